Background: an optimization exercise with open tools, aiming at small area, a short achievable clock period and few clock cycles. Do not read the settings as production practice. The RTL was checked by simulation tests, not by an equivalence proof against the original design. The runs stand in the order in which they began. Some may have run side by side, so a run need not build on the results above it, and the first need not be the original design. Not every run is shown, and edits may drop behaviour that the tests do not exercise.

File: design/flow/config.mk
export PLATFORM = sky130hd
export DESIGN_NAME = normalized_cross_correlation
export DESIGN_NICKNAME = normalized_cross_correlation
export VERILOG_FILES = /design/flow/design.v
export SDC_FILE = /design/flow/constraint.sdc
export NUM_CORES = 4
export LEC_CHECK = 0
export CAP_MARGIN = 20
export CORE_MARGIN = 2
export CORE_UTILIZATION = 40
export SLEW_MARGIN = 20
File: design/flow/constraint.sdc
create_clock -name core_clock -period 11.0 [get_ports {clk}]
set_input_delay 2.2000 -clock core_clock [delete_from_list [all_inputs] [get_ports {clk}]]
set_output_delay 2.2000 -clock core_clock [all_outputs]
set_load 0.01 [all_outputs]
File: design/flow/design.v
package ncc_pkg;
    localparam int MAX_WINDOW_PIXELS = 65536;
    localparam int COUNT_W = 17;
    localparam int SUM_W   = 24;
    localparam int SQ_W    = 32;
    localparam int MUL_A_W = 128;
    localparam int MUL_B_W = 64;
    localparam int QUO_W   = 30;
    localparam int ROOT_W  = 15;
    localparam int STEP_W  = 5;
    localparam logic [COUNT_W-1:0] COUNT_MAX = '1;
    localparam logic [2:0] MUL_V1 = 3'd0;
    localparam logic [2:0] MUL_V2 = 3'd1;
    localparam logic [2:0] MUL_P1 = 3'd2;
    localparam logic [2:0] MUL_P2 = 3'd3;
    localparam logic [2:0] MUL_A2 = 3'd4;
    localparam logic [2:0] MUL_W1 = 3'd5;
    localparam logic [2:0] MUL_W2 = 3'd6;
    localparam logic [2:0] MUL_D  = 3'd7;
    typedef struct packed {
        logic       accept;
        logic       mul_go;
        logic [2:0] mul_sel;
        logic       chk;
        logic       div_load;
        logic       div_test;
        logic       div_step;
        logic       sqrt_step;
        logic [3:0] sqrt_bit;
        logic       emit;
    } ncc_cmd_t;
    typedef struct packed {
        logic mul_done;
        logic degen;
        logic sat;
    } ncc_status_t;
endpackage
import ncc_pkg::*;
module ncc_mul
(
    input  logic               clk,
    input  logic               rst_n,
    input  logic               go,
    input  logic [ncc_pkg::MUL_A_W-1:0] a,
    input  logic [ncc_pkg::MUL_B_W-1:0] b,
    output logic               done,
    output logic [ncc_pkg::MUL_A_W-1:0] product
);
    logic               busy_reg, busy_next;
    logic               done_reg, done_next;
    logic [MUL_A_W-1:0] a_reg, a_next;
    logic [MUL_B_W-1:0] b_reg, b_next;
    logic [MUL_A_W-1:0] acc_reg, acc_next;
    always_comb
    begin
        busy_next = busy_reg;
        done_next = 1'b0;
        a_next    = a_reg;
        b_next    = b_reg;
        acc_next  = acc_reg;
        if (busy_reg)
        begin
            if (b_reg == '0)
            begin
                busy_next = 1'b0;
                done_next = 1'b1;
            end
            else
            begin
                if (b_reg[0])
                    acc_next = acc_reg + a_reg;
                a_next = a_reg << 1;
                b_next = b_reg >> 1;
            end
        end
        else if (go && !done_reg)
        begin
            busy_next = 1'b1;
            a_next    = a;
            b_next    = b;
            acc_next  = '0;
        end
    end
    always_ff @(posedge clk or negedge rst_n)
    begin
        if (!rst_n)
        begin
            busy_reg <= 1'b0;
            done_reg <= 1'b0;
        end
        else
        begin
            busy_reg <= busy_next;
            done_reg <= done_next;
        end
    end
    always_ff @(posedge clk)
    begin
        a_reg   <= a_next;
        b_reg   <= b_next;
        acc_reg <= acc_next;
    end
    assign done    = done_reg;
    assign product = acc_reg;
endmodule
import ncc_pkg::*;
module ncc_ctrl
(
    input  logic        clk,
    input  logic        rst_n,
    input  logic        pixel_valid,
    output logic        pixel_ready,
    input  logic        last_pixel,
    output logic        result_valid,
    input  logic        result_ready,
    output ncc_pkg::ncc_cmd_t    cmd,
    input  ncc_pkg::ncc_status_t status
);
    localparam logic [3:0] ST_ACC  = 4'd0;
    localparam logic [3:0] ST_MV1  = 4'd1;
    localparam logic [3:0] ST_MV2  = 4'd2;
    localparam logic [3:0] ST_CHK  = 4'd3;
    localparam logic [3:0] ST_MP1  = 4'd4;
    localparam logic [3:0] ST_MP2  = 4'd5;
    localparam logic [3:0] ST_MA2  = 4'd6;
    localparam logic [3:0] ST_MW1  = 4'd7;
    localparam logic [3:0] ST_MD   = 4'd8;
    localparam logic [3:0] ST_DLD  = 4'd9;
    localparam logic [3:0] ST_DSAT = 4'd10;
    localparam logic [3:0] ST_DIV  = 4'd11;
    localparam logic [3:0] ST_SQRT = 4'd12;
    localparam logic [3:0] ST_EMIT = 4'd13;
    localparam logic [3:0] ST_MW2  = 4'd14;
    logic [3:0]        state_reg, state_next;
    logic [STEP_W-1:0] cnt_reg, cnt_next;
    logic              valid_reg, valid_next;
    logic              accept;
    logic              slot_free;
    assign pixel_ready = (state_reg == ST_ACC);
    assign accept      = pixel_valid && pixel_ready;
    assign slot_free   = !valid_reg || result_ready;
    always_comb
    begin
        state_next    = state_reg;
        cnt_next      = cnt_reg;
        cmd           = '0;
        cmd.accept    = accept;
        cmd.sqrt_bit  = cnt_reg[3:0];
        unique case (state_reg)
            ST_ACC:
                if (accept && last_pixel)
                    state_next = ST_MV1;
            ST_MV1:
            begin
                cmd.mul_go  = 1'b1;
                cmd.mul_sel = MUL_V1;
                if (status.mul_done)
                    state_next = ST_MV2;
            end
            ST_MV2:
            begin
                cmd.mul_go  = 1'b1;
                cmd.mul_sel = MUL_V2;
                if (status.mul_done)
                    state_next = ST_MW1;
            end
            ST_MW1:
            begin
                cmd.mul_go  = 1'b1;
                cmd.mul_sel = MUL_W1;
                if (status.mul_done)
                    state_next = ST_MW2;
            end
            ST_MW2:
            begin
                cmd.mul_go  = 1'b1;
                cmd.mul_sel = MUL_W2;
                if (status.mul_done)
                    state_next = ST_CHK;
            end
            ST_CHK:
            begin
                cmd.chk    = 1'b1;
                state_next = status.degen ? ST_EMIT : ST_MP1;
            end
            ST_MP1:
            begin
                cmd.mul_go  = 1'b1;
                cmd.mul_sel = MUL_P1;
                if (status.mul_done)
                    state_next = ST_MP2;
            end
            ST_MP2:
            begin
                cmd.mul_go  = 1'b1;
                cmd.mul_sel = MUL_P2;
                if (status.mul_done)
                    state_next = ST_MA2;
            end
            ST_MA2:
            begin
                cmd.mul_go  = 1'b1;
                cmd.mul_sel = MUL_A2;
                if (status.mul_done)
                    state_next = ST_MD;
            end
            ST_MD:
            begin
                cmd.mul_go  = 1'b1;
                cmd.mul_sel = MUL_D;
                if (status.mul_done)
                    state_next = ST_DLD;
            end
            ST_DLD:
            begin
                cmd.div_load = 1'b1;
                state_next   = ST_DSAT;
            end
            ST_DSAT:
            begin
                cmd.div_test = 1'b1;
                cnt_next     = STEP_W'(QUO_W - 1);
                state_next   = status.sat ? ST_EMIT : ST_DIV;
            end
            ST_DIV:
            begin
                cmd.div_step = 1'b1;
                if (cnt_reg == '0)
                begin
                    cnt_next   = STEP_W'(ROOT_W - 1);
                    state_next = ST_SQRT;
                end
                else
                    cnt_next = cnt_reg - 1'b1;
            end
            ST_SQRT:
            begin
                cmd.sqrt_step = 1'b1;
                if (cnt_reg == '0)
                    state_next = ST_EMIT;
                else
                    cnt_next = cnt_reg - 1'b1;
            end
            ST_EMIT:
                if (slot_free)
                begin
                    cmd.emit   = 1'b1;
                    state_next = ST_ACC;
                end
            default:
                state_next = ST_ACC;
        endcase
    end
    always_comb
    begin
        valid_next = valid_reg;
        if (result_ready)
            valid_next = 1'b0;
        if (cmd.emit)
            valid_next = 1'b1;
    end
    always_ff @(posedge clk or negedge rst_n)
    begin
        if (!rst_n)
        begin
            state_reg <= ST_ACC;
            cnt_reg   <= '0;
            valid_reg <= 1'b0;
        end
        else
        begin
            state_reg <= state_next;
            cnt_reg   <= cnt_next;
            valid_reg <= valid_next;
        end
    end
    assign result_valid = valid_reg;
endmodule
import ncc_pkg::*;
module ncc_dp
(
    input  logic               clk,
    input  logic               rst_n,
    input  ncc_pkg::ncc_cmd_t           cmd,
    output ncc_pkg::ncc_status_t        status,
    input  logic [7:0]         scene_pixel,
    input  logic [7:0]         templ_pixel,
    output logic signed [15:0] correlation,
    output logic               degenerate
);
    logic [COUNT_W-1:0] count_reg;
    logic [SUM_W-1:0]   ss_reg, st_reg;
    logic [SQ_W-1:0]    sss_reg, stt_reg, sts_reg;
    logic [48:0]        v1_reg, p1_reg;
    logic [47:0]        v2_reg, p2_reg;
    logic [48:0]        w1_reg;
    logic [47:0]        w2_reg;
    logic [97:0]        d_reg;
    logic [MUL_A_W-1:0] a2_reg, dvs_reg;
    logic [QUO_W-1:0]   quo_reg;
    logic [ROOT_W-1:0]  root_reg;
    logic               deg_reg, sat_reg;
    logic [15:0]        corr_reg;
    logic               degenerate_reg;
    logic [MUL_A_W-1:0] mul_a;
    logic [MUL_B_W-1:0] mul_b;
    logic               mul_done;
    logic [MUL_A_W-1:0] mul_product;
    logic               neg;
    logic [48:0]        mag;
    logic [63:0]        a_val;
    logic [MUL_A_W-1:0] dvs_half;
    logic [ROOT_W-1:0]  trial;
    logic [QUO_W-1:0]   trial_sq;
    logic [15:0]        q16;
    logic [15:0]        corr_next;
    logic               grow;
    assign neg   = p1_reg < 49'(p2_reg);
    assign mag   = neg ? 49'(p2_reg) - p1_reg : p1_reg - 49'(p2_reg);
    assign a_val = {mag, 15'b0};
    always_comb
    begin
        case (cmd.mul_sel)
            MUL_V1:
            begin
                mul_a = MUL_A_W'(count_reg);
                mul_b = MUL_B_W'(sss_reg);
            end
            MUL_V2:
            begin
                mul_a = MUL_A_W'(ss_reg);
                mul_b = MUL_B_W'(ss_reg);
            end
            MUL_P1:
            begin
                mul_a = MUL_A_W'(count_reg);
                mul_b = MUL_B_W'(sts_reg);
            end
            MUL_P2:
            begin
                mul_a = MUL_A_W'(ss_reg);
                mul_b = MUL_B_W'(st_reg);
            end
            MUL_A2:
            begin
                mul_a = MUL_A_W'(a_val);
                mul_b = a_val;
            end
            MUL_W1:
            begin
                mul_a = MUL_A_W'(count_reg);
                mul_b = MUL_B_W'(stt_reg);
            end
            MUL_W2:
            begin
                mul_a = MUL_A_W'(st_reg);
                mul_b = MUL_B_W'(st_reg);
            end
            MUL_D:
            begin
                mul_a = MUL_A_W'(v1_reg - 49'(v2_reg));
                mul_b = MUL_B_W'(w1_reg - 49'(w2_reg));
            end
            default:
            begin
                mul_a = '0;
                mul_b = '0;
            end
        endcase
    end
    ncc_mul u_mul (
        .clk     (clk),
        .rst_n   (rst_n),
        .go      (cmd.mul_go),
        .a       (mul_a),
        .b       (mul_b),
        .done    (mul_done),
        .product (mul_product)
    );
    assign grow = (32'(count_reg) < MAX_WINDOW_PIXELS) && (count_reg != COUNT_MAX);
    always_ff @(posedge clk or negedge rst_n)
    begin
        if (!rst_n)
        begin
            count_reg <= '0;
            ss_reg    <= '0;
            st_reg    <= '0;
            sss_reg   <= '0;
            stt_reg   <= '0;
            sts_reg   <= '0;
        end
        else if (cmd.emit)
        begin
            count_reg <= '0;
            ss_reg    <= '0;
            st_reg    <= '0;
            sss_reg   <= '0;
            stt_reg   <= '0;
            sts_reg   <= '0;
        end
        else if (cmd.accept && grow)
        begin
            count_reg <= count_reg + 1'b1;
            ss_reg    <= ss_reg + SUM_W'(scene_pixel);
            st_reg    <= st_reg + SUM_W'(templ_pixel);
            sss_reg   <= sss_reg + SQ_W'({8'b0, scene_pixel} * {8'b0, scene_pixel});
            stt_reg   <= stt_reg + SQ_W'({8'b0, templ_pixel} * {8'b0, templ_pixel});
            sts_reg   <= sts_reg + SQ_W'({8'b0, scene_pixel} * {8'b0, templ_pixel});
        end
    end
    assign dvs_half = dvs_reg >> 1;
    assign trial    = root_reg | (ROOT_W'(1) << cmd.sqrt_bit);
    assign trial_sq = trial * trial;
    always_ff @(posedge clk)
    begin
        if (mul_done)
        begin
            case (cmd.mul_sel)
                MUL_V1:  v1_reg <= mul_product[48:0];
                MUL_V2:  v2_reg <= mul_product[47:0];
                MUL_P1:  p1_reg <= mul_product[48:0];
                MUL_P2:  p2_reg <= mul_product[47:0];
                MUL_A2:  a2_reg <= mul_product;
                MUL_W1:  w1_reg <= mul_product[48:0];
                MUL_W2:  w2_reg <= mul_product[47:0];
                MUL_D:   d_reg  <= mul_product[97:0];
                default: ;
            endcase
        end
        if (cmd.chk)
            deg_reg <= status.degen;
        if (cmd.div_load)
        begin
            dvs_reg  <= {d_reg, 30'b0};
            quo_reg  <= '0;
            root_reg <= '0;
        end
        if (cmd.div_test)
            sat_reg <= status.sat;
        if (cmd.div_step)
        begin
            dvs_reg <= dvs_half;
            if (a2_reg >= dvs_half)
            begin
                a2_reg  <= a2_reg - dvs_half;
                quo_reg <= {quo_reg[QUO_W-2:0], 1'b1};
            end
            else
                quo_reg <= {quo_reg[QUO_W-2:0], 1'b0};
        end
        if (cmd.sqrt_step && trial_sq <= quo_reg)
            root_reg <= trial;
        if (cmd.emit)
        begin
            corr_reg       <= corr_next;
            degenerate_reg <= deg_reg;
        end
    end
    assign q16 = sat_reg ? 16'h8000 : {1'b0, root_reg};
    always_comb
    begin
        if (deg_reg)
            corr_next = '0;
        else if (neg)
            corr_next = 16'(17'h10000 - 17'(q16));
        else if (sat_reg)
            corr_next = 16'h7FFF;
        else
            corr_next = q16;
    end
    assign status.mul_done = mul_done;
    assign status.degen    = (count_reg == '0) || (v1_reg <= 49'(v2_reg)) || (w1_reg <= 49'(w2_reg));
    assign status.sat      = a2_reg >= dvs_reg;
    assign correlation = $signed(corr_reg);
    assign degenerate  = degenerate_reg;
endmodule
import ncc_pkg::*;
module normalized_cross_correlation
(
    input  logic               clk,
    input  logic               rst_n,
    input  logic               pixel_valid,
    output logic               pixel_ready,
    input  logic [7:0]         scene_pixel,
    input  logic [7:0]         templ_pixel,
    input  logic               last_pixel,
    output logic               result_valid,
    input  logic               result_ready,
    output logic signed [15:0] correlation,
    output logic               degenerate
);
    ncc_pkg::ncc_cmd_t    cmd;
    ncc_pkg::ncc_status_t status;
    ncc_ctrl u_ctrl (
        .clk          (clk),
        .rst_n        (rst_n),
        .pixel_valid  (pixel_valid),
        .pixel_ready  (pixel_ready),
        .last_pixel   (last_pixel),
        .result_valid (result_valid),
        .result_ready (result_ready),
        .cmd          (cmd),
        .status       (status)
    );
    ncc_dp u_dp (
        .clk         (clk),
        .rst_n       (rst_n),
        .cmd         (cmd),
        .status      (status),
        .scene_pixel (scene_pixel),
        .templ_pixel (templ_pixel),
        .correlation (correlation),
        .degenerate  (degenerate)
    );
endmodule
File: design/flow/run.sh
#!/bin/bash
# synth_recipe.tcl (not shown) runs the flow's synth.tcl, then flattens the netlist and writes it again
# the make line also repeats each setting of config.mk as NAME=value (left out here)
make -C /OpenROAD-flow-scripts/flow DESIGN_CONFIG=/design/flow/config.mk WORK_HOME=/design/flow/orfs CLKGATE_MAP_FILE= SYNTH_SCRIPT=/design/flow/synth_recipe.tcl finish
==> flow_summary.toml, run 1 <==
[run_status]
status = "finished clean"

[clocking]
insertion_delay_ns = 0.82
cts.sinks = 1202
cts_buffer_depth = 3
hold_buffers = 0
root_buffer = "clkbuf_16"
cts_setup_buffers = 0
clk_pin_slew_ns = 0.06
h-tree-depth = 4
cts_tree = "done"
cts_resized = 0
cts_made_buffers = 142

[die]
floorplan.die_area_sq_um = 231000
start_util_pct = 40.1
die_x_um = 481
io_pins = 40
coreArea_sq_um = 227000
rows = 175
die_y_um = 481

[timing]
fin_crit_sh_pct = 85.6
setup_viol_count_final = 0
relSlewSlack_pct = 17.2
finalHoldViolCount = 0
clock_skew_ns = 0.0445
period_minus_slack_ns = 9.42
tightestPinTransition_ns = 1.24
max_clock_freq_ghz = 0.106
fin_setup_tns_ns = 0
drv_slew = 0
rsz0062_at_grt = "false"

[final_layout]
fin_nets = 10994
final_cell_mix = "nand2_1, edfxtp_1, inv_1"
nFillCells = 22127
area_growth_pct = 8.68
layout_commonest_cell = "nand2_1"
stdcell_area_sq_um = 98800
drive_above_1_share_pct = 4.36

[global_route]
antenna_found_initial = 22
grt_use_total_pct = 25.1
grt_max_degree = 172
grt_pass1_vias = 73096
grt_pass1_wl_um = 449000
grt_remaining_overflow = 0

[setup_path]
critPathMaxFanout = 15
r2r-end = "u_dp.root_reg[11]"
arrival_ns = 9.91
critical_path.max_stage_delay_ns = 0.56
cp-start-kind = "flip-flop"
crit_end = "u_dp.root_reg[11]"
cp_slowest_cell = "dfrtp_1"
worstSetupStartpoint = "u_ctrl.cnt_reg[2]"
r2r_cells = 36
crit_path_end_kind = "flip-flop"
reg2reg_slack_ns = 1.58
reg2reg_from = "u_ctrl.cnt_reg[2]"
worstSetupPathType = "reg -> reg"
cpMostUsedCell = "fa_1"
cp.required_ns = 11.50

[place]
numPortBuffers = 39
post-dp-hpwl_um = 225000
gp_congestion = 0.948
dpl_cell_area_sq_um = 94200

[synth]
ys.flop_type = "edfxtp_1"
ys_seq_area_share_pct = 37.3
ys_warn_count = 3
synth_edf_count = 900
synth-async-reset-ratio_pct = 14.4
synth_cell_types = 105
synth_cells = 10073
ys_seq_elements = 1202
syn_avg_cell_area_sq_um = 9.03
syn-cell-area_sq_um = 91000
syn-num-nets = 11181

[drt]
drt-vias-per-instance = 5.79
wl_um = 296000
num_vias = 75445
first_pass_iters = 8
antenna_left = 0
drt-initial-drc-count = 7634
drt-wirelength-per-cell_um = 22.8
route.detailed.drc = 0

[flow_run]
cap_violations = 0

[min_path]
min_path_type = "reg -> reg"
holdPathStages = 2
min_from = "u_dp.d_reg[97]"
per-layer routing:
layer	GRT usage, %	part of all wire (%)	vias to the layer above
met5	0	0.015	-
met4	10.4	4.4	6
met3	3.77	7.1	495
met2	39.2	44	2679
met1	34.8	44	36876
li1	-	-	35389
worst min-delay path by stage:
| stage | end |
|---|---|
| 2_1_floorplan | u_dp.degenerate_reg |
| 3_3_place_gp | u_dp.dvs_reg[127] |
| 3_5_place_dp | u_dp.dvs_reg[127] |
| 4_1_cts | u_dp.dvs_reg[127] |
| 5_1_grt | u_dp.dvs_reg[127] |
| 6_report | u_dp.dvs_reg[127] |
layout make-up:
| cell class | instances | area [sq um] | area share, % |
|---|---|---|---|
| Antenna cell | 8 | 20.0 | 0.0203 |
| Clock buffer | 177 | 3830 | 3.87 |
| Clock inverter | 85 | 791 | 0.800 |
| Inverter | 871 | 3270 | 3.31 |
| Multi-Input combinational cell | 7537 | 52100 | 52.7 |
| Sequential cell | 1202 | 33900 | 34.3 |
| Tap cell | 3009 | 3760 | 3.81 |
| Timing Repair Buffer | 132 | 1120 | 1.13 |
Yosys cell counts (81+ instances only):
library cell	count	area share (%)
xor2_1	241	2.3
dfxtp_1	129	2.8
nor2_1	860	3.5
a21oi_1	817	4.5
o21ai_0	651	3.6
edfxtp_1	900	30
nand4_1	226	1.6
o21bai_1	154	1.3
a31oi_1	166	1.1
dfrtp_1	173	4.8
xnor2_1	335	3.2
inv_1	867	3.6
nand3_1	142	0.78
a21o_1	346	2.9
nand2_1	1249	5.2
fa_1	233	5.1
clkbuf_1	388	1.6
nor3_1	118	0.65
ha_1	854	12
nand2b_1	81	0.56
and2_1	104	0.72
nor2b_1	87	0.60
critical path, delay by kind of cell, from the launching register on:
kind / cells / cell delay [ns]
adder cells (fa/ha/maj): 8 / 3.68
AO/OA/AOI/OAI: 11 / 2.34
flip-flops: 1 / 0.56
XOR/XNOR: 1 / 0.09
buffers and inverters: 8 / 1.04
AND/OR/NAND/NOR: 8 / 1.42
kinds of logic (layout without fill, tap and decap cells):
group           count (synthesis)  in the layout  share of synthesized area [%]
compound gates               2726           2726                           18.9
xor+xnor                      576            576                           5.55
fa+ha+maj                    1087           1087                           16.9
buf+inv                      1334           1265                           5.60
flops                        1202           1202                           37.3
mux                            35             35                          0.396
other cells                     2             10                        0.00826
simple gates                 3111           3111                           15.4
metrics by stage:
stage | instances | utilization [%] | setup slack (ns) | hold slack (ns)
after CTS | 13013 | 43.6 | 1.59 | 0.476
final | 13021 | 43.6 | 1.58 | 0.471
after floorplan | 10073 | - | 0.900 | 0.424
after global placement | 12751 | 41.6 | 1.55 | 0.456
after global routing | 13018 | 43.6 | 0.870 | 0.508
after detailed placement | 12751 | 41.6 | 1.54 | 0.468
Testbench counts, summed over its fixed seeds: cycles 132,415.
Power of run 1 is left out: the tool's default activity adds up to more than one toggle a clock period on the data nets, which glitch-free logic cannot reach.
==> inputs of run 2 (changes only) <==
==> design/flow/design.v (replaced) <==
package ncc_pkg;
    localparam int MAX_WINDOW_PIXELS = 65536;
    localparam int COUNT_W = 17;    
    localparam int SUM_W   = 24;    
    localparam int SQ_W    = 32;    
    localparam int V_W     = 47;    
    localparam int M_W     = 46;    
    localparam int R_W     = 92;    
endpackage
import ncc_pkg::*;
module ncc_mul
(
    input  logic [16:0] rem,
    input  logic [15:0] root,
    input  logic [1:0]  bits,
    output logic [16:0] rem_next,
    output logic [15:0] root_next
);
    logic [18:0] rem_sh;
    logic [18:0] trial;
    logic [18:0] diff;
    assign rem_sh = {rem, bits};
    assign trial  = {root[14:0], 2'b01};
    assign diff   = rem_sh - trial;
    always_comb
    begin
        if (!diff[18])
        begin
            rem_next  = diff[16:0];
            root_next = {root[14:0], 1'b1};
        end
        else
        begin
            rem_next  = rem_sh[16:0];
            root_next = {root[14:0], 1'b0};
        end
    end
endmodule
import ncc_pkg::*;
module ncc_ctrl
(
    input  logic               clk,
    input  logic               rst_n,
    input  logic               load,
    output logic               full,
    input  logic [COUNT_W-1:0] n_in,
    input  logic [SUM_W-1:0]   ss_in,
    input  logic [SUM_W-1:0]   st_in,
    input  logic [SQ_W-1:0]    sss_in,
    input  logic [SQ_W-1:0]    stt_in,
    input  logic [SQ_W-1:0]    sst_in,
    output logic               result_valid,
    input  logic               result_ready,
    output logic signed [15:0] correlation,
    output logic               degenerate
);
    localparam logic [2:0] ST_IDLE = 3'd0;
    localparam logic [2:0] ST_INIT = 3'd1;
    localparam logic [2:0] ST_S1   = 3'd2;
    localparam logic [2:0] ST_XFER = 3'd3;
    localparam logic [2:0] ST_S2   = 3'd4;
    localparam logic [2:0] ST_DIV  = 3'd5;
    localparam logic [2:0] ST_FIN  = 3'd6;
    localparam logic [2:0] ST_DONE = 3'd7;
    logic [2:0]         state;
    logic               full_reg;
    logic               valid_reg;
    logic [5:0]         j;
    logic [SUM_W-1:0]   n1;
    logic [SUM_W-1:0]   a1, b1;
    logic [SQ_W-1:0]    x1, x2, x3;
    logic [V_W-1:0]     pv, pw, pc;
    logic [M_W-1:0]     ad, ae, be;
    logic               xt;
    logic               neg, deg;
    logic [1:0]         qb;
    logic [16:0]        rem;
    logic [15:0]        root;
    logic [15:0]        corr_reg;
    logic               deg_reg;
    logic               nb, ab, bb;
    logic [V_W-1:0]     pv_s1, pw_s1, pc_s1;
    assign nb = n1[j[4:0]];
    assign ab = a1[j[4:0]];
    assign bb = b1[j[4:0]];
    assign pv_s1 = {pv[V_W-2:0], 1'b0} + (nb ? V_W'(x1) : '0) - (ab ? V_W'(a1) : '0);
    assign pw_s1 = {pw[V_W-2:0], 1'b0} + (nb ? V_W'(x2) : '0) - (bb ? V_W'(b1) : '0);
    assign pc_s1 = {pc[V_W-2:0], 1'b0} + (nb ? V_W'(x3) : '0) - (ab ? V_W'(b1) : '0);
    logic [V_W-1:0]     c_abs;
    logic [M_W-1:0]     k_src;
    logic [5:0]         k2;
    assign c_abs = pc[V_W-1] ? -pc : pc;
    assign k_src = pw[M_W-1:0] | (pc[M_W-1:0] ^ {M_W{pc[V_W-1]}});
    always_comb
    begin
        k2 = 6'd1;
        for (int i = 0; i < M_W - 1; i++)
            if (k_src[i])
                k2 = 6'(i + 2);
        if (k_src[M_W-1])
            k2 = 6'(M_W);
    end
    logic [4:0]         k1;
    logic [SUM_W-1:0]   k1_src;
    assign k1_src = n1 | a1 | b1;
    always_comb
    begin
        k1 = '0;
        for (int i = 0; i < SUM_W; i++)
            if (k1_src[i])
                k1 = 5'(i);
    end
    logic [M_W:0]       sd, se;
    assign sd = {1'b0, ad} + (pw[0] ? {1'b0, pv[M_W-1:0]} : '0);
    assign se = {1'b0, ae} + (be[0] ? {1'b0, pc[M_W-1:0]} : '0);
    logic [R_W:0]       xr;
    logic [R_W+1:0]     diff;
    logic               q;
    assign xr   = {xt, ae, be};
    assign diff = {1'b0, xr} - {2'b0, ad, pw[M_W-1:0]};
    assign q    = !diff[R_W+1];
    logic [16:0]        rem_nx;
    logic [15:0]        root_nx;
    ncc_mul u_sqrt (
        .rem       (rem),
        .root      (root),
        .bits      (qb),
        .rem_next  (rem_nx),
        .root_next (root_nx)
    );
    logic [15:0]        corr_nx;
    logic               emit;
    always_comb
    begin
        if (deg)
            corr_nx = '0;
        else if (neg)
            corr_nx = -root;
        else if (root[15])
            corr_nx = 16'h7FFF;
        else
            corr_nx = root;
    end
    assign emit = (state == ST_DONE) && (!valid_reg || result_ready);
    always_ff @(posedge clk or negedge rst_n)
    begin
        if (!rst_n)
        begin
            state     <= ST_IDLE;
            full_reg  <= 1'b0;
            valid_reg <= 1'b0;
        end
        else
        begin
            if (load)
                full_reg <= 1'b1;
            if (result_ready)
                valid_reg <= 1'b0;
            if (emit)
                valid_reg <= 1'b1;
            case (state)
                ST_IDLE:
                    if (full_reg)
                        state <= ST_INIT;
                ST_INIT:
                    state <= ST_S1;
                ST_S1:
                    if (j == '0)
                    begin
                        state    <= ST_XFER;
                        full_reg <= 1'b0;
                    end
                ST_XFER:
                    state <= ((pv == '0) || (pw == '0)) ? ST_DONE : ST_S2;
                ST_S2:
                    if (j == '0)
                        state <= ST_DIV;
                ST_DIV:
                    if (j == '0)
                        state <= ST_FIN;
                ST_FIN:
                    state <= ST_DONE;
                ST_DONE:
                    if (emit)
                        state <= ST_IDLE;
                default:
                    state <= ST_IDLE;
            endcase
        end
    end
    always_ff @(posedge clk)
    begin
        if (load)
        begin
            n1 <= SUM_W'(n_in);
            a1 <= ss_in;
            b1 <= st_in;
            x1 <= sss_in;
            x2 <= stt_in;
            x3 <= sst_in;
        end
        case (state)
            ST_INIT:
            begin
                j  <= 6'(k1);
                pv <= '0;
                pw <= '0;
                pc <= '0;
            end
            ST_S1:
            begin
                pv <= pv_s1;
                pw <= pw_s1;
                pc <= pc_s1;
                j  <= j - 1'b1;
            end
            ST_XFER:
            begin
                deg <= (pv == '0) || (pw == '0);
                neg <= pc[V_W-1];
                pc  <= c_abs;
                be  <= c_abs[M_W-1:0];
                ad  <= '0;
                ae  <= '0;
                j   <= k2 - 1'b1;
            end
            ST_S2:
            begin
                ad <= sd[M_W:1];
                pw <= {1'b0, sd[0], pw[M_W-1:1]};
                ae <= se[M_W:1];
                be <= {se[0], be[M_W-1:1]};
                xt <= 1'b0;
                qb <= '0;
                rem  <= '0;
                root <= '0;
                if (j == '0)
                    j <= 6'd30;
                else
                    j <= j - 1'b1;
            end
            ST_DIV:
            begin
                {xt, ae, be} <= {(q ? diff[R_W-1:0] : xr[R_W-1:0]), 1'b0};
                qb <= {qb[0], q};
                if (j[0])
                begin
                    rem  <= rem_nx;
                    root <= root_nx;
                end
                j <= j - 1'b1;
            end
            ST_FIN:
            begin
                rem  <= rem_nx;
                root <= root_nx;
            end
            ST_DONE:
                if (emit)
                begin
                    corr_reg <= corr_nx;
                    deg_reg  <= deg;
                end
            default: ;
        endcase
    end
    assign full         = full_reg;
    assign result_valid = valid_reg;
    assign correlation  = $signed(corr_reg);
    assign degenerate   = deg_reg;
endmodule
import ncc_pkg::*;
module ncc_dp
(
    input  logic               clk,
    input  logic               take,       
    input  logic               first,      
    input  logic [7:0]         s,
    input  logic [7:0]         t,
    output logic [COUNT_W-1:0] n_next,
    output logic [SUM_W-1:0]   ss_next,
    output logic [SUM_W-1:0]   st_next,
    output logic [SQ_W-1:0]    sss_next,
    output logic [SQ_W-1:0]    stt_next,
    output logic [SQ_W-1:0]    sst_next
);
    logic [COUNT_W-1:0] n_reg;
    logic [SUM_W-1:0]   ss_reg, st_reg;
    logic [SQ_W-1:0]    sss_reg, stt_reg, sst_reg;
    logic               grow;
    assign grow = first || !n_reg[COUNT_W-1];
    always_comb
    begin
        n_next   = first ? '0 : n_reg;
        ss_next  = first ? '0 : ss_reg;
        st_next  = first ? '0 : st_reg;
        sss_next = first ? '0 : sss_reg;
        stt_next = first ? '0 : stt_reg;
        sst_next = first ? '0 : sst_reg;
        if (grow)
        begin
            n_next   = n_next + 1'b1;
            ss_next  = ss_next + SUM_W'(s);
            st_next  = st_next + SUM_W'(t);
            sss_next = sss_next + SQ_W'(16'(s) * 16'(s));
            stt_next = stt_next + SQ_W'(16'(t) * 16'(t));
            sst_next = sst_next + SQ_W'(16'(s) * 16'(t));
        end
    end
    always_ff @(posedge clk)
    begin
        if (take)
        begin
            n_reg   <= n_next;
            ss_reg  <= ss_next;
            st_reg  <= st_next;
            sss_reg <= sss_next;
            stt_reg <= stt_next;
            sst_reg <= sst_next;
        end
    end
endmodule
import ncc_pkg::*;
module normalized_cross_correlation
(
    input  logic               clk,
    input  logic               rst_n,
    input  logic               pixel_valid,
    output logic               pixel_ready,
    input  logic [7:0]         scene_pixel,
    input  logic [7:0]         templ_pixel,
    input  logic               last_pixel,
    output logic               result_valid,
    input  logic               result_ready,
    output logic signed [15:0] correlation,
    output logic               degenerate
);
    logic               in_v, in_last, first;
    logic [7:0]         in_s, in_t;
    logic               hold, take, full;
    logic [COUNT_W-1:0] n_nx;
    logic [SUM_W-1:0]   ss_nx, st_nx;
    logic [SQ_W-1:0]    sss_nx, stt_nx, sst_nx;
    assign hold        = in_last && full;
    assign take        = in_v && !hold;
    assign pixel_ready = !(in_v && hold);
    always_ff @(posedge clk or negedge rst_n)
    begin
        if (!rst_n)
        begin
            in_v  <= 1'b0;
            first <= 1'b1;
        end
        else
        begin
            in_v <= (in_v && hold) || pixel_valid;
            if (take)
                first <= in_last;
        end
    end
    always_ff @(posedge clk)
    begin
        if (pixel_ready)
        begin
            in_s    <= scene_pixel;
            in_t    <= templ_pixel;
            in_last <= last_pixel;
        end
    end
    ncc_dp u_dp (
        .clk      (clk),
        .take     (take),
        .first    (first),
        .s        (in_s),
        .t        (in_t),
        .n_next   (n_nx),
        .ss_next  (ss_nx),
        .st_next  (st_nx),
        .sss_next (sss_nx),
        .stt_next (stt_nx),
        .sst_next (sst_nx)
    );
    ncc_ctrl u_post (
        .clk          (clk),
        .rst_n        (rst_n),
        .load         (take && in_last),
        .full         (full),
        .n_in         (n_nx),
        .ss_in        (ss_nx),
        .st_in        (st_nx),
        .sss_in       (sss_nx),
        .stt_in       (stt_nx),
        .sst_in       (sst_nx),
        .result_valid (result_valid),
        .result_ready (result_ready),
        .correlation  (correlation),
        .degenerate   (degenerate)
    );
endmodule
==> run 2 against run 1 <==
  * Routed wire length decreased by 40%
  * Cell count decreased by 33%
  * Synthesized area decreased by 33%
  * Clock-buffer cell count decreased by 84
  * Sequential cell count decreased by 516
  * Global-route usage decreased by 2.6 points
  * Synthesized cell count decreased by 33%
  * Non-clock buffer count decreased by 46
  * Largest cell class unchanged
  * Highest routed layer unchanged
==> flow_summary.toml, run 2 <==
[drt]
drt-initial-drc-count = 4312
wl_um = 179000
drt-wirelength-per-cell_um = 20.5
drt-vias-per-instance = 5.68
route.detailed.drc = 0
num_vias = 49667
first_pass_iters = 5
antenna_left = 0

[min_path]
min_from = "u_dp.sst_reg[0]"
min_path_type = "reg -> reg"

[final_layout]
drive_above_1_share_pct = 4.03
top_regs = "u_post.pc: 47 flops, u_post.pv: 47 flops, u_post.pw: 47 flops"
fin_nets = 7396
final_cells = 8741
nFillCells = 14549
layout_commonest_cell = "edfxtp_1"
area_growth_pct = 8.95
final_cell_mix = "edfxtp_1, inv_1, nor2_1"

[clocking]
cts_setup_buffers = 0
insertion_delay_ns = 0.74
cts_resized = 0
clk_pin_slew_ns = 0.06
hold_buffers = 0
cts_tree = "done"
cts.sinks = 686
root_buffer = "clkbuf_16"
cts_made_buffers = 84
cts_buffer_depth = 3
h-tree-depth = 3

[timing]
tightestPinTransition_ns = 1.30
relSlewSlack_pct = 12.3
drv_slew = 0
setup_viol_count_final = 0
fin_crit_sh_pct = 68.9
timing.hold.ws_ns = 0.560
period_minus_slack_ns = 7.57
fin_setup_tns_ns = 0
max_clock_freq_ghz = 0.132
rsz0062_at_grt = "false"
finalHoldViolCount = 0
clock_skew_ns = 0.0602
worst_slack_ns = 3.43

[synth]
syn-num-nets = 7471
synth_cell_types = 91
synth-async-reset-ratio_pct = 1.02
syn_avg_cell_area_sq_um = 9.01
syn-cell-area_sq_um = 60600
ys.flop_type = "edfxtp_1"
synth_top_area_cell = "edfxtp_1"
yosysMostFrequentCell = "edfxtp_1"
synth_edf_count = 679
synth_area_leaders = "edfxtp_1, ha_1, fa_1"
ys_seq_area_share_pct = 33.9
ys_seq_elements = 686
ys_warn_count = 4
yosysTopAreaCellShare_pct = 33.6
synth_cells = 6730
synth_common_cells = "edfxtp_1, inv_1, nor2_1"

[setup_path]
critPathTopFamily = "compound AO/OA/AOI/OAI gates"
reg2reg_slack_ns = 3.43
crit_buf_inv = 4
arrival_ns = 7.99
critical_path.max_stage_delay_ns = 0.85
crit_path_end_kind = "flip-flop"
cp-start-kind = "flip-flop"
cp.required_ns = 11.42
critPathMaxFanout = 65
cp_slowest_cell = "edfxtp_1"
worstSetupPathType = "reg -> reg"
reg2reg_from = "u_post.j[1]"
crit_chain = "mux4_2, mux4_2, inv_1, o22ai_4, buf_4, nand2_1, fa_1, inv_1, ha_1, a21o_1, a21o_1, a2111oi_2, o311ai_0, buf_4, a21oi_1, o211ai_1, a21oi_1, a22oi_1, a221o_1, a221oi_1, xnor2_1, nor2_1"
worstSetupStartpoint = "u_post.j[1]"

[die]
floorplan.die_area_sq_um = 155000
io_pins = 40
die_x_um = 393
start_util_pct = 40.4
rows = 142
coreArea_sq_um = 150000
die_y_um = 393

[global_route]
grt_max_degree = 164
grt_use_total_pct = 22.5
grt_remaining_overflow = 0
antenna_found_initial = 3
grt_pass1_wl_um = 277000
grt_pass1_vias = 47343

[flow_run]
cap_violations = 0

[run_status]
status = "finished clean"

[place]
post-dp-hpwl_um = 138000
pre_cts_ws_ns = 3.61
gp_congestion = 0.924
dp.cells = 8585
numPortBuffers = 39
run 2: cell count changes in the layout (fill, tap and decap cells not counted), moves of 216 or more:
cell	change
a21oi_1	-367
ha_1	-298
edfxtp_1	-221
inv_1	-216
nand2_1	-677
nor2_1	-217
o21ai_0	-312
run 2: final cells by class:
type | instances | area, sq um | share of cell area [%]
Sequential cell | 686 | 20600 | 31.1
Timing Repair Buffer | 86 | 756 | 1.14
Antenna cell | 2 | 5.00 | 0.00758
Clock inverter | 61 | 783 | 1.19
Tap cell | 2016 | 2520 | 3.82
Inverter | 656 | 2460 | 3.73
Clock buffer | 93 | 2140 | 3.23
Multi-Input combinational cell | 5141 | 36800 | 55.7
run 2: logic make-up after synthesis:
logic type               after synthesis  share of synthesized area (%)
multiplexers                          44                           1.13
flip-flops                           686                           33.9
AND/OR/NAND/NOR                     2170                           17.1
adder cells (fa/ha/maj)              720                           16.9
AO/OA/AOI/OAI                       1685                           17.8
XOR/XNOR                             522                           7.54
buffers and inverters                903                           5.63
run 2: metrics by stage:
| stage | instance area, sq um | utilization, % |
|---|---|---|
| 3_5_place_dp | 63100 | 42.0 |
| 6_report | 66100 | 44.0 |
| 4_1_cts | 66000 | 44.0 |
| 2_1_floorplan | 60600 | - |
| 5_1_grt | 66100 | 44.0 |
| 3_3_place_gp | 63100 | 42.0 |
run 2: worst reg2reg max path: stages, from the launching register on:
cell	delay, ns
edfxtp_1	0.85
mux4_2	0.34
mux4_2	0.23
inv_1	0.06
o22ai_4	0.60
buf_4	0.67
nand2_1	0.20
fa_1	0.50
inv_1	0.07
ha_1	0.29
a21o_1	0.18
a21o_1	0.21
a2111oi_2	0.51
o311ai_0	0.22
buf_4	0.20
a21oi_1	0.53
o211ai_1	0.19
a21oi_1	0.29
a22oi_1	0.21
a221o_1	0.40
a221oi_1	0.34
xnor2_1	0.16
nor2_1	0.05
run 2: layer usage:
layer,global-route usage (%),vias to the layer above,share of wire [%]
met2,35.7,1529,45
met5,0,-,0.019
li1,-,23901,-
met3,2.83,328,5.6
met1,31.4,23905,46
met4,8.37,4,3.9
run 2: final timing paths:
path,to,cells past startpoint
max in group asynchronous,u_post.state[0],1
max reg2reg,u_post.pw[46],22
min reg2reg,u_post.x3[0],2
min in group asynchronous,u_post.full_reg,1
min,u_post.x3[0],2
max,u_post.pw[46],22
Testbench counts for the RTL of run 2, summed over its fixed seeds: cycles 45,234.
Power of run 2 is not shown: the default activity estimate is doubtful for this run.
==> inputs of run 3 (changes only) <==
--- a/design/flow/design.v
+++ b/design/flow/design.v
@@ -37,4 +37,21 @@
     end
 endmodule
+module ncc_csa
+(
+    input  logic [V_W-1:0]   p,
+    input  logic             n_bit,
+    input  logic [SQ_W-1:0]  xv,
+    input  logic             a_bit,
+    input  logic [SUM_W-1:0] yv,
+    output logic [2*V_W-1:0] cs
+);
+    logic [V_W-1:0] a, b, c, s, m;
+    assign a  = {p[V_W-2:0], 1'b0};
+    assign b  = n_bit ? {{(V_W-SQ_W){1'b0}}, xv} : '0;
+    assign c  = a_bit ? ~{{(V_W-SUM_W){1'b0}}, yv} : '0;
+    assign s  = a ^ b ^ c;
+    assign m  = (a & b) | (a & c) | (b & c);
+    assign cs = {s, m[V_W-2:0], a_bit};
+endmodule
 import ncc_pkg::*;
 module ncc_ctrl
@@ -67,10 +84,12 @@
     logic               valid_reg;
     logic [5:0]         j;
-    logic [SUM_W-1:0]   n1;
+    logic [COUNT_W-1:0] n1;
     logic [SUM_W-1:0]   a1, b1;
     logic [SQ_W-1:0]    x1, x2, x3;
+    logic               nb, ab, bb;
     logic [V_W-1:0]     pv, pw, pc;
     logic [M_W-1:0]     ad, ae, be;
-    logic               xt;
+    logic [1:0]         vh;
+    logic               sub;
     logic               neg, deg;
     logic [1:0]         qb;
@@ -79,16 +98,16 @@
     logic [15:0]        corr_reg;
     logic               deg_reg;
-    logic               nb, ab, bb;
-    logic [V_W-1:0]     pv_s1, pw_s1, pc_s1;
-    assign nb = n1[j[4:0]];
-    assign ab = a1[j[4:0]];
-    assign bb = b1[j[4:0]];
-    assign pv_s1 = {pv[V_W-2:0], 1'b0} + (nb ? V_W'(x1) : '0) - (ab ? V_W'(a1) : '0);
-    assign pw_s1 = {pw[V_W-2:0], 1'b0} + (nb ? V_W'(x2) : '0) - (bb ? V_W'(b1) : '0);
-    assign pc_s1 = {pc[V_W-2:0], 1'b0} + (nb ? V_W'(x3) : '0) - (ab ? V_W'(b1) : '0);
-    logic [V_W-1:0]     c_abs;
+    logic [4:0]         k1;
+    logic [SUM_W-1:0]   k1_src;
     logic [M_W-1:0]     k_src;
     logic [5:0]         k2;
-    assign c_abs = pc[V_W-1] ? -pc : pc;
+    assign k1_src = SUM_W'(n1) | a1 | b1;
+    always_comb
+    begin
+        k1 = '0;
+        for (int i = 0; i < SUM_W; i++)
+            if (k1_src[i])
+                k1 = 5'(i);
+    end
     assign k_src = pw[M_W-1:0] | (pc[M_W-1:0] ^ {M_W{pc[V_W-1]}});
     always_comb
@@ -101,23 +120,59 @@
             k2 = 6'(M_W);
     end
-    logic [4:0]         k1;
-    logic [SUM_W-1:0]   k1_src;
-    assign k1_src = n1 | a1 | b1;
+    logic [4:0]         bsel;
+    logic [SUM_W-1:0]   n1x;
+    assign bsel = (state == ST_INIT) ? k1 : j[4:0];
+    assign n1x  = SUM_W'(n1);
+    logic [V_W-1:0]     x_1, y_1, x_2, y_2, x_3, y_3;
+    logic               ci_1, ci_2, ci_3;
+    logic [V_W:0]       sum_1, sum_2, sum_3;
+    logic [V_W+V_W-1:0] cs_1, cs_2, cs_3;
+    logic [93:0]        dv, dd;
+    ncc_csa u_cs1 (.p(pv), .n_bit(nb), .xv(x1), .a_bit(ab), .yv(a1), .cs(cs_1));
+    ncc_csa u_cs2 (.p(pw), .n_bit(nb), .xv(x2), .a_bit(bb), .yv(b1), .cs(cs_2));
+    ncc_csa u_cs3 (.p(pc), .n_bit(nb), .xv(x3), .a_bit(ab), .yv(b1), .cs(cs_3));
+    assign dv = {vh, ae, be};
+    assign dd = {2'b00, ad, pw[M_W-1:0]} ^ {94{sub}};
     always_comb
     begin
-        k1 = '0;
-        for (int i = 0; i < SUM_W; i++)
-            if (k1_src[i])
-                k1 = 5'(i);
+        x_1 = cs_1[2*V_W-1:V_W];
+        y_1 = cs_1[V_W-1:0];
+        ci_1 = 1'b0;
+        x_2 = cs_2[2*V_W-1:V_W];
+        y_2 = cs_2[V_W-1:0];
+        ci_2 = 1'b0;
+        x_3 = cs_3[2*V_W-1:V_W];
+        y_3 = cs_3[V_W-1:0];
+        ci_3 = 1'b0;
+        if (state == ST_XFER)
+        begin
+            x_3  = pc ^ {V_W{pc[V_W-1]}};
+            y_3  = '0;
+            ci_3 = pc[V_W-1];
+        end
+        if (state == ST_S2)
+        begin
+            x_1 = V_W'(ad);
+            y_1 = pw[0] ? V_W'(pv[M_W-1:0]) : '0;
+            x_2 = V_W'(ae);
+            y_2 = be[0] ? V_W'(pc[M_W-1:0]) : '0;
+        end
+        if (state == ST_DIV)
+        begin
+            x_1  = dv[46:0];
+            y_1  = dd[46:0];
+            ci_1 = sub;
+            x_2  = dv[93:47];
+            y_2  = dd[93:47];
+            ci_2 = sum_1[V_W];
+        end
     end
-    logic [M_W:0]       sd, se;
-    assign sd = {1'b0, ad} + (pw[0] ? {1'b0, pv[M_W-1:0]} : '0);
-    assign se = {1'b0, ae} + (be[0] ? {1'b0, pc[M_W-1:0]} : '0);
-    logic [R_W:0]       xr;
-    logic [R_W+1:0]     diff;
+    assign sum_1 = {1'b0, x_1} + {1'b0, y_1} + (V_W+1)'(ci_1);
+    assign sum_2 = {1'b0, x_2} + {1'b0, y_2} + (V_W+1)'(ci_2);
+    assign sum_3 = {1'b0, x_3} + {1'b0, y_3} + (V_W+1)'(ci_3);
+    logic [93:0]        dsum;
     logic               q;
-    assign xr   = {xt, ae, be};
-    assign diff = {1'b0, xr} - {2'b0, ad, pw[M_W-1:0]};
-    assign q    = !diff[R_W+1];
+    assign dsum = {sum_2[V_W-1:0], sum_1[V_W-1:0]};
+    assign q    = !dsum[93];
     logic [16:0]        rem_nx;
     logic [15:0]        root_nx;
@@ -166,5 +221,5 @@
                     state <= ST_S1;
                 ST_S1:
-                    if (j == '0)
+                    if (j == 6'h3F)
                     begin
                         state    <= ST_XFER;
@@ -193,5 +248,5 @@
         if (load)
         begin
-            n1 <= SUM_W'(n_in);
+            n1 <= n_in;
             a1 <= ss_in;
             b1 <= st_in;
@@ -200,8 +255,14 @@
             x3 <= sst_in;
         end
+        if ((state == ST_INIT) || (state == ST_S1))
+        begin
+            nb <= n1x[bsel];
+            ab <= a1[bsel];
+            bb <= b1[bsel];
+        end
         case (state)
             ST_INIT:
             begin
-                j  <= 6'(k1);
+                j  <= 6'(k1) - 1'b1;
                 pv <= '0;
                 pw <= '0;
@@ -210,7 +271,7 @@
             ST_S1:
             begin
-                pv <= pv_s1;
-                pw <= pw_s1;
-                pc <= pc_s1;
+                pv <= sum_1[V_W-1:0];
+                pw <= sum_2[V_W-1:0];
+                pc <= sum_3[V_W-1:0];
                 j  <= j - 1'b1;
             end
@@ -219,6 +280,6 @@
                 deg <= (pv == '0) || (pw == '0);
                 neg <= pc[V_W-1];
-                pc  <= c_abs;
-                be  <= c_abs[M_W-1:0];
+                pc  <= sum_3[V_W-1:0];
+                be  <= sum_3[M_W-1:0];
                 ad  <= '0;
                 ae  <= '0;
@@ -227,10 +288,11 @@
             ST_S2:
             begin
-                ad <= sd[M_W:1];
-                pw <= {1'b0, sd[0], pw[M_W-1:1]};
-                ae <= se[M_W:1];
-                be <= {se[0], be[M_W-1:1]};
-                xt <= 1'b0;
-                qb <= '0;
+                ad  <= sum_1[M_W:1];
+                pw  <= {1'b0, sum_1[0], pw[M_W-1:1]};
+                ae  <= sum_2[M_W:1];
+                be  <= {sum_2[0], be[M_W-1:1]};
+                vh  <= '0;
+                sub <= 1'b1;
+                qb  <= '0;
                 rem  <= '0;
                 root <= '0;
@@ -242,6 +304,7 @@
             ST_DIV:
             begin
-                {xt, ae, be} <= {(q ? diff[R_W-1:0] : xr[R_W-1:0]), 1'b0};
-                qb <= {qb[0], q};
+                {vh, ae, be} <= {dsum[92:0], 1'b0};
+                sub <= q;
+                qb  <= {qb[0], q};
                 if (j[0])
                 begin
@@ -288,35 +351,42 @@
     logic [SUM_W-1:0]   ss_reg, st_reg;
     logic [SQ_W-1:0]    sss_reg, stt_reg, sst_reg;
-    logic               grow;
-    assign grow = first || !n_reg[COUNT_W-1];
+    logic               add;
+    logic [7:0]         sg, tg;
+    logic [15:0]        s_sq, t_sq;
+    assign add = take && (first || !n_reg[COUNT_W-1]);
+    assign sg  = add ? s : 8'd0;
+    assign tg  = add ? t : 8'd0;
     always_comb
     begin
-        n_next   = first ? '0 : n_reg;
-        ss_next  = first ? '0 : ss_reg;
-        st_next  = first ? '0 : st_reg;
-        sss_next = first ? '0 : sss_reg;
-        stt_next = first ? '0 : stt_reg;
-        sst_next = first ? '0 : sst_reg;
-        if (grow)
+        s_sq = '0;
+        t_sq = '0;
+        for (int i = 0; i < 8; i++)
         begin
-            n_next   = n_next + 1'b1;
-            ss_next  = ss_next + SUM_W'(s);
-            st_next  = st_next + SUM_W'(t);
-            sss_next = sss_next + SQ_W'(16'(s) * 16'(s));
-            stt_next = stt_next + SQ_W'(16'(t) * 16'(t));
-            sst_next = sst_next + SQ_W'(16'(s) * 16'(t));
+            s_sq = s_sq + (16'(sg[i]) << (2 * i));
+            t_sq = t_sq + (16'(tg[i]) << (2 * i));
+            for (int k = i + 1; k < 8; k++)
+            begin
+                s_sq = s_sq + (16'(sg[i] & sg[k]) << (i + k + 1));
+                t_sq = t_sq + (16'(tg[i] & tg[k]) << (i + k + 1));
+            end
         end
     end
+    always_comb
+    begin
+        n_next   = (first ? '0 : n_reg) + COUNT_W'(add);
+        ss_next  = (first ? '0 : ss_reg) + SUM_W'(sg);
+        st_next  = (first ? '0 : st_reg) + SUM_W'(tg);
+        sss_next = (first ? '0 : sss_reg) + SQ_W'(s_sq);
+        stt_next = (first ? '0 : stt_reg) + SQ_W'(t_sq);
+        sst_next = (first ? '0 : sst_reg) + SQ_W'(16'(sg) * 16'(tg));
+    end
     always_ff @(posedge clk)
     begin
-        if (take)
-        begin
-            n_reg   <= n_next;
-            ss_reg  <= ss_next;
-            st_reg  <= st_next;
-            sss_reg <= sss_next;
-            stt_reg <= stt_next;
-            sst_reg <= sst_next;
-        end
+        n_reg   <= n_next;
+        ss_reg  <= ss_next;
+        st_reg  <= st_next;
+        sss_reg <= sss_next;
+        stt_reg <= stt_next;
+        sst_reg <= sst_next;
     end
 endmodule
==> run 3 against run 2 <==
  * Still clean
  * Utilization increased by 0.083 points
  * Synthesized cell count fell by 19%
  * Clock skew is 0.017 ns lower
  * Via count down 17%
  * Non-clock buffer count increased by 16
  * Worst hold slack worse by 0.057 ns
  * Sequential share of layout area grew 2.8 points
  * Cell area decreased by 15%
  * Critical path depth rose by 10
  * Fmax is 17% lower
  * Global-route usage up 2.8 points
  * Critical path type unchanged
==> flow_summary.toml, run 3 <==
[synth]
synthAdderAreaFrac_pct = 15.2
ys.flop_type = "edfxtp_1"
ys_warn_count = 4
synth_cells = 5482
synthXorXnorAreaFrac_pct = 7.48
yosysTopAreaCellShare_pct = 30.5
syn_avg_cell_area_sq_um = 9.39
synth_area_leaders = "edfxtp_1, ha_1, fa_1"
ys_seq_elements = 691
ys_seq_area_share_pct = 37.1
syn-num-nets = 6024
synth_edf_count = 523
synth-compound-area-share_pct = 15.4
muxShareOfSynthArea_pct = 2.83
synth-async-reset-ratio_pct = 1.01
yosys.area_share.simple_pct = 18.1
synth_cell_types = 97
yosysMostFrequentCell = "nor2_1"
synth_comb_area_leader = "simple AND/OR/NAND/NOR gates"
syn-cell-area_sq_um = 51500
synth_common_cells = "nor2_1, edfxtp_1, nand2_1"
synth_top_area_cell = "edfxtp_1"

[clocking]
cts_tree = "done"
insertion_delay_ns = 0.72
cts_buffer_depth = 3
root_buffer = "clkbuf_16"
cts_resized = 0
cts_setup_buffers = 0
hold_buffers = 0
h-tree-depth = 3
cts_made_buffers = 83
clk_pin_slew_ns = 0.06
cts.sinks = 691

[min_path]
min_path_type = "reg -> reg"

[place]
post-dp-hpwl_um = 124000
pre_cts_ws_ns = 2.03
gp_congestion = 0.947
numPortBuffers = 39

[timing]
rsz0062_at_grt = "false"
max_clock_freq_ghz = 0.109
clock_skew_ns = 0.0434
fin_setup_tns_ns = 0
relSlewSlack_pct = 14.4
finalHoldViolCount = 0
worst_slack_ns = 1.86
drv_slew = 0
tightestPinTransition_ns = 1.27
period_minus_slack_ns = 9.14
fin_crit_sh_pct = 83.1
setup_viol_count_final = 0

[setup_path]
worstSetupPathType = "reg -> reg"
cp.required_ns = 11.39
arrival_ns = 9.53
critical_path.max_stage_delay_ns = 0.79
cpMostUsedCell = "a21oi_1"
cp-start-kind = "flip-flop"
cp_slowest_cell = "dfrtp_1"
crit_path_end_kind = "flip-flop"
critPathMaxFanout = 49

[die]
die_y_um = 363
floorplan.die_area_sq_um = 132000
rows = 131
die_x_um = 363
coreArea_sq_um = 128000
io_pins = 40
start_util_pct = 40.3

[final_layout]
diodes = 0
final_cell_mix = "nor2_1, edfxtp_1, nand2_1"
drive_above_1_share_pct = 4.71
fin_nets = 5934
top_regs = "u_post.pc: 47 flops, u_post.pv: 47 flops, u_post.pw: 47 flops"
area_growth_pct = 9.34
layout_commonest_cell = "nor2_1"

[global_route]
gr-usage-met1_pct = 34.7
grt_remaining_overflow = 0
grt_pass1_wl_um = 254000
grt.met3_usage_pct = 4.16
grtUsageMet2_pct = 40.9
grt_use_total_pct = 25.3
grt-busiest-layer = "met2"
grt_max_degree = 172
antenna_found_initial = 5
grt_pass1_vias = 40493

[drt]
antenna_left = 0
route.detailed.drc = 0
wl_um = 168000
drt-vias-per-instance = 5.81
drt-initial-drc-count = 3823
num_vias = 41408
first_pass_iters = 6
drt-wirelength-per-cell_um = 23.5

[flow_run]
cap_violations = 0

[run_status]
status = "finished clean"
run 3: changes by cell type after synthesis, sizes merged, moves of 139 or more:
cell	change
inv	-408
ha	-208
dfxtp	+161
edfxtp	-156
nand2	-140
a21oi	-139
run 3: worst paths after layout:
path | to | start | cells after the start | slack [ns]
min in group asynchronous | u_post.valid_reg | rst_n | 1 | 2.00
setup / recovery | u_post.ae[41] | u_post.state[2] | 32 | 1.86
setup reg to reg | u_post.ae[41] | u_post.state[2] | 32 | 1.86
hold / removal | u_dp.sss_reg[23] | u_dp.sss_reg[23] | 2 | 0.50
max in group asynchronous | u_post.state[0] | rst_n | 1 | 8.32
hold reg to reg | u_dp.sss_reg[23] | u_dp.sss_reg[23] | 2 | 0.50
run 3: through the flow:
| step | utilization, % | cells | hold slack (ns) | area (sq um) |
|---|---|---|---|---|
| floorplan | - | 5482 | 0.421 | 51500 |
| global route | 44.1 | 7123 | 0.527 | 56300 |
| finish | 44.1 | 7123 | 0.504 | 56300 |
| detailed placement | 41.9 | 6966 | 0.491 | 53500 |
| CTS | 44.0 | 7120 | 0.499 | 56200 |
| global placement | 41.9 | 6966 | 0.477 | 53500 |
run 3: cell families after synthesis:
| logic type | count (synthesis) |
|---|---|
| muxes | 145 |
| xor gates and xnor gates | 439 |
| AOI/OAI and AO/OA | 1243 |
| adders and majority gates | 521 |
| and+or+nand+nor | 1918 |
| buffers and inverters | 525 |
| DFF | 691 |
run 3: area by class of cell:
class	instances	area [sq um]
fill	12290	71400
multi-input combinational	4266	30500
sequential	691	19100
clock buffer	109	2320
tap	1662	2080
timing repair buffer	102	933
inverter	248	933
clock inverter	45	433
run 3: metal layers:
layer | routed length, um | share of wire, %
met3 | 11900 | 7.1
met5 | 0 | 0
met2 | 76300 | 45
met4 | 5490 | 3.3
met1 | 74100 | 44
run 3: worst max-delay path: cells and delay by family, from the launching register on:
kind	cells	cell delay (ns)
buffers and inverters	3	0.83
adder cells (fa/ha/maj)	3	1.01
XOR/XNOR	1	0.29
AO/OA/AOI/OAI	20	4.66
flip-flops	1	0.79
AND/OR/NAND/NOR	5	1.19
Testbench counts for the RTL of run 3, summed over its fixed seeds: cycles 45,234.
Power of run 3 is left out: the tool's default activity adds up to more than one toggle a clock period on the data nets, which glitch-free logic cannot reach.
==> inputs of run 4 (changes only) <==
--- a/design/flow/config.mk
+++ b/design/flow/config.mk
@@ -9,3 +9,4 @@
 export CORE_MARGIN = 2
 export CORE_UTILIZATION = 40
+export SETUP_SLACK_MARGIN = 5
 export SLEW_MARGIN = 20
==> run 4 against run 3 <==
  * Critical path depth did not move
  * Cell area is 6.9% higher
  * Global-route usage rose by 1.0 points
  * Synthesized cell count unchanged
  * Via count up 3.7%
  * Largest cell class unchanged
==> flow_summary.toml, run 4 <==
[synth]
ys_seq_elements = 691
ys_warn_count = 4
synth_top_area_cell = "edfxtp_1"
ys.flop_type = "edfxtp_1"
synth_edf_count = 523
synth_cells = 5482
synth_common_cells = "nor2_1, edfxtp_1, nand2_1"
syn_avg_cell_area_sq_um = 9.39
yosysMostFrequentCell = "nor2_1"
syn-cell-area_sq_um = 51500
yosysTopAreaCellShare_pct = 30.5
ys_seq_area_share_pct = 37.1
synth_area_leaders = "edfxtp_1, ha_1, fa_1"
syn-num-nets = 6024
synth-async-reset-ratio_pct = 1.01
synth_cell_types = 97

[setup_path]
worstSetupPathType = "reg -> reg"
critical_path.max_stage_delay_ns = 0.64
critPathMaxFanout = 28
cp.required_ns = 11.40
crit_path_end_kind = "flip-flop"
reg2reg_slack_ns = 3.73
cp_slowest_cell = "dfrtp_4"
cp-start-kind = "flip-flop"
arrival_ns = 7.67
cpMostUsedCell = "o21a_1"

[place]
gp_congestion = 0.959
dp.cells = 6963
dpl_cell_area_sq_um = 53600
post-dp-hpwl_um = 124000
numPortBuffers = 39

[die]
start_util_pct = 40.3
floorplan.die_area_sq_um = 132000
coreArea_sq_um = 128000
die_y_um = 363
rows = 131
io_pins = 40
die_x_um = 363

[clocking]
cts_buffer_depth = 3
cts_made_buffers = 82
h-tree-depth = 3
cts.sinks = 691
clk_pin_slew_ns = 0.06
insertion_delay_ns = 0.71
cts_tree = "done"
root_buffer = "clkbuf_16"
hold_buffers = 0

[final_layout]
layout_commonest_cell = "nor2_1"
fin_util_pct = 47.1
area_growth_pct = 16.9
fin_nets = 6087
drive_above_1_share_pct = 12.8
final_cells = 7275
diodes = 0
final_cell_mix = "nor2_1, edfxtp_1, nand2_1"
top_regs = "u_post.pc: 47 flops, u_post.pv: 47 flops, u_post.pw: 47 flops"
stdcell_area_sq_um = 60200
nFillCells = 11869

[min_path]
min_path_type = "reg -> reg"

[drt]
num_vias = 42923
wl_um = 177000
drt-initial-drc-count = 3844
antenna_left = 0
route.detailed.drc = 0
first_pass_iters = 5
drt-wirelength-per-cell_um = 24.3
drt-vias-per-instance = 5.90

[timing]
fin_setup_tns_ns = 0
fin_crit_sh_pct = 66.1
rsz0062_at_grt = "true"
period_minus_slack_ns = 7.27
drv_slew = 0
setup_viol_count_final = 0
tightestPinTransition_ns = 1.20
finalHoldViolCount = 0
max_clock_freq_ghz = 0.138
clock_skew_ns = 0.0402
relSlewSlack_pct = 19.4

[run_status]
status = "finished clean"

[global_route]
grt_max_degree = 128
grt_pass1_vias = 42107
grt_use_total_pct = 26.3
grt_remaining_overflow = 0
grt_pass1_wl_um = 264000
antenna_found_initial = 5

[flow_run]
cap_violations = 0
==> run 4: layout make-up <==
cell class	instances	area (sq um)	share of cell area, %
tap	1662	2080	3.46
clock inverter	42	512	0.851
clock buffer	110	2330	3.88
inverter	248	957	1.59
sequential	691	19100	31.8
timing repair inverter	1	7.51	0.0125
timing repair buffer	251	2510	4.18
multi-input combinational	4270	32600	54.3
==> run 4: cell families after synthesis <==
logic type               Yosys count  share of synthesized area, %
flip-flops                       691                          37.1
adder cells (fa/ha/maj)          521                          15.2
AO/OA/AOI/OAI                   1243                          15.4
multiplexers                     145                          2.83
XOR/XNOR                         439                          7.48
AND/OR/NAND/NOR                 1918                          18.1
buffers and inverters            525                          3.94
==> run 4: layer usage <==
metal / vias up / GRT usage [%] / share of wire [%]
li1: 19614 / - / -
met1: 21283 / 35.8 / 43
met2: 1685 / 42.1 / 46
met3: 337 / 4.72 / 7.7
met4: 4 / 9.36 / 3.8
met5: - / 0 / 0.017
==> run 4: repair_timing <==
item	CTS	global route
cloned	13	0
gates resized for setup	278	202
pin swaps	139	154
setup buffers	105	42
setup endpoints to repair	285	201
==> run 4: stage by stage <==
step / setup slack (ns) / hold slack (ns)
after floorplan: 3.45 / 0.421
final: 3.73 / 0.511
after global placement: 2.32 / 0.479
after detailed placement: 2.19 / 0.501
after CTS: 3.91 / 0.509
after global routing: 3.54 / 0.529
==> run 4: critical path: cells and delay by family, from the launching register on <==
family	cells	cell delay, ns
DFF	1	0.64
and+or+nand+nor	4	0.41
adders and majority gates	3	0.77
buffers and inverters	4	0.87
AOI/OAI and AO/OA	20	4.11
xor gates and xnor gates	1	0.14
==> run 4: path summary, 6_finish.rpt <==
| kind | startpoint | endpoint | depth (start not counted) |
|---|---|---|---|
| worst max-delay path | u_post.state[0] | u_post.pw[46] | 32 |
| worst min-delay path | u_dp.stt_reg[18] | u_dp.stt_reg[18] | 2 |
| worst max register to register | u_post.state[0] | u_post.pw[46] | 32 |
| worst min register to register | u_dp.stt_reg[18] | u_dp.stt_reg[18] | 2 |
| max in group asynchronous | rst_n | u_post.state[0] | 1 |
| min in group asynchronous | rst_n | in_v | 1 |
Power of run 4 is left out for the same reason.
==> inputs of run 5 (changes only) <==
--- a/design/flow/design.v
+++ b/design/flow/design.v
@@ -37,20 +37,58 @@
     end
 endmodule
-module ncc_csa
+module ncc_add
+#(
+    parameter int W       = 47,
+    parameter bit LATE_CI = 1'b0
+)
 (
-    input  logic [V_W-1:0]   p,
-    input  logic             n_bit,
-    input  logic [SQ_W-1:0]  xv,
-    input  logic             a_bit,
-    input  logic [SUM_W-1:0] yv,
-    output logic [2*V_W-1:0] cs
+    input  logic [W-1:0] a,
+    input  logic [W-1:0] b,
+    input  logic         ci,
+    output logic [W:0]   s
 );
-    logic [V_W-1:0] a, b, c, s, m;
-    assign a  = {p[V_W-2:0], 1'b0};
-    assign b  = n_bit ? {{(V_W-SQ_W){1'b0}}, xv} : '0;
-    assign c  = a_bit ? ~{{(V_W-SUM_W){1'b0}}, yv} : '0;
-    assign s  = a ^ b ^ c;
-    assign m  = (a & b) | (a & c) | (b & c);
-    assign cs = {s, m[V_W-2:0], a_bit};
+    localparam int L = 6;    
+    logic [W:0] g [0:2*L];
+    logic [W:0] p [0:2*L];
+    logic [W:0] c;
+    always_comb
+    begin
+        g[0][0] = LATE_CI ? 1'b0 : ci;
+        p[0][0] = LATE_CI;
+        for (int i = 0; i < W; i++)
+        begin
+            g[0][i+1] = a[i] & b[i];
+            p[0][i+1] = a[i] ^ b[i];
+        end
+        for (int l = 0; l < L; l++)
+        begin
+            g[l+1] = g[l];
+            p[l+1] = p[l];
+            for (int i = 0; i <= W; i++)
+                if (((i + 1) % (1 << (l + 1))) == 0)
+                begin
+                    g[l+1][i] = g[l][i] | (p[l][i] & g[l][i-(1<<l)]);
+                    p[l+1][i] = p[l][i] & p[l][i-(1<<l)];
+                end
+        end
+        for (int l = L - 2; l >= 0; l--)
+        begin
+            g[2*L-1-l] = g[2*L-2-l];
+            p[2*L-1-l] = p[2*L-2-l];
+            for (int i = 0; i <= W; i++)
+                if ((((i + 1) % (1 << (l + 1))) == (1 << l)) && (i >= (1 << (l + 1))))
+                begin
+                    g[2*L-1-l][i] = g[2*L-2-l][i] | (p[2*L-2-l][i] & g[2*L-2-l][i-(1<<l)]);
+                    p[2*L-1-l][i] = p[2*L-2-l][i] & p[2*L-2-l][i-(1<<l)];
+                end
+        end
+        g[2*L] = g[2*L-1];
+        p[2*L] = p[2*L-1];
+        for (int i = 0; i <= W; i++)
+            c[i] = LATE_CI ? (g[2*L][i] | (p[2*L][i] & ci)) : g[2*L][i];
+        for (int i = 0; i < W; i++)
+            s[i] = p[0][i+1] ^ c[i];
+        s[W] = c[W];
+    end
 endmodule
 import ncc_pkg::*;
@@ -88,4 +126,5 @@
     logic [SQ_W-1:0]    x1, x2, x3;
     logic               nb, ab, bb;
+    logic               ph;
     logic [V_W-1:0]     pv, pw, pc;
     logic [M_W-1:0]     ad, ae, be;
@@ -127,48 +166,42 @@
     logic               ci_1, ci_2, ci_3;
     logic [V_W:0]       sum_1, sum_2, sum_3;
-    logic [V_W+V_W-1:0] cs_1, cs_2, cs_3;
     logic [93:0]        dv, dd;
-    ncc_csa u_cs1 (.p(pv), .n_bit(nb), .xv(x1), .a_bit(ab), .yv(a1), .cs(cs_1));
-    ncc_csa u_cs2 (.p(pw), .n_bit(nb), .xv(x2), .a_bit(bb), .yv(b1), .cs(cs_2));
-    ncc_csa u_cs3 (.p(pc), .n_bit(nb), .xv(x3), .a_bit(ab), .yv(b1), .cs(cs_3));
     assign dv = {vh, ae, be};
     assign dd = {2'b00, ad, pw[M_W-1:0]} ^ {94{sub}};
+    logic               s1a, s1b, s2, dvs, xfer;
+    assign s1a  = (state == ST_S1) && !ph;
+    assign s1b  = (state == ST_S1) && ph;
+    assign s2   = (state == ST_S2);
+    assign dvs  = (state == ST_DIV);
+    assign xfer = (state == ST_XFER);
     always_comb
     begin
-        x_1 = cs_1[2*V_W-1:V_W];
-        y_1 = cs_1[V_W-1:0];
-        ci_1 = 1'b0;
-        x_2 = cs_2[2*V_W-1:V_W];
-        y_2 = cs_2[V_W-1:0];
-        ci_2 = 1'b0;
-        x_3 = cs_3[2*V_W-1:V_W];
-        y_3 = cs_3[V_W-1:0];
-        ci_3 = 1'b0;
-        if (state == ST_XFER)
-        begin
-            x_3  = pc ^ {V_W{pc[V_W-1]}};
-            y_3  = '0;
-            ci_3 = pc[V_W-1];
-        end
-        if (state == ST_S2)
-        begin
-            x_1 = V_W'(ad);
-            y_1 = pw[0] ? V_W'(pv[M_W-1:0]) : '0;
-            x_2 = V_W'(ae);
-            y_2 = be[0] ? V_W'(pc[M_W-1:0]) : '0;
-        end
-        if (state == ST_DIV)
-        begin
-            x_1  = dv[46:0];
-            y_1  = dd[46:0];
-            ci_1 = sub;
-            x_2  = dv[93:47];
-            y_2  = dd[93:47];
-            ci_2 = sum_1[V_W];
-        end
-    end
-    assign sum_1 = {1'b0, x_1} + {1'b0, y_1} + (V_W+1)'(ci_1);
-    assign sum_2 = {1'b0, x_2} + {1'b0, y_2} + (V_W+1)'(ci_2);
-    assign sum_3 = {1'b0, x_3} + {1'b0, y_3} + (V_W+1)'(ci_3);
+        x_1  = ({V_W{s1a}} & {pv[V_W-2:0], 1'b0})
+             | ({V_W{s1b}} & pv)
+             | ({V_W{s2}}  & V_W'(ad))
+             | ({V_W{dvs}} & dv[46:0]);
+        y_1  = ({V_W{s1a && nb}} & V_W'(x1))
+             | ({V_W{s1b && ab}} & ~(V_W'(a1)))
+             | ({V_W{s2 && pw[0]}} & V_W'(pv[M_W-1:0]))
+             | ({V_W{dvs}} & dd[46:0]);
+        ci_1 = (s1b && ab) || (dvs && sub);
+        x_2  = ({V_W{s1a}} & {pw[V_W-2:0], 1'b0})
+             | ({V_W{s1b}} & pw)
+             | ({V_W{s2}}  & V_W'(ae))
+             | ({V_W{dvs}} & dv[93:47]);
+        y_2  = ({V_W{s1a && nb}} & V_W'(x2))
+             | ({V_W{s1b && bb}} & ~(V_W'(b1)))
+             | ({V_W{s2 && be[0]}} & V_W'(pc[M_W-1:0]))
+             | ({V_W{dvs}} & dd[93:47]);
+        ci_2 = (s1b && bb) || (dvs && sum_1[V_W]);
+        x_3  = ({V_W{s1a}} & {pc[V_W-2:0], 1'b0})
+             | ({V_W{s1b || xfer}} & (pc ^ {V_W{xfer && pc[V_W-1]}}));
+        y_3  = ({V_W{s1a && nb}} & V_W'(x3))
+             | ({V_W{s1b && ab}} & ~(V_W'(b1)));
+        ci_3 = (s1b && ab) || (xfer && pc[V_W-1]);
+    end
+    ncc_add #(.W(V_W), .LATE_CI(1'b0)) u_lane1 (.a(x_1), .b(y_1), .ci(ci_1), .s(sum_1));
+    ncc_add #(.W(V_W), .LATE_CI(1'b1)) u_lane2 (.a(x_2), .b(y_2), .ci(ci_2), .s(sum_2));
+    ncc_add #(.W(V_W), .LATE_CI(1'b0)) u_lane3 (.a(x_3), .b(y_3), .ci(ci_3), .s(sum_3));
     logic [93:0]        dsum;
     logic               q;
@@ -221,5 +254,5 @@
                     state <= ST_S1;
                 ST_S1:
-                    if (j == 6'h3F)
+                    if (ph && (j == 6'h3F))
                     begin
                         state    <= ST_XFER;
@@ -255,5 +288,5 @@
             x3 <= sst_in;
         end
-        if ((state == ST_INIT) || (state == ST_S1))
+        if ((state == ST_INIT) || s1b)
         begin
             nb <= n1x[bsel];
@@ -264,4 +297,5 @@
             ST_INIT:
             begin
+                ph <= 1'b0;
                 j  <= 6'(k1) - 1'b1;
                 pv <= '0;
@@ -274,5 +308,7 @@
                 pw <= sum_2[V_W-1:0];
                 pc <= sum_3[V_W-1:0];
-                j  <= j - 1'b1;
+                ph <= !ph;
+                if (ph)
+                    j <= j - 1'b1;
             end
             ST_XFER:
@@ -337,5 +373,5 @@
 (
     input  logic               clk,
-    input  logic               take,       
+    input  logic               cnt,        
     input  logic               first,      
     input  logic [7:0]         s,
@@ -351,10 +387,8 @@
     logic [SUM_W-1:0]   ss_reg, st_reg;
     logic [SQ_W-1:0]    sss_reg, stt_reg, sst_reg;
-    logic               add;
     logic [7:0]         sg, tg;
     logic [15:0]        s_sq, t_sq;
-    assign add = take && (first || !n_reg[COUNT_W-1]);
-    assign sg  = add ? s : 8'd0;
-    assign tg  = add ? t : 8'd0;
+    assign sg = s;
+    assign tg = t;
     always_comb
     begin
@@ -374,5 +408,5 @@
     always_comb
     begin
-        n_next   = (first ? '0 : n_reg) + COUNT_W'(add);
+        n_next   = (first ? '0 : n_reg) + COUNT_W'(cnt);
         ss_next  = (first ? '0 : ss_reg) + SUM_W'(sg);
         st_next  = (first ? '0 : st_reg) + SUM_W'(tg);
@@ -406,13 +440,17 @@
     output logic               degenerate
 );
-    logic               in_v, in_last, first;
+    logic               in_v, in_c, in_last;
     logic [7:0]         in_s, in_t;
-    logic               hold, take, full;
+    logic               first, pend, full;
+    logic               accept, close, load, first_nx, use_nx;
     logic [COUNT_W-1:0] n_nx;
     logic [SUM_W-1:0]   ss_nx, st_nx;
     logic [SQ_W-1:0]    sss_nx, stt_nx, sst_nx;
-    assign hold        = in_last && full;
-    assign take        = in_v && !hold;
-    assign pixel_ready = !(in_v && hold);
+    assign close       = in_v && in_last;
+    assign pixel_ready = !(pend || (close && full));
+    assign accept      = pixel_valid && pixel_ready;
+    assign load        = (close || pend) && !full;
+    assign first_nx    = load || (first && !in_v);
+    assign use_nx      = first_nx || !n_nx[COUNT_W-1];
     always_ff @(posedge clk or negedge rst_n)
     begin
@@ -420,25 +458,25 @@
         begin
             in_v  <= 1'b0;
+            in_c  <= 1'b0;
             first <= 1'b1;
+            pend  <= 1'b0;
         end
         else
         begin
-            in_v <= (in_v && hold) || pixel_valid;
-            if (take)
-                first <= in_last;
+            in_v  <= accept;
+            in_c  <= accept && use_nx;
+            first <= first_nx;
+            pend  <= (close || pend) && full;
         end
     end
     always_ff @(posedge clk)
     begin
-        if (pixel_ready)
-        begin
-            in_s    <= scene_pixel;
-            in_t    <= templ_pixel;
-            in_last <= last_pixel;
-        end
+        in_s    <= (accept && use_nx) ? scene_pixel : 8'd0;
+        in_t    <= (accept && use_nx) ? templ_pixel : 8'd0;
+        in_last <= last_pixel;
     end
     ncc_dp u_dp (
         .clk      (clk),
-        .take     (take),
+        .cnt      (in_c),
         .first    (first),
         .s        (in_s),
@@ -454,5 +492,5 @@
         .clk          (clk),
         .rst_n        (rst_n),
-        .load         (take && in_last),
+        .load         (load),
         .full         (full),
         .n_in         (n_nx),
==> run 5 against run 4 <==
  * Still clean on timing, DRC and antenna
  * Register-to-register slack better by 1.4 ns
  * Cell area down 9.9%
  * Utilization fell by 2.0 points
  * Global-route usage decreased by 1.8 points
  * Synthesized area decreased by 5.8%
  * Clock-buffer cell count did not move
  * Routed wire length is 9.8% lower
  * First-iteration DRC count up 13%
  * Sequential share of layout area increased by 3.4 points
==> flow_summary.toml, run 5 <==
[die]
rows = 127
floorplan.die_area_sq_um = 124000
die_x_um = 352
io_pins = 40
coreArea_sq_um = 120000
die_y_um = 352
start_util_pct = 40.4

[timing]
clock_skew_ns = 0.0343
rsz0062_at_grt = "false"
setup_viol_count_final = 0
relSlewSlack_pct = 17.2
drv_slew = 0
fin_setup_tns_ns = 0
fin_crit_sh_pct = 53.7
period_minus_slack_ns = 5.90
finalHoldViolCount = 0
tightestPinTransition_ns = 1.23
max_clock_freq_ghz = 0.169

[place]
dpl_cell_area_sq_um = 50200
post-dp-hpwl_um = 112000
numPortBuffers = 39
gp_congestion = 0.941

[setup_path]
reg2reg_slack_ns = 5.10
reg2reg_from = "u_post.state[0]"
cp.required_ns = 11.37
r2r-end = "u_post.ae[44]"
critPathMaxFanout = 20
crit_path_end_kind = "flip-flop"
arrival_ns = 6.27
worstSetupPathType = "reg -> reg"
cp-start-kind = "flip-flop"
r2r_cells = 21

[synth]
yosysTopAreaCellShare_pct = 31.4
ys.flop_type = "edfxtp_1"
yosys.area_share.simple_pct = 15.3
synth-compound-area-share_pct = 15.4
ys_seq_elements = 694
syn-num-nets = 5494
synth_edf_count = 507
synth-async-reset-ratio_pct = 1.30
syn-cell-area_sq_um = 48500
synthXorXnorAreaFrac_pct = 6.88
synth_area_leaders = "edfxtp_1, ha_1, dfxtp_1"
muxShareOfSynthArea_pct = 5.65
synth_cell_types = 86
synthAdderAreaFrac_pct = 12.9
syn_avg_cell_area_sq_um = 9.61
synth_comb_area_leader = "compound AO/OA/AOI/OAI gates"
synth_cells = 5047
ys_warn_count = 10
ys_seq_area_share_pct = 39.2
yosysMostFrequentCell = "edfxtp_1"
synth_common_cells = "edfxtp_1, nor2_1, nand2_1"
synth_top_area_cell = "edfxtp_1"

[final_layout]
stdcell_area_sq_um = 54200
fin_nets = 5412
area_growth_pct = 11.8
final_cell_mix = "edfxtp_1, nor2_1, nand2_1"
top_regs = "u_post.pc: 47 flops, u_post.pv: 47 flops, u_post.pw: 47 flops"
layout_commonest_cell = "edfxtp_1"
drive_above_1_share_pct = 7.69

[min_path]
holdPathStages = 1
min_to = "first"
min_path_type = "reg -> reg"
min_from = "in_v"

[global_route]
grt_max_degree = 132
antenna_found_initial = 1
gr-usage-met1_pct = 32.9
grt.met3_usage_pct = 3.44
grt_pass1_wl_um = 237000
grt_use_total_pct = 24.6
grtUsageMet2_pct = 39.9
grt_remaining_overflow = 0
grt_pass1_vias = 37776
grt-busiest-layer = "met2"

[run_status]
status = "finished clean"

[drt]
first_pass_iters = 8
wl_um = 160000
drt-vias-per-instance = 5.95
route.detailed.drc = 0
num_vias = 39525
drt-wirelength-per-cell_um = 24.0
drt-initial-drc-count = 4355
antenna_left = 0

[clocking]
clk_pin_slew_ns = 0.07
cts_made_buffers = 79
cts_tree = "done"
cts_buffer_depth = 3
hold_buffers = 0
insertion_delay_ns = 0.66
cts.sinks = 694
h-tree-depth = 3
root_buffer = "clkbuf_16"

[flow_run]
cap_violations = 0
==> run 5: cell types whose count changed after synthesis, moves of 46 or more <==
cell | before | now
and2_1 | 191 | 83
a21oi_1 | 311 | 220
mux2i_1 | 141 | 221
nor2b_1 | 182 | 104
nor2_1 | 572 | 500
o21ai_0 | 314 | 248
and3_1 | 99 | 44
o22ai_1 | 113 | 165
fa_1 | 173 | 123
a211oi_1 | 41 | 87
==> run 5: through the flow <==
| step | hold slack [ns] | setup slack [ns] | instances | util (%) |
|---|---|---|---|---|
| finish | 0.449 | 5.10 | 6645 | 45.1 |
| global route | 0.456 | 4.96 | 6642 | 45.1 |
| detailed placement | 0.438 | 3.08 | 6432 | 41.8 |
| CTS | 0.445 | 4.92 | 6607 | 44.6 |
| global placement | 0.435 | 3.09 | 6432 | 41.8 |
| floorplan | 0.421 | 5.14 | 5047 | - |
==> run 5: cell type report <==
class	instances	area [sq um]
timing repair buffer	152	1610
fill	11430	65900
multi-input combinational	3765	27800
timing repair inverter	1	11.3
clock inverter	36	379
sequential	694	19100
clock buffer	110	2260
tap	1612	2020
antenna	3	7.51
inverter	272	1050
==> run 5: how the worst max path moves through the flow <==
stage | start | end | cells after the start
final | u_post.state[0] | u_post.ae[44] | 21
after CTS | u_post.state[2] | u_post.be[45] | 24
after global placement | u_post.state[0] | u_post.be[45] | 21
after global routing | first | u_post.x3[28] | 22
after detailed placement | u_post.state[0] | u_post.be[45] | 26
after floorplan | first | u_post.x3[26] | 25
==> run 5: cell families (layout without fill, tap and decap cells) <==
| logic type | count (synthesis) | in the layout |
|---|---|---|
| buffers and inverters | 592 | 571 |
| XOR/XNOR | 381 | 381 |
| other | 0 | 3 |
| flip-flops | 694 | 694 |
| AO/OA/AOI/OAI | 1138 | 1138 |
| multiplexers | 247 | 247 |
| AND/OR/NAND/NOR | 1569 | 1573 |
| adder cells (fa/ha/maj) | 426 | 426 |
==> run 5: repair_timing <==
action,4_1_cts,5_1_grt
gates resized for setup,92,86
setup buffers,25,29
pin swaps,10,21
endpoints found under the setup margin,331,195
gates cloned,4,6
hold endpoints to repair,0,0
==> run 5: layer usage <==
metal	vias to the layer above	wire, um
met5	-	12
met3	365	13200
li1	18069	-
met1	19269	65700
met4	2	7330
met2	1820	73500
==> run 5: worst max-delay path: stages, from the launching register on <==
cell       delay [ns]
dfrtp_4          0.60
clkinv_16        0.15
buf_16           0.20
and3_4           0.20
buf_4            0.16
nand2_8          0.19
buf_6            0.27
o22ai_1          0.12
a221o_1          0.33
ha_1             0.37
nand4_1          0.23
or4_4            0.58
nor2_2           0.18
and3_1           0.20
nand4_1          0.22
a211oi_4         0.27
buf_4            0.20
o21ai_1          0.16
o311a_1          0.40
o21bai_2         0.15
xnor2_1          0.22
o22ai_1          0.14
Testbench counts for the RTL of run 5, summed over its fixed seeds: cycles 47,345.
Power of run 5 is not shown: the default activity estimate is doubtful for this run.
==> inputs of run 6 (changes only) <==
--- a/design/flow/design.v
+++ b/design/flow/design.v
@@ -170,9 +170,4 @@
     assign dd = {2'b00, ad, pw[M_W-1:0]} ^ {94{sub}};
     logic               s1a, s1b, s2, dvs, xfer;
-    assign s1a  = (state == ST_S1) && !ph;
-    assign s1b  = (state == ST_S1) && ph;
-    assign s2   = (state == ST_S2);
-    assign dvs  = (state == ST_DIV);
-    assign xfer = (state == ST_XFER);
     always_comb
     begin
@@ -231,4 +226,34 @@
     end
     assign emit = (state == ST_DONE) && (!valid_reg || result_ready);
+    logic [2:0]         state_nx;
+    always_comb
+    begin
+        state_nx = state;
+        case (state)
+            ST_IDLE:
+                if (full_reg)
+                    state_nx = ST_INIT;
+            ST_INIT:
+                state_nx = ST_S1;
+            ST_S1:
+                if (ph && (j == 6'h3F))
+                    state_nx = ST_XFER;
+            ST_XFER:
+                state_nx = ((pv == '0) || (pw == '0)) ? ST_DONE : ST_S2;
+            ST_S2:
+                if (j == '0)
+                    state_nx = ST_DIV;
+            ST_DIV:
+                if (j == '0)
+                    state_nx = ST_FIN;
+            ST_FIN:
+                state_nx = ST_DONE;
+            ST_DONE:
+                if (emit)
+                    state_nx = ST_IDLE;
+            default:
+                state_nx = ST_IDLE;
+        endcase
+    end
     always_ff @(posedge clk or negedge rst_n)
     begin
@@ -238,41 +263,26 @@
             full_reg  <= 1'b0;
             valid_reg <= 1'b0;
+            s1a       <= 1'b0;
+            s1b       <= 1'b0;
+            s2        <= 1'b0;
+            dvs       <= 1'b0;
+            xfer      <= 1'b0;
         end
         else
         begin
+            state <= state_nx;
+            s1a   <= (state_nx == ST_S1) && ((state == ST_INIT) || ph);
+            s1b   <= (state_nx == ST_S1) && (state == ST_S1) && !ph;
+            s2    <= (state_nx == ST_S2);
+            dvs   <= (state_nx == ST_DIV);
+            xfer  <= (state_nx == ST_XFER);
             if (load)
                 full_reg <= 1'b1;
+            if ((state == ST_S1) && (state_nx == ST_XFER))
+                full_reg <= 1'b0;
             if (result_ready)
                 valid_reg <= 1'b0;
             if (emit)
                 valid_reg <= 1'b1;
-            case (state)
-                ST_IDLE:
-                    if (full_reg)
-                        state <= ST_INIT;
-                ST_INIT:
-                    state <= ST_S1;
-                ST_S1:
-                    if (ph && (j == 6'h3F))
-                    begin
-                        state    <= ST_XFER;
-                        full_reg <= 1'b0;
-                    end
-                ST_XFER:
-                    state <= ((pv == '0) || (pw == '0)) ? ST_DONE : ST_S2;
-                ST_S2:
-                    if (j == '0)
-                        state <= ST_DIV;
-                ST_DIV:
-                    if (j == '0)
-                        state <= ST_FIN;
-                ST_FIN:
-                    state <= ST_DONE;
-                ST_DONE:
-                    if (emit)
-                        state <= ST_IDLE;
-                default:
-                    state <= ST_IDLE;
-            endcase
         end
     end
@@ -387,32 +397,23 @@
     logic [SUM_W-1:0]   ss_reg, st_reg;
     logic [SQ_W-1:0]    sss_reg, stt_reg, sst_reg;
-    logic [7:0]         sg, tg;
-    logic [15:0]        s_sq, t_sq;
-    assign sg = s;
-    assign tg = t;
-    always_comb
-    begin
-        s_sq = '0;
-        t_sq = '0;
-        for (int i = 0; i < 8; i++)
-        begin
-            s_sq = s_sq + (16'(sg[i]) << (2 * i));
-            t_sq = t_sq + (16'(tg[i]) << (2 * i));
-            for (int k = i + 1; k < 8; k++)
-            begin
-                s_sq = s_sq + (16'(sg[i] & sg[k]) << (i + k + 1));
-                t_sq = t_sq + (16'(tg[i] & tg[k]) << (i + k + 1));
-            end
-        end
-    end
-    always_comb
-    begin
-        n_next   = (first ? '0 : n_reg) + COUNT_W'(cnt);
-        ss_next  = (first ? '0 : ss_reg) + SUM_W'(sg);
-        st_next  = (first ? '0 : st_reg) + SUM_W'(tg);
-        sss_next = (first ? '0 : sss_reg) + SQ_W'(s_sq);
-        stt_next = (first ? '0 : stt_reg) + SQ_W'(t_sq);
-        sst_next = (first ? '0 : sst_reg) + SQ_W'(16'(sg) * 16'(tg));
-    end
+    logic [SUM_W:0]     ss_sum, st_sum;
+    assign n_next = (first ? '0 : n_reg) + COUNT_W'(cnt);
+    ncc_add #(.W(SUM_W), .LATE_CI(1'b0)) u_ss (
+        .a  (first ? '0 : ss_reg),
+        .b  (SUM_W'(s)),
+        .ci (1'b0),
+        .s  (ss_sum)
+    );
+    ncc_add #(.W(SUM_W), .LATE_CI(1'b0)) u_st (
+        .a  (first ? '0 : st_reg),
+        .b  (SUM_W'(t)),
+        .ci (1'b0),
+        .s  (st_sum)
+    );
+    assign ss_next = ss_sum[SUM_W-1:0];
+    assign st_next = st_sum[SUM_W-1:0];
+    ncc_sqacc u_sss (.a(s), .acc(first ? '0 : sss_reg), .y(sss_next));
+    ncc_sqacc u_stt (.a(t), .acc(first ? '0 : stt_reg), .y(stt_next));
+    ncc_mulacc u_sst (.a(s), .b(t), .acc(first ? '0 : sst_reg), .y(sst_next));
     always_ff @(posedge clk)
     begin
@@ -425,4 +426,201 @@
     end
 endmodule
+module ncc_sqacc
+(
+    input  logic [7:0]  a,
+    input  logic [31:0] acc,
+    output logic [31:0] y
+);
+    logic m_w1, m_w2, m_w3, m_w4, m_w5, m_w6, m_w7, m_w8, m_w9, m_w10, m_w11, m_w12, m_w13, m_w14, m_w15, m_w16, m_w17, m_w18, m_w19, m_w20, m_w21, m_w22, m_w23, m_w24, m_w25, m_w26, m_w27, m_w28, m_w29, m_w30, m_w31, m_w32, m_w33, m_w34, m_w35, m_w36, m_w37, m_w38, m_w39, m_w40, m_w41, m_w42, m_w43, m_w44, m_w45, m_w46, m_w47, m_w48, m_w49, m_w50, m_w51, m_w52, m_w53, m_w54, m_w55, m_w56;
+    logic [31:0] r0, r1;
+    logic [32:0]   s;
+    assign m_w1 = acc[6] ^ (a[0] & a[5]);
+    assign m_w2 = acc[6] & (a[0] & a[5]);
+    assign m_w3 = acc[7] ^ (a[0] & a[6]);
+    assign m_w4 = acc[7] & (a[0] & a[6]);
+    assign m_w5 = acc[8] ^ (a[0] & a[7]) ^ (a[1] & a[6]);
+    assign m_w6 = (acc[8] & (a[0] & a[7])) | (acc[8] & (a[1] & a[6])) | ((a[0] & a[7]) & (a[1] & a[6]));
+    assign m_w7 = (a[2] & a[5]) ^ (a[3] & a[4]);
+    assign m_w8 = (a[2] & a[5]) & (a[3] & a[4]);
+    assign m_w9 = acc[9] ^ (a[1] & a[7]) ^ (a[2] & a[6]);
+    assign m_w10 = (acc[9] & (a[1] & a[7])) | (acc[9] & (a[2] & a[6])) | ((a[1] & a[7]) & (a[2] & a[6]));
+    assign m_w11 = acc[10] ^ (a[2] & a[7]) ^ (a[3] & a[6]);
+    assign m_w12 = (acc[10] & (a[2] & a[7])) | (acc[10] & (a[3] & a[6])) | ((a[2] & a[7]) & (a[3] & a[6]));
+    assign m_w13 = acc[4] ^ (a[0] & a[3]);
+    assign m_w14 = acc[4] & (a[0] & a[3]);
+    assign m_w15 = acc[5] ^ (a[0] & a[4]);
+    assign m_w16 = acc[5] & (a[0] & a[4]);
+    assign m_w17 = m_w1 ^ (a[1] & a[4]) ^ (a[2] & a[3]);
+    assign m_w18 = (m_w1 & (a[1] & a[4])) | (m_w1 & (a[2] & a[3])) | ((a[1] & a[4]) & (a[2] & a[3]));
+    assign m_w19 = m_w2 ^ m_w3 ^ (a[1] & a[5]);
+    assign m_w20 = (m_w2 & m_w3) | (m_w2 & (a[1] & a[5])) | (m_w3 & (a[1] & a[5]));
+    assign m_w21 = m_w4 ^ m_w5 ^ m_w7;
+    assign m_w22 = (m_w4 & m_w5) | (m_w4 & m_w7) | (m_w5 & m_w7);
+    assign m_w23 = m_w6 ^ m_w8 ^ m_w9;
+    assign m_w24 = (m_w6 & m_w8) | (m_w6 & m_w9) | (m_w8 & m_w9);
+    assign m_w25 = m_w10 ^ m_w11 ^ (a[4] & a[5]);
+    assign m_w26 = (m_w10 & m_w11) | (m_w10 & (a[4] & a[5])) | (m_w11 & (a[4] & a[5]));
+    assign m_w27 = m_w12 ^ acc[11] ^ (a[3] & a[7]);
+    assign m_w28 = (m_w12 & acc[11]) | (m_w12 & (a[3] & a[7])) | (acc[11] & (a[3] & a[7]));
+    assign m_w29 = acc[12] ^ (a[4] & a[7]) ^ (a[5] & a[6]);
+    assign m_w30 = (acc[12] & (a[4] & a[7])) | (acc[12] & (a[5] & a[6])) | ((a[4] & a[7]) & (a[5] & a[6]));
+    assign m_w31 = acc[2] ^ (a[0] & a[1]);
+    assign m_w32 = acc[2] & (a[0] & a[1]);
+    assign m_w33 = acc[3] ^ (a[0] & a[2]);
+    assign m_w34 = acc[3] & (a[0] & a[2]);
+    assign m_w35 = m_w13 ^ (a[1] & a[2]) ^ a[2];
+    assign m_w36 = (m_w13 & (a[1] & a[2])) | (m_w13 & a[2]) | ((a[1] & a[2]) & a[2]);
+    assign m_w37 = m_w14 ^ m_w15 ^ (a[1] & a[3]);
+    assign m_w38 = (m_w14 & m_w15) | (m_w14 & (a[1] & a[3])) | (m_w15 & (a[1] & a[3]));
+    assign m_w39 = m_w16 ^ m_w17 ^ a[3];
+    assign m_w40 = (m_w16 & m_w17) | (m_w16 & a[3]) | (m_w17 & a[3]);
+    assign m_w41 = m_w18 ^ m_w19 ^ (a[2] & a[4]);
+    assign m_w42 = (m_w18 & m_w19) | (m_w18 & (a[2] & a[4])) | (m_w19 & (a[2] & a[4]));
+    assign m_w43 = m_w20 ^ m_w21 ^ a[4];
+    assign m_w44 = (m_w20 & m_w21) | (m_w20 & a[4]) | (m_w21 & a[4]);
+    assign m_w45 = m_w22 ^ m_w23 ^ (a[3] & a[5]);
+    assign m_w46 = (m_w22 & m_w23) | (m_w22 & (a[3] & a[5])) | (m_w23 & (a[3] & a[5]));
+    assign m_w47 = m_w24 ^ m_w25 ^ a[5];
+    assign m_w48 = (m_w24 & m_w25) | (m_w24 & a[5]) | (m_w25 & a[5]);
+    assign m_w49 = m_w26 ^ m_w27 ^ (a[4] & a[6]);
+    assign m_w50 = (m_w26 & m_w27) | (m_w26 & (a[4] & a[6])) | (m_w27 & (a[4] & a[6]));
+    assign m_w51 = m_w28 ^ m_w29 ^ a[6];
+    assign m_w52 = (m_w28 & m_w29) | (m_w28 & a[6]) | (m_w29 & a[6]);
+    assign m_w53 = m_w30 ^ acc[13] ^ (a[5] & a[7]);
+    assign m_w54 = (m_w30 & acc[13]) | (m_w30 & (a[5] & a[7])) | (acc[13] & (a[5] & a[7]));
+    assign m_w55 = acc[14] ^ (a[6] & a[7]) ^ a[7];
+    assign m_w56 = (acc[14] & (a[6] & a[7])) | (acc[14] & a[7]) | ((a[6] & a[7]) & a[7]);
+    assign r0 = {acc[31], acc[30], acc[29], acc[28], acc[27], acc[26], acc[25], acc[24], acc[23], acc[22], acc[21], acc[20], acc[19], acc[18], acc[17], acc[16], m_w56, m_w54, m_w52, m_w50, m_w48, m_w46, m_w44, m_w42, m_w40, m_w38, m_w36, m_w34, m_w32, m_w31, acc[1], acc[0]};
+    assign r1 = {1'b0, 1'b0, 1'b0, 1'b0, 1'b0, 1'b0, 1'b0, 1'b0, 1'b0, 1'b0, 1'b0, 1'b0, 1'b0, 1'b0, 1'b0, 1'b0, acc[15], m_w55, m_w53, m_w51, m_w49, m_w47, m_w45, m_w43, m_w41, m_w39, m_w37, m_w35, m_w33, a[1], 1'b0, a[0]};
+    ncc_add #(.W(32), .LATE_CI(1'b0)) u_add (.a(r0), .b(r1), .ci(1'b0), .s(s));
+    assign y = s[31:0];
+endmodule
+module ncc_mulacc
+(
+    input  logic [7:0]  a,
+    input  logic [7:0]  b,
+    input  logic [31:0] acc,
+    output logic [31:0] y
+);
+    logic m_w1, m_w2, m_w3, m_w4, m_w5, m_w6, m_w7, m_w8, m_w9, m_w10, m_w11, m_w12, m_w13, m_w14, m_w15, m_w16, m_w17, m_w18, m_w19, m_w20, m_w21, m_w22, m_w23, m_w24, m_w25, m_w26, m_w27, m_w28, m_w29, m_w30, m_w31, m_w32, m_w33, m_w34, m_w35, m_w36, m_w37, m_w38, m_w39, m_w40, m_w41, m_w42, m_w43, m_w44, m_w45, m_w46, m_w47, m_w48, m_w49, m_w50, m_w51, m_w52, m_w53, m_w54, m_w55, m_w56, m_w57, m_w58, m_w59, m_w60, m_w61, m_w62, m_w63, m_w64, m_w65, m_w66, m_w67, m_w68, m_w69, m_w70, m_w71, m_w72, m_w73, m_w74, m_w75, m_w76, m_w77, m_w78, m_w79, m_w80, m_w81, m_w82, m_w83, m_w84, m_w85, m_w86, m_w87, m_w88, m_w89, m_w90, m_w91, m_w92, m_w93, m_w94, m_w95, m_w96, m_w97, m_w98, m_w99, m_w100, m_w101, m_w102, m_w103, m_w104, m_w105, m_w106, m_w107, m_w108, m_w109, m_w110, m_w111, m_w112;
+    logic [31:0] r0, r1;
+    logic [32:0]   s;
+    assign m_w1 = acc[5] ^ (a[0] & b[5]);
+    assign m_w2 = acc[5] & (a[0] & b[5]);
+    assign m_w3 = acc[6] ^ (a[0] & b[6]) ^ (a[1] & b[5]);
+    assign m_w4 = (acc[6] & (a[0] & b[6])) | (acc[6] & (a[1] & b[5])) | ((a[0] & b[6]) & (a[1] & b[5]));
+    assign m_w5 = (a[2] & b[4]) ^ (a[3] & b[3]);
+    assign m_w6 = (a[2] & b[4]) & (a[3] & b[3]);
+    assign m_w7 = acc[7] ^ (a[0] & b[7]) ^ (a[1] & b[6]);
+    assign m_w8 = (acc[7] & (a[0] & b[7])) | (acc[7] & (a[1] & b[6])) | ((a[0] & b[7]) & (a[1] & b[6]));
+    assign m_w9 = (a[2] & b[5]) ^ (a[3] & b[4]) ^ (a[4] & b[3]);
+    assign m_w10 = ((a[2] & b[5]) & (a[3] & b[4])) | ((a[2] & b[5]) & (a[4] & b[3])) | ((a[3] & b[4]) & (a[4] & b[3]));
+    assign m_w11 = (a[5] & b[2]) ^ (a[6] & b[1]);
+    assign m_w12 = (a[5] & b[2]) & (a[6] & b[1]);
+    assign m_w13 = acc[8] ^ (a[1] & b[7]) ^ (a[2] & b[6]);
+    assign m_w14 = (acc[8] & (a[1] & b[7])) | (acc[8] & (a[2] & b[6])) | ((a[1] & b[7]) & (a[2] & b[6]));
+    assign m_w15 = (a[3] & b[5]) ^ (a[4] & b[4]) ^ (a[5] & b[3]);
+    assign m_w16 = ((a[3] & b[5]) & (a[4] & b[4])) | ((a[3] & b[5]) & (a[5] & b[3])) | ((a[4] & b[4]) & (a[5] & b[3]));
+    assign m_w17 = (a[6] & b[2]) ^ (a[7] & b[1]);
+    assign m_w18 = (a[6] & b[2]) & (a[7] & b[1]);
+    assign m_w19 = acc[9] ^ (a[2] & b[7]) ^ (a[3] & b[6]);
+    assign m_w20 = (acc[9] & (a[2] & b[7])) | (acc[9] & (a[3] & b[6])) | ((a[2] & b[7]) & (a[3] & b[6]));
+    assign m_w21 = (a[4] & b[5]) ^ (a[5] & b[4]) ^ (a[6] & b[3]);
+    assign m_w22 = ((a[4] & b[5]) & (a[5] & b[4])) | ((a[4] & b[5]) & (a[6] & b[3])) | ((a[5] & b[4]) & (a[6] & b[3]));
+    assign m_w23 = acc[10] ^ (a[3] & b[7]) ^ (a[4] & b[6]);
+    assign m_w24 = (acc[10] & (a[3] & b[7])) | (acc[10] & (a[4] & b[6])) | ((a[3] & b[7]) & (a[4] & b[6]));
+    assign m_w25 = acc[3] ^ (a[0] & b[3]);
+    assign m_w26 = acc[3] & (a[0] & b[3]);
+    assign m_w27 = acc[4] ^ (a[0] & b[4]) ^ (a[1] & b[3]);
+    assign m_w28 = (acc[4] & (a[0] & b[4])) | (acc[4] & (a[1] & b[3])) | ((a[0] & b[4]) & (a[1] & b[3]));
+    assign m_w29 = (a[2] & b[2]) ^ (a[3] & b[1]);
+    assign m_w30 = (a[2] & b[2]) & (a[3] & b[1]);
+    assign m_w31 = m_w1 ^ (a[1] & b[4]) ^ (a[2] & b[3]);
+    assign m_w32 = (m_w1 & (a[1] & b[4])) | (m_w1 & (a[2] & b[3])) | ((a[1] & b[4]) & (a[2] & b[3]));
+    assign m_w33 = (a[3] & b[2]) ^ (a[4] & b[1]) ^ (a[5] & b[0]);
+    assign m_w34 = ((a[3] & b[2]) & (a[4] & b[1])) | ((a[3] & b[2]) & (a[5] & b[0])) | ((a[4] & b[1]) & (a[5] & b[0]));
+    assign m_w35 = m_w2 ^ m_w3 ^ m_w5;
+    assign m_w36 = (m_w2 & m_w3) | (m_w2 & m_w5) | (m_w3 & m_w5);
+    assign m_w37 = (a[4] & b[2]) ^ (a[5] & b[1]) ^ (a[6] & b[0]);
+    assign m_w38 = ((a[4] & b[2]) & (a[5] & b[1])) | ((a[4] & b[2]) & (a[6] & b[0])) | ((a[5] & b[1]) & (a[6] & b[0]));
+    assign m_w39 = m_w4 ^ m_w6 ^ m_w7;
+    assign m_w40 = (m_w4 & m_w6) | (m_w4 & m_w7) | (m_w6 & m_w7);
+    assign m_w41 = m_w9 ^ m_w11 ^ (a[7] & b[0]);
+    assign m_w42 = (m_w9 & m_w11) | (m_w9 & (a[7] & b[0])) | (m_w11 & (a[7] & b[0]));
+    assign m_w43 = m_w8 ^ m_w10 ^ m_w12;
+    assign m_w44 = (m_w8 & m_w10) | (m_w8 & m_w12) | (m_w10 & m_w12);
+    assign m_w45 = m_w13 ^ m_w15 ^ m_w17;
+    assign m_w46 = (m_w13 & m_w15) | (m_w13 & m_w17) | (m_w15 & m_w17);
+    assign m_w47 = m_w14 ^ m_w16 ^ m_w18;
+    assign m_w48 = (m_w14 & m_w16) | (m_w14 & m_w18) | (m_w16 & m_w18);
+    assign m_w49 = m_w19 ^ m_w21 ^ (a[7] & b[2]);
+    assign m_w50 = (m_w19 & m_w21) | (m_w19 & (a[7] & b[2])) | (m_w21 & (a[7] & b[2]));
+    assign m_w51 = m_w20 ^ m_w22 ^ m_w23;
+    assign m_w52 = (m_w20 & m_w22) | (m_w20 & m_w23) | (m_w22 & m_w23);
+    assign m_w53 = (a[5] & b[5]) ^ (a[6] & b[4]) ^ (a[7] & b[3]);
+    assign m_w54 = ((a[5] & b[5]) & (a[6] & b[4])) | ((a[5] & b[5]) & (a[7] & b[3])) | ((a[6] & b[4]) & (a[7] & b[3]));
+    assign m_w55 = m_w24 ^ acc[11] ^ (a[4] & b[7]);
+    assign m_w56 = (m_w24 & acc[11]) | (m_w24 & (a[4] & b[7])) | (acc[11] & (a[4] & b[7]));
+    assign m_w57 = (a[5] & b[6]) ^ (a[6] & b[5]) ^ (a[7] & b[4]);
+    assign m_w58 = ((a[5] & b[6]) & (a[6] & b[5])) | ((a[5] & b[6]) & (a[7] & b[4])) | ((a[6] & b[5]) & (a[7] & b[4]));
+    assign m_w59 = acc[12] ^ (a[5] & b[7]) ^ (a[6] & b[6]);
+    assign m_w60 = (acc[12] & (a[5] & b[7])) | (acc[12] & (a[6] & b[6])) | ((a[5] & b[7]) & (a[6] & b[6]));
+    assign m_w61 = acc[2] ^ (a[0] & b[2]);
+    assign m_w62 = acc[2] & (a[0] & b[2]);
+    assign m_w63 = m_w25 ^ (a[1] & b[2]) ^ (a[2] & b[1]);
+    assign m_w64 = (m_w25 & (a[1] & b[2])) | (m_w25 & (a[2] & b[1])) | ((a[1] & b[2]) & (a[2] & b[1]));
+    assign m_w65 = m_w26 ^ m_w27 ^ m_w29;
+    assign m_w66 = (m_w26 & m_w27) | (m_w26 & m_w29) | (m_w27 & m_w29);
+    assign m_w67 = m_w28 ^ m_w30 ^ m_w31;
+    assign m_w68 = (m_w28 & m_w30) | (m_w28 & m_w31) | (m_w30 & m_w31);
+    assign m_w69 = m_w32 ^ m_w34 ^ m_w35;
+    assign m_w70 = (m_w32 & m_w34) | (m_w32 & m_w35) | (m_w34 & m_w35);
+    assign m_w71 = m_w36 ^ m_w38 ^ m_w39;
+    assign m_w72 = (m_w36 & m_w38) | (m_w36 & m_w39) | (m_w38 & m_w39);
+    assign m_w73 = m_w40 ^ m_w42 ^ m_w43;
+    assign m_w74 = (m_w40 & m_w42) | (m_w40 & m_w43) | (m_w42 & m_w43);
+    assign m_w75 = m_w44 ^ m_w46 ^ m_w47;
+    assign m_w76 = (m_w44 & m_w46) | (m_w44 & m_w47) | (m_w46 & m_w47);
+    assign m_w77 = m_w48 ^ m_w50 ^ m_w51;
+    assign m_w78 = (m_w48 & m_w50) | (m_w48 & m_w51) | (m_w50 & m_w51);
+    assign m_w79 = m_w52 ^ m_w54 ^ m_w55;
+    assign m_w80 = (m_w52 & m_w54) | (m_w52 & m_w55) | (m_w54 & m_w55);
+    assign m_w81 = m_w56 ^ m_w58 ^ m_w59;
+    assign m_w82 = (m_w56 & m_w58) | (m_w56 & m_w59) | (m_w58 & m_w59);
+    assign m_w83 = m_w60 ^ acc[13] ^ (a[6] & b[7]);
+    assign m_w84 = (m_w60 & acc[13]) | (m_w60 & (a[6] & b[7])) | (acc[13] & (a[6] & b[7]));
+    assign m_w85 = acc[1] ^ (a[0] & b[1]);
+    assign m_w86 = acc[1] & (a[0] & b[1]);
+    assign m_w87 = m_w61 ^ (a[1] & b[1]) ^ (a[2] & b[0]);
+    assign m_w88 = (m_w61 & (a[1] & b[1])) | (m_w61 & (a[2] & b[0])) | ((a[1] & b[1]) & (a[2] & b[0]));
+    assign m_w89 = m_w62 ^ m_w63 ^ (a[3] & b[0]);
+    assign m_w90 = (m_w62 & m_w63) | (m_w62 & (a[3] & b[0])) | (m_w63 & (a[3] & b[0]));
+    assign m_w91 = m_w64 ^ m_w65 ^ (a[4] & b[0]);
+    assign m_w92 = (m_w64 & m_w65) | (m_w64 & (a[4] & b[0])) | (m_w65 & (a[4] & b[0]));
+    assign m_w93 = m_w66 ^ m_w67 ^ m_w33;
+    assign m_w94 = (m_w66 & m_w67) | (m_w66 & m_w33) | (m_w67 & m_w33);
+    assign m_w95 = m_w68 ^ m_w69 ^ m_w37;
+    assign m_w96 = (m_w68 & m_w69) | (m_w68 & m_w37) | (m_w69 & m_w37);
+    assign m_w97 = m_w70 ^ m_w71 ^ m_w41;
+    assign m_w98 = (m_w70 & m_w71) | (m_w70 & m_w41) | (m_w71 & m_w41);
+    assign m_w99 = m_w72 ^ m_w73 ^ m_w45;
+    assign m_w100 = (m_w72 & m_w73) | (m_w72 & m_w45) | (m_w73 & m_w45);
+    assign m_w101 = m_w74 ^ m_w75 ^ m_w49;
+    assign m_w102 = (m_w74 & m_w75) | (m_w74 & m_w49) | (m_w75 & m_w49);
+    assign m_w103 = m_w76 ^ m_w77 ^ m_w53;
+    assign m_w104 = (m_w76 & m_w77) | (m_w76 & m_w53) | (m_w77 & m_w53);
+    assign m_w105 = m_w78 ^ m_w79 ^ m_w57;
+    assign m_w106 = (m_w78 & m_w79) | (m_w78 & m_w57) | (m_w79 & m_w57);
+    assign m_w107 = m_w80 ^ m_w81 ^ (a[7] & b[5]);
+    assign m_w108 = (m_w80 & m_w81) | (m_w80 & (a[7] & b[5])) | (m_w81 & (a[7] & b[5]));
+    assign m_w109 = m_w82 ^ m_w83 ^ (a[7] & b[6]);
+    assign m_w110 = (m_w82 & m_w83) | (m_w82 & (a[7] & b[6])) | (m_w83 & (a[7] & b[6]));
+    assign m_w111 = m_w84 ^ acc[14] ^ (a[7] & b[7]);
+    assign m_w112 = (m_w84 & acc[14]) | (m_w84 & (a[7] & b[7])) | (acc[14] & (a[7] & b[7]));
+    assign r0 = {acc[31], acc[30], acc[29], acc[28], acc[27], acc[26], acc[25], acc[24], acc[23], acc[22], acc[21], acc[20], acc[19], acc[18], acc[17], acc[16], m_w112, m_w110, m_w108, m_w106, m_w104, m_w102, m_w100, m_w98, m_w96, m_w94, m_w92, m_w90, m_w88, m_w86, m_w85, acc[0]};
+    assign r1 = {1'b0, 1'b0, 1'b0, 1'b0, 1'b0, 1'b0, 1'b0, 1'b0, 1'b0, 1'b0, 1'b0, 1'b0, 1'b0, 1'b0, 1'b0, 1'b0, acc[15], m_w111, m_w109, m_w107, m_w105, m_w103, m_w101, m_w99, m_w97, m_w95, m_w93, m_w91, m_w89, m_w87, (a[1] & b[0]), (a[0] & b[0])};
+    ncc_add #(.W(32), .LATE_CI(1'b0)) u_add (.a(r0), .b(r1), .ci(1'b0), .s(s));
+    assign y = s[31:0];
+endmodule
 import ncc_pkg::*;
 module normalized_cross_correlation
==> run 6 against run 5 <==
  * Cell count is 5.7% lower
  * Fmax is 0.89% lower
  * Sequential cell count is 5 higher
  * Cell area is 5.3% lower
  * Critical endpoint is now u_post.pw[45]
  * Worst hold slack better by 0.052 ns
  * Synthesized cell count is 5.3% lower
  * Synthesized area is 4.0% lower
  * Clock skew is 0.0042 ns lower
  * Die area is 4.0% lower
  * Clock-buffer cell count stayed put
==> flow_summary.toml, run 6 <==
[run_status]
status = "finished clean"

[drt]
first_pass_iters = 6
num_vias = 37058
drt-wirelength-per-cell_um = 24.1
drt-vias-per-instance = 5.91
route.detailed.drc = 0
antenna_left = 0
wl_um = 151000
drt-initial-drc-count = 3627

[synth]
synth_area_leaders = "edfxtp_1, dfxtp_1, ha_1"
ys_seq_area_share_pct = 41.1
synth_top_area_cell = "edfxtp_1"
ys.flop_type = "edfxtp_1"
synth_edf_count = 507
syn_avg_cell_area_sq_um = 9.74
ys_warn_count = 16
synth-async-reset-ratio_pct = 2.00
ys_seq_elements = 699
synth_common_cells = "edfxtp_1, nand2_1, nor2_1"
syn-num-nets = 5246
synth_cells = 4777
yosysMostFrequentCell = "edfxtp_1"
synth_cell_types = 83
yosysTopAreaCellShare_pct = 32.7
syn-cell-area_sq_um = 46500

[setup_path]
cp.required_ns = 11.35
crit_chain = "inv_2, clkbuf_8, o221ai_1, ha_1, a21o_1, a221o_1, o311a_1, a211oi_2, o21ba_2, o2bb2ai_1, a21oi_2, o21ai_2, a221o_1, mux2i_1, nor2_2, o22ai_1"
worstSetupPathType = "reg -> reg"
r2r_cells = 16
cp-start-kind = "flip-flop"
critical_path.max_stage_delay_ns = 0.84
cpMostUsedCell = "a221o_1"
cp_slowest_cell = "dfrtp_4"
crit_path_end_kind = "flip-flop"
critPathMaxFanout = 55
arrival_ns = 6.31

[place]
gp_congestion = 0.936
numPortBuffers = 39
dpl_cell_area_sq_um = 48300
post-dp-hpwl_um = 105000

[final_layout]
fin_util_pct = 44.3
drive_above_1_share_pct = 6.03
area_growth_pct = 10.3
top_regs = "u_post.pc: 47 flops, u_post.pv: 47 flops, u_post.pw: 47 flops"
fin_nets = 5152
layout_commonest_cell = "edfxtp_1"
diodes = 0
final_cell_mix = "edfxtp_1, nand2_1, nor2_1"
stdcell_area_sq_um = 51300

[global_route]
grt_use_total_pct = 24.7
grt_max_degree = 163
grt_pass1_vias = 35942
grt_remaining_overflow = 0
grt_pass1_wl_um = 227000
antenna_found_initial = 3

[min_path]
min_path_type = "reg -> reg"
holdPathStages = 2

[die]
rows = 125
floorplan.die_area_sq_um = 119000
coreArea_sq_um = 116000
die_x_um = 345
start_util_pct = 40.2
die_y_um = 345
io_pins = 40

[clocking]
cts_buffer_depth = 3
root_buffer = "clkbuf_16"
cts_made_buffers = 79
h-tree-depth = 3
cts.sinks = 699
cts_tree = "done"
clk_pin_slew_ns = 0.06
insertion_delay_ns = 0.67
hold_buffers = 0

[timing]
period_minus_slack_ns = 5.96
clock_skew_ns = 0.0301
fin_crit_sh_pct = 54.1
finalHoldViolCount = 0
setup_viol_count_final = 0
rsz0062_at_grt = "false"
drv_slew = 0
relSlewSlack_pct = 24.5
tightestPinTransition_ns = 1.12
max_clock_freq_ghz = 0.168
fin_setup_tns_ns = 0

[flow_run]
cap_violations = 0
run 6: cell count changes after synthesis, moves of 36 or more:
cell,previous run,this run
and2_1,83,131
a211oi_1,87,36
nand2_1,402,482
o221ai_1,1,37
a22oi_1,18,219
o22ai_1,165,10
nor2_1,500,389
fa_1,123,165
mux2i_1,221,49
run 6: routing by layer:
metal,GRT usage (%),up-vias,wire length [um]
li1,-,16840,-
met1,34.0,18260,64100
met2,38.9,1637,67900
met3,3.53,315,11900
met4,10.2,6,6790
met5,0,-,47
run 6: what timing repair did:
| action | CTS | global route |
|---|---|---|
| cloned | 2 | 1 |
| setup buffers | 8 | 12 |
| pin swaps | 3 | 4 |
| endpoints found under the setup margin | 110 | 75 |
| gates resized for setup | 10 | 28 |
run 6: path summary, 6_finish.rpt:
path	start	endpoint	slack [ns]
setup / recovery	u_post.dvs	u_post.pw[45]	5.04
hold / removal	u_dp.sst_reg[24]	u_dp.sst_reg[24]	0.50
setup reg to reg	u_post.dvs	u_post.pw[45]	5.04
hold reg to reg	u_dp.sst_reg[24]	u_dp.sst_reg[24]	0.50
max in group asynchronous	rst_n	first	8.71
min in group asynchronous	rst_n	u_post.dvs	1.95
run 6: worst max-delay path, delay by kind of cell (launching register included):
| family | cells | cell delay, ns |
|---|---|---|
| flops | 1 | 0.84 |
| buf+inv | 2 | 0.70 |
| mux | 1 | 0.18 |
| compound gates | 11 | 3.11 |
| simple gates | 1 | 0.32 |
| fa+ha+maj | 1 | 0.40 |
run 6: per-stage QoR:
step / instances / hold slack, ns / setup WS (ns)
finish: 6269 / 0.500 / 5.04
global route: 6269 / 0.523 / 5.00
CTS: 6256 / 0.499 / 5.04
detailed placement: 6103 / 0.490 / 4.25
global placement: 6102 / 0.485 / 4.31
floorplan: 4777 / 0.421 / 5.03
run 6: layout make-up:
class / count / area (sq um)
clock buffers: 110 / 2300
fillers: 11129 / 64400
repair buffers: 121 / 1170
inverters: 299 / 1120
clock inverters: 33 / 303
multi-input cells: 3483 / 25400
well taps: 1524 / 1910
flip-flops and latches: 699 / 19200
run 6: cell families (layout without fill, tap and decap cells):
kind of cell,after synthesis,after routing,share of synthesized area [%]
XOR/XNOR,356,356,6.70
flip-flops,699,699,41.1
buffers and inverters,598,563,4.84
AO/OA/AOI/OAI,1107,1107,16.0
multiplexers,56,56,1.25
AND/OR/NAND/NOR,1513,1516,15.4
adder cells (fa/ha/maj),448,448,14.7
Testbench counts for the RTL of run 6, summed over its fixed seeds: cycles 47,345.
Power of run 6 is not shown: the default activity estimate is doubtful for this run.
==> inputs of run 7 (changes only) <==
--- a/design/flow/design.v
+++ b/design/flow/design.v
@@ -9,32 +9,4 @@
 endpackage
 import ncc_pkg::*;
-module ncc_mul
-(
-    input  logic [16:0] rem,
-    input  logic [15:0] root,
-    input  logic [1:0]  bits,
-    output logic [16:0] rem_next,
-    output logic [15:0] root_next
-);
-    logic [18:0] rem_sh;
-    logic [18:0] trial;
-    logic [18:0] diff;
-    assign rem_sh = {rem, bits};
-    assign trial  = {root[14:0], 2'b01};
-    assign diff   = rem_sh - trial;
-    always_comb
-    begin
-        if (!diff[18])
-        begin
-            rem_next  = diff[16:0];
-            root_next = {root[14:0], 1'b1};
-        end
-        else
-        begin
-            rem_next  = rem_sh[16:0];
-            root_next = {root[14:0], 1'b0};
-        end
-    end
-endmodule
 module ncc_add
 #(
@@ -111,5 +83,4 @@
 );
     localparam logic [2:0] ST_IDLE = 3'd0;
-    localparam logic [2:0] ST_INIT = 3'd1;
     localparam logic [2:0] ST_S1   = 3'd2;
     localparam logic [2:0] ST_XFER = 3'd3;
@@ -126,5 +97,4 @@
     logic [SQ_W-1:0]    x1, x2, x3;
     logic               nb, ab, bb;
-    logic               ph;
     logic [V_W-1:0]     pv, pw, pc;
     logic [M_W-1:0]     ad, ae, be;
@@ -161,6 +131,8 @@
     logic [4:0]         bsel;
     logic [SUM_W-1:0]   n1x;
-    assign bsel = (state == ST_INIT) ? k1 : j[4:0];
+    logic               nb_f;
+    assign bsel = (state == ST_IDLE) ? k1 : j[4:0];
     assign n1x  = SUM_W'(n1);
+    assign nb_f = n1x[bsel];
     logic [V_W-1:0]     x_1, y_1, x_2, y_2, x_3, y_3;
     logic               ci_1, ci_2, ci_3;
@@ -169,30 +141,42 @@
     assign dv = {vh, ae, be};
     assign dd = {2'b00, ad, pw[M_W-1:0]} ^ {94{sub}};
-    logic               s1a, s1b, s2, dvs, xfer;
+    logic               s1a, s1b, s1c, s2, dvs, xfer, fin;
+    logic               s1x2, s1ya, s1yb, sqs, bit_end;
+    logic [18:0]        rem_sh;
+    logic [16:0]        trial;
+    assign s1x2    = s1a || s1c;
+    assign s1ya    = s1a && nb;
+    assign s1yb    = s1b || s1c;
+    assign bit_end = s1b || s1c || (s1a && !ab && !bb);
+    assign sqs     = (dvs && j[0]) || fin;
+    assign rem_sh  = {rem, qb};
+    assign trial   = {root[14:0], 2'b01};
     always_comb
     begin
-        x_1  = ({V_W{s1a}} & {pv[V_W-2:0], 1'b0})
+        x_1  = ({V_W{s1x2}} & {pv[V_W-2:0], 1'b0})
              | ({V_W{s1b}} & pv)
              | ({V_W{s2}}  & V_W'(ad))
              | ({V_W{dvs}} & dv[46:0]);
-        y_1  = ({V_W{s1a && nb}} & V_W'(x1))
-             | ({V_W{s1b && ab}} & ~(V_W'(a1)))
+        y_1  = ({V_W{s1ya}} & V_W'(x1))
+             | ({V_W{s1yb && ab}} & ~(V_W'(a1)))
              | ({V_W{s2 && pw[0]}} & V_W'(pv[M_W-1:0]))
              | ({V_W{dvs}} & dd[46:0]);
-        ci_1 = (s1b && ab) || (dvs && sub);
-        x_2  = ({V_W{s1a}} & {pw[V_W-2:0], 1'b0})
+        ci_1 = (s1yb && ab) || (dvs && sub);
+        x_2  = ({V_W{s1x2}} & {pw[V_W-2:0], 1'b0})
              | ({V_W{s1b}} & pw)
              | ({V_W{s2}}  & V_W'(ae))
              | ({V_W{dvs}} & dv[93:47]);
-        y_2  = ({V_W{s1a && nb}} & V_W'(x2))
-             | ({V_W{s1b && bb}} & ~(V_W'(b1)))
+        y_2  = ({V_W{s1ya}} & V_W'(x2))
+             | ({V_W{s1yb && bb}} & ~(V_W'(b1)))
              | ({V_W{s2 && be[0]}} & V_W'(pc[M_W-1:0]))
              | ({V_W{dvs}} & dd[93:47]);
-        ci_2 = (s1b && bb) || (dvs && sum_1[V_W]);
-        x_3  = ({V_W{s1a}} & {pc[V_W-2:0], 1'b0})
-             | ({V_W{s1b || xfer}} & (pc ^ {V_W{xfer && pc[V_W-1]}}));
-        y_3  = ({V_W{s1a && nb}} & V_W'(x3))
-             | ({V_W{s1b && ab}} & ~(V_W'(b1)));
-        ci_3 = (s1b && ab) || (xfer && pc[V_W-1]);
+        ci_2 = (s1yb && bb) || (dvs && sum_1[V_W]);
+        x_3  = ({V_W{s1x2}} & {pc[V_W-2:0], 1'b0})
+             | ({V_W{s1b || xfer}} & (pc ^ {V_W{xfer && pc[V_W-1]}}))
+             | ({V_W{sqs}} & V_W'(rem_sh));
+        y_3  = ({V_W{s1ya}} & V_W'(x3))
+             | ({V_W{s1yb && ab}} & ~(V_W'(b1)))
+             | ({V_W{sqs}} & ~(V_W'(trial)));
+        ci_3 = (s1yb && ab) || (xfer && pc[V_W-1]) || sqs;
     end
     ncc_add #(.W(V_W), .LATE_CI(1'b0)) u_lane1 (.a(x_1), .b(y_1), .ci(ci_1), .s(sum_1));
@@ -205,11 +189,6 @@
     logic [16:0]        rem_nx;
     logic [15:0]        root_nx;
-    ncc_mul u_sqrt (
-        .rem       (rem),
-        .root      (root),
-        .bits      (qb),
-        .rem_next  (rem_nx),
-        .root_next (root_nx)
-    );
+    assign rem_nx  = sum_3[V_W-1] ? rem_sh[16:0] : sum_3[16:0];
+    assign root_nx = {root[14:0], !sum_3[V_W-1]};
     logic [15:0]        corr_nx;
     logic               emit;
@@ -233,9 +212,7 @@
             ST_IDLE:
                 if (full_reg)
-                    state_nx = ST_INIT;
-            ST_INIT:
-                state_nx = ST_S1;
+                    state_nx = ST_S1;
             ST_S1:
-                if (ph && (j == 6'h3F))
+                if (bit_end && (j == 6'h3F))
                     state_nx = ST_XFER;
             ST_XFER:
@@ -265,4 +242,6 @@
             s1a       <= 1'b0;
             s1b       <= 1'b0;
+            s1c       <= 1'b0;
+            fin       <= 1'b0;
             s2        <= 1'b0;
             dvs       <= 1'b0;
@@ -272,6 +251,8 @@
         begin
             state <= state_nx;
-            s1a   <= (state_nx == ST_S1) && ((state == ST_INIT) || ph);
-            s1b   <= (state_nx == ST_S1) && (state == ST_S1) && !ph;
+            s1a   <= (state_nx == ST_S1) && ((state == ST_IDLE) || bit_end) && nb_f;
+            s1c   <= (state_nx == ST_S1) && ((state == ST_IDLE) || bit_end) && !nb_f;
+            s1b   <= (state_nx == ST_S1) && s1a && !bit_end;
+            fin   <= (state_nx == ST_FIN);
             s2    <= (state_nx == ST_S2);
             dvs   <= (state_nx == ST_DIV);
@@ -298,14 +279,13 @@
             x3 <= sst_in;
         end
-        if ((state == ST_INIT) || s1b)
+        if (((state == ST_IDLE) && full_reg) || bit_end)
         begin
-            nb <= n1x[bsel];
+            nb <= nb_f;
             ab <= a1[bsel];
             bb <= b1[bsel];
         end
         case (state)
-            ST_INIT:
+            ST_IDLE:
             begin
-                ph <= 1'b0;
                 j  <= 6'(k1) - 1'b1;
                 pv <= '0;
@@ -318,6 +298,5 @@
                 pw <= sum_2[V_W-1:0];
                 pc <= sum_3[V_W-1:0];
-                ph <= !ph;
-                if (ph)
+                if (bit_end)
                     j <= j - 1'b1;
             end
==> run 7 against run 6 <==
  * Cell count decreased by 1.1%
  * Critical endpoint is now u_post.rem[15]
  * Worst setup slack improved by 0.21 ns
  * Register-to-register slack improved by 0.21 ns
  * Worst hold slack improved by 0.0014 ns
  * Routed wire length increased by 5.6%
  * Die area decreased by 0.12%
  * Utilization decreased by 0.17 points
  * Clock skew increased by 0.019 ns
  * Synthesized cell count decreased by 0.80%
  * Fmax increased by 3.7%
  * Cell area decreased by 0.39%
  * Non-clock buffer count decreased by 12
==> flow_summary.toml, run 7 <==
[synth]
synth_cell_types = 86
synth_cells = 4739
synth_top_area_cell = "edfxtp_1"
yosysMostFrequentCell = "nand2_1"
syn-num-nets = 5192
synth-async-reset-ratio_pct = 2.29
ys_seq_elements = 700
ys.flop_type = "edfxtp_1"
ys_seq_area_share_pct = 41.2
synth_area_leaders = "edfxtp_1, dfxtp_1, ha_1"
synth_edf_count = 506
yosysTopAreaCellShare_pct = 32.7
syn-cell-area_sq_um = 46500
synth_common_cells = "nand2_1, edfxtp_1, nor2_1"
syn_avg_cell_area_sq_um = 9.81
ys_warn_count = 15

[setup_path]
cp_slowest_cell = "dfrtp_1"
cp.required_ns = 11.36
cp-start-kind = "flip-flop"
worstSetupPathType = "reg -> reg"
crit_path_end_kind = "flip-flop"
critPathMaxFanout = 59
critical_path.max_stage_delay_ns = 0.52
crit_chain = "or2_4, buf_8, a222oi_1, o21ai_0, ha_1, a21o_1, a21o_1, a21oi_1, o21ai_0, or4_1, a22o_2, o21ai_2, o311a_1, o31ai_1, fa_1, xnor2_2, buf_12, mux2i_1, nor2_1"
arrival_ns = 6.10

[clocking]
cts_tree = "done"
insertion_delay_ns = 0.67
cts.sinks = 700
h-tree-depth = 3
cts_buffer_depth = 3
hold_buffers = 0
clk_pin_slew_ns = 0.06
cts_made_buffers = 82
root_buffer = "clkbuf_16"

[final_layout]
nFillCells = 11022
seq_area_sq_um = 19200
layout_commonest_cell = "nand2_1"
drive_above_1_share_pct = 6.18
top_regs = "u_post.pc: 47 flops, u_post.pv: 47 flops, u_post.pw: 47 flops"
multi_input_area_sq_um = 25200
area_growth_pct = 10.0
final_cell_mix = "nand2_1, edfxtp_1, nor2_1"
fin_nets = 5063

[global_route]
grt_max_degree = 163
antenna_found_initial = 5
grt_pass1_vias = 36176
grt_use_total_pct = 26.2
grt_remaining_overflow = 0
grt_pass1_wl_um = 235000

[drt]
drt-vias-per-instance = 6.06
route.detailed.drc = 0
drt-wirelength-per-cell_um = 25.7
first_pass_iters = 9
wl_um = 159000
num_vias = 37580
antenna_left = 0
drt-initial-drc-count = 4773

[timing]
fin_crit_sh_pct = 52.2
drv_slew = 0
clock_skew_ns = 0.0488
period_minus_slack_ns = 5.74
rsz0062_at_grt = "true"
setup_viol_count_final = 0
max_clock_freq_ghz = 0.174
relSlewSlack_pct = 29.1
tightestPinTransition_ns = 1.05
finalHoldViolCount = 0
fin_setup_tns_ns = 0

[run_status]
status = "finished clean"

[die]
coreArea_sq_um = 116000
io_pins = 40
rows = 125
die_y_um = 345
start_util_pct = 40.2
die_x_um = 345
floorplan.die_area_sq_um = 119000

[place]
gp_congestion = 0.972
post-dp-hpwl_um = 113000
numPortBuffers = 39

[min_path]
min_path_type = "reg -> reg"

[flow_run]
cap_violations = 0
## run 7: cell types whose count changed in the layout (fill, tap and decap cells not counted), moves of 36 or more
cell and change:
a222oi_1 +161, a22oi_1 -186, nand2_1 +54, o21ai_0 -88, xnor2_1 -82, xor2_1 +36
## run 7: repair_timing
| action | CTS | global route |
|---|---|---|
| cloned | 0 | 2 |
| resized for setup | 14 | 32 |
| endpoints found under the hold margin | 0 | 0 |
| setup buffers | 3 | 6 |
| endpoints found under the setup margin | 59 | 62 |
| pin swaps | 2 | 2 |
## run 7: layout make-up
type | instances | area share, %
Multi-Input combinational cell | 3422 | 49.3
Sequential cell | 700 | 37.5
Clock buffer | 108 | 4.43
Tap cell | 1524 | 3.73
Inverter | 295 | 2.17
Timing Repair Buffer | 109 | 1.96
Clock inverter | 42 | 0.847
Antenna cell | 2 | 0.00979
## run 7: worst paths after layout
kind / startpoint / end / slack [ns] / cells after the start
max: u_post.s1c / u_post.rem[15] / 5.26 / 19
min: u_dp.st_reg[10] / u_dp.st_reg[10] / 0.50 / 2
max reg2reg: u_post.s1c / u_post.rem[15] / 5.26 / 19
min reg2reg: u_dp.st_reg[10] / u_dp.st_reg[10] / 0.50 / 2
max in group asynchronous: rst_n / u_post.s2 / 8.16 / 1
min in group asynchronous: rst_n / u_post.s1c / 2.10 / 1
## run 7: per-layer routing
| layer | track usage [%] | up-vias | routed length, um |
|---|---|---|---|
| met4 | 9.55 | 4 | 6650 |
| li1 | - | 16883 | - |
| met2 | 41.2 | 1892 | 71400 |
| met5 | 0 | - | 33 |
| met1 | 36.2 | 18452 | 66100 |
| met3 | 4.72 | 349 | 15100 |
## run 7: logic make-up (layout without fill, tap and decap cells)
logic type,after synthesis,in the layout,synth area share [%]
XOR/XNOR,310,310,5.84
AND/OR/NAND/NOR,1591,1593,16.1
multiplexers,50,50,1.20
adder cells (fa/ha/maj),432,432,14.3
other,0,2,0
flip-flops,700,700,41.2
AO/OA/AOI/OAI,1037,1037,16.3
buffers and inverters,619,554,5.02
## run 7: through the flow
stage	hold WS, ns	util (%)	area (sq um)	cells	setup WS (ns)
floorplan	0.421	-	46500	4739	5.08
global placement	0.488	41.6	48200	6039	4.65
detailed placement	0.493	41.6	48200	6039	4.60
CTS	0.504	44.0	50900	6192	5.02
global route	0.526	44.2	51100	6200	4.96
finish	0.502	44.2	51100	6202	5.26
## run 7: critical path, delay by kind of cell (launching register included)
family,cells,cell delay [ns]
AOI/OAI and AO/OA,10,2.20
xor gates and xnor gates,1,0.24
adders and majority gates,2,0.82
buffers and inverters,2,0.49
DFF,1,0.52
muxes,1,0.21
and+or+nand+nor,3,0.92
Testbench counts for the RTL of run 7, summed over its fixed seeds: cycles 45,409.
Power of run 7 is not shown: the default activity estimate is doubtful for this run.
==> inputs of run 8 (changes only) <==
--- a/design/flow/design.v
+++ b/design/flow/design.v
@@ -105,6 +105,4 @@
     logic [16:0]        rem;
     logic [15:0]        root;
-    logic [15:0]        corr_reg;
-    logic               deg_reg;
     logic [4:0]         k1;
     logic [SUM_W-1:0]   k1_src;
@@ -204,5 +202,5 @@
             corr_nx = root;
     end
-    assign emit = (state == ST_DONE) && (!valid_reg || result_ready);
+    assign emit = (state == ST_DONE) && result_ready;
     logic [2:0]         state_nx;
     always_comb
@@ -262,8 +260,5 @@
             if ((state == ST_S1) && (state_nx == ST_XFER))
                 full_reg <= 1'b0;
-            if (result_ready)
-                valid_reg <= 1'b0;
-            if (emit)
-                valid_reg <= 1'b1;
+            valid_reg <= (state_nx == ST_DONE);
         end
     end
@@ -344,10 +339,4 @@
                 root <= root_nx;
             end
-            ST_DONE:
-                if (emit)
-                begin
-                    corr_reg <= corr_nx;
-                    deg_reg  <= deg;
-                end
             default: ;
         endcase
@@ -355,6 +344,6 @@
     assign full         = full_reg;
     assign result_valid = valid_reg;
-    assign correlation  = $signed(corr_reg);
-    assign degenerate   = deg_reg;
+    assign correlation  = $signed(corr_nx);
+    assign degenerate   = deg;
 endmodule
 import ncc_pkg::*;
@@ -363,5 +352,5 @@
     input  logic               clk,
     input  logic               cnt,        
-    input  logic               first,      
+    input  logic               clear,      
     input  logic [7:0]         s,
     input  logic [7:0]         t,
@@ -377,7 +366,7 @@
     logic [SQ_W-1:0]    sss_reg, stt_reg, sst_reg;
     logic [SUM_W:0]     ss_sum, st_sum;
-    assign n_next = (first ? '0 : n_reg) + COUNT_W'(cnt);
+    assign n_next = n_reg + COUNT_W'(cnt);
     ncc_add #(.W(SUM_W), .LATE_CI(1'b0)) u_ss (
-        .a  (first ? '0 : ss_reg),
+        .a  (ss_reg),
         .b  (SUM_W'(s)),
         .ci (1'b0),
@@ -385,5 +374,5 @@
     );
     ncc_add #(.W(SUM_W), .LATE_CI(1'b0)) u_st (
-        .a  (first ? '0 : st_reg),
+        .a  (st_reg),
         .b  (SUM_W'(t)),
         .ci (1'b0),
@@ -392,15 +381,15 @@
     assign ss_next = ss_sum[SUM_W-1:0];
     assign st_next = st_sum[SUM_W-1:0];
-    ncc_sqacc u_sss (.a(s), .acc(first ? '0 : sss_reg), .y(sss_next));
-    ncc_sqacc u_stt (.a(t), .acc(first ? '0 : stt_reg), .y(stt_next));
-    ncc_mulacc u_sst (.a(s), .b(t), .acc(first ? '0 : sst_reg), .y(sst_next));
+    ncc_sqacc u_sss (.a(s), .acc(sss_reg), .y(sss_next));
+    ncc_sqacc u_stt (.a(t), .acc(stt_reg), .y(stt_next));
+    ncc_mulacc u_sst (.a(s), .b(t), .acc(sst_reg), .y(sst_next));
     always_ff @(posedge clk)
     begin
-        n_reg   <= n_next;
-        ss_reg  <= ss_next;
-        st_reg  <= st_next;
-        sss_reg <= sss_next;
-        stt_reg <= stt_next;
-        sst_reg <= sst_next;
+        n_reg   <= clear ? '0 : n_next;
+        ss_reg  <= clear ? '0 : ss_next;
+        st_reg  <= clear ? '0 : st_next;
+        sss_reg <= clear ? '0 : sss_next;
+        stt_reg <= clear ? '0 : stt_next;
+        sst_reg <= clear ? '0 : sst_next;
     end
 endmodule
@@ -414,62 +403,62 @@
     logic [31:0] r0, r1;
     logic [32:0]   s;
-    assign m_w1 = acc[6] ^ (a[0] & a[5]);
-    assign m_w2 = acc[6] & (a[0] & a[5]);
-    assign m_w3 = acc[7] ^ (a[0] & a[6]);
-    assign m_w4 = acc[7] & (a[0] & a[6]);
-    assign m_w5 = acc[8] ^ (a[0] & a[7]) ^ (a[1] & a[6]);
-    assign m_w6 = (acc[8] & (a[0] & a[7])) | (acc[8] & (a[1] & a[6])) | ((a[0] & a[7]) & (a[1] & a[6]));
-    assign m_w7 = (a[2] & a[5]) ^ (a[3] & a[4]);
-    assign m_w8 = (a[2] & a[5]) & (a[3] & a[4]);
-    assign m_w9 = acc[9] ^ (a[1] & a[7]) ^ (a[2] & a[6]);
-    assign m_w10 = (acc[9] & (a[1] & a[7])) | (acc[9] & (a[2] & a[6])) | ((a[1] & a[7]) & (a[2] & a[6]));
-    assign m_w11 = acc[10] ^ (a[2] & a[7]) ^ (a[3] & a[6]);
-    assign m_w12 = (acc[10] & (a[2] & a[7])) | (acc[10] & (a[3] & a[6])) | ((a[2] & a[7]) & (a[3] & a[6]));
-    assign m_w13 = acc[4] ^ (a[0] & a[3]);
-    assign m_w14 = acc[4] & (a[0] & a[3]);
-    assign m_w15 = acc[5] ^ (a[0] & a[4]);
-    assign m_w16 = acc[5] & (a[0] & a[4]);
-    assign m_w17 = m_w1 ^ (a[1] & a[4]) ^ (a[2] & a[3]);
-    assign m_w18 = (m_w1 & (a[1] & a[4])) | (m_w1 & (a[2] & a[3])) | ((a[1] & a[4]) & (a[2] & a[3]));
-    assign m_w19 = m_w2 ^ m_w3 ^ (a[1] & a[5]);
-    assign m_w20 = (m_w2 & m_w3) | (m_w2 & (a[1] & a[5])) | (m_w3 & (a[1] & a[5]));
+    assign m_w1 = (a[0] & a[5]) ^ (a[1] & a[4]);
+    assign m_w2 = (a[0] & a[5]) & (a[1] & a[4]);
+    assign m_w3 = (a[0] & a[6]) ^ (a[1] & a[5]);
+    assign m_w4 = (a[0] & a[6]) & (a[1] & a[5]);
+    assign m_w5 = (a[0] & a[7]) ^ (a[1] & a[6]) ^ (a[2] & a[5]);
+    assign m_w6 = ((a[0] & a[7]) & (a[1] & a[6])) | ((a[0] & a[7]) & (a[2] & a[5])) | ((a[1] & a[6]) & (a[2] & a[5]));
+    assign m_w7 = (a[3] & a[4]) ^ a[4];
+    assign m_w8 = (a[3] & a[4]) & a[4];
+    assign m_w9 = (a[1] & a[7]) ^ (a[2] & a[6]) ^ (a[3] & a[5]);
+    assign m_w10 = ((a[1] & a[7]) & (a[2] & a[6])) | ((a[1] & a[7]) & (a[3] & a[5])) | ((a[2] & a[6]) & (a[3] & a[5]));
+    assign m_w11 = (a[2] & a[7]) ^ (a[3] & a[6]) ^ (a[4] & a[5]);
+    assign m_w12 = ((a[2] & a[7]) & (a[3] & a[6])) | ((a[2] & a[7]) & (a[4] & a[5])) | ((a[3] & a[6]) & (a[4] & a[5]));
+    assign m_w13 = (a[0] & a[3]) ^ (a[1] & a[2]);
+    assign m_w14 = (a[0] & a[3]) & (a[1] & a[2]);
+    assign m_w15 = (a[0] & a[4]) ^ (a[1] & a[3]);
+    assign m_w16 = (a[0] & a[4]) & (a[1] & a[3]);
+    assign m_w17 = m_w1 ^ (a[2] & a[3]) ^ a[3];
+    assign m_w18 = (m_w1 & (a[2] & a[3])) | (m_w1 & a[3]) | ((a[2] & a[3]) & a[3]);
+    assign m_w19 = m_w2 ^ m_w3 ^ (a[2] & a[4]);
+    assign m_w20 = (m_w2 & m_w3) | (m_w2 & (a[2] & a[4])) | (m_w3 & (a[2] & a[4]));
     assign m_w21 = m_w4 ^ m_w5 ^ m_w7;
     assign m_w22 = (m_w4 & m_w5) | (m_w4 & m_w7) | (m_w5 & m_w7);
     assign m_w23 = m_w6 ^ m_w8 ^ m_w9;
     assign m_w24 = (m_w6 & m_w8) | (m_w6 & m_w9) | (m_w8 & m_w9);
-    assign m_w25 = m_w10 ^ m_w11 ^ (a[4] & a[5]);
-    assign m_w26 = (m_w10 & m_w11) | (m_w10 & (a[4] & a[5])) | (m_w11 & (a[4] & a[5]));
-    assign m_w27 = m_w12 ^ acc[11] ^ (a[3] & a[7]);
-    assign m_w28 = (m_w12 & acc[11]) | (m_w12 & (a[3] & a[7])) | (acc[11] & (a[3] & a[7]));
-    assign m_w29 = acc[12] ^ (a[4] & a[7]) ^ (a[5] & a[6]);
-    assign m_w30 = (acc[12] & (a[4] & a[7])) | (acc[12] & (a[5] & a[6])) | ((a[4] & a[7]) & (a[5] & a[6]));
-    assign m_w31 = acc[2] ^ (a[0] & a[1]);
-    assign m_w32 = acc[2] & (a[0] & a[1]);
-    assign m_w33 = acc[3] ^ (a[0] & a[2]);
-    assign m_w34 = acc[3] & (a[0] & a[2]);
-    assign m_w35 = m_w13 ^ (a[1] & a[2]) ^ a[2];
-    assign m_w36 = (m_w13 & (a[1] & a[2])) | (m_w13 & a[2]) | ((a[1] & a[2]) & a[2]);
-    assign m_w37 = m_w14 ^ m_w15 ^ (a[1] & a[3]);
-    assign m_w38 = (m_w14 & m_w15) | (m_w14 & (a[1] & a[3])) | (m_w15 & (a[1] & a[3]));
-    assign m_w39 = m_w16 ^ m_w17 ^ a[3];
-    assign m_w40 = (m_w16 & m_w17) | (m_w16 & a[3]) | (m_w17 & a[3]);
-    assign m_w41 = m_w18 ^ m_w19 ^ (a[2] & a[4]);
-    assign m_w42 = (m_w18 & m_w19) | (m_w18 & (a[2] & a[4])) | (m_w19 & (a[2] & a[4]));
-    assign m_w43 = m_w20 ^ m_w21 ^ a[4];
-    assign m_w44 = (m_w20 & m_w21) | (m_w20 & a[4]) | (m_w21 & a[4]);
-    assign m_w45 = m_w22 ^ m_w23 ^ (a[3] & a[5]);
-    assign m_w46 = (m_w22 & m_w23) | (m_w22 & (a[3] & a[5])) | (m_w23 & (a[3] & a[5]));
-    assign m_w47 = m_w24 ^ m_w25 ^ a[5];
-    assign m_w48 = (m_w24 & m_w25) | (m_w24 & a[5]) | (m_w25 & a[5]);
-    assign m_w49 = m_w26 ^ m_w27 ^ (a[4] & a[6]);
-    assign m_w50 = (m_w26 & m_w27) | (m_w26 & (a[4] & a[6])) | (m_w27 & (a[4] & a[6]));
-    assign m_w51 = m_w28 ^ m_w29 ^ a[6];
-    assign m_w52 = (m_w28 & m_w29) | (m_w28 & a[6]) | (m_w29 & a[6]);
-    assign m_w53 = m_w30 ^ acc[13] ^ (a[5] & a[7]);
-    assign m_w54 = (m_w30 & acc[13]) | (m_w30 & (a[5] & a[7])) | (acc[13] & (a[5] & a[7]));
-    assign m_w55 = acc[14] ^ (a[6] & a[7]) ^ a[7];
-    assign m_w56 = (acc[14] & (a[6] & a[7])) | (acc[14] & a[7]) | ((a[6] & a[7]) & a[7]);
-    assign r0 = {acc[31], acc[30], acc[29], acc[28], acc[27], acc[26], acc[25], acc[24], acc[23], acc[22], acc[21], acc[20], acc[19], acc[18], acc[17], acc[16], m_w56, m_w54, m_w52, m_w50, m_w48, m_w46, m_w44, m_w42, m_w40, m_w38, m_w36, m_w34, m_w32, m_w31, acc[1], acc[0]};
-    assign r1 = {1'b0, 1'b0, 1'b0, 1'b0, 1'b0, 1'b0, 1'b0, 1'b0, 1'b0, 1'b0, 1'b0, 1'b0, 1'b0, 1'b0, 1'b0, 1'b0, acc[15], m_w55, m_w53, m_w51, m_w49, m_w47, m_w45, m_w43, m_w41, m_w39, m_w37, m_w35, m_w33, a[1], 1'b0, a[0]};
+    assign m_w25 = m_w10 ^ m_w11 ^ a[5];
+    assign m_w26 = (m_w10 & m_w11) | (m_w10 & a[5]) | (m_w11 & a[5]);
+    assign m_w27 = m_w12 ^ (a[3] & a[7]) ^ (a[4] & a[6]);
+    assign m_w28 = (m_w12 & (a[3] & a[7])) | (m_w12 & (a[4] & a[6])) | ((a[3] & a[7]) & (a[4] & a[6]));
+    assign m_w29 = (a[4] & a[7]) ^ (a[5] & a[6]) ^ a[6];
+    assign m_w30 = ((a[4] & a[7]) & (a[5] & a[6])) | ((a[4] & a[7]) & a[6]) | ((a[5] & a[6]) & a[6]);
+    assign m_w31 = (a[0] & a[1]) ^ a[1];
+    assign m_w32 = (a[0] & a[1]) & a[1];
+    assign m_w33 = (a[0] & a[2]) ^ acc[3];
+    assign m_w34 = (a[0] & a[2]) & acc[3];
+    assign m_w35 = m_w13 ^ a[2] ^ acc[4];
+    assign m_w36 = (m_w13 & a[2]) | (m_w13 & acc[4]) | (a[2] & acc[4]);
+    assign m_w37 = m_w14 ^ m_w15 ^ acc[5];
+    assign m_w38 = (m_w14 & m_w15) | (m_w14 & acc[5]) | (m_w15 & acc[5]);
+    assign m_w39 = m_w16 ^ m_w17 ^ acc[6];
+    assign m_w40 = (m_w16 & m_w17) | (m_w16 & acc[6]) | (m_w17 & acc[6]);
+    assign m_w41 = m_w18 ^ m_w19 ^ acc[7];
+    assign m_w42 = (m_w18 & m_w19) | (m_w18 & acc[7]) | (m_w19 & acc[7]);
+    assign m_w43 = m_w20 ^ m_w21 ^ acc[8];
+    assign m_w44 = (m_w20 & m_w21) | (m_w20 & acc[8]) | (m_w21 & acc[8]);
+    assign m_w45 = m_w22 ^ m_w23 ^ acc[9];
+    assign m_w46 = (m_w22 & m_w23) | (m_w22 & acc[9]) | (m_w23 & acc[9]);
+    assign m_w47 = m_w24 ^ m_w25 ^ acc[10];
+    assign m_w48 = (m_w24 & m_w25) | (m_w24 & acc[10]) | (m_w25 & acc[10]);
+    assign m_w49 = m_w26 ^ m_w27 ^ acc[11];
+    assign m_w50 = (m_w26 & m_w27) | (m_w26 & acc[11]) | (m_w27 & acc[11]);
+    assign m_w51 = m_w28 ^ m_w29 ^ acc[12];
+    assign m_w52 = (m_w28 & m_w29) | (m_w28 & acc[12]) | (m_w29 & acc[12]);
+    assign m_w53 = m_w30 ^ (a[5] & a[7]) ^ acc[13];
+    assign m_w54 = (m_w30 & (a[5] & a[7])) | (m_w30 & acc[13]) | ((a[5] & a[7]) & acc[13]);
+    assign m_w55 = (a[6] & a[7]) ^ a[7] ^ acc[14];
+    assign m_w56 = ((a[6] & a[7]) & a[7]) | ((a[6] & a[7]) & acc[14]) | (a[7] & acc[14]);
+    assign r0 = {acc[31], acc[30], acc[29], acc[28], acc[27], acc[26], acc[25], acc[24], acc[23], acc[22], acc[21], acc[20], acc[19], acc[18], acc[17], acc[16], m_w56, m_w54, m_w52, m_w50, m_w48, m_w46, m_w44, m_w42, m_w40, m_w38, m_w36, m_w34, m_w32, m_w31, acc[1], a[0]};
+    assign r1 = {1'b0, 1'b0, 1'b0, 1'b0, 1'b0, 1'b0, 1'b0, 1'b0, 1'b0, 1'b0, 1'b0, 1'b0, 1'b0, 1'b0, 1'b0, 1'b0, acc[15], m_w55, m_w53, m_w51, m_w49, m_w47, m_w45, m_w43, m_w41, m_w39, m_w37, m_w35, m_w33, acc[2], 1'b0, acc[0]};
     ncc_add #(.W(32), .LATE_CI(1'b0)) u_add (.a(r0), .b(r1), .ci(1'b0), .s(s));
     assign y = s[31:0];
@@ -485,46 +474,46 @@
     logic [31:0] r0, r1;
     logic [32:0]   s;
-    assign m_w1 = acc[5] ^ (a[0] & b[5]);
-    assign m_w2 = acc[5] & (a[0] & b[5]);
-    assign m_w3 = acc[6] ^ (a[0] & b[6]) ^ (a[1] & b[5]);
-    assign m_w4 = (acc[6] & (a[0] & b[6])) | (acc[6] & (a[1] & b[5])) | ((a[0] & b[6]) & (a[1] & b[5]));
-    assign m_w5 = (a[2] & b[4]) ^ (a[3] & b[3]);
-    assign m_w6 = (a[2] & b[4]) & (a[3] & b[3]);
-    assign m_w7 = acc[7] ^ (a[0] & b[7]) ^ (a[1] & b[6]);
-    assign m_w8 = (acc[7] & (a[0] & b[7])) | (acc[7] & (a[1] & b[6])) | ((a[0] & b[7]) & (a[1] & b[6]));
-    assign m_w9 = (a[2] & b[5]) ^ (a[3] & b[4]) ^ (a[4] & b[3]);
-    assign m_w10 = ((a[2] & b[5]) & (a[3] & b[4])) | ((a[2] & b[5]) & (a[4] & b[3])) | ((a[3] & b[4]) & (a[4] & b[3]));
-    assign m_w11 = (a[5] & b[2]) ^ (a[6] & b[1]);
-    assign m_w12 = (a[5] & b[2]) & (a[6] & b[1]);
-    assign m_w13 = acc[8] ^ (a[1] & b[7]) ^ (a[2] & b[6]);
-    assign m_w14 = (acc[8] & (a[1] & b[7])) | (acc[8] & (a[2] & b[6])) | ((a[1] & b[7]) & (a[2] & b[6]));
-    assign m_w15 = (a[3] & b[5]) ^ (a[4] & b[4]) ^ (a[5] & b[3]);
-    assign m_w16 = ((a[3] & b[5]) & (a[4] & b[4])) | ((a[3] & b[5]) & (a[5] & b[3])) | ((a[4] & b[4]) & (a[5] & b[3]));
-    assign m_w17 = (a[6] & b[2]) ^ (a[7] & b[1]);
-    assign m_w18 = (a[6] & b[2]) & (a[7] & b[1]);
-    assign m_w19 = acc[9] ^ (a[2] & b[7]) ^ (a[3] & b[6]);
-    assign m_w20 = (acc[9] & (a[2] & b[7])) | (acc[9] & (a[3] & b[6])) | ((a[2] & b[7]) & (a[3] & b[6]));
-    assign m_w21 = (a[4] & b[5]) ^ (a[5] & b[4]) ^ (a[6] & b[3]);
-    assign m_w22 = ((a[4] & b[5]) & (a[5] & b[4])) | ((a[4] & b[5]) & (a[6] & b[3])) | ((a[5] & b[4]) & (a[6] & b[3]));
-    assign m_w23 = acc[10] ^ (a[3] & b[7]) ^ (a[4] & b[6]);
-    assign m_w24 = (acc[10] & (a[3] & b[7])) | (acc[10] & (a[4] & b[6])) | ((a[3] & b[7]) & (a[4] & b[6]));
-    assign m_w25 = acc[3] ^ (a[0] & b[3]);
-    assign m_w26 = acc[3] & (a[0] & b[3]);
-    assign m_w27 = acc[4] ^ (a[0] & b[4]) ^ (a[1] & b[3]);
-    assign m_w28 = (acc[4] & (a[0] & b[4])) | (acc[4] & (a[1] & b[3])) | ((a[0] & b[4]) & (a[1] & b[3]));
-    assign m_w29 = (a[2] & b[2]) ^ (a[3] & b[1]);
-    assign m_w30 = (a[2] & b[2]) & (a[3] & b[1]);
-    assign m_w31 = m_w1 ^ (a[1] & b[4]) ^ (a[2] & b[3]);
-    assign m_w32 = (m_w1 & (a[1] & b[4])) | (m_w1 & (a[2] & b[3])) | ((a[1] & b[4]) & (a[2] & b[3]));
-    assign m_w33 = (a[3] & b[2]) ^ (a[4] & b[1]) ^ (a[5] & b[0]);
-    assign m_w34 = ((a[3] & b[2]) & (a[4] & b[1])) | ((a[3] & b[2]) & (a[5] & b[0])) | ((a[4] & b[1]) & (a[5] & b[0]));
+    assign m_w1 = (a[0] & b[5]) ^ (a[1] & b[4]);
+    assign m_w2 = (a[0] & b[5]) & (a[1] & b[4]);
+    assign m_w3 = (a[0] & b[6]) ^ (a[1] & b[5]) ^ (a[2] & b[4]);
+    assign m_w4 = ((a[0] & b[6]) & (a[1] & b[5])) | ((a[0] & b[6]) & (a[2] & b[4])) | ((a[1] & b[5]) & (a[2] & b[4]));
+    assign m_w5 = (a[3] & b[3]) ^ (a[4] & b[2]);
+    assign m_w6 = (a[3] & b[3]) & (a[4] & b[2]);
+    assign m_w7 = (a[0] & b[7]) ^ (a[1] & b[6]) ^ (a[2] & b[5]);
+    assign m_w8 = ((a[0] & b[7]) & (a[1] & b[6])) | ((a[0] & b[7]) & (a[2] & b[5])) | ((a[1] & b[6]) & (a[2] & b[5]));
+    assign m_w9 = (a[3] & b[4]) ^ (a[4] & b[3]) ^ (a[5] & b[2]);
+    assign m_w10 = ((a[3] & b[4]) & (a[4] & b[3])) | ((a[3] & b[4]) & (a[5] & b[2])) | ((a[4] & b[3]) & (a[5] & b[2]));
+    assign m_w11 = (a[6] & b[1]) ^ (a[7] & b[0]);
+    assign m_w12 = (a[6] & b[1]) & (a[7] & b[0]);
+    assign m_w13 = (a[1] & b[7]) ^ (a[2] & b[6]) ^ (a[3] & b[5]);
+    assign m_w14 = ((a[1] & b[7]) & (a[2] & b[6])) | ((a[1] & b[7]) & (a[3] & b[5])) | ((a[2] & b[6]) & (a[3] & b[5]));
+    assign m_w15 = (a[4] & b[4]) ^ (a[5] & b[3]) ^ (a[6] & b[2]);
+    assign m_w16 = ((a[4] & b[4]) & (a[5] & b[3])) | ((a[4] & b[4]) & (a[6] & b[2])) | ((a[5] & b[3]) & (a[6] & b[2]));
+    assign m_w17 = (a[7] & b[1]) ^ acc[8];
+    assign m_w18 = (a[7] & b[1]) & acc[8];
+    assign m_w19 = (a[2] & b[7]) ^ (a[3] & b[6]) ^ (a[4] & b[5]);
+    assign m_w20 = ((a[2] & b[7]) & (a[3] & b[6])) | ((a[2] & b[7]) & (a[4] & b[5])) | ((a[3] & b[6]) & (a[4] & b[5]));
+    assign m_w21 = (a[5] & b[4]) ^ (a[6] & b[3]) ^ (a[7] & b[2]);
+    assign m_w22 = ((a[5] & b[4]) & (a[6] & b[3])) | ((a[5] & b[4]) & (a[7] & b[2])) | ((a[6] & b[3]) & (a[7] & b[2]));
+    assign m_w23 = (a[3] & b[7]) ^ (a[4] & b[6]) ^ (a[5] & b[5]);
+    assign m_w24 = ((a[3] & b[7]) & (a[4] & b[6])) | ((a[3] & b[7]) & (a[5] & b[5])) | ((a[4] & b[6]) & (a[5] & b[5]));
+    assign m_w25 = (a[0] & b[3]) ^ (a[1] & b[2]);
+    assign m_w26 = (a[0] & b[3]) & (a[1] & b[2]);
+    assign m_w27 = (a[0] & b[4]) ^ (a[1] & b[3]) ^ (a[2] & b[2]);
+    assign m_w28 = ((a[0] & b[4]) & (a[1] & b[3])) | ((a[0] & b[4]) & (a[2] & b[2])) | ((a[1] & b[3]) & (a[2] & b[2]));
+    assign m_w29 = (a[3] & b[1]) ^ (a[4] & b[0]);
+    assign m_w30 = (a[3] & b[1]) & (a[4] & b[0]);
+    assign m_w31 = m_w1 ^ (a[2] & b[3]) ^ (a[3] & b[2]);
+    assign m_w32 = (m_w1 & (a[2] & b[3])) | (m_w1 & (a[3] & b[2])) | ((a[2] & b[3]) & (a[3] & b[2]));
+    assign m_w33 = (a[4] & b[1]) ^ (a[5] & b[0]) ^ acc[5];
+    assign m_w34 = ((a[4] & b[1]) & (a[5] & b[0])) | ((a[4] & b[1]) & acc[5]) | ((a[5] & b[0]) & acc[5]);
     assign m_w35 = m_w2 ^ m_w3 ^ m_w5;
     assign m_w36 = (m_w2 & m_w3) | (m_w2 & m_w5) | (m_w3 & m_w5);
-    assign m_w37 = (a[4] & b[2]) ^ (a[5] & b[1]) ^ (a[6] & b[0]);
-    assign m_w38 = ((a[4] & b[2]) & (a[5] & b[1])) | ((a[4] & b[2]) & (a[6] & b[0])) | ((a[5] & b[1]) & (a[6] & b[0]));
+    assign m_w37 = (a[5] & b[1]) ^ (a[6] & b[0]) ^ acc[6];
+    assign m_w38 = ((a[5] & b[1]) & (a[6] & b[0])) | ((a[5] & b[1]) & acc[6]) | ((a[6] & b[0]) & acc[6]);
     assign m_w39 = m_w4 ^ m_w6 ^ m_w7;
     assign m_w40 = (m_w4 & m_w6) | (m_w4 & m_w7) | (m_w6 & m_w7);
-    assign m_w41 = m_w9 ^ m_w11 ^ (a[7] & b[0]);
-    assign m_w42 = (m_w9 & m_w11) | (m_w9 & (a[7] & b[0])) | (m_w11 & (a[7] & b[0]));
+    assign m_w41 = m_w9 ^ m_w11 ^ acc[7];
+    assign m_w42 = (m_w9 & m_w11) | (m_w9 & acc[7]) | (m_w11 & acc[7]);
     assign m_w43 = m_w8 ^ m_w10 ^ m_w12;
     assign m_w44 = (m_w8 & m_w10) | (m_w8 & m_w12) | (m_w10 & m_w12);
@@ -533,20 +522,20 @@
     assign m_w47 = m_w14 ^ m_w16 ^ m_w18;
     assign m_w48 = (m_w14 & m_w16) | (m_w14 & m_w18) | (m_w16 & m_w18);
-    assign m_w49 = m_w19 ^ m_w21 ^ (a[7] & b[2]);
-    assign m_w50 = (m_w19 & m_w21) | (m_w19 & (a[7] & b[2])) | (m_w21 & (a[7] & b[2]));
+    assign m_w49 = m_w19 ^ m_w21 ^ acc[9];
+    assign m_w50 = (m_w19 & m_w21) | (m_w19 & acc[9]) | (m_w21 & acc[9]);
     assign m_w51 = m_w20 ^ m_w22 ^ m_w23;
     assign m_w52 = (m_w20 & m_w22) | (m_w20 & m_w23) | (m_w22 & m_w23);
-    assign m_w53 = (a[5] & b[5]) ^ (a[6] & b[4]) ^ (a[7] & b[3]);
-    assign m_w54 = ((a[5] & b[5]) & (a[6] & b[4])) | ((a[5] & b[5]) & (a[7] & b[3])) | ((a[6] & b[4]) & (a[7] & b[3]));
-    assign m_w55 = m_w24 ^ acc[11] ^ (a[4] & b[7]);
-    assign m_w56 = (m_w24 & acc[11]) | (m_w24 & (a[4] & b[7])) | (acc[11] & (a[4] & b[7]));
-    assign m_w57 = (a[5] & b[6]) ^ (a[6] & b[5]) ^ (a[7] & b[4]);
-    assign m_w58 = ((a[5] & b[6]) & (a[6] & b[5])) | ((a[5] & b[6]) & (a[7] & b[4])) | ((a[6] & b[5]) & (a[7] & b[4]));
-    assign m_w59 = acc[12] ^ (a[5] & b[7]) ^ (a[6] & b[6]);
-    assign m_w60 = (acc[12] & (a[5] & b[7])) | (acc[12] & (a[6] & b[6])) | ((a[5] & b[7]) & (a[6] & b[6]));
-    assign m_w61 = acc[2] ^ (a[0] & b[2]);
-    assign m_w62 = acc[2] & (a[0] & b[2]);
-    assign m_w63 = m_w25 ^ (a[1] & b[2]) ^ (a[2] & b[1]);
-    assign m_w64 = (m_w25 & (a[1] & b[2])) | (m_w25 & (a[2] & b[1])) | ((a[1] & b[2]) & (a[2] & b[1]));
+    assign m_w53 = (a[6] & b[4]) ^ (a[7] & b[3]) ^ acc[10];
+    assign m_w54 = ((a[6] & b[4]) & (a[7] & b[3])) | ((a[6] & b[4]) & acc[10]) | ((a[7] & b[3]) & acc[10]);
+    assign m_w55 = m_w24 ^ (a[4] & b[7]) ^ (a[5] & b[6]);
+    assign m_w56 = (m_w24 & (a[4] & b[7])) | (m_w24 & (a[5] & b[6])) | ((a[4] & b[7]) & (a[5] & b[6]));
+    assign m_w57 = (a[6] & b[5]) ^ (a[7] & b[4]) ^ acc[11];
+    assign m_w58 = ((a[6] & b[5]) & (a[7] & b[4])) | ((a[6] & b[5]) & acc[11]) | ((a[7] & b[4]) & acc[11]);
+    assign m_w59 = (a[5] & b[7]) ^ (a[6] & b[6]) ^ (a[7] & b[5]);
+    assign m_w60 = ((a[5] & b[7]) & (a[6] & b[6])) | ((a[5] & b[7]) & (a[7] & b[5])) | ((a[6] & b[6]) & (a[7] & b[5]));
+    assign m_w61 = (a[0] & b[2]) ^ (a[1] & b[1]);
+    assign m_w62 = (a[0] & b[2]) & (a[1] & b[1]);
+    assign m_w63 = m_w25 ^ (a[2] & b[1]) ^ (a[3] & b[0]);
+    assign m_w64 = (m_w25 & (a[2] & b[1])) | (m_w25 & (a[3] & b[0])) | ((a[2] & b[1]) & (a[3] & b[0]));
     assign m_w65 = m_w26 ^ m_w27 ^ m_w29;
     assign m_w66 = (m_w26 & m_w27) | (m_w26 & m_w29) | (m_w27 & m_w29);
@@ -567,14 +556,14 @@
     assign m_w81 = m_w56 ^ m_w58 ^ m_w59;
     assign m_w82 = (m_w56 & m_w58) | (m_w56 & m_w59) | (m_w58 & m_w59);
-    assign m_w83 = m_w60 ^ acc[13] ^ (a[6] & b[7]);
-    assign m_w84 = (m_w60 & acc[13]) | (m_w60 & (a[6] & b[7])) | (acc[13] & (a[6] & b[7]));
-    assign m_w85 = acc[1] ^ (a[0] & b[1]);
-    assign m_w86 = acc[1] & (a[0] & b[1]);
-    assign m_w87 = m_w61 ^ (a[1] & b[1]) ^ (a[2] & b[0]);
-    assign m_w88 = (m_w61 & (a[1] & b[1])) | (m_w61 & (a[2] & b[0])) | ((a[1] & b[1]) & (a[2] & b[0]));
-    assign m_w89 = m_w62 ^ m_w63 ^ (a[3] & b[0]);
-    assign m_w90 = (m_w62 & m_w63) | (m_w62 & (a[3] & b[0])) | (m_w63 & (a[3] & b[0]));
-    assign m_w91 = m_w64 ^ m_w65 ^ (a[4] & b[0]);
-    assign m_w92 = (m_w64 & m_w65) | (m_w64 & (a[4] & b[0])) | (m_w65 & (a[4] & b[0]));
+    assign m_w83 = m_w60 ^ (a[6] & b[7]) ^ (a[7] & b[6]);
+    assign m_w84 = (m_w60 & (a[6] & b[7])) | (m_w60 & (a[7] & b[6])) | ((a[6] & b[7]) & (a[7] & b[6]));
+    assign m_w85 = (a[0] & b[1]) ^ (a[1] & b[0]);
+    assign m_w86 = (a[0] & b[1]) & (a[1] & b[0]);
+    assign m_w87 = m_w61 ^ (a[2] & b[0]) ^ acc[2];
+    assign m_w88 = (m_w61 & (a[2] & b[0])) | (m_w61 & acc[2]) | ((a[2] & b[0]) & acc[2]);
+    assign m_w89 = m_w62 ^ m_w63 ^ acc[3];
+    assign m_w90 = (m_w62 & m_w63) | (m_w62 & acc[3]) | (m_w63 & acc[3]);
+    assign m_w91 = m_w64 ^ m_w65 ^ acc[4];
+    assign m_w92 = (m_w64 & m_w65) | (m_w64 & acc[4]) | (m_w65 & acc[4]);
     assign m_w93 = m_w66 ^ m_w67 ^ m_w33;
     assign m_w94 = (m_w66 & m_w67) | (m_w66 & m_w33) | (m_w67 & m_w33);
@@ -591,12 +580,12 @@
     assign m_w105 = m_w78 ^ m_w79 ^ m_w57;
     assign m_w106 = (m_w78 & m_w79) | (m_w78 & m_w57) | (m_w79 & m_w57);
-    assign m_w107 = m_w80 ^ m_w81 ^ (a[7] & b[5]);
-    assign m_w108 = (m_w80 & m_w81) | (m_w80 & (a[7] & b[5])) | (m_w81 & (a[7] & b[5]));
-    assign m_w109 = m_w82 ^ m_w83 ^ (a[7] & b[6]);
-    assign m_w110 = (m_w82 & m_w83) | (m_w82 & (a[7] & b[6])) | (m_w83 & (a[7] & b[6]));
-    assign m_w111 = m_w84 ^ acc[14] ^ (a[7] & b[7]);
-    assign m_w112 = (m_w84 & acc[14]) | (m_w84 & (a[7] & b[7])) | (acc[14] & (a[7] & b[7]));
-    assign r0 = {acc[31], acc[30], acc[29], acc[28], acc[27], acc[26], acc[25], acc[24], acc[23], acc[22], acc[21], acc[20], acc[19], acc[18], acc[17], acc[16], m_w112, m_w110, m_w108, m_w106, m_w104, m_w102, m_w100, m_w98, m_w96, m_w94, m_w92, m_w90, m_w88, m_w86, m_w85, acc[0]};
-    assign r1 = {1'b0, 1'b0, 1'b0, 1'b0, 1'b0, 1'b0, 1'b0, 1'b0, 1'b0, 1'b0, 1'b0, 1'b0, 1'b0, 1'b0, 1'b0, 1'b0, acc[15], m_w111, m_w109, m_w107, m_w105, m_w103, m_w101, m_w99, m_w97, m_w95, m_w93, m_w91, m_w89, m_w87, (a[1] & b[0]), (a[0] & b[0])};
+    assign m_w107 = m_w80 ^ m_w81 ^ acc[12];
+    assign m_w108 = (m_w80 & m_w81) | (m_w80 & acc[12]) | (m_w81 & acc[12]);
+    assign m_w109 = m_w82 ^ m_w83 ^ acc[13];
+    assign m_w110 = (m_w82 & m_w83) | (m_w82 & acc[13]) | (m_w83 & acc[13]);
+    assign m_w111 = m_w84 ^ (a[7] & b[7]) ^ acc[14];
+    assign m_w112 = (m_w84 & (a[7] & b[7])) | (m_w84 & acc[14]) | ((a[7] & b[7]) & acc[14]);
+    assign r0 = {acc[31], acc[30], acc[29], acc[28], acc[27], acc[26], acc[25], acc[24], acc[23], acc[22], acc[21], acc[20], acc[19], acc[18], acc[17], acc[16], m_w112, m_w110, m_w108, m_w106, m_w104, m_w102, m_w100, m_w98, m_w96, m_w94, m_w92, m_w90, m_w88, m_w86, m_w85, (a[0] & b[0])};
+    assign r1 = {1'b0, 1'b0, 1'b0, 1'b0, 1'b0, 1'b0, 1'b0, 1'b0, 1'b0, 1'b0, 1'b0, 1'b0, 1'b0, 1'b0, 1'b0, 1'b0, acc[15], m_w111, m_w109, m_w107, m_w105, m_w103, m_w101, m_w99, m_w97, m_w95, m_w93, m_w91, m_w89, m_w87, acc[1], acc[0]};
     ncc_add #(.W(32), .LATE_CI(1'b0)) u_add (.a(r0), .b(r1), .ci(1'b0), .s(s));
     assign y = s[31:0];
@@ -619,6 +608,6 @@
     logic               in_v, in_c, in_last;
     logic [7:0]         in_s, in_t;
-    logic               first, pend, full;
-    logic               accept, close, load, first_nx, use_nx;
+    logic               pend, full, clear;
+    logic               accept, close, load, use_nx;
     logic [COUNT_W-1:0] n_nx;
     logic [SUM_W-1:0]   ss_nx, st_nx;
@@ -628,6 +617,5 @@
     assign accept      = pixel_valid && pixel_ready;
     assign load        = (close || pend) && !full;
-    assign first_nx    = load || (first && !in_v);
-    assign use_nx      = first_nx || !n_nx[COUNT_W-1];
+    assign use_nx      = load || !n_nx[COUNT_W-1];
     always_ff @(posedge clk or negedge rst_n)
     begin
@@ -636,5 +624,5 @@
             in_v  <= 1'b0;
             in_c  <= 1'b0;
-            first <= 1'b1;
+            clear <= 1'b1;
             pend  <= 1'b0;
         end
@@ -643,5 +631,5 @@
             in_v  <= accept;
             in_c  <= accept && use_nx;
-            first <= first_nx;
+            clear <= 1'b0;
             pend  <= (close || pend) && full;
         end
@@ -656,5 +644,5 @@
         .clk      (clk),
         .cnt      (in_c),
-        .first    (first),
+        .clear    (load || clear),
         .s        (in_s),
         .t        (in_t),
--- a/design/flow/config.mk
+++ b/design/flow/config.mk
@@ -8,5 +8,5 @@
 export CAP_MARGIN = 20
 export CORE_MARGIN = 2
-export CORE_UTILIZATION = 40
+export CORE_UTILIZATION = 55
 export SETUP_SLACK_MARGIN = 5
 export SLEW_MARGIN = 20
==> run 8 against run 7 <==
  * Worst setup slack worse by 0.15 ns
  * Register-to-register slack worse by 0.15 ns
  * Global-route usage up 9.8 points
  * Worst hold slack better by 0.042 ns
  * Sequential cell count down 17
  * Clock skew down 0.013 ns
  * Utilization up 17 points
  * Critical path depth up 4
==> flow_summary.toml, run 8 <==
[run_status]
status = "finished clean"

[setup_path]
worstSetupPathType = "reg -> reg"
cp-start-kind = "flip-flop"
crit_path_end_kind = "flip-flop"
arrival_ns = 6.28
crit_chain = "and2_4, buf_16, a22oi_1, o21ai_0, a21oi_1, fa_1, nor2b_1, o31a_2, o2111ai_4, a2111oi_4, buf_4, nor2_2, o31ai_2, a21o_1, a21oi_1, nor2b_1, o21a_1, nor2_1, fa_1, xor2_1, nor2_1, a211o_1, o21a_1"
critPathMaxFanout = 56
critical_path.max_stage_delay_ns = 0.55
reg2reg_from = "u_post.s1a"
cp_slowest_cell = "dfrtp_2"
cp.required_ns = 11.40
worstSetupStartpoint = "u_post.s1a"

[min_path]
min_from = "u_dp.st_reg[0]"
min_path_type = "reg -> reg"

[die]
io_pins = 40
coreArea_sq_um = 82000
die_y_um = 292
floorplan.die_area_sq_um = 85100
rows = 105
start_util_pct = 55.5
die_x_um = 292

[global_route]
grt_pass1_vias = 34741
grt_use_total_pct = 36.1
grt_pass1_wl_um = 231000
grt_max_degree = 156
grt_remaining_overflow = 0
antenna_found_initial = 6

[synth]
synthXorXnorAreaFrac_pct = 6.62
synth_cells = 4581
synth_comb_area_leader = "simple AND/OR/NAND/NOR gates"
syn-num-nets = 5028
synth_top_area_cell = "edfxtp_1"
muxShareOfSynthArea_pct = 1.38
yosysTopAreaCellShare_pct = 32.3
yosys.area_share.simple_pct = 16.4
ys_warn_count = 15
synth_edf_count = 489
syn-cell-area_sq_um = 45500
synth_cell_types = 90
ys_seq_elements = 683
syn_avg_cell_area_sq_um = 9.94
synth-async-reset-ratio_pct = 2.34
ys.flop_type = "edfxtp_1"
synth-compound-area-share_pct = 15.7
synthAdderAreaFrac_pct = 14.4
synth_common_cells = "edfxtp_1, nand2_1, nor2_1"
ys_seq_area_share_pct = 41.0
synth_area_leaders = "edfxtp_1, dfxtp_1, ha_1"
yosysMostFrequentCell = "edfxtp_1"

[timing]
relSlewSlack_pct = 18.5
max_clock_freq_ghz = 0.170
tightestPinTransition_ns = 1.22
timing.hold.ws_ns = 0.544
fin_setup_tns_ns = 0
setup_viol_count_final = 0
finalHoldViolCount = 0
period_minus_slack_ns = 5.89
clock_skew_ns = 0.0360
drv_slew = 0
rsz0062_at_grt = "true"
fin_crit_sh_pct = 53.5

[final_layout]
layout_commonest_cell = "edfxtp_1"
nFillCells = 6963
stdcell_area_sq_um = 49900
drive_above_1_share_pct = 7.11
top_regs = "u_post.pc: 47 flops, u_post.pv: 47 flops, u_post.pw: 47 flops"
fin_nets = 4938
final_cells = 5629
final_cell_mix = "edfxtp_1, nand2_1, nor2_1"
area_growth_pct = 9.66

[clocking]
root_buffer = "clkbuf_16"
cts.sinks = 683
clk_pin_slew_ns = 0.06
cts_made_buffers = 79
insertion_delay_ns = 0.65
h-tree-depth = 3
cts_tree = "done"
cts_buffer_depth = 3

[place]
gp_congestion = 0.973
numPortBuffers = 39
post-dp-hpwl_um = 109000
dp.cells = 5453
dpl_cell_area_sq_um = 46800

[flow_run]
cap_violations = 0

[drt]
num_vias = 37038
first_pass_iters = 12
antenna_left = 0
route.detailed.drc = 0
wl_um = 156000
drt-initial-drc-count = 5453
drt-vias-per-instance = 6.58
drt-wirelength-per-cell_um = 27.7
run 8: logic make-up after synthesis:
logic type / Yosys count
compound gates: 978
xor+xnor: 343
buf+inv: 557
flops: 683
mux: 47
simple gates: 1546
other cells: 1
fa+ha+maj: 426
run 8: cell type report:
type,instances,area (sq um),area share (%)
timing repair buffer,118,1150,2.31
clock inverter,31,318,0.637
inverter,262,983,1.97
antenna,3,7.51,0.0150
sequential,683,18700,37.4
clock buffer,115,2330,4.67
multi-input combinational,3347,25100,50.3
tap,1070,1340,2.68
run 8: what timing repair did:
| action | CTS | global route |
|---|---|---|
| hold buffers | 0 | 0 |
| endpoints found under the setup margin | 80 | 106 |
| cloned | 4 | 3 |
| setup buffers | 11 | 8 |
| pin swaps | 5 | 3 |
| gates resized for setup | 28 | 35 |
run 8: path summary, 6_finish.rpt:
kind	end	slack [ns]	cells past startpoint
max	u_post.be[37]	5.11	23
min	u_post.b1[0]	0.54	1
max reg2reg	u_post.be[37]	5.11	23
min reg2reg	u_post.b1[0]	0.54	1
max in group asynchronous	u_post.state[0]	9.01	1
min in group asynchronous	u_post.state[2]	1.55	1
run 8: per-layer routing:
metal / share of wire (%) / vias to the layer above / GRT usage (%)
met5: 0.020 / - / 0
met4: 3.8 / 4 / 12.4
met3: 12 / 333 / 8.11
met2: 41 / 2189 / 51.0
met1: 43 / 18171 / 54.3
li1: - / 16341 / -
run 8: metrics by stage:
step | utilization, % | setup WS (ns)
6_report | 60.9 | 5.11
5_1_grt | 60.9 | 4.88
4_1_cts | 60.5 | 4.91
3_5_place_dp | 57.1 | 4.33
3_3_place_gp | 57.1 | 4.45
2_1_floorplan | - | 5.05
run 8: worst max-delay path: cells and delay by family (launching register included):
family / cells / cell delay [ns]
AND/OR/NAND/NOR: 6 / 0.90
buffers and inverters: 2 / 0.50
adder cells (fa/ha/maj): 2 / 0.84
XOR/XNOR: 1 / 0.30
AO/OA/AOI/OAI: 12 / 2.53
flip-flops: 1 / 0.55
Testbench counts for the RTL of run 8, summed over its fixed seeds: cycles 45,401.
Power of run 8 is not shown: the default activity estimate is doubtful for this run.
==> inputs of run 9 (changes only) <==
--- a/design/flow/design.v
+++ b/design/flow/design.v
@@ -83,4 +83,5 @@
 );
     localparam logic [2:0] ST_IDLE = 3'd0;
+    localparam logic [2:0] ST_NEG  = 3'd1;
     localparam logic [2:0] ST_S1   = 3'd2;
     localparam logic [2:0] ST_XFER = 3'd3;
@@ -139,5 +140,5 @@
     assign dv = {vh, ae, be};
     assign dd = {2'b00, ad, pw[M_W-1:0]} ^ {94{sub}};
-    logic               s1a, s1b, s1c, s2, dvs, xfer, fin;
+    logic               s1a, s1b, s1c, s2, dvs, xfer, fin, ngs;
     logic               s1x2, s1ya, s1yb, sqs, bit_end;
     logic [18:0]        rem_sh;
@@ -172,9 +173,10 @@
         x_3  = ({V_W{s1x2}} & {pc[V_W-2:0], 1'b0})
              | ({V_W{s1b || xfer}} & (pc ^ {V_W{xfer && pc[V_W-1]}}))
-             | ({V_W{sqs}} & V_W'(rem_sh));
+             | ({V_W{sqs}} & V_W'(rem_sh))
+             | ({V_W{ngs}} & V_W'(root ^ {16{neg}}));
         y_3  = ({V_W{s1ya}} & V_W'(x3))
              | ({V_W{s1yb && ab}} & ~(V_W'(b1)))
              | ({V_W{sqs}} & ~(V_W'(trial)));
-        ci_3 = (s1yb && ab) || (xfer && pc[V_W-1]) || sqs;
+        ci_3 = (s1yb && ab) || (xfer && pc[V_W-1]) || sqs || (ngs && neg);
     end
     ncc_add #(.W(V_W), .LATE_CI(1'b0)) u_lane1 (.a(x_1), .b(y_1), .ci(ci_1), .s(sum_1));
@@ -187,19 +189,9 @@
     logic [16:0]        rem_nx;
     logic [15:0]        root_nx;
-    assign rem_nx  = sum_3[V_W-1] ? rem_sh[16:0] : sum_3[16:0];
-    assign root_nx = {root[14:0], !sum_3[V_W-1]};
+    assign rem_nx  = sum_3[18] ? rem_sh[16:0] : sum_3[16:0];
+    assign root_nx = {root[14:0], !sum_3[18]};
     logic [15:0]        corr_nx;
     logic               emit;
-    always_comb
-    begin
-        if (deg)
-            corr_nx = '0;
-        else if (neg)
-            corr_nx = -root;
-        else if (root[15])
-            corr_nx = 16'h7FFF;
-        else
-            corr_nx = root;
-    end
+    assign corr_nx = neg ? sum_3[15:0] : (root[15] ? 16'h7FFF : root);
     assign emit = (state == ST_DONE) && result_ready;
     logic [2:0]         state_nx;
@@ -223,4 +215,6 @@
                     state_nx = ST_FIN;
             ST_FIN:
+                state_nx = ST_NEG;
+            ST_NEG:
                 state_nx = ST_DONE;
             ST_DONE:
@@ -242,4 +236,5 @@
             s1c       <= 1'b0;
             fin       <= 1'b0;
+            ngs       <= 1'b0;
             s2        <= 1'b0;
             dvs       <= 1'b0;
@@ -253,4 +248,5 @@
             s1b   <= (state_nx == ST_S1) && s1a && !bit_end;
             fin   <= (state_nx == ST_FIN);
+            ngs   <= (state_nx == ST_NEG);
             s2    <= (state_nx == ST_S2);
             dvs   <= (state_nx == ST_DIV);
@@ -302,4 +298,5 @@
                 pc  <= sum_3[V_W-1:0];
                 be  <= sum_3[M_W-1:0];
+                root <= '0;
                 ad  <= '0;
                 ae  <= '0;
@@ -339,4 +336,6 @@
                 root <= root_nx;
             end
+            ST_NEG:
+                root <= corr_nx;
             default: ;
         endcase
@@ -344,5 +343,5 @@
     assign full         = full_reg;
     assign result_valid = valid_reg;
-    assign correlation  = $signed(corr_nx);
+    assign correlation  = $signed(root);
     assign degenerate   = deg;
 endmodule
==> run 9 against run 8 <==
  * Register-to-register slack barely moved
  * Worst setup slack worse by 0.0091 ns
  * Cell area fell by 0.76%
  * Cell count decreased by 0.78%
  * Sequential cell count up 1
  * Critical path depth shrank 3
  * Via count shrank 2.5%
  * Critical endpoint is now u_post.pc[46]
  * Largest cell class unchanged
  * Highest routed layer unchanged
==> flow_summary.toml, run 9 <==
[timing]
relSlewSlack_pct = 21.4
worst_slack_ns = 5.10
max_clock_freq_ghz = 0.170
fin_setup_tns_ns = 0
clock_skew_ns = 0.0396
period_minus_slack_ns = 5.90
finalHoldViolCount = 0
fin_crit_sh_pct = 53.6
tightestPinTransition_ns = 1.17
rsz0062_at_grt = "true"
setup_viol_count_final = 0
drv_slew = 0

[setup_path]
critPathTopFamily = "compound AO/OA/AOI/OAI gates"
crit_buf_inv = 2
arrival_ns = 6.31
cp.required_ns = 11.41
critical_path.max_stage_delay_ns = 0.60
cp_slowest_cell = "dfrtp_4"
r2r_cells = 20
critPathMaxFanout = 17
cp-start-kind = "flip-flop"
worstSetupPathType = "reg -> reg"
crit_path_end_kind = "flip-flop"
crit_cells = 20
crit_chain = "o21ai_4, buf_12, o21ai_0, fa_1, a211oi_1, o21bai_1, o41ai_2, buf_4, a2111oi_4, o41a_1, a221o_1, o41ai_4, o2111ai_2, a21o_1, a21o_1, a31o_1, fa_1, xnor2_1, xnor2_1, nor2_1"

[synth]
synthAdderAreaFrac_pct = 14.5
synth_cells = 4543
ys_warn_count = 15
syn-cell-area_sq_um = 45100
syn_avg_cell_area_sq_um = 9.92
yosysMostFrequentCell = "nand2_1"
synth_comb_area_leader = "compound AO/OA/AOI/OAI gates"
synth-async-reset-ratio_pct = 2.49
synth_top_area_cell = "edfxtp_1"
synth-compound-area-share_pct = 15.8
ys_seq_area_share_pct = 41.4
ys.flop_type = "edfxtp_1"
ys_seq_elements = 684
synth_cell_types = 79
muxShareOfSynthArea_pct = 0.938
synth_area_leaders = "edfxtp_1, dfxtp_1, ha_1"
syn-num-nets = 4989
yosys.area_share.simple_pct = 15.6
synth_edf_count = 489
synth_common_cells = "nand2_1, edfxtp_1, nor2_1"
synthXorXnorAreaFrac_pct = 7.09
yosysTopAreaCellShare_pct = 32.6

[drt]
drt-initial-drc-count = 4316
wl_um = 156000
drt-vias-per-instance = 6.47
route.detailed.drc = 0
antenna_left = 0
first_pass_iters = 9
drt-wirelength-per-cell_um = 28.0
num_vias = 36112

[die]
die_y_um = 290
rows = 104
die_x_um = 290
coreArea_sq_um = 80800
io_pins = 40
start_util_pct = 55.8
floorplan.die_area_sq_um = 84200

[clocking]
cts_made_buffers = 77
cts.sinks = 684
clk_pin_slew_ns = 0.06
h-tree-depth = 3
root_buffer = "clkbuf_16"
cts_buffer_depth = 3
insertion_delay_ns = 0.67
cts_tree = "done"
hold_buffers = 0

[place]
dpl_cell_area_sq_um = 46300
gp_congestion = 0.951
numPortBuffers = 39
pre_cts_ws_ns = 4.25
post-dp-hpwl_um = 110000

[global_route]
grt_pass1_wl_um = 230000
grt_pass1_vias = 34974
grt_max_degree = 163
grt_remaining_overflow = 0
grt_use_total_pct = 36.5
antenna_found_initial = 5

[flow_run]
cap_violations = 0

[final_layout]
nFillCells = 6825
stdcell_area_sq_um = 49500
final_cell_mix = "nand2_1, edfxtp_1, nor2_1"
area_growth_pct = 9.92
drive_above_1_share_pct = 6.32
fin_nets = 4904
top_regs = "u_post.pc: 47 flops, u_post.pv: 47 flops, u_post.pw: 47 flops"
fin_util_pct = 61.3
layout_commonest_cell = "nand2_1"

[min_path]
holdPathStages = 1
min_path_type = "reg -> reg"

[run_status]
status = "finished clean"
run 9: cell count changes after synthesis, moves of 11 or more:
cell / previous run / this run
buf_1: 59 / 33
xor2_1: 274 / 297
a22oi_1: 33 / 19
o22ai_1: 11 / 35
a21o_1: 77 / 93
nor2b_1: 26 / 15
o21ai_0: 204 / 234
nand2_1: 464 / 500
nand3_1: 73 / 47
clkbuf_1: 229 / 249
nor2_1: 376 / 341
run 9: final cells by class:
| class | count | area, sq um | area share [%] |
|---|---|---|---|
| flip-flops and latches | 684 | 18700 | 37.8 |
| clock buffers | 105 | 2220 | 4.48 |
| well taps | 1060 | 1330 | 2.68 |
| repair buffers | 126 | 1260 | 2.54 |
| diodes | 2 | 5.00 | 0.0101 |
| clock inverters | 39 | 457 | 0.922 |
| multi-input cells | 3314 | 24600 | 49.7 |
| inverters | 255 | 957 | 1.93 |
run 9: worst reg2reg max path, delay by kind of cell (launching register included):
family / cells / cell delay (ns)
XOR/XNOR: 2 / 0.34
AND/OR/NAND/NOR: 1 / 0.05
AO/OA/AOI/OAI: 13 / 3.43
adder cells (fa/ha/maj): 2 / 0.85
buffers and inverters: 2 / 0.39
flip-flops: 1 / 0.60
run 9: repair_timing:
action                                  in CTS  in global routing
setup buffers                                7                 18
endpoints found under the setup margin      93                 63
pin swaps                                    4                 11
gates resized for setup                     34                 30
gates cloned                                 3                  3
run 9: through the flow:
stage / std cells / hold slack, ns
floorplan: 4543 / 0.437
global placement: 5408 / 0.522
detailed placement: 5408 / 0.525
CTS: 5562 / 0.540
global route: 5583 / 0.563
finish: 5585 / 0.539
run 9: layer usage:
| layer | GRT usage [%] | share of wire, % | vias up |
|---|---|---|---|
| li1 | - | - | 16165 |
| met1 | 46.9 | 39 | 17646 |
| met2 | 59.2 | 46 | 1851 |
| met3 | 6.46 | 9.0 | 442 |
| met4 | 19.0 | 6.3 | 8 |
| met5 | 0.851 | 0.076 | - |
run 9: path summary, 6_finish.rpt:
| path | startpoint | endpoint | slack [ns] |
|---|---|---|---|
| min in group asynchronous | rst_n | u_post.valid_reg | 1.95 |
| hold / removal | u_dp.sss_reg[0] | u_post.x1[0] | 0.54 |
| setup / recovery | u_post.s1b | u_post.pc[46] | 5.10 |
| setup reg to reg | u_post.s1b | u_post.pc[46] | 5.10 |
| hold reg to reg | u_dp.sss_reg[0] | u_post.x1[0] | 0.54 |
| max in group asynchronous | rst_n | clear | 8.71 |
run 9: logic make-up (layout without fill, tap and decap cells):
family,count (synthesis),count (layout)
and+or+nand+nor,1474,1477
AOI/OAI and AO/OA,1012,1014
DFF,684,684
buffers and inverters,550,525
adders and majority gates,425,425
xor gates and xnor gates,365,365
muxes,32,32
other,1,3
Testbench counts for the RTL of run 9, summed over its fixed seeds: cycles 45,499.
Power of run 9 is not shown: the default activity estimate is doubtful for this run.
==> inputs of run 10 (changes only) <==
--- a/design/flow/design.v
+++ b/design/flow/design.v
@@ -141,4 +141,5 @@
     assign dd = {2'b00, ad, pw[M_W-1:0]} ^ {94{sub}};
     logic               s1a, s1b, s1c, s2, dvs, xfer, fin, ngs;
+    logic               g1, g2;      
     logic               s1x2, s1ya, s1yb, sqs, bit_end;
     logic [18:0]        rem_sh;
@@ -159,5 +160,5 @@
         y_1  = ({V_W{s1ya}} & V_W'(x1))
              | ({V_W{s1yb && ab}} & ~(V_W'(a1)))
-             | ({V_W{s2 && pw[0]}} & V_W'(pv[M_W-1:0]))
+             | ({V_W{g1}} & V_W'(pv[M_W-1:0]))
              | ({V_W{dvs}} & dd[46:0]);
         ci_1 = (s1yb && ab) || (dvs && sub);
@@ -168,5 +169,5 @@
         y_2  = ({V_W{s1ya}} & V_W'(x2))
              | ({V_W{s1yb && bb}} & ~(V_W'(b1)))
-             | ({V_W{s2 && be[0]}} & V_W'(pc[M_W-1:0]))
+             | ({V_W{g2}} & V_W'(pc[M_W-1:0]))
              | ({V_W{dvs}} & dd[93:47]);
         ci_2 = (s1yb && bb) || (dvs && sum_1[V_W]);
@@ -232,24 +233,8 @@
             full_reg  <= 1'b0;
             valid_reg <= 1'b0;
-            s1a       <= 1'b0;
-            s1b       <= 1'b0;
-            s1c       <= 1'b0;
-            fin       <= 1'b0;
-            ngs       <= 1'b0;
-            s2        <= 1'b0;
-            dvs       <= 1'b0;
-            xfer      <= 1'b0;
         end
         else
         begin
             state <= state_nx;
-            s1a   <= (state_nx == ST_S1) && ((state == ST_IDLE) || bit_end) && nb_f;
-            s1c   <= (state_nx == ST_S1) && ((state == ST_IDLE) || bit_end) && !nb_f;
-            s1b   <= (state_nx == ST_S1) && s1a && !bit_end;
-            fin   <= (state_nx == ST_FIN);
-            ngs   <= (state_nx == ST_NEG);
-            s2    <= (state_nx == ST_S2);
-            dvs   <= (state_nx == ST_DIV);
-            xfer  <= (state_nx == ST_XFER);
             if (load)
                 full_reg <= 1'b1;
@@ -260,4 +245,17 @@
     end
     always_ff @(posedge clk)
+    begin
+        s1a  <= (state_nx == ST_S1) && ((state == ST_IDLE) || bit_end) && nb_f;
+        s1c  <= (state_nx == ST_S1) && ((state == ST_IDLE) || bit_end) && !nb_f;
+        s1b  <= (state_nx == ST_S1) && s1a && !bit_end;
+        fin  <= (state_nx == ST_FIN);
+        ngs  <= (state_nx == ST_NEG);
+        s2   <= (state_nx == ST_S2);
+        dvs  <= (state_nx == ST_DIV);
+        xfer <= (state_nx == ST_XFER);
+        g1   <= (state_nx == ST_S2) && ((state == ST_S2) ? pw[1] : pw[0]);
+        g2   <= (state_nx == ST_S2) && ((state == ST_S2) ? be[1] : sum_3[0]);
+    end
+    always_ff @(posedge clk)
     begin
         if (load)
==> design/flow/flow/run.sh (new file) <==
#!/bin/bash
set -euo pipefail
bash standard.sh SETUP_SLACK_MARGIN=6 finish > standard.log 2>&1
==> design/flow/standard.sh (new file) <==
#!/bin/bash
# synth_recipe.tcl (not shown) runs the flow's synth.tcl, then flattens the netlist and writes it again
# the make line also repeats each setting of config.mk as NAME=value (left out here)
make -C /OpenROAD-flow-scripts/flow DESIGN_CONFIG=/design/flow/config.mk WORK_HOME=/design/flow/orfs CLKGATE_MAP_FILE= SYNTH_SCRIPT=/design/flow/synth_recipe.tcl "${@:-finish}"
--- a/design/flow/config.mk
+++ b/design/flow/config.mk
@@ -9,4 +9,3 @@
 export CORE_MARGIN = 2
 export CORE_UTILIZATION = 55
-export SETUP_SLACK_MARGIN = 5
 export SLEW_MARGIN = 20
removed: design/flow/run.sh
==> run 10 against run 9 <==
  * Cell area is 4.9% higher
  * Utilization up 2.2 points
  * Worst setup slack gained 0.84 ns
==> flow_summary.toml, run 10 <==
[timing]
drv_slew = 0
setup_viol_count_final = 0
clock_skew_ns = 0.0440
max_clock_freq_ghz = 0.198
worst_slack_ns = 5.94
period_minus_slack_ns = 5.06
timing.hold.ws_ns = 0.535
rsz0062_at_grt = "true"
finalHoldViolCount = 0
relSlewSlack_pct = 18.3
fin_setup_tns_ns = 0
tightestPinTransition_ns = 1.22
fin_crit_sh_pct = 46.0

[drt]
num_vias = 38100
wl_um = 168000
first_pass_iters = 13
route.detailed.drc = 0
drt-initial-drc-count = 5407
drt-wirelength-per-cell_um = 29.1
antenna_left = 0
drt-vias-per-instance = 6.61

[clocking]
clk_pin_slew_ns = 0.06
insertion_delay_ns = 0.69
cts_buffer_depth = 3
h-tree-depth = 3
root_buffer = "clkbuf_16"
cts_made_buffers = 80
cts_tree = "done"
cts.sinks = 686

[final_layout]
layout_commonest_cell = "edfxtp_1"
drive_above_1_share_pct = 11.5
final_cell_mix = "edfxtp_1, nand2_1, nor2_1"
fin_nets = 5068
top_regs = "u_post.pc: 47 flops, u_post.pv: 47 flops, u_post.pw: 47 flops"
fin_util_pct = 63.5
area_growth_pct = 14.6

[run_status]
status = "finished clean"

[synth]
ys_warn_count = 15
synth_cells = 4616
ys.flop_type = "edfxtp_1"
syn-num-nets = 5062
synth_top_area_cell = "edfxtp_1"
syn_avg_cell_area_sq_um = 9.82
synth-async-reset-ratio_pct = 1.31
ys_seq_elements = 686
synth_area_leaders = "edfxtp_1, dfxtp_1, ha_1"
ys_seq_area_share_pct = 41.2
synth_edf_count = 489
syn-cell-area_sq_um = 45300
yosysMostFrequentCell = "edfxtp_1"
synth_common_cells = "edfxtp_1, nand2_1, nor2_1"
yosysTopAreaCellShare_pct = 32.4
synth_cell_types = 88

[global_route]
antenna_found_initial = 13
grt_remaining_overflow = 0
grt_max_degree = 155
grt_pass1_vias = 36261
grt_pass1_wl_um = 241000
grt_use_total_pct = 38.4

[place]
post-dp-hpwl_um = 112000
numPortBuffers = 39
gp_congestion = 1.01
pre_cts_ws_ns = 4.02

[die]
rows = 105
floorplan.die_area_sq_um = 84800
die_y_um = 291
io_pins = 40
coreArea_sq_um = 81800
start_util_pct = 55.4
die_x_um = 291

[min_path]
min_path_type = "reg -> reg"

[setup_path]
cp-start-kind = "flip-flop"
cp.required_ns = 11.42
critical_path.max_stage_delay_ns = 0.56
arrival_ns = 5.48
crit_path_end_kind = "flip-flop"
cpMostUsedCell = "fa_1"
critPathMaxFanout = 10
crit_chain = "buf_4, and2_1, fa_1, fa_1, fa_1, inv_1, fa_1, inv_1, ha_2, nor4_4, o41ai_2, buf_4, and2_4, o211ai_1, buf_6, inv_4, and3_4, ha_4, xor2_1"
cp_slowest_cell = "fa_1"
worstSetupPathType = "reg -> reg"

[flow_run]
cap_violations = 0
==> run 10: cell count changes in the layout (fill, tap and decap cells not counted), sizes merged, moves of 14 or more <==
| cell | delta |
|---|---|
| buf | +98 |
| xor2 | -85 |
| nor2 | +42 |
| xnor2 | +41 |
| a21oi | +33 |
| nand2 | -25 |
| nand3 | +20 |
| a221oi | +16 |
| o21ai | -16 |
| a22oi | +14 |
==> run 10: kinds of logic (layout without fill, tap and decap cells) <==
kind of cell / Yosys count / count (layout) / synth area share (%)
AND/OR/NAND/NOR: 1523 / 1528 / 16.0
AO/OA/AOI/OAI: 1061 / 1061 / 16.4
flip-flops: 686 / 686 / 41.2
buffers and inverters: 570 / 635 / 4.78
adder cells (fa/ha/maj): 425 / 425 / 14.4
XOR/XNOR: 321 / 321 / 6.20
multiplexers: 29 / 29 / 0.938
other: 1 / 8 / 0.00827
==> run 10: repair_timing <==
action,in CTS,in global routing
hold buffers,0,0
cloned,11,6
pin swaps,35,84
setup endpoints to repair,370,117
setup buffers,63,59
gates resized for setup,132,143
==> run 10: path summary, 6_finish.rpt <==
path | from | to | slack (ns) | cells past startpoint
min in group asynchronous | rst_n | in_c | 1.90 | 1
max in group asynchronous | rst_n | u_post.state[0] | 8.64 | 1
worst min register to register | u_dp.n_reg[0] | u_post.n1[0] | 0.53 | 1
worst max-delay path | in_t[7] | u_post.x3[20] | 5.94 | 19
worst max register to register | in_t[7] | u_post.x3[20] | 5.94 | 19
worst min-delay path | u_dp.n_reg[0] | u_post.n1[0] | 0.53 | 1
==> run 10: area by class of cell <==
class | instances | area [sq um]
Multi-Input combinational cell | 3365 | 25600
Antenna cell | 7 | 17.5
Inverter | 256 | 978
Fill cell | 6811 | 29900
Sequential cell | 686 | 18700
Clock buffer | 114 | 2290
Tap cell | 1070 | 1340
Timing Repair Buffer | 233 | 2550
Clock inverter | 32 | 448
==> run 10: per-stage QoR <==
step	instance area [sq um]	instances
after floorplan	45500	4616
after CTS	50700	5691
after global placement	46500	5469
after global routing	51900	5757
after detailed placement	46600	5471
final	52000	5763
==> run 10: layer usage <==
layer,GRT usage [%],share of wire (%)
met2,59.9,45
met1,48.5,37
met3,7.34,10
met5,0,0.033
met4,26.2,8.3
==> run 10: critical path, delay by kind of cell (launching register included) <==
family                     cells  cell delay (ns)
adders and majority gates      6             2.35
and+or+nand+nor                4             0.78
buffers and inverters          6             0.73
DFF                            1             0.39
AOI/OAI and AO/OA              2             0.35
xor gates and xnor gates       1             0.16
Testbench counts for the RTL of run 10, summed over its fixed seeds: cycles 45,499.
Power of run 10 is not shown: the default activity estimate is doubtful for this run.
==> inputs of run 11 (changes only) <==
--- a/design/flow/design.v
+++ b/design/flow/design.v
@@ -101,5 +101,4 @@
     logic [M_W-1:0]     ad, ae, be;
     logic [1:0]         vh;
-    logic               sub;
     logic               neg, deg;
     logic [1:0]         qb;
@@ -139,7 +138,9 @@
     logic [93:0]        dv, dd;
     assign dv = {vh, ae, be};
-    assign dd = {2'b00, ad, pw[M_W-1:0]} ^ {94{sub}};
-    logic               s1a, s1b, s1c, s2, dvs, xfer, fin, ngs;
+    assign dd = {2'b00, ad, pw[M_W-1:0]};
+    logic               s1a, s1b, s1c, s2, dvs, fin, ngs;
     logic               g1, g2;      
+    logic               dsb, dad;    
+    logic               xfp, xfn;    
     logic               s1x2, s1ya, s1yb, sqs, bit_end;
     logic [18:0]        rem_sh;
@@ -161,6 +162,7 @@
              | ({V_W{s1yb && ab}} & ~(V_W'(a1)))
              | ({V_W{g1}} & V_W'(pv[M_W-1:0]))
-             | ({V_W{dvs}} & dd[46:0]);
-        ci_1 = (s1yb && ab) || (dvs && sub);
+             | ({V_W{dsb}} & ~dd[46:0])
+             | ({V_W{dad}} & dd[46:0]);
+        ci_1 = (s1yb && ab) || dsb;
         x_2  = ({V_W{s1x2}} & {pw[V_W-2:0], 1'b0})
              | ({V_W{s1b}} & pw)
@@ -170,8 +172,10 @@
              | ({V_W{s1yb && bb}} & ~(V_W'(b1)))
              | ({V_W{g2}} & V_W'(pc[M_W-1:0]))
-             | ({V_W{dvs}} & dd[93:47]);
+             | ({V_W{dsb}} & ~dd[93:47])
+             | ({V_W{dad}} & dd[93:47]);
         ci_2 = (s1yb && bb) || (dvs && sum_1[V_W]);
         x_3  = ({V_W{s1x2}} & {pc[V_W-2:0], 1'b0})
-             | ({V_W{s1b || xfer}} & (pc ^ {V_W{xfer && pc[V_W-1]}}))
+             | ({V_W{s1b || xfp}} & pc)
+             | ({V_W{xfn}} & ~pc)
              | ({V_W{sqs}} & V_W'(rem_sh))
              | ({V_W{ngs}} & V_W'(root ^ {16{neg}}));
@@ -179,5 +183,5 @@
              | ({V_W{s1yb && ab}} & ~(V_W'(b1)))
              | ({V_W{sqs}} & ~(V_W'(trial)));
-        ci_3 = (s1yb && ab) || (xfer && pc[V_W-1]) || sqs || (ngs && neg);
+        ci_3 = (s1yb && ab) || xfn || sqs || (ngs && neg);
     end
     ncc_add #(.W(V_W), .LATE_CI(1'b0)) u_lane1 (.a(x_1), .b(y_1), .ci(ci_1), .s(sum_1));
@@ -253,7 +257,10 @@
         s2   <= (state_nx == ST_S2);
         dvs  <= (state_nx == ST_DIV);
-        xfer <= (state_nx == ST_XFER);
         g1   <= (state_nx == ST_S2) && ((state == ST_S2) ? pw[1] : pw[0]);
         g2   <= (state_nx == ST_S2) && ((state == ST_S2) ? be[1] : sum_3[0]);
+        dsb  <= (state_nx == ST_DIV) && ((state != ST_DIV) || q);
+        dad  <= (state_nx == ST_DIV) && (state == ST_DIV) && !q;
+        xfp  <= (state_nx == ST_XFER) && !sum_3[V_W-1];
+        xfn  <= (state_nx == ST_XFER) && sum_3[V_W-1];
     end
     always_ff @(posedge clk)
@@ -308,5 +315,4 @@
                 be  <= {sum_2[0], be[M_W-1:1]};
                 vh  <= '0;
-                sub <= 1'b1;
                 qb  <= '0;
                 rem  <= '0;
@@ -320,5 +326,4 @@
             begin
                 {vh, ae, be} <= {dsum[92:0], 1'b0};
-                sub <= q;
                 qb  <= {qb[0], q};
                 if (j[0])
@@ -349,21 +354,21 @@
     input  logic               clk,
     input  logic               cnt,        
-    input  logic               clear,      
+    input  logic               restart,    
     input  logic [7:0]         s,
     input  logic [7:0]         t,
     output logic [COUNT_W-1:0] n_next,
-    output logic [SUM_W-1:0]   ss_next,
-    output logic [SUM_W-1:0]   st_next,
-    output logic [SQ_W-1:0]    sss_next,
-    output logic [SQ_W-1:0]    stt_next,
-    output logic [SQ_W-1:0]    sst_next
+    output logic [COUNT_W-1:0] n_reg,
+    output logic [SUM_W-1:0]   ss_reg,
+    output logic [SUM_W-1:0]   st_reg,
+    output logic [SQ_W-1:0]    sss_reg,
+    output logic [SQ_W-1:0]    stt_reg,
+    output logic [SQ_W-1:0]    sst_reg
 );
-    logic [COUNT_W-1:0] n_reg;
-    logic [SUM_W-1:0]   ss_reg, st_reg;
-    logic [SQ_W-1:0]    sss_reg, stt_reg, sst_reg;
+    logic [SUM_W-1:0]   ss_next, st_next;
+    logic [SQ_W-1:0]    sss_next, stt_next, sst_next;
     logic [SUM_W:0]     ss_sum, st_sum;
-    assign n_next = n_reg + COUNT_W'(cnt);
+    assign n_next = (restart ? '0 : n_reg) + COUNT_W'(cnt);
     ncc_add #(.W(SUM_W), .LATE_CI(1'b0)) u_ss (
-        .a  (ss_reg),
+        .a  (restart ? '0 : ss_reg),
         .b  (SUM_W'(s)),
         .ci (1'b0),
@@ -371,5 +376,5 @@
     );
     ncc_add #(.W(SUM_W), .LATE_CI(1'b0)) u_st (
-        .a  (st_reg),
+        .a  (restart ? '0 : st_reg),
         .b  (SUM_W'(t)),
         .ci (1'b0),
@@ -378,15 +383,15 @@
     assign ss_next = ss_sum[SUM_W-1:0];
     assign st_next = st_sum[SUM_W-1:0];
-    ncc_sqacc u_sss (.a(s), .acc(sss_reg), .y(sss_next));
-    ncc_sqacc u_stt (.a(t), .acc(stt_reg), .y(stt_next));
-    ncc_mulacc u_sst (.a(s), .b(t), .acc(sst_reg), .y(sst_next));
+    ncc_sqacc u_sss (.a(s), .acc(restart ? '0 : sss_reg), .y(sss_next));
+    ncc_sqacc u_stt (.a(t), .acc(restart ? '0 : stt_reg), .y(stt_next));
+    ncc_mulacc u_sst (.a(s), .b(t), .acc(restart ? '0 : sst_reg), .y(sst_next));
     always_ff @(posedge clk)
     begin
-        n_reg   <= clear ? '0 : n_next;
-        ss_reg  <= clear ? '0 : ss_next;
-        st_reg  <= clear ? '0 : st_next;
-        sss_reg <= clear ? '0 : sss_next;
-        stt_reg <= clear ? '0 : stt_next;
-        sst_reg <= clear ? '0 : sst_next;
+        n_reg   <= n_next;
+        ss_reg  <= ss_next;
+        st_reg  <= st_next;
+        sss_reg <= sss_next;
+        stt_reg <= stt_next;
+        sst_reg <= sst_next;
     end
 endmodule
@@ -605,29 +610,30 @@
     logic               in_v, in_c, in_last;
     logic [7:0]         in_s, in_t;
-    logic               pend, full, clear;
-    logic               accept, close, load, use_nx;
-    logic [COUNT_W-1:0] n_nx;
-    logic [SUM_W-1:0]   ss_nx, st_nx;
-    logic [SQ_W-1:0]    sss_nx, stt_nx, sst_nx;
+    logic               cl, zero, full;
+    logic               accept, close, load, restart, use_nx;
+    logic [COUNT_W-1:0] n_nx, n_q;
+    logic [SUM_W-1:0]   ss_q, st_q;
+    logic [SQ_W-1:0]    sss_q, stt_q, sst_q;
     assign close       = in_v && in_last;
-    assign pixel_ready = !(pend || (close && full));
+    assign load        = cl && !full;
+    assign restart     = load || zero;
+    assign pixel_ready = !((close && full) || (close && cl) || (cl && full));
     assign accept      = pixel_valid && pixel_ready;
-    assign load        = (close || pend) && !full;
-    assign use_nx      = load || !n_nx[COUNT_W-1];
+    assign use_nx      = close || !n_nx[COUNT_W-1];
     always_ff @(posedge clk or negedge rst_n)
     begin
         if (!rst_n)
         begin
-            in_v  <= 1'b0;
-            in_c  <= 1'b0;
-            clear <= 1'b1;
-            pend  <= 1'b0;
+            in_v <= 1'b0;
+            in_c <= 1'b0;
+            cl   <= 1'b0;
+            zero <= 1'b1;
         end
         else
         begin
-            in_v  <= accept;
-            in_c  <= accept && use_nx;
-            clear <= 1'b0;
-            pend  <= (close || pend) && full;
+            in_v <= accept;
+            in_c <= accept && use_nx;
+            cl   <= close || (cl && full);
+            zero <= 1'b0;
         end
     end
@@ -641,13 +647,14 @@
         .clk      (clk),
         .cnt      (in_c),
-        .clear    (load || clear),
+        .restart  (restart),
         .s        (in_s),
         .t        (in_t),
         .n_next   (n_nx),
-        .ss_next  (ss_nx),
-        .st_next  (st_nx),
-        .sss_next (sss_nx),
-        .stt_next (stt_nx),
-        .sst_next (sst_nx)
+        .n_reg    (n_q),
+        .ss_reg   (ss_q),
+        .st_reg   (st_q),
+        .sss_reg  (sss_q),
+        .stt_reg  (stt_q),
+        .sst_reg  (sst_q)
     );
     ncc_ctrl u_post (
@@ -656,10 +663,10 @@
         .load         (load),
         .full         (full),
-        .n_in         (n_nx),
-        .ss_in        (ss_nx),
-        .st_in        (st_nx),
-        .sss_in       (sss_nx),
-        .stt_in       (stt_nx),
-        .sst_in       (sst_nx),
+        .n_in         (n_q),
+        .ss_in        (ss_q),
+        .st_in        (st_q),
+        .sss_in       (sss_q),
+        .stt_in       (stt_q),
+        .sst_in       (sst_q),
         .result_valid (result_valid),
         .result_ready (result_ready),
--- a/design/flow/config.mk
+++ b/design/flow/config.mk
@@ -8,4 +8,4 @@
 export CAP_MARGIN = 20
 export CORE_MARGIN = 2
-export CORE_UTILIZATION = 55
+export CORE_UTILIZATION = 45
 export SLEW_MARGIN = 20
==> run 11 against run 10 <==
  * Still clean
  * Fmax rose by 3.4%
  * Sequential cell count rose by 2
  * Sequential share of layout area rose by 0.66 points
  * Clock skew fell by 0.0010 ns
  * Utilization fell by 12 points
  * Via count fell by 2.7%
==> flow_summary.toml, run 11 <==
[run_status]
status = "finished clean"

[timing]
max_clock_freq_ghz = 0.205
rsz0062_at_grt = "true"
relSlewSlack_pct = 27.2
period_minus_slack_ns = 4.89
fin_setup_tns_ns = 0
fin_crit_sh_pct = 44.4
clock_skew_ns = 0.0430
setup_viol_count_final = 0
finalHoldViolCount = 0
tightestPinTransition_ns = 1.09
drv_slew = 0

[flow_run]
cap_violations = 0

[setup_path]
critPathMaxFanout = 50
cp.required_ns = 11.37
reg2reg_slack_ns = 6.11
crit_buf_inv = 4
worstSetupPathType = "reg -> reg"
cp-start-kind = "flip-flop"
reg2reg_from = "u_post.s1a"
r2r-end = "u_post.pw[21]"
critPathTopFamily = "compound AO/OA/AOI/OAI gates"
crit_chain = "or2_4, buf_12, a222oi_1, inv_1, ha_4, nand3_1, or3_4, or3_4, a2111o_1, a211oi_4, nor2_4, buf_12, o311ai_4, a21oi_1, xor2_1, buf_4, o21ai_0"
critical_path.max_stage_delay_ns = 0.45
arrival_ns = 5.26
cp_slowest_cell = "or3_4"
r2r_cells = 17
crit_path_end_kind = "flip-flop"

[synth]
yosysTopAreaCellShare_pct = 32.5
synth_cell_types = 91
synth-async-reset-ratio_pct = 1.31
ys.flop_type = "edfxtp_1"
synth_edf_count = 488
syn-num-nets = 5071
synth_cells = 4625
synth_top_area_cell = "edfxtp_1"
ys_seq_area_share_pct = 41.5
ys_seq_elements = 688
syn_avg_cell_area_sq_um = 9.74
ys_warn_count = 15
synth_area_leaders = "edfxtp_1, dfxtp_1, ha_1"
yosysMostFrequentCell = "nand2_1"
synth_common_cells = "nand2_1, edfxtp_1, nor2_1"
syn-cell-area_sq_um = 45000

[drt]
wl_um = 159000
first_pass_iters = 10
drt-vias-per-instance = 6.21
route.detailed.drc = 0
drt-initial-drc-count = 4709
num_vias = 37089
antenna_left = 0
drt-wirelength-per-cell_um = 26.5

[final_layout]
area_growth_pct = 13.5
layout_commonest_cell = "nand2_1"
drive_above_1_share_pct = 11.0
top_regs = "u_post.pc: 47 flops, u_post.pv: 47 flops, u_post.pw: 47 flops"
fin_nets = 5053
final_cell_mix = "nand2_1, edfxtp_1, nor2_1"
nFillCells = 9052

[place]
post-dp-hpwl_um = 110000
gp_congestion = 0.982
numPortBuffers = 39

[die]
io_pins = 40
die_y_um = 320
start_util_pct = 45.2
die_x_um = 320
coreArea_sq_um = 99700
rows = 116
floorplan.die_area_sq_um = 103000

[clocking]
cts.sinks = 688
h-tree-depth = 3
cts_tree = "done"
clk_pin_slew_ns = 0.06
cts_buffer_depth = 3
root_buffer = "clkbuf_16"
insertion_delay_ns = 0.67
cts_made_buffers = 80

[global_route]
grt_max_degree = 162
grt_use_total_pct = 30.1
antenna_found_initial = 1
grt_pass1_vias = 35321
grt_pass1_wl_um = 233000
grt_remaining_overflow = 0

[min_path]
min_to = "u_post.b1[0]"
holdPathStages = 0
min_from = "u_dp.st_reg[0]"
min_path_type = "reg -> reg"
==> run 11: changes by cell type after synthesis, sizes merged, moves of 22 or more <==
cell    delta
nand3     +37
mux2i     +68
mux2      +31
nand2    +135
and2      -71
a21o      -22
a222oi    -44
xor2     -113
==> run 11: cells by family (layout without fill, tap and decap cells) <==
kind of cell / count (synthesis) / after routing / synth area share [%]
compound gates: 1010 / 1011 / 15.6
xor+xnor: 212 / 213 / 4.12
fa+ha+maj: 425 / 425 / 14.5
buf+inv: 559 / 602 / 4.71
flops: 688 / 688 / 41.5
mux: 124 / 124 / 3.05
other cells: 1 / 3 / 0.00833
simple gates: 1606 / 1610 / 16.4
==> run 11: metrics by stage <==
step                cell area, sq um  cells  util [%]  hold WS (ns)  setup WS [ns]
floorplan                      45400   4625         -         0.400           3.55
global placement               46800   5724      47.0         0.404           4.87
detailed placement             46800   5725      47.0         0.407           4.82
CTS                            50200   5910      50.3         0.404           5.99
global route                   51100   5972      51.3         0.407           5.97
finish                         51100   5974      51.3         0.399           6.11
==> run 11: per-layer routing <==
| layer | share of wire, % | global-route usage [%] | vias up |
|---|---|---|---|
| met3 | 9.7 | 5.11 | 447 |
| met4 | 5.6 | 14.3 | 2 |
| met5 | 0.032 | 0 | - |
| met1 | 39 | 39.6 | 18005 |
| li1 | - | - | 16591 |
| met2 | 45 | 48.3 | 2044 |
==> run 11: how the worst max path moves through the flow <==
| stage | from | end | slack (ns) | depth (start not counted) |
|---|---|---|---|---|
| 6_report | u_post.s1a | u_post.pw[21] | 6.11 | 17 |
| 5_1_grt | u_post.j[0] | u_post.rem[0] | 5.97 | 17 |
| 4_1_cts | u_post.s2 | u_post.ae[1] | 5.99 | 17 |
| 3_5_place_dp | u_post.s1b | u_post.pc[46] | 4.82 | 20 |
| 3_3_place_gp | u_post.s1b | u_post.be[43] | 4.87 | 19 |
| 2_1_floorplan | u_post.full_reg | u_dp.sst_reg[25] | 3.55 | 22 |
==> run 11: area by class of cell <==
cell class / instances / area [sq um] / area share, %
Clock inverter: 37 / 387 / 0.756
Antenna cell: 2 / 5.00 / 0.00979
Multi-Input combinational cell: 3384 / 25100 / 49.2
Inverter: 270 / 1020 / 2.00
Timing Repair Buffer: 183 / 1880 / 3.67
Tap cell: 1298 / 1620 / 3.18
Sequential cell: 688 / 18800 / 36.7
Clock buffer: 112 / 2290 / 4.47
==> run 11: timing repair <==
action | 4_1_cts | 5_1_grt
endpoints found under the setup margin | 293 | 118
cloned | 5 | 6
pin swaps | 14 | 46
setup buffers | 31 | 56
gates resized for setup | 78 | 75
hold buffers | 0 | 0
Testbench counts for the RTL of run 11, summed over its fixed seeds: cycles 45,507.
Power of run 11 is not shown: the default activity estimate is doubtful for this run.
==> inputs of run 12 (changes only) <==
--- a/design/flow/design.v
+++ b/design/flow/design.v
@@ -627,4 +627,6 @@
             in_v <= 1'b0;
             in_c <= 1'b0;
+            in_s <= 8'd0;
+            in_t <= 8'd0;
             cl   <= 1'b0;
             zero <= 1'b1;
@@ -634,4 +636,6 @@
             in_v <= accept;
             in_c <= accept && use_nx;
+            in_s <= (accept && use_nx) ? scene_pixel : 8'd0;
+            in_t <= (accept && use_nx) ? templ_pixel : 8'd0;
             cl   <= close || (cl && full);
             zero <= 1'b0;
@@ -640,6 +644,4 @@
     always_ff @(posedge clk)
     begin
-        in_s    <= (accept && use_nx) ? scene_pixel : 8'd0;
-        in_t    <= (accept && use_nx) ? templ_pixel : 8'd0;
         in_last <= last_pixel;
     end
==> run 12 against run 11 <==
  * Synthesized cell count grew 1.2%
  * First-iteration DRC count grew 4.9%
  * Non-clock buffer count grew 89
  * Fmax shrank 3.7%
  * Still clean
  * Cell count grew 2.3%
  * Largest cell class unchanged
  * Via count grew 2.7%
  * Cell area grew 3.6%
  * Sequential cell count is the same
  * Clock-buffer cell count shrank 1
  * Critical path type unchanged
==> flow_summary.toml, run 12 <==
[run_status]
status = "finished clean"

[timing]
rsz0062_at_grt = "true"
finalHoldViolCount = 0
drv_slew = 0
max_clock_freq_ghz = 0.197
fin_setup_tns_ns = 0
fin_crit_sh_pct = 46.1
period_minus_slack_ns = 5.07
relSlewSlack_pct = 13.7
tightestPinTransition_ns = 1.29
setup_viol_count_final = 0
clock_skew_ns = 0.0334

[clocking]
insertion_delay_ns = 0.67
h-tree-depth = 3
clk_pin_slew_ns = 0.06
cts_made_buffers = 80
cts_tree = "done"
hold_buffers = 0
cts_buffer_depth = 3
cts.sinks = 688
root_buffer = "clkbuf_16"

[synth]
ys_warn_count = 15
synth_common_cells = "nand2_1, edfxtp_1, nor2_1"
synth_edf_count = 488
ys_seq_elements = 688
ys.flop_type = "edfxtp_1"
synth_cells = 4682
synth_cell_types = 87
yosysMostFrequentCell = "nand2_1"
yosysTopAreaCellShare_pct = 32.2
syn-num-nets = 5128
syn-cell-area_sq_um = 45500
synth_top_area_cell = "edfxtp_1"
synth_area_leaders = "edfxtp_1, dfxtp_1, ha_1"
ys_seq_area_share_pct = 41.3
synth-async-reset-ratio_pct = 3.63
syn_avg_cell_area_sq_um = 9.72

[drt]
route.detailed.drc = 0
drt-vias-per-instance = 6.23
antenna_left = 0
first_pass_iters = 10
drt-wirelength-per-cell_um = 27.1
wl_um = 166000
drt-initial-drc-count = 4939
num_vias = 38105

[final_layout]
final_cells = 6114
final_cell_mix = "nand2_1, edfxtp_1, nor2_1"
drive_above_1_share_pct = 13.4
top_regs = "u_post.pc: 47 flops, u_post.pv: 47 flops, u_post.pw: 47 flops"
layout_commonest_cell = "nand2_1"
fin_nets = 5193
area_growth_pct = 16.3
nFillCells = 8991

[setup_path]
crit_path_end_kind = "flip-flop"
arrival_ns = 5.49
r2r_cells = 17
cp-start-kind = "flip-flop"
critPathMaxFanout = 8
cp.required_ns = 11.41
worstSetupPathType = "reg -> reg"

[place]
post-dp-hpwl_um = 109000
numPortBuffers = 39
dp.cells = 5782
gp_congestion = 0.954

[die]
rows = 116
die_x_um = 322
floorplan.die_area_sq_um = 104000
coreArea_sq_um = 100000
io_pins = 40
start_util_pct = 45.4
die_y_um = 322

[global_route]
grt_pass1_wl_um = 238000
grt_remaining_overflow = 0
grt_max_degree = 82
antenna_found_initial = 7
grt_pass1_vias = 36370
grt_use_total_pct = 30.8

[min_path]
min_path_type = "reg -> reg"
holdPathStages = 0

[flow_run]
cap_violations = 0
-- run 12: cell count changes after synthesis, sizes merged, moves of 13 or more --
cell / previous run / this run
o211ai: 25 / 38
nand2: 610 / 634
nor3: 66 / 79
mux2i: 82 / 104
o22ai: 36 / 20
dfxtp: 191 / 175
dfrtp: 8 / 24
-- run 12: layout make-up --
type / count / area (sq um) / share of cell area, %
Antenna cell: 3 / 7.51 / 0.0142
Clock buffer: 111 / 2270 / 4.30
Clock inverter: 37 / 465 / 0.879
Inverter: 262 / 1010 / 1.90
Multi-Input combinational cell: 3443 / 25900 / 48.8
Sequential cell: 688 / 18900 / 35.6
Tap cell: 1298 / 1620 / 3.07
Timing Repair Buffer: 272 / 2840 / 5.36
-- run 12: per-layer routing --
layer	vias to the layer above	GRT usage, %	routed length (um)
met4	8	13.8	8560
li1	16941	-	-
met1	18567	41.4	65600
met2	2149	48.0	74100
met5	-	0	56
met3	440	6.14	17300
-- run 12: timing repair --
item	in CTS	in global routing
gates cloned	11	9
resized for setup	123	143
setup endpoints to repair	324	191
setup buffers	76	85
pin swaps	33	88
-- run 12: path summary, 6_finish.rpt --
check                                 from               to  slack (ns)
setup reg to reg                u_post.s1a     u_post.qb[0]        5.93
hold / removal             u_dp.st_reg[17]    u_post.b1[17]        0.42
max in group asynchronous            rst_n  u_post.state[0]        8.82
min in group asynchronous            rst_n          in_t[3]        1.59
hold reg to reg            u_dp.st_reg[17]    u_post.b1[17]        0.42
setup / recovery                u_post.s1a     u_post.qb[0]        5.93
-- run 12: through the flow --
step / hold WS, ns / worst slack, ns / utilization [%] / area [sq um]
after floorplan: 0.400 / 3.85 / - / 45800
final: 0.416 / 5.93 / 52.9 / 52900
after detailed placement: 0.407 / 3.93 / 47.1 / 47200
after CTS: 0.412 / 5.98 / 51.3 / 51300
after global routing: 0.430 / 5.85 / 52.9 / 52900
after global placement: 0.403 / 3.96 / 47.1 / 47200
-- run 12: cell families (layout without fill, tap and decap cells) --
| group | count (synthesis) | count (layout) | synth area share, % |
|---|---|---|---|
| DFF | 688 | 688 | 41.3 |
| and+or+nand+nor | 1653 | 1658 | 16.9 |
| muxes | 146 | 146 | 3.43 |
| other | 1 | 4 | 0.00824 |
| adders and majority gates | 425 | 425 | 14.4 |
| xor gates and xnor gates | 216 | 216 | 4.16 |
| AOI/OAI and AO/OA | 996 | 997 | 15.3 |
| buffers and inverters | 557 | 682 | 4.63 |
-- run 12: worst max-delay path, stage by stage (launching register included) --
cell	delay (ns)
dfxtp_4	0.38
and2_4	0.20
buf_4	0.19
a221oi_2	0.24
o21ai_0	0.12
ha_1	0.39
inv_1	0.09
or4b_4	0.56
nor3_4	0.25
o211ai_1	0.29
buf_4	0.23
a31o_4	0.23
a2111o_2	0.57
a211oi_4	0.34
nor2_2	0.08
a31o_4	0.27
xor2_4	0.17
and2_1	0.19
Testbench counts for the RTL of run 12, summed over its fixed seeds: cycles 45,507.
Power of run 12 is not shown: the default activity estimate is doubtful for this run.
==> inputs of run 13 (changes only) <==
--- a/design/flow/design.v
+++ b/design/flow/design.v
@@ -97,5 +97,5 @@
     logic [SUM_W-1:0]   a1, b1;
     logic [SQ_W-1:0]    x1, x2, x3;
-    logic               nb, ab, bb;
+    logic               ab, bb;
     logic [V_W-1:0]     pv, pw, pc;
     logic [M_W-1:0]     ad, ae, be;
@@ -143,10 +143,9 @@
     logic               dsb, dad;    
     logic               xfp, xfn;    
-    logic               s1x2, s1ya, s1yb, sqs, bit_end;
+    logic               sqs, bit_end;
+    logic               rx2, ryba;
+    logic               nx2, nxb, ns2, ndv, na, nybb, ndsb, ndad;
     logic [18:0]        rem_sh;
     logic [16:0]        trial;
-    assign s1x2    = s1a || s1c;
-    assign s1ya    = s1a && nb;
-    assign s1yb    = s1b || s1c;
     assign bit_end = s1b || s1c || (s1a && !ab && !bb);
     assign sqs     = (dvs && j[0]) || fin;
@@ -155,33 +154,33 @@
     always_comb
     begin
-        x_1  = ({V_W{s1x2}} & {pv[V_W-2:0], 1'b0})
+        x_1  = ({V_W{rx2}} & {pv[V_W-2:0], 1'b0})
              | ({V_W{s1b}} & pv)
              | ({V_W{s2}}  & V_W'(ad))
              | ({V_W{dvs}} & dv[46:0]);
-        y_1  = ({V_W{s1ya}} & V_W'(x1))
-             | ({V_W{s1yb && ab}} & ~(V_W'(a1)))
+        y_1  = ({V_W{s1a}} & V_W'(x1))
+             | ({V_W{ryba}} & ~(V_W'(a1)))
              | ({V_W{g1}} & V_W'(pv[M_W-1:0]))
              | ({V_W{dsb}} & ~dd[46:0])
              | ({V_W{dad}} & dd[46:0]);
-        ci_1 = (s1yb && ab) || dsb;
-        x_2  = ({V_W{s1x2}} & {pw[V_W-2:0], 1'b0})
-             | ({V_W{s1b}} & pw)
-             | ({V_W{s2}}  & V_W'(ae))
-             | ({V_W{dvs}} & dv[93:47]);
-        y_2  = ({V_W{s1ya}} & V_W'(x2))
-             | ({V_W{s1yb && bb}} & ~(V_W'(b1)))
+        ci_1 = ryba || dsb;
+        x_2  = ({V_W{!nx2}} & {pw[V_W-2:0], 1'b0})
+             | ({V_W{!nxb}} & pw)
+             | ({V_W{!ns2}} & V_W'(ae))
+             | ({V_W{!ndv}} & dv[93:47]);
+        y_2  = ({V_W{!na}} & V_W'(x2))
+             | ({V_W{!nybb}} & ~(V_W'(b1)))
              | ({V_W{g2}} & V_W'(pc[M_W-1:0]))
-             | ({V_W{dsb}} & ~dd[93:47])
-             | ({V_W{dad}} & dd[93:47]);
-        ci_2 = (s1yb && bb) || (dvs && sum_1[V_W]);
-        x_3  = ({V_W{s1x2}} & {pc[V_W-2:0], 1'b0})
+             | ({V_W{!ndsb}} & ~dd[93:47])
+             | ({V_W{!ndad}} & dd[93:47]);
+        ci_2 = !nybb || (!ndv && sum_1[V_W]);
+        x_3  = ({V_W{rx2}} & {pc[V_W-2:0], 1'b0})
              | ({V_W{s1b || xfp}} & pc)
              | ({V_W{xfn}} & ~pc)
              | ({V_W{sqs}} & V_W'(rem_sh))
              | ({V_W{ngs}} & V_W'(root ^ {16{neg}}));
-        y_3  = ({V_W{s1ya}} & V_W'(x3))
-             | ({V_W{s1yb && ab}} & ~(V_W'(b1)))
+        y_3  = ({V_W{s1a}} & V_W'(x3))
+             | ({V_W{ryba}} & ~(V_W'(b1)))
              | ({V_W{sqs}} & ~(V_W'(trial)));
-        ci_3 = (s1yb && ab) || xfn || sqs || (ngs && neg);
+        ci_3 = ryba || xfn || sqs || (ngs && neg);
     end
     ncc_add #(.W(V_W), .LATE_CI(1'b0)) u_lane1 (.a(x_1), .b(y_1), .ci(ci_1), .s(sum_1));
@@ -248,9 +247,26 @@
         end
     end
+    logic               s1a_n, s1b_n, s1c_n, fetch, ab_n, bb_n;
+    assign fetch = ((state == ST_IDLE) && full_reg) || bit_end;
+    assign s1a_n = (state_nx == ST_S1) && ((state == ST_IDLE) || bit_end) && nb_f;
+    assign s1c_n = (state_nx == ST_S1) && ((state == ST_IDLE) || bit_end) && !nb_f;
+    assign s1b_n = (state_nx == ST_S1) && s1a && !bit_end;
+    assign ab_n  = fetch ? a1[bsel] : ab;
+    assign bb_n  = fetch ? b1[bsel] : bb;
     always_ff @(posedge clk)
     begin
-        s1a  <= (state_nx == ST_S1) && ((state == ST_IDLE) || bit_end) && nb_f;
-        s1c  <= (state_nx == ST_S1) && ((state == ST_IDLE) || bit_end) && !nb_f;
-        s1b  <= (state_nx == ST_S1) && s1a && !bit_end;
+        s1a  <= s1a_n;
+        s1c  <= s1c_n;
+        s1b  <= s1b_n;
+        rx2  <= s1a_n || s1c_n;
+        ryba <= (s1b_n || s1c_n) && ab_n;
+        nx2  <= !(s1a_n || s1c_n);
+        nxb  <= !s1b_n;
+        na   <= !s1a_n;
+        nybb <= !((s1b_n || s1c_n) && bb_n);
+        ns2  <= (state_nx != ST_S2);
+        ndv  <= (state_nx != ST_DIV);
+        ndsb <= !((state_nx == ST_DIV) && ((state != ST_DIV) || q));
+        ndad <= !((state_nx == ST_DIV) && (state == ST_DIV) && !q);
         fin  <= (state_nx == ST_FIN);
         ngs  <= (state_nx == ST_NEG);
@@ -275,10 +291,6 @@
             x3 <= sst_in;
         end
-        if (((state == ST_IDLE) && full_reg) || bit_end)
-        begin
-            nb <= nb_f;
-            ab <= a1[bsel];
-            bb <= b1[bsel];
-        end
+        ab <= ab_n;
+        bb <= bb_n;
         case (state)
             ST_IDLE:
@@ -620,5 +632,6 @@
     assign pixel_ready = !((close && full) || (close && cl) || (cl && full));
     assign accept      = pixel_valid && pixel_ready;
-    assign use_nx      = close || !n_nx[COUNT_W-1];
+    assign use_nx      = close || restart
+                      || !(n_q[COUNT_W-1] || (&n_q[COUNT_W-2:0] && in_c));
     always_ff @(posedge clk or negedge rst_n)
     begin
==> run 13 against run 12 <==
  * Worst hold slack got worse by 0.0092 ns
  * Critical endpoint is now u_post.pc[46]
  * Highest routed layer unchanged
  * Largest cell class unchanged
  * Synthesized area increased by 0.37%
  * Critical path depth increased by 4
  * Worst setup slack improved by 0.092 ns
  * Via count decreased by 1.7%
  * Sequential cell count increased by 9
  * Cell area decreased by 1.8%
  * Register-to-register slack improved by 0.09 ns
  * First-iteration DRC count decreased by 13%
==> flow_summary.toml, run 13 <==
[run_status]
status = "finished clean"

[drt]
drt-initial-drc-count = 4302
antenna_left = 0
drt-vias-per-instance = 6.09
wl_um = 157000
route.detailed.drc = 0
first_pass_iters = 7
num_vias = 37456
drt-wirelength-per-cell_um = 25.5

[global_route]
grt_remaining_overflow = 0
grt.met3_usage_pct = 5.29
grt-busiest-layer = "met2"
gr-usage-met1_pct = 39.8
grtUsageMet2_pct = 47.4
grt_use_total_pct = 29.7
grt_max_degree = 117
grt_pass1_wl_um = 231000
antenna_found_initial = 4
grt_pass1_vias = 35682

[synth]
ys_seq_elements = 697
synthXorXnorAreaFrac_pct = 4.04
ys.flop_type = "edfxtp_1"
synth-compound-area-share_pct = 16.6
synth_cell_types = 97
synth_cells = 4740
syn-cell-area_sq_um = 45700
synthAdderAreaFrac_pct = 14.3
syn-num-nets = 5186
synth_edf_count = 485
synth_common_cells = "nand2_1, edfxtp_1, nor2_1"
yosysMostFrequentCell = "nand2_1"
synth-async-reset-ratio_pct = 3.59
ys_seq_area_share_pct = 41.5
synth_comb_area_leader = "simple AND/OR/NAND/NOR gates"
synth_area_leaders = "edfxtp_1, dfxtp_1, ha_1"
muxShareOfSynthArea_pct = 1.93
ys_warn_count = 15
yosysTopAreaCellShare_pct = 31.9
synth_top_area_cell = "edfxtp_1"
syn_avg_cell_area_sq_um = 9.63
yosys.area_share.simple_pct = 16.6

[final_layout]
layout_commonest_cell = "nand2_1"
multi_input_area_sq_um = 25500
fin_nets = 5174
final_cell_mix = "nand2_1, edfxtp_1, nor2_1"
fin_util_pct = 51.8
stdcell_area_sq_um = 52000
diodes = 0
top_regs = "u_post.pc: 47 flops, u_post.pv: 47 flops, u_post.pw: 47 flops"
nFillCells = 9052
seq_area_sq_um = 19000
drive_above_1_share_pct = 11.2
area_growth_pct = 13.8

[die]
die_y_um = 323
io_pins = 40
start_util_pct = 45.5
rows = 116
coreArea_sq_um = 100000
die_x_um = 323
floorplan.die_area_sq_um = 104000

[timing]
fin_setup_tns_ns = 0
drv_slew = 0
finalHoldViolCount = 0
fin_crit_sh_pct = 45.3
clock_skew_ns = 0.0262
relSlewSlack_pct = 22.3
period_minus_slack_ns = 4.98
timing.hold.ws_ns = 0.407
rsz0062_at_grt = "true"
setup_viol_count_final = 0
tightestPinTransition_ns = 1.16
max_clock_freq_ghz = 0.201

[setup_path]
crit_path_end_kind = "flip-flop"
cp.required_ns = 11.41
critical_path.max_stage_delay_ns = 0.46
worstSetupPathType = "reg -> reg"
cp-start-kind = "flip-flop"
cp_slowest_cell = "edfxtp_1"
crit_chain = "a21o_1, buf_6, a22oi_1, nand2_1, ha_1, a21o_1, a21oi_1, nand2_1, o2111ai_4, a21oi_4, nor4b_4, buf_4, o31ai_4, nor3_2, o31ai_2, a21boi_2, o21ai_1, fa_1, xor2_1, xnor2_1, nor2_1"
arrival_ns = 5.39
critPathMaxFanout = 21

[place]
numPortBuffers = 39
dpl_cell_area_sq_um = 47400
gp_congestion = 0.957
post-dp-hpwl_um = 110000

[clocking]
cts_tree = "done"
insertion_delay_ns = 0.68
cts_buffer_depth = 3
cts_made_buffers = 81
cts.sinks = 697
h-tree-depth = 3
root_buffer = "clkbuf_16"
clk_pin_slew_ns = 0.06

[min_path]
min_path_type = "reg -> reg"

[flow_run]
cap_violations = 0
[run 13: cell count changes in the layout (fill, tap and decap cells not counted), sizes merged, moves of 25 or more]
cell	previous run	this run
a222oi	94	7
a22oi	48	150
buf	220	151
inv	263	317
mux2	38	6
mux2i	104	63
nand2	634	566
nand2b	40	78
nand3	107	75
nor2	378	403
o221ai	19	60
[run 13: area by class of cell]
type | instances | share of cell area (%)
Inverter | 319 | 2.36
Multi-Input combinational cell | 3437 | 49.0
Clock inverter | 44 | 0.830
Timing Repair Buffer | 192 | 3.62
Clock buffer | 107 | 4.30
Sequential cell | 697 | 36.6
Tap cell | 1357 | 3.27
[run 13: final timing paths]
kind,from,end,slack [ns],depth (start not counted)
min in group asynchronous,rst_n,u_post.state[1],1.65,1
hold / removal,u_dp.st_reg[13],u_post.b1[13],0.41,0
setup reg to reg,u_post.j[0],u_post.pc[46],6.02,21
setup / recovery,u_post.j[0],u_post.pc[46],6.02,21
hold reg to reg,u_dp.st_reg[13],u_post.b1[13],0.41,0
max in group asynchronous,rst_n,in_s[3],8.73,1
[run 13: what timing repair did]
action	CTS	global route
endpoints found under the setup margin	273	129
resized for setup	104	135
gates cloned	4	2
pin swaps	15	54
hold buffers	0	0
setup buffers	41	48
[run 13: logic make-up (layout without fill, tap and decap cells)]
group,count (synthesis),count (layout)
AO/OA/AOI/OAI,1103,1103
flip-flops,697,697
multiplexers,77,77
AND/OR/NAND/NOR,1619,1621
adder cells (fa/ha/maj),425,425
XOR/XNOR,210,210
buffers and inverters,608,662
other,1,1
[run 13: worst max-delay path: cells and delay by family (launching register included)]
kind / cells / cell delay [ns]
buffers and inverters: 2 / 0.38
xor gates and xnor gates: 2 / 0.43
adders and majority gates: 2 / 0.78
AOI/OAI and AO/OA: 10 / 1.88
and+or+nand+nor: 5 / 0.76
DFF: 1 / 0.46
[run 13: routing by layer]
layer | vias to the layer above | share of wire (%) | wire length (um)
met5 | - | 0.0070 | 11
met3 | 374 | 8.6 | 13500
met2 | 1761 | 45 | 71200
met4 | 2 | 4.7 | 7400
met1 | 18419 | 41 | 64600
li1 | 16900 | - | -
[run 13: per-stage QoR]
step / instances / worst slack [ns]
detailed placement: 5907 / 4.14
CTS: 6103 / 5.92
floorplan: 4740 / 3.58
finish: 6153 / 6.02
global route: 6153 / 5.87
global placement: 5907 / 4.15
Testbench counts for the RTL of run 13, summed over its fixed seeds: cycles 45,507.
Power of run 13 is not shown: the default activity estimate is doubtful for this run.
==> inputs of run 14 (changes only) <==
--- a/design/flow/design.v
+++ b/design/flow/design.v
@@ -97,5 +97,5 @@
     logic [SUM_W-1:0]   a1, b1;
     logic [SQ_W-1:0]    x1, x2, x3;
-    logic               ab, bb;
+    logic               nb, ab, bb;
     logic [V_W-1:0]     pv, pw, pc;
     logic [M_W-1:0]     ad, ae, be;
@@ -143,9 +143,10 @@
     logic               dsb, dad;    
     logic               xfp, xfn;    
-    logic               sqs, bit_end;
-    logic               rx2, ryba;
-    logic               nx2, nxb, ns2, ndv, na, nybb, ndsb, ndad;
+    logic               s1x2, s1ya, s1yb, sqs, bit_end;
     logic [18:0]        rem_sh;
     logic [16:0]        trial;
+    assign s1x2    = s1a || s1c;
+    assign s1ya    = s1a && nb;
+    assign s1yb    = s1b || s1c;
     assign bit_end = s1b || s1c || (s1a && !ab && !bb);
     assign sqs     = (dvs && j[0]) || fin;
@@ -154,33 +155,33 @@
     always_comb
     begin
-        x_1  = ({V_W{rx2}} & {pv[V_W-2:0], 1'b0})
+        x_1  = ({V_W{s1x2}} & {pv[V_W-2:0], 1'b0})
              | ({V_W{s1b}} & pv)
              | ({V_W{s2}}  & V_W'(ad))
              | ({V_W{dvs}} & dv[46:0]);
-        y_1  = ({V_W{s1a}} & V_W'(x1))
-             | ({V_W{ryba}} & ~(V_W'(a1)))
+        y_1  = ({V_W{s1ya}} & V_W'(x1))
+             | ({V_W{s1yb && ab}} & ~(V_W'(a1)))
              | ({V_W{g1}} & V_W'(pv[M_W-1:0]))
              | ({V_W{dsb}} & ~dd[46:0])
              | ({V_W{dad}} & dd[46:0]);
-        ci_1 = ryba || dsb;
-        x_2  = ({V_W{!nx2}} & {pw[V_W-2:0], 1'b0})
-             | ({V_W{!nxb}} & pw)
-             | ({V_W{!ns2}} & V_W'(ae))
-             | ({V_W{!ndv}} & dv[93:47]);
-        y_2  = ({V_W{!na}} & V_W'(x2))
-             | ({V_W{!nybb}} & ~(V_W'(b1)))
+        ci_1 = (s1yb && ab) || dsb;
+        x_2  = ({V_W{s1x2}} & {pw[V_W-2:0], 1'b0})
+             | ({V_W{s1b}} & pw)
+             | ({V_W{s2}}  & V_W'(ae))
+             | ({V_W{dvs}} & dv[93:47]);
+        y_2  = ({V_W{s1ya}} & V_W'(x2))
+             | ({V_W{s1yb && bb}} & ~(V_W'(b1)))
              | ({V_W{g2}} & V_W'(pc[M_W-1:0]))
-             | ({V_W{!ndsb}} & ~dd[93:47])
-             | ({V_W{!ndad}} & dd[93:47]);
-        ci_2 = !nybb || (!ndv && sum_1[V_W]);
-        x_3  = ({V_W{rx2}} & {pc[V_W-2:0], 1'b0})
+             | ({V_W{dsb}} & ~dd[93:47])
+             | ({V_W{dad}} & dd[93:47]);
+        ci_2 = (s1yb && bb) || (dvs && sum_1[V_W]);
+        x_3  = ({V_W{s1x2}} & {pc[V_W-2:0], 1'b0})
              | ({V_W{s1b || xfp}} & pc)
              | ({V_W{xfn}} & ~pc)
              | ({V_W{sqs}} & V_W'(rem_sh))
              | ({V_W{ngs}} & V_W'(root ^ {16{neg}}));
-        y_3  = ({V_W{s1a}} & V_W'(x3))
-             | ({V_W{ryba}} & ~(V_W'(b1)))
+        y_3  = ({V_W{s1ya}} & V_W'(x3))
+             | ({V_W{s1yb && ab}} & ~(V_W'(b1)))
              | ({V_W{sqs}} & ~(V_W'(trial)));
-        ci_3 = ryba || xfn || sqs || (ngs && neg);
+        ci_3 = (s1yb && ab) || xfn || sqs || (ngs && neg);
     end
     ncc_add #(.W(V_W), .LATE_CI(1'b0)) u_lane1 (.a(x_1), .b(y_1), .ci(ci_1), .s(sum_1));
@@ -247,26 +248,9 @@
         end
     end
-    logic               s1a_n, s1b_n, s1c_n, fetch, ab_n, bb_n;
-    assign fetch = ((state == ST_IDLE) && full_reg) || bit_end;
-    assign s1a_n = (state_nx == ST_S1) && ((state == ST_IDLE) || bit_end) && nb_f;
-    assign s1c_n = (state_nx == ST_S1) && ((state == ST_IDLE) || bit_end) && !nb_f;
-    assign s1b_n = (state_nx == ST_S1) && s1a && !bit_end;
-    assign ab_n  = fetch ? a1[bsel] : ab;
-    assign bb_n  = fetch ? b1[bsel] : bb;
     always_ff @(posedge clk)
     begin
-        s1a  <= s1a_n;
-        s1c  <= s1c_n;
-        s1b  <= s1b_n;
-        rx2  <= s1a_n || s1c_n;
-        ryba <= (s1b_n || s1c_n) && ab_n;
-        nx2  <= !(s1a_n || s1c_n);
-        nxb  <= !s1b_n;
-        na   <= !s1a_n;
-        nybb <= !((s1b_n || s1c_n) && bb_n);
-        ns2  <= (state_nx != ST_S2);
-        ndv  <= (state_nx != ST_DIV);
-        ndsb <= !((state_nx == ST_DIV) && ((state != ST_DIV) || q));
-        ndad <= !((state_nx == ST_DIV) && (state == ST_DIV) && !q);
+        s1a  <= (state_nx == ST_S1) && ((state == ST_IDLE) || bit_end) && nb_f;
+        s1c  <= (state_nx == ST_S1) && ((state == ST_IDLE) || bit_end) && !nb_f;
+        s1b  <= (state_nx == ST_S1) && s1a && !bit_end;
         fin  <= (state_nx == ST_FIN);
         ngs  <= (state_nx == ST_NEG);
@@ -291,6 +275,10 @@
             x3 <= sst_in;
         end
-        ab <= ab_n;
-        bb <= bb_n;
+        if (((state == ST_IDLE) && full_reg) || bit_end)
+        begin
+            nb <= nb_f;
+            ab <= a1[bsel];
+            bb <= b1[bsel];
+        end
         case (state)
             ST_IDLE:
@@ -622,5 +610,5 @@
     logic               in_v, in_c, in_last;
     logic [7:0]         in_s, in_t;
-    logic               cl, zero, full;
+    logic               cl, zero, zero2, full;
     logic               accept, close, load, restart, use_nx;
     logic [COUNT_W-1:0] n_nx, n_q;
@@ -629,9 +617,8 @@
     assign close       = in_v && in_last;
     assign load        = cl && !full;
-    assign restart     = load || zero;
+    assign restart     = load || zero || zero2;
     assign pixel_ready = !((close && full) || (close && cl) || (cl && full));
     assign accept      = pixel_valid && pixel_ready;
-    assign use_nx      = close || restart
-                      || !(n_q[COUNT_W-1] || (&n_q[COUNT_W-2:0] && in_c));
+    assign use_nx      = close || !n_nx[COUNT_W-1];
     always_ff @(posedge clk or negedge rst_n)
     begin
@@ -640,8 +627,7 @@
             in_v <= 1'b0;
             in_c <= 1'b0;
-            in_s <= 8'd0;
-            in_t <= 8'd0;
-            cl   <= 1'b0;
-            zero <= 1'b1;
+            cl    <= 1'b0;
+            zero  <= 1'b1;
+            zero2 <= 1'b1;
         end
         else
@@ -649,12 +635,13 @@
             in_v <= accept;
             in_c <= accept && use_nx;
-            in_s <= (accept && use_nx) ? scene_pixel : 8'd0;
-            in_t <= (accept && use_nx) ? templ_pixel : 8'd0;
-            cl   <= close || (cl && full);
-            zero <= 1'b0;
+            cl    <= close || (cl && full);
+            zero  <= 1'b0;
+            zero2 <= zero;
         end
     end
     always_ff @(posedge clk)
     begin
+        in_s    <= (accept && use_nx) ? scene_pixel : 8'd0;
+        in_t    <= (accept && use_nx) ? templ_pixel : 8'd0;
         in_last <= last_pixel;
     end
==> run 14 against run 13 <==
  * Worst setup slack better by 0.060 ns
  * Via count up 2.7%
  * Largest cell class unchanged
  * Critical endpoint is now u_dp.sst_reg[28]
  * Synthesized cell count down 1.1%
  * First-iteration DRC count up 17%
  * Clock skew up 0.011 ns
  * Fmax up 1.2%
  * Critical path depth up 1
  * Utilization up 0.12 points
  * Sequential share of layout area down 0.48 points
  * Register-to-register slack better by 0.06 ns
  * Highest routed layer unchanged
  * Sequential cell count down 8
  * Clock-buffer cell count up 6
==> flow_summary.toml, run 14 <==
[clocking]
hold_buffers = 0
cts.sinks = 689
cts_made_buffers = 82
h-tree-depth = 3
clk_pin_slew_ns = 0.06
root_buffer = "clkbuf_16"
insertion_delay_ns = 0.70
cts_tree = "done"
cts_buffer_depth = 3

[final_layout]
drive_above_1_share_pct = 12.6
fin_nets = 5140
top_regs = "u_post.pc: 47 flops, u_post.pv: 47 flops, u_post.pw: 47 flops"
area_growth_pct = 14.3
final_cell_mix = "nand2_1, edfxtp_1, nor2_1"
fin_util_pct = 52.0
nFillCells = 9014
layout_commonest_cell = "nand2_1"

[drt]
route.detailed.drc = 0
first_pass_iters = 10
num_vias = 38480
antenna_left = 0
wl_um = 169000
drt-wirelength-per-cell_um = 27.5
drt-vias-per-instance = 6.29
drt-initial-drc-count = 5049

[global_route]
grt_use_total_pct = 31.5
grt_pass1_vias = 36009
antenna_found_initial = 7
grt_pass1_wl_um = 243000
grt_remaining_overflow = 0
grt_max_degree = 130

[synth]
yosysMostFrequentCell = "nand2_1"
synth_cells = 4690
syn_avg_cell_area_sq_um = 9.72
ys_seq_elements = 689
ys_warn_count = 15
syn-num-nets = 5136
ys_seq_area_share_pct = 41.1
synth-async-reset-ratio_pct = 1.45
synth_area_leaders = "edfxtp_1, dfxtp_1, ha_1"
synth_cell_types = 95
synth_edf_count = 488
syn-cell-area_sq_um = 45600
ys.flop_type = "edfxtp_1"
yosysTopAreaCellShare_pct = 32.2
synth_common_cells = "nand2_1, edfxtp_1, nor2_1"
synth_top_area_cell = "edfxtp_1"

[die]
start_util_pct = 45.4
coreArea_sq_um = 100000
rows = 116
floorplan.die_area_sq_um = 104000
die_y_um = 322
io_pins = 40
die_x_um = 322

[timing]
tightestPinTransition_ns = 1.12
rsz0062_at_grt = "true"
finalHoldViolCount = 0
fin_setup_tns_ns = 0
relSlewSlack_pct = 25.0
fin_crit_sh_pct = 44.7
drv_slew = 0
setup_viol_count_final = 0
max_clock_freq_ghz = 0.203
clock_skew_ns = 0.0372
period_minus_slack_ns = 4.92

[flow_run]
cap_violations = 0

[setup_path]
reg2reg_from = "in_t[6]"
worstSetupStartpoint = "in_t[6]"
worstSetupPathType = "reg -> reg"
cp-start-kind = "flip-flop"
crit_path_end_kind = "flip-flop"
arrival_ns = 5.54
critPathMaxFanout = 4
cp.required_ns = 11.61

[place]
gp_congestion = 0.978
numPortBuffers = 39
post-dp-hpwl_um = 114000

[run_status]
status = "finished clean"

[min_path]
min_from = "u_dp.sst_reg[10]"
min_path_type = "reg -> reg"
-- run 14: changes by cell type after synthesis, moves of 20 or more --
| cell | before | now |
|---|---|---|
| xor2_1 | 128 | 102 |
| o221ai_1 | 60 | 15 |
| nand2_1 | 566 | 630 |
| inv_1 | 315 | 261 |
| a222oi_1 | 7 | 94 |
| nand2b_1 | 78 | 41 |
| a22oi_1 | 150 | 44 |
| and2_1 | 194 | 123 |
| mux2_2 | 6 | 40 |
| and3_1 | 37 | 110 |
| nand3_1 | 75 | 112 |
| xnor2_1 | 81 | 101 |
-- run 14: cell families after synthesis --
kind of cell    synth area share (%)
compound gates                  16.0
xor+xnor                        3.90
fa+ha+maj                       14.4
buf+inv                         4.74
flops                           41.1
mux                             3.16
other cells                  0.00823
simple gates                    16.8
-- run 14: worst paths after layout --
check / depth (start not counted) / end / slack [ns]
min reg2reg: 0 / u_post.x3[10] / 0.42
max reg2reg: 22 / u_dp.sst_reg[28] / 6.08
max: 22 / u_dp.sst_reg[28] / 6.08
min in group asynchronous: 1 / in_v / 2.00
min: 0 / u_post.x3[10] / 0.42
max in group asynchronous: 1 / u_post.full_reg / 8.38
-- run 14: repair_timing --
item | in CTS | in global routing
gates cloned | 9 | 5
setup buffers | 67 | 42
pin swaps | 41 | 49
endpoints found under the setup margin | 316 | 110
gates resized for setup | 135 | 81
-- run 14: final cells by class --
class                           instances  area (sq um)  share of cell area [%]
Multi-Input combinational cell       3447         25700                    49.3
Timing Repair Buffer                  211          2160                    4.15
Inverter                              262          1010                    1.94
Clock inverter                         41           402                   0.771
Timing Repair inverter                  1          5.00                 0.00961
Tap cell                             1357          1700                    3.26
Clock buffer                          113          2330                    4.48
Antenna cell                            1          2.50                 0.00480
Sequential cell                       689         18800                    36.1
-- run 14: per-stage QoR --
stage	std cells	instance area, sq um	hold slack [ns]	setup WS [ns]
6_report	6122	52100	0.420	6.08
5_1_grt	6121	52100	0.429	5.86
4_1_cts	6074	51300	0.420	5.94
3_5_place_dp	5844	47300	0.400	4.25
3_3_place_gp	5844	47300	0.396	4.38
2_1_floorplan	4690	45900	0.367	4.16
-- run 14: metal layers --
metal  GRT usage (%)  share of wire [%]  up-vias
met3            5.97                9.7      508
met4            17.7                6.8       10
met2            49.7                 45     2175
met1            40.8                 39    18824
li1                -                  -    16963
met5               0              0.042        -
-- run 14: worst max-delay path, cell delays in order, from the launching register on --
cell	delay (ns)
dfxtp_4	0.36
buf_6	0.10
nand2_2	0.06
fa_1	0.53
inv_2	0.04
fa_2	0.43
fa_1	0.50
inv_1	0.05
fa_1	0.49
inv_2	0.06
ha_4	0.27
nand2_4	0.05
o31ai_4	0.25
o211ai_1	0.13
a21bo_2	0.28
a2111oi_4	0.32
buf_6	0.19
nand4_1	0.13
buf_4	0.18
buf_4	0.13
inv_2	0.05
ha_4	0.13
xnor2_2	0.10
Testbench counts for the RTL of run 14, summed over its fixed seeds: cycles 45,507.
Power of run 14 is not shown: the default activity estimate is doubtful for this run.
==> inputs of run 15 (changes only) <==
==> design/flow/design.v: back to that of run 13 <==
==> design/flow/run.sh (new file) <==
#!/bin/bash
# synth_recipe.tcl (not shown) runs the flow's synth.tcl, then flattens the netlist and writes it again
# the make line also repeats each setting of config.mk as NAME=value (left out here)
make -C /OpenROAD-flow-scripts/flow DESIGN_CONFIG=/design/flow/config.mk WORK_HOME=/design/flow/orfs CLKGATE_MAP_FILE= SYNTH_SCRIPT=/design/flow/synth_recipe.tcl finish
--- a/design/flow/config.mk
+++ b/design/flow/config.mk
@@ -8,4 +8,5 @@
 export CAP_MARGIN = 20
 export CORE_MARGIN = 2
-export CORE_UTILIZATION = 45
+export CORE_UTILIZATION = 55
+export SETUP_SLACK_MARGIN = 5
 export SLEW_MARGIN = 20
removed: design/flow/flow/run.sh
removed: design/flow/standard.sh
==> run 15 against run 14 <==
  * Still clean on timing, DRC and antenna
  * Cell area shrank 4.1%
  * Critical path depth shrank 6
  * Register-to-register slack lost 0.88 ns
  * Worst hold slack gained 0.0024 ns
  * Clock skew grew 0.018 ns
  * Sequential cell count grew 8
  * Critical path type unchanged
==> flow_summary.toml, run 15 <==
[setup_path]
cp-start-kind = "flip-flop"
critPathMaxFanout = 49
crit_path_end_kind = "flip-flop"
cp.required_ns = 11.40
cp_slowest_cell = "buf_4"
arrival_ns = 6.20
crit_chain = "buf_4, nor2_1, a221oi_1, o211ai_1, ha_1, a21oi_1, nor2b_1, nor4b_1, o31ai_1, o21a_1, a31o_2, a32oi_4, a2bb2oi_2, a41oi_2, xnor2_2, o22ai_1"
critical_path.max_stage_delay_ns = 0.62
worstSetupPathType = "reg -> reg"

[timing]
fin_setup_tns_ns = 0
tightestPinTransition_ns = 1.15
period_minus_slack_ns = 5.80
drv_slew = 0
relSlewSlack_pct = 21.7
clock_skew_ns = 0.0553
finalHoldViolCount = 0
fin_crit_sh_pct = 52.8
max_clock_freq_ghz = 0.172
setup_viol_count_final = 0
rsz0062_at_grt = "true"

[place]
numPortBuffers = 39
gp_congestion = 0.965
post-dp-hpwl_um = 111000

[global_route]
grt_pass1_vias = 36117
grt_max_degree = 139
grt_use_total_pct = 36.3
grt_remaining_overflow = 0
antenna_found_initial = 3
grt_pass1_wl_um = 232000

[synth]
yosysTopAreaCellShare_pct = 31.9
ys_seq_elements = 697
syn-num-nets = 5186
syn_avg_cell_area_sq_um = 9.63
synth_edf_count = 485
synthAdderAreaFrac_pct = 14.3
synthXorXnorAreaFrac_pct = 4.04
ys_warn_count = 15
ys_seq_area_share_pct = 41.5
yosysMostFrequentCell = "nand2_1"
synth_area_leaders = "edfxtp_1, dfxtp_1, ha_1"
synth-compound-area-share_pct = 16.6
synth_comb_area_leader = "simple AND/OR/NAND/NOR gates"
synth_cells = 4740
synth-async-reset-ratio_pct = 3.59
synth_common_cells = "nand2_1, edfxtp_1, nor2_1"
muxShareOfSynthArea_pct = 1.93
syn-cell-area_sq_um = 45700
synth_cell_types = 97
yosys.area_share.simple_pct = 16.6
ys.flop_type = "edfxtp_1"
synth_top_area_cell = "edfxtp_1"

[drt]
drt-initial-drc-count = 4003
wl_um = 155000
antenna_left = 0
first_pass_iters = 9
num_vias = 37065
drt-wirelength-per-cell_um = 26.9
route.detailed.drc = 0
drt-vias-per-instance = 6.41

[die]
start_util_pct = 55.6
coreArea_sq_um = 82100
io_pins = 40
rows = 105
die_y_um = 292
floorplan.die_area_sq_um = 85400
die_x_um = 292

[clocking]
cts_made_buffers = 80
cts.sinks = 697
h-tree-depth = 3
insertion_delay_ns = 0.68
root_buffer = "clkbuf_16"
clk_pin_slew_ns = 0.06
cts_buffer_depth = 3
cts_tree = "done"

[min_path]
min_path_type = "reg -> reg"

[final_layout]
fin_nets = 5088
area_growth_pct = 9.43
nFillCells = 6951
drive_above_1_share_pct = 7.28
fin_util_pct = 60.9
layout_commonest_cell = "nand2_1"
top_regs = "u_post.pc: 47 flops, u_post.pv: 47 flops, u_post.pw: 47 flops"
final_cell_mix = "nand2_1, edfxtp_1, nor2_1"

[flow_run]
cap_violations = 0

[run_status]
status = "finished clean"
==> run 15: cells by family after synthesis <==
family,count (synthesis)
other,1
xor gates and xnor gates,210
buffers and inverters,608
adders and majority gates,425
and+or+nand+nor,1619
DFF,697
muxes,77
AOI/OAI and AO/OA,1103
==> run 15: timing repair <==
item,4_1_cts,5_1_grt
setup buffers,5,2
cloned,2,1
hold buffers,0,0
gates resized for setup,5,16
pin swaps,1,0
endpoints found under the setup margin,22,25
==> run 15: area by class of cell <==
cell class | count | area (sq um) | area share [%]
repair inverters | 1 | 5.00 | 0.0100
inverters | 319 | 1200 | 2.41
multi-input cells | 3437 | 24800 | 49.6
flip-flops and latches | 697 | 19000 | 38.0
repair buffers | 106 | 912 | 1.83
clock inverters | 45 | 556 | 1.11
well taps | 1070 | 1340 | 2.68
clock buffers | 105 | 2220 | 4.44
diodes | 3 | 7.51 | 0.0150
==> run 15: final timing paths <==
check | slack (ns) | to | from | depth (start not counted)
worst min-delay path | 0.42 | u_post.a1[5] | u_dp.ss_reg[5] | 0
worst max register to register | 5.20 | u_post.ae[45] | u_post.nybb | 16
max in group asynchronous | 8.88 | u_post.state[0] | rst_n | 1
worst min register to register | 0.42 | u_post.a1[5] | u_dp.ss_reg[5] | 0
min in group asynchronous | 1.57 | in_c | rst_n | 1
worst max-delay path | 5.20 | u_post.ae[45] | u_post.nybb | 16
==> run 15: worst max-delay path: cells and delay by family (launching register included) <==
kind | cells | cell delay (ns)
fa+ha+maj | 1 | 0.45
xor+xnor | 1 | 0.45
compound gates | 10 | 2.91
simple gates | 3 | 0.76
flops | 1 | 0.31
buf+inv | 1 | 0.62
==> run 15: per-stage QoR <==
stage / setup WS [ns] / instances / hold slack, ns / instance area [sq um]
6_report: 5.20 / 5783 / 0.422 / 50000
3_5_place_dp: 4.55 / 5619 / 0.408 / 47000
5_1_grt: 4.99 / 5780 / 0.424 / 50000
3_3_place_gp: 4.57 / 5619 / 0.404 / 47000
2_1_floorplan: 3.58 / 4740 / 0.400 / 45900
4_1_cts: 5.01 / 5776 / 0.408 / 49900
==> run 15: metal layers <==
layer  track usage [%]  up-vias  share of wire, %
li1                  -    16732                 -
met3              6.52      404               9.0
met1              48.1    18095                40
met4              15.5        2               5.0
met2              58.7     1832                46
met5                 0        -            0.0071
Testbench counts for the RTL of run 15, summed over its fixed seeds: cycles 45,507.
Power of run 15 is not shown: the default activity estimate is doubtful for this run.

static timing again, ports no longer ideal:
No port has a modelled driver above. Below, the same layouts with a new extraction and two added sets of constraints. Step 1 (the two cells are an assumption about what drives the block):
set clk [get_ports {clk}]
set_driving_cell -lib_cell sky130_fd_sc_hd__clkbuf_16 $clk
set_driving_cell -lib_cell sky130_fd_sc_hd__buf_2 [delete_from_list [all_inputs] $clk]
Step 2 adds t to the input delays and takes it off the output delays; t is the mean of the earliest and latest rising clock arrival at the registers after step 1. Input paths then give back, and output paths get back, about the clock's delay inside the block. a / b / c = no drivers / after step 1 / after step 2; a / b = the first two.
run | t, ns | slack for setup (ns) | clock arrival spread, ns | worst data-port slew with drivers (ns)
run 1 | 0.900 | 1.585 / 1.585 / 1.410 | 0.045 / 0.044 | 0.07
run 2 | 0.778 | 3.425 / 3.425 / 3.425 | 0.061 / 0.060 | 0.04
run 3 | 0.768 | 1.864 / 1.864 / 1.864 | 0.044 / 0.043 | 0.04
run 4 | 0.766 | 3.728 / 3.728 / 3.728 | 0.040 / 0.040 | 0.05
run 5 | 0.718 | 5.098 / 5.098 / 5.098 | 0.035 / 0.035 | 0.05
run 6 | 0.721 | 5.045 / 5.045 / 5.045 | 0.030 / 0.030 | 0.04
run 7 | 0.722 | 5.258 / 5.258 / 5.258 | 0.049 / 0.049 | 0.04
run 8 | 0.699 | 5.112 / 5.112 / 5.112 | 0.036 / 0.036 | 0.06
run 9 | 0.719 | 5.103 / 5.103 / 5.103 | 0.041 / 0.040 | 0.04
run 10 | 0.735 | 5.945 / 5.945 / 5.945 | 0.044 / 0.044 | 0.04
run 11 | 0.724 | 6.112 / 6.112 / 6.112 | 0.043 / 0.043 | 0.04
run 12 | 0.726 | 5.927 / 5.927 / 5.927 | 0.033 / 0.033 | 0.04
run 13 | 0.736 | 6.018 / 6.018 / 6.018 | 0.028 / 0.029 | 0.06
run 14 | 0.752 | 6.078 / 6.078 / 6.078 | 0.037 / 0.037 | 0.03
run 15 | 0.718 | 5.196 / 5.196 / 5.196 | 0.055 / 0.056 | 0.03
After both steps setup and hold are still met in every run listed. The setup slack of run 1, which loses most, moves by 0.000 ns with the drivers and by -0.175 ns with both steps.
